Context: an optimization exercise on an open-source flow, tuned for small area and a short achievable clock period. The choices shown serve that exercise and are no tape-out recipe. Where RTL was checked, it was by simulation tests only, not by an equivalence proof against the original. The runs stand in the order in which they began. Some may have run side by side, so a run need not build on the results above it, and the first need not be the original design. Not every run is shown, and edits may drop behaviour that the tests do not exercise. No functional check of the RTL was part of runs 2, 4, 6, 8, 9, 12, 13 and 15. The flow treats the clock pin as an ideal source, which a real chip does not have.

### flow/run.sh
#!/bin/bash
# synth_recipe.tcl (not shown) runs the flow's synth.tcl, then flattens the netlist and writes it again
# the make line also repeats each setting of config.mk as NAME=value (left out here)
make -C /OpenROAD-flow-scripts/flow DESIGN_CONFIG=/design/flow/config.mk WORK_HOME=/design/flow/orfs CLKGATE_MAP_FILE= SYNTH_SCRIPT=/design/flow/synth_recipe.tcl finish
### flow/config.mk
export PLATFORM = sky130hd
export DESIGN_NAME = cpu_trace_buffer
export DESIGN_NICKNAME = cpu_trace_buffer
export VERILOG_FILES = /design/flow/design.v
export SDC_FILE = /design/flow/constraint.sdc
export NUM_CORES = 4
export LEC_CHECK = 0
export CAP_MARGIN = 20
export CORE_MARGIN = 2
export CORE_UTILIZATION = 40
export SETUP_SLACK_MARGIN = 0.2
export SLEW_MARGIN = 20
### flow/constraint.sdc
create_clock -name core_clock -period 4.0 [get_ports {clk}]
set_input_delay 0.8000 -clock core_clock [delete_from_list [all_inputs] [get_ports {clk}]]
set_output_delay 0.8000 -clock core_clock [all_outputs]
set_load 0.01 [all_outputs]
### flow/design.v
module cpu_trace_buffer #(
    parameter int unsigned DEPTH     = 64,
    parameter int unsigned POST_TRIG = 32,
    parameter int unsigned AW        = $clog2(DEPTH)
) (
    input  logic          clk,
    input  logic          rst,
    input  logic          arm,
    input  logic          force_trig,
    input  logic          trig_en,
    input  logic [15:0]   trig_pc,
    input  logic          trace_valid,
    input  logic [15:0]   trace_pc,
    input  logic [7:0]    trace_ir,
    input  logic [15:0]   trace_sp,
    input  logic [3:0]    trace_flags,
    input  logic          rd_en,
    output logic          rd_valid,
    output logic [43:0]   rd_data,
    output logic [1:0]    state,
    output logic [AW:0]   entries,
    output logic          done
);
    localparam int unsigned ENTRY_W = $bits(rd_data);
    typedef enum logic [1:0] {
        StIdle  = 2'd0,
        StArmed = 2'd1,
        StPost  = 2'd2,
        StDone  = 2'd3
    } state_e;
    state_e             state_q, state_d;
    logic [AW-1:0]      wr_ptr_q, wr_ptr_d;
    logic [AW-1:0]      post_cnt_q, post_cnt_d;
    logic [AW:0]        entries_q, entries_d;
    logic [AW-1:0]      rd_ptr;
    logic               capturing, wr_fire, rd_fire, trig_hit, entries_full;
    logic [ENTRY_W-1:0] wr_entry;
    logic [ENTRY_W-1:0] mem [DEPTH];
    assign capturing    = (state_q == StArmed) || (state_q == StPost);
    assign wr_fire      = !arm && capturing && trace_valid;
    assign rd_fire      = !arm && (state_q == StDone) && rd_en && (entries_q != '0);
    assign trig_hit     = (trig_en && trace_valid && (trace_pc == trig_pc)) || force_trig;
    assign entries_full = (entries_q == (AW+1)'(DEPTH));
    assign rd_ptr       = wr_ptr_q - entries_q[AW-1:0];
    assign wr_entry = {trace_pc, trace_ir, trace_sp, trace_flags};
    always_ff @(posedge clk or negedge rst) begin
        if (!rst) begin
            state_q    <= StIdle;
            wr_ptr_q   <= '0;
            post_cnt_q <= '0;
            entries_q  <= '0;
        end else begin
            state_q    <= state_d;
            wr_ptr_q   <= wr_ptr_d;
            post_cnt_q <= post_cnt_d;
            entries_q  <= entries_d;
        end
    end
    always_comb begin
        state_d    = state_q;
        wr_ptr_d   = wr_ptr_q;
        post_cnt_d = post_cnt_q;
        entries_d  = entries_q;
        if (arm) begin
            state_d    = StArmed;
            wr_ptr_d   = '0;
            post_cnt_d = '0;
            entries_d  = '0;
        end else begin
            if (wr_fire) begin
                wr_ptr_d = wr_ptr_q + AW'(1);
                if (!entries_full) begin
                    entries_d = entries_q + (AW+1)'(1);
                end
            end
            if (rd_fire) begin
                entries_d = entries_q - (AW+1)'(1);
            end
            unique case (state_q)
                StArmed: begin
                    if (trig_hit) begin
                        if (POST_TRIG == 0) begin
                            state_d = StDone;
                        end else begin
                            state_d    = StPost;
                            post_cnt_d = AW'(POST_TRIG);
                        end
                    end
                end
                StPost: begin
                    if (trace_valid) begin
                        post_cnt_d = post_cnt_q - AW'(1);
                        if (post_cnt_q == AW'(1)) begin
                            state_d = StDone;
                        end
                    end
                end
                default: ;
            endcase
        end
    end
    always_comb begin
        state = state_q;
        done  = (state_q == StDone);
    end
    assign entries = entries_q;
    always_ff @(posedge clk) begin
        if (wr_fire) begin
            mem[wr_ptr_q] <= wr_entry;
        end
    end
    always_ff @(posedge clk or negedge rst) begin
        if (!rst) begin
            rd_valid <= 1'b0;
            rd_data  <= '0;
        end else begin
            rd_valid <= rd_fire;
            if (rd_fire) begin
                rd_data <= mem[rd_ptr];
            end
        end
    end
endmodule
==> results of run 1 <==
-- metrics by stage --
stage	cells	hold slack, ns	setup WS (ns)	TNS (ns)	instance area, µm²
3_5_place_dp	8991	0.472	-0.256	-0.648	120000
5_1_grt	9547	0.0973	0.153	0	130000
2_1_floorplan	5121	0.504	0.113	0	111000
3_3_place_gp	8991	0.469	-0.282	-0.846	120000
4_1_cts	9535	0.0787	0.123	0	130000
6_report	9550	0.118	0.252	0	130000
-- cells in the final DEF (no fill, tap or decap), drive strengths merged, types with 66 or more instances in the layout --
cell type	count
edfxtp	2816
mux4	703
clkbuf	395
buf	388
nand2	285
nor2	224
nand3	137
clkinv	109
o211ai	87
clkdlybuf4s50	76
dfrtp	66
-- timing repair --
action                     CTS  global route
setup endpoints to repair    9            36
cloned                       0             1
setup buffers                5             6
pin swaps                    3             8
hold endpoints to repair    38             0
gates resized for setup     21            20
hold buffers                 1             0
-- critical path: stages (launching register included) --
cell	delay, ns
dfrtp_2	0.41
inv_2	0.07
ha_4	0.16
fa_4	0.48
nand2b_4	0.18
a21boi_4	0.26
xnor2_4	0.27
buf_12	0.31
mux2i_1	0.12
o211ai_1	0.51
o221ai_1	0.39
o41ai_2	0.41
-- worst max-delay path by stage --
| stage | end | slack (ns) | cells past startpoint |
|---|---|---|---|
| final | rd_data[9]$_DFFE_PN0P_ | 0.25 | 11 |
| after floorplan | mem[62][0]$_DFFE_PP_ | 0.11 | 4 |
| after detailed placement | rd_data[34]$_DFFE_PN0P_ | -0.26 | 11 |
| after global placement | rd_data[14]$_DFFE_PN0P_ | -0.28 | 11 |
| after global routing | rd_data[16]$_DFFE_PN0P_ | 0.15 | 11 |
| after CTS | rd_data[5]$_DFFE_PN0P_ | 0.12 | 13 |
-- cells in the mapped netlist (3+ instances only) --
cell and n:
edfxtp_1 2816, mux4_2 703, nand2_1 285, nor2_1 222, clkbuf_1 151, nand3_1 137
o211ai_1 87, buf_2 84, dfrtp_1 66, a21oi_1 57, mux2i_1 51, o21ai_0 48
or3_1 48, a22oi_1 44, a22o_1 43, o221ai_1 43, o41ai_2 32, buf_4 30
xnor2_1 25, buf_1 19, ha_1 16, inv_1 16, o41ai_1 11, xor2_1 7
nand4_1 6, nand2b_1 5, nor3_1 5, o31ai_1 5, a21o_1 4, buf_6 4
nor2b_1 4, o21ai_1 3
-- metal layers --
metal | GRT usage [%] | up-vias
met5 | 0 | -
met3 | 4.14 | 485
li1 | - | 22500
met4 | 5.87 | 4
met2 | 33.6 | 2491
met1 | 30.3 | 30500
-- final cells by class --
type                       count  area (µm²)
timing repair buffer         466        5260
multi-input combinational   1934       24000
clock inverter               144        1370
tap                         3705        4640
clock buffer                 394        8330
fill                       22400      146000
inverter                      17        66.3
sequential                  2882       86200
antenna                        8        20.0
-- state kept, by name, indices dropped and copies added (netlist names) --
| register | flops |
|---|---|
| mem | 2816 |
| state_q | 2 |
| rd_data | 44 |
| entries_q | 7 |
| rd_valid | 1 |
| post_cnt_q | 6 |
| wr_ptr_q | 6 |
-- cells by family after synthesis --
logic type,after synthesis,share of synthesized area (%)
compound gates,396,2.82
xor+xnor,35,0.307
fa+ha+maj,18,0.217
buf+inv,305,1.26
flops,2882,77.8
mux,756,14.8
simple gates,729,2.83
==> results by group, run 1 <==
Outcome
  – Status: finished clean

Worst hold path
  – Hold EP: mem[18][27]$_DFFE_PP_
  – Min-Delay Path Class: primary input to flop
  – Worst Hold Depth: 1
  – Min-delay src: trace_ir[7]

Routing
  – Initial DRT Pass Iterations: 6
  – M1 WL: 125000 µm
  – Max layer used: met5
  – Total Wirelength: 301000 µm
  – WL met2: 142000 µm
  – Met3 WL: 25800 µm
  – ANT nets after route: 0
  – Drt drc: 0
  – Routed wire per std cell: approximately 32 µm
  – Vias per cell: 5.86
  – Iteration-0 DRC Markers: 6753
  – Via count: about 56000

Synthesis
  – Async S/R FF share, synth: 2.29%
  – Post-synth EDFFs: 2816
  – Synth Register Bits: 2882
  – Post-synth net total: approximately 5200
  – Sequential share of the synthesized area: between 70% and 80%
  – Synth top area cells: edfxtp_1, mux4_2, dfrtp_1
  – Yosys warning count: 1
  – Area leader, netlist: edfxtp_1
  – Synth cell types: 64
  – Syn avg cell area: 21.6 µm²
  – Top cell type's share of synthesized area: around three quarters
  – Mapped Cells: 5121
  – Post-Synthesis Cell Area: roughly 0.11 mm²
  – Synth Flop Type: edfxtp_1

Die
  – DIE HEIGHT: 530 µm
  – Num ports: between 100 and 150
  – Die Area: 0.281 mm²
  – Initial core utilization: 40.1%
  – Site row count: ~190
  – Die width: around 530 µm
  – Core footprint: 0.276 mm²

Clock tree
  – Clock Path Buffers: 4
  – CTS tree: built
  – Htree depth: 5
  – Clock Pin Slew Worst Setup and Hold Paths: 0.06 ns
  – Clk root buf: clkbuf_16
  – Num CTS Buffers: 312
  – Skew-Pair Late Insertion Delay: 0.95 ns
  – CTS Sinks: approximately 2900

Worst setup path
  – Worst EP required: just under 5 ns
  – Worst endpoint data arrival time: 4.57 ns
  – Worst R2R Setup Slack: 0.25 ns
  – Crit path kind: flop to flop
  – RR Startpoint: wr_ptr_q[0]$_DFFE_PN0P_
  – Startpoint Class: flop
  – FF-to-FF path depth: 11
  – Max Fanout on Critical Path: 47
  – Crit. End Element: flop
  – Critical Path Source: wr_ptr_q[0]$_DFFE_PN0P_
  – R2R Path End: rd_data[9]$_DFFE_PN0P_

Global route
  – Largest net degree at the start of global routing: 68
  – First-pass GRT wire length: 424000 µm
  – Initial antenna violation count: 12
  – GR Overflow Total: 0
  – Vias in the first global route: 56100
  – Total Routing Usage GR: 21.3%

STA
  – Highest Clock Rate: 267 MHz
  – Setup repair after global routing missed its margin: yes
  – Worst slew pin tran: 1.07 ns
  – Final Setup Violations: 0
  – Final Skew: 0.0908 ns
  – Max-slew headroom: 28.6%
  – Max-slew violations: 0
  – Fin crit share: 93.7%
  – Fin crit period: around 3.7 ns
  – Fin. Hold Viols: 0

Final layout
  – # nets final: 5698
  – Core Util, Final: 47.1%
  – Area Overhead vs Synth: 17.2%
  – Share of cells above drive strength 1: between 20% and 30%

Job
  – Max capacitance violation total: 0

Placed design
  – GPL Wtd Cong: 0.824
  – Port-buffer cells: 121
  – DP HPWL: approximately 170000 µm
Power of run 1 is not shown: the default activity estimate is doubtful for this run.
==> run 2: changes to the inputs <==
==> flow/design.v (replaced) <==
module cpu_trace_buffer #(
    parameter int unsigned DEPTH     = 64,
    parameter int unsigned POST_TRIG = 32,
    parameter int unsigned AW        = $clog2(DEPTH)
) (
    input  logic          clk,
    input  logic          rst,
    input  logic          arm,
    input  logic          force_trig,
    input  logic          trig_en,
    input  logic [15:0]   trig_pc,
    input  logic          trace_valid,
    input  logic [15:0]   trace_pc,
    input  logic [7:0]    trace_ir,
    input  logic [15:0]   trace_sp,
    input  logic [3:0]    trace_flags,
    input  logic          rd_en,
    output logic          rd_valid,
    output logic [43:0]   rd_data,
    output logic [1:0]    state,
    output logic [AW:0]   entries,
    output logic          done
);
    localparam int unsigned ENTRY_W = $bits(rd_data);
    localparam int unsigned RD_LO   = (POST_TRIG >= 2) ? POST_TRIG - 2 : 0;
    localparam int unsigned PW      = (POST_TRIG > 1) ? $clog2(POST_TRIG) : 1;
    localparam logic [1:0] StIdle  = 2'd0;
    localparam logic [1:0] StArmed = 2'd1;
    localparam logic [1:0] StPost  = 2'd2;
    localparam logic [1:0] StDone  = 2'd3;
    logic [1:0]         state_q, state_d;
    logic               done_q, done_d;
    logic [AW:0]        entries_q, entries_d;
    logic [PW-1:0]      post_q, post_d;
    logic [AW-1:0]      oldest_q, oldest_d;    
    logic [AW-1:0]      sel_q, sel_d;          
    logic               shift_q, shift_d;
    logic               rd_valid_q;
    logic [ENTRY_W-1:0] din_q;
    logic [ENTRY_W-1:0] rd_q, rd_next;
    logic [DEPTH*ENTRY_W-1:0] buf_q;
    logic               capturing, wr_fire, rd_fire, trig_hit, full, grow, post_last;
    logic [ENTRY_W-1:0] wr_entry;
    assign wr_entry = {trace_pc, trace_ir, trace_sp, trace_flags};
    assign capturing = (state_q == StArmed) || (state_q == StPost);
    assign wr_fire   = !arm && capturing && trace_valid;
    assign rd_fire   = !arm && (state_q == StDone) && rd_en && (entries_q != '0);
    assign trig_hit  = (trig_en && trace_valid && (trace_pc == trig_pc)) || force_trig;
    assign full      = entries_q[AW];
    assign grow      = wr_fire && !full;
    assign post_last = (post_q == PW'(POST_TRIG - 1));
    always_comb begin
        state_d = state_q;
        done_d  = done_q;
        if (arm) begin
            state_d = StArmed;
            done_d  = 1'b0;
        end else begin
            unique case (state_q)
                StArmed: begin
                    if (trig_hit) begin
                        if (POST_TRIG == 0) begin
                            state_d = StDone;
                            done_d  = 1'b1;
                        end else begin
                            state_d = StPost;
                        end
                    end
                end
                StPost: begin
                    if (trace_valid && post_last) begin
                        state_d = StDone;
                        done_d  = 1'b1;
                    end
                end
                default: ;
            endcase
        end
    end
    always_comb begin
        entries_d = entries_q;
        if (arm) begin
            entries_d = '0;
        end else if (grow) begin
            entries_d = entries_q + (AW+1)'(1);
        end else if (rd_fire) begin
            entries_d = entries_q - (AW+1)'(1);
        end
    end
    always_comb begin
        post_d = post_q;
        if (arm) begin
            post_d = '0;
        end else if (state_q == StPost && trace_valid) begin
            post_d = post_q + PW'(1);
        end
    end
    always_comb begin
        oldest_d = oldest_q;
        if (arm) begin
            oldest_d = '1;
        end else if (grow) begin
            oldest_d = oldest_q + AW'(1);
        end
    end
    assign shift_d = wr_fire || rd_fire;
    assign sel_d   = ((wr_fire && full) || rd_fire) ? oldest_q - AW'(1) : oldest_q;
    always_ff @(posedge clk or negedge rst) begin
        if (!rst) begin
            state_q    <= StIdle;
            done_q     <= 1'b0;
            entries_q  <= '0;
            rd_valid_q <= 1'b0;
        end else begin
            state_q    <= state_d;
            done_q     <= done_d;
            entries_q  <= entries_d;
            rd_valid_q <= rd_fire;
        end
    end
    always_ff @(posedge clk) begin
        post_q   <= post_d;
        oldest_q <= oldest_d;
        sel_q    <= sel_d;
        shift_q  <= shift_d;
        din_q    <= wr_entry;
        rd_q     <= rd_next;
    end
    always_ff @(posedge clk) begin
        if (shift_q) begin
            buf_q <= {buf_q[(DEPTH-1)*ENTRY_W-1:0], din_q};
        end
    end
    always_comb begin
        rd_next = '0;
        for (int k = RD_LO; k < DEPTH; k++) begin
            if (sel_q == AW'(k)) begin
                rd_next = rd_next | buf_q[k*ENTRY_W +: ENTRY_W];
            end
        end
    end
    assign state    = state_q;
    assign done     = done_q;
    assign entries  = entries_q;
    assign rd_valid = rd_valid_q;
    assign rd_data  = rd_q;
endmodule
--- a/flow/config.mk
+++ b/flow/config.mk
@@ -8,5 +8,5 @@
 export CAP_MARGIN = 20
 export CORE_MARGIN = 2
-export CORE_UTILIZATION = 40
-export SETUP_SLACK_MARGIN = 0.2
+export CORE_UTILIZATION = 55
+export SETUP_SLACK_MARGIN = 2.2
 export SLEW_MARGIN = 20
==> run 2 against run 1 <==
Design area is 5.9% lower. Area after synthesis shrank 11%. Die area is 35% lower. Sequential cell count increased by 51. Final cell count fell by 15%. Register-to-register slack improved by 1.1 ns. Global-route usage up 5.3 points. Via count shrank 6.4%. Routed wire length down 15%. Still clean. Clock skew down 0.040 ns.
==> results by group, run 2 <==
STA
  – Fin crit period: approximately 2.6 ns
  – Fin crit share: 65.4%
  – Max-slew headroom: 40.7%
  – Final Setup Violations: 0
  – Final Skew: 0.0503 ns
  – Worst slew pin tran: around 0.89 ns
  – Highest Clock Rate: 382 MHz
  – Fin. Hold Viols: 0
  – Max-slew violations: 0
  – Fin Setup TNS: 0 ns
  – Setup repair after global routing missed its margin: yes

Worst hold path
  – Min-Delay Path Class: primary input to flop

Clock tree
  – Htree depth: 5
  – CTS tree: built
  – Clk root buf: clkbuf_16
  – Num CTS Buffers: 306
  – Skew-Pair Late Insertion Delay: about 0.93 ns
  – Clock Path Buffers: 4
  – CTS Sinks: 2933
  – Clock Pin Slew Worst Setup and Hold Paths: 0.06 ns

Final layout
  – Largest regs: buf_q x2816, din_q x44, rd_q x44
  – Commonest non-fill, non-tap cell in the layout: edfxtp_1
  – Reg with most FFs: buf_q
  – Max reg flops: 2816
  – FF/Latch Area: 0.0871 mm²
  – Area Overhead vs Synth: 24.1%
  – Fill cells: around 11000
  – Area of the multi-input gates: 0.0141 mm²
  – Share of cells above drive strength 1: 25.8%
  – # nets final: around 5600
  – Most frequent cells in the layout: edfxtp_1, and3_1, clkbuf_16

Global route
  – Total Routing Usage GR: 26.6%
  – Initial antenna violation count: 27
  – Vias in the first global route: around 49000
  – First-pass GRT wire length: 346000 µm
  – Largest net degree at the start of global routing: 144
  – GR Overflow Total: 0

Routing
  – Initial DRT Pass Iterations: 6
  – Vias per cell: about 6.4
  – Drt drc: 0
  – Total Wirelength: 255000 µm
  – Routed wire per std cell: 31.3 µm
  – Via count: roughly 52000
  – ANT nets after route: 0
  – Iteration-0 DRC Markers: 9291

Placed design
  – GPL Wtd Cong: 0.883
  – Port-buffer cells: about 120
  – DP HPWL: approximately 120000 µm

Worst setup path
  – Slowest-stage cell, CP: or4_4
  – CP Buf/Inv Count: 5
  – Crit path max-delay family: simple AND/OR/NAND/NOR gates
  – Startpoint Class: flop
  – Slowest Stage Delay on Critical Path: 0.56 ns
  – CP cell instances: buf_6 -> nand4b_1 -> buf_4 -> buf_6 -> nor2_4 -> buf_8 -> buf_4 -> a22oi_1 -> nand4_1 -> or4_4
  – Max Fanout on Critical Path: 6
  – Crit. End Element: flop
  – Worst EP required: roughly 4.8 ns
  – Crit path kind: flop to flop
  – Worst endpoint data arrival time: around 3.4 ns

Synthesis
  – Area leader, netlist: edfxtp_1
  – Top-count cell post-synth: edfxtp_1
  – Synth Flop Type: edfxtp_1
  – Syn avg cell area: 21.0 µm²
  – Top cells by count, synth: edfxtp_1, and3_1, a22oi_1
  – Post-synth net total: 4771
  – Sequential share of the synthesized area: between 80 and 90%
  – Post-synth EDFFs: between 2000 and 3000
  – Synth top area cells: edfxtp_1, and3_1, a22oi_1
  – Synth Register Bits: 2933
  – Async S/R FF share, synth: less than 1%
  – Yosys warning count: 1
  – Top cell type's share of synthesized area: 85.9%
  – Post-Synthesis Cell Area: 0.0985 mm²
  – Mapped Cells: 4691
  – Synth cell types: 62

Die
  – Initial core utilization: 55.3%
  – Die Area: 0.182 mm²
  – Core footprint: 0.178 mm²
  – Site row count: 155
  – DIE HEIGHT: 427 µm
  – Die width: 427 µm
  – Num ports: ~120

Job
  – Max capacitance violation total: 0

Outcome
  – Status: finished clean
==> run 2: changes by cell type in the layout (fill, tap and decap cells not counted), moves of 140 or more <==
cell,previous run,this run
nand2_1,285,67
a22oi_1,43,320
nor2_1,155,10
buf_6,1,141
and3_1,1,412
mux4_2,703,0
==> run 2: per-layer routing <==
metal	up-vias	wire length (µm)	global-route usage (%)
met4	14	15200	12.6
met5	-	84	0
met2	3993	110000	38.4
met1	26200	93200	38.4
met3	931	36000	6.65
li1	21200	-	-
==> run 2: cells by family after synthesis <==
| group | after synthesis | synth area share (%) |
|---|---|---|
| simple gates | 864 | 5.26 |
| mux | 2 | 0.0216 |
| xor+xnor | 29 | 0.258 |
| buf+inv | 228 | 0.943 |
| flops | 2933 | 88.3 |
| compound gates | 622 | 5.05 |
| fa+ha+maj | 13 | 0.173 |
==> run 2: path summary, 6_finish.rpt <==
kind | from | end | slack (ns) | depth (start not counted)
setup reg to reg | sel_q[4]$_DFF_P_ | rd_q[15]$_DFF_P_ | 1.38 | 10
min in group asynchronous | rst | state_q[1]$_DFFE_PN0P_ | 0.24 | 1
setup / recovery | sel_q[4]$_DFF_P_ | rd_q[15]$_DFF_P_ | 1.38 | 10
hold reg to reg | buf_q[713]$_DFFE_PP_ | buf_q[757]$_DFFE_PP_ | 0.38 | 0
max in group asynchronous | rst | entries_q[2]$_DFFE_PN0P_ | 3.35 | 1
hold / removal | trace_pc[6] | din_q[34]$_DFF_P_ | 0.17 | 1
==> run 2: per-stage QoR <==
step	hold slack, ns	instances	worst slack (ns)	util [%]	area (µm²)
2_1_floorplan	0.386	4691	-16.11	-	98500
3_3_place_gp	0.386	7164	0.345	58.5	104000
3_5_place_dp	0.389	7165	0.329	58.5	104000
4_1_cts	0.106	7956	1.44	66.5	119000
5_1_grt	0.132	8103	1.29	68.6	122000
6_report	0.166	8123	1.38	68.6	122000
==> run 2: area by class of cell <==
type / instances / area share (%)
Inverter: 10 / 0.0327
Sequential cell: 2933 / 71.2
Timing Repair Buffer: 716 / 7.11
Tap cell: 2355 / 2.41
Clock inverter: 130 / 0.795
Antenna cell: 23 / 0.0471
Clock buffer: 407 / 6.81
Multi-Input combinational cell: 1549 / 11.5
==> run 2: repair_timing <==
| item | 4_1_cts | 5_1_grt |
|---|---|---|
| gates resized for setup | 864 | 354 |
| pin swaps | 99 | 162 |
| setup buffers | 211 | 124 |
| setup endpoints to repair | 2775 | 117 |
| hold buffers | 0 | 0 |
| gates cloned | 43 | 20 |
==> run 2: worst reg2reg max path: cells and delay by family, from the launching register on <==
family                 cells  cell delay [ns]
AND/OR/NAND/NOR            4             1.03
buffers and inverters      5             0.75
AO/OA/AOI/OAI              1             0.20
flip-flops                 1             0.47
Power of run 2 is not shown: the default activity estimate is doubtful for this run.
==> run 3: changes to the inputs <==
==> flow/design.v (replaced) <==
module cpu_trace_buffer #(
    parameter int unsigned DEPTH     = 64,
    parameter int unsigned POST_TRIG = 32,
    parameter int unsigned AW        = $clog2(DEPTH)
) (
    input  logic          clk,
    input  logic          rst,
    input  logic          arm,
    input  logic          force_trig,
    input  logic          trig_en,
    input  logic [15:0]   trig_pc,
    input  logic          trace_valid,
    input  logic [15:0]   trace_pc,
    input  logic [7:0]    trace_ir,
    input  logic [15:0]   trace_sp,
    input  logic [3:0]    trace_flags,
    input  logic          rd_en,
    output logic          rd_valid,
    output logic [43:0]   rd_data,
    output logic [1:0]    state,
    output logic [AW:0]   entries,
    output logic          done
);
    localparam int unsigned ENTRY_W = $bits(rd_data);
    localparam int unsigned RD_LO   = (POST_TRIG >= 1) ? POST_TRIG - 1 : 0;
    localparam int unsigned PW      = (POST_TRIG > 1) ? $clog2(POST_TRIG) : 1;
    localparam logic [1:0] StIdle  = 2'd0;
    localparam logic [1:0] StArmed = 2'd1;
    localparam logic [1:0] StPost  = 2'd2;
    localparam logic [1:0] StDone  = 2'd3;
    logic [1:0]         state_q, state_d;
    logic               armed_q, armed_d;
    logic               post_st_q, post_st_d;
    logic               done_q, done_d;
    logic [AW:0]        entries_q, entries_d;
    logic               nonempty_q, nonempty_d;
    logic [PW-1:0]      post_q, post_d;
    logic [DEPTH-1:RD_LO] sel_q, sel_d;        
    logic               rd_valid_q;
    logic [ENTRY_W-1:0] rd_q, rd_next;
    logic [DEPTH*ENTRY_W-1:0] buf_q;
    logic               wr_fire, rd_fire, shift, trig_hit, full, grow, post_last, to_done;
    logic [ENTRY_W-1:0] wr_entry;
    assign wr_entry = {trace_pc, trace_ir, trace_sp, trace_flags};
    assign wr_fire   = !arm && (armed_q || post_st_q) && trace_valid;
    assign rd_fire   = !arm && done_q && rd_en && nonempty_q;
    assign shift     = wr_fire || rd_fire;
    assign trig_hit  = (trig_en && trace_valid && (trace_pc == trig_pc)) || force_trig;
    assign full      = entries_q[AW];
    assign grow      = wr_fire && !full;
    assign post_last = (post_q == PW'(POST_TRIG - 1));
    always_comb begin
        if (POST_TRIG == 0) begin
            to_done = armed_q && trig_hit;
        end else begin
            to_done = post_st_q && trace_valid && post_last;
        end
    end
    always_comb begin
        if (arm) begin
            armed_d   = 1'b1;
            post_st_d = 1'b0;
            done_d    = 1'b0;
        end else begin
            armed_d   = armed_q && !trig_hit;
            post_st_d = (POST_TRIG != 0) && ((armed_q && trig_hit) || (post_st_q && !to_done));
            done_d    = done_q || to_done;
        end
        state_d = {post_st_d || done_d, armed_d || done_d};
    end
    logic [AW:0] entries_inc, entries_dec;
    assign entries_inc = entries_q + (AW+1)'(1);
    assign entries_dec = entries_q - (AW+1)'(1);
    always_comb begin
        if (arm) begin
            entries_d  = '0;
            nonempty_d = 1'b0;
        end else if (grow) begin
            entries_d  = entries_inc;
            nonempty_d = 1'b1;
        end else if (rd_fire) begin
            entries_d  = entries_dec;
            nonempty_d = (entries_q != (AW+1)'(1));
        end else begin
            entries_d  = entries_q;
            nonempty_d = nonempty_q;
        end
    end
    always_comb begin
        post_d = post_q;
        if (arm) begin
            post_d = '0;
        end else if (post_st_q && trace_valid) begin
            post_d = post_q + PW'(1);
        end
    end
    always_comb begin
        sel_d = sel_q;
        if (arm) begin
            sel_d = '0;
        end else if (grow) begin
            for (int k = RD_LO; k < DEPTH; k++) begin
                if (k == RD_LO) begin
                    sel_d[k] = (entries_q == (AW+1)'(RD_LO));
                end else begin
                    sel_d[k] = sel_q[k-1];
                end
            end
        end
    end
    always_ff @(posedge clk or negedge rst) begin
        if (!rst) begin
            state_q    <= StIdle;
            armed_q    <= 1'b0;
            post_st_q  <= 1'b0;
            done_q     <= 1'b0;
            entries_q  <= '0;
            nonempty_q <= 1'b0;
            rd_valid_q <= 1'b0;
        end else begin
            state_q    <= state_d;
            armed_q    <= armed_d;
            post_st_q  <= post_st_d;
            done_q     <= done_d;
            entries_q  <= entries_d;
            nonempty_q <= nonempty_d;
            rd_valid_q <= rd_fire;
        end
    end
    always_ff @(posedge clk) begin
        post_q <= post_d;
        sel_q  <= sel_d;
        rd_q   <= rd_next;
    end
    always_ff @(posedge clk) begin
        if (shift) begin
            buf_q <= {buf_q[(DEPTH-1)*ENTRY_W-1:0], wr_entry};
        end
    end
    always_comb begin
        rd_next = '0;
        for (int k = RD_LO; k < DEPTH; k++) begin
            rd_next = rd_next | (buf_q[k*ENTRY_W +: ENTRY_W] & {ENTRY_W{sel_q[k]}});
        end
    end
    assign state    = state_q;
    assign done     = done_q;
    assign entries  = entries_q;
    assign rd_valid = rd_valid_q;
    assign rd_data  = rd_q;
endmodule
--- a/flow/config.mk
+++ b/flow/config.mk
@@ -8,5 +8,7 @@
 export CAP_MARGIN = 20
 export CORE_MARGIN = 2
-export CORE_UTILIZATION = 55
-export SETUP_SLACK_MARGIN = 2.2
+export CORE_UTILIZATION = 65
+export CTS_CLUSTER_DIAMETER = 60
+export CTS_CLUSTER_SIZE = 30
+export SETUP_SLACK_MARGIN = 1.4
 export SLEW_MARGIN = 20
==> run 3 against run 2 <==
Still clean. Die area fell by 18%. Global-route usage decreased by 1.6 points. Sequential cell count decreased by 21. Final cell count shrank 20%. Maximum frequency grew 2.1%. Routed wire length shrank 27%. Design area down 14%. Register-to-register slack improved by 0.20 ns. Clock skew shrank 0.015 ns. Synthesized cell count down 8.9%. First-iteration DRC count down 35%. Largest cell class unchanged.
==> results by group, run 3 <==
Synthesis
  – Post-synth EDFFs: between 2000 and 3000
  – Top cells by count, synth: edfxtp_1, a22oi_1, nand4_1
  – Synth Flop Type: edfxtp_1
  – Top cell type's share of synthesized area: 88.7%
  – Area leader, netlist: edfxtp_1
  – Top-count cell post-synth: edfxtp_1
  – Post-Synthesis Cell Area: 0.0953 mm²
  – Mapped Cells: ~4300
  – Syn avg cell area: 22.3 µm²
  – Synth Register Bits: 2912
  – Async S/R FF share, synth: 0.481%
  – Yosys warning count: 1
  – Synth cell types: 44
  – Post-synth net total: about 4300
  – Sequential share of the synthesized area: 90.8%
  – Synth top area cells: edfxtp_1, a22oi_1, dfxtp_1

Die
  – Initial core utilization: 65.5%
  – Site row count: 140
  – DIE HEIGHT: 387 µm
  – Die Area: between 0.1 and 0.15 mm²
  – Die width: 387 µm
  – Num ports: about 120
  – Core footprint: 0.146 mm²

Clock tree
  – CTS tree: built
  – CTS Sinks: 2912
  – Clock Pin Slew Worst Setup and Hold Paths: ~0.10 ns
  – Htree depth: 4
  – Skew-Pair Late Insertion Delay: 0.80 ns
  – Clk root buf: clkbuf_16
  – Num CTS Buffers: 147
  – CTS Hold Bufs: 0
  – Clock Path Buffers: 3

Global route
  – Largest net degree at the start of global routing: 166
  – Vias in the first global route: 40400
  – GR Overflow Total: 0
  – Initial antenna violation count: 1
  – Total Routing Usage GR: about 25%
  – First-pass GRT wire length: 270000 µm

Final layout
  – Largest regs: buf_q x2816, rd_q x44, sel_q x33
  – Most frequent cells in the layout: edfxtp_1, a22oi_1, clkbuf_16
  – # nets final: 4556
  – Share of cells above drive strength 1: 9.45%
  – Max reg flops: 2816
  – Commonest non-fill, non-tap cell in the layout: edfxtp_1
  – Reg with most FFs: buf_q
  – Area Overhead vs Synth: 10.1%

Routing
  – WL met2: approximately 88000 µm
  – ANT nets after route: 0
  – Iteration-0 DRC Markers: approximately 6000
  – Drt drc: 0
  – Max layer used: met4
  – Met3 WL: between 15000 and 20000 µm
  – Via count: between 40000 and 50000
  – Initial DRT Pass Iterations: 9
  – M1 WL: 75400 µm
  – Routed wire per std cell: roughly 29 µm
  – Vias per cell: 6.50
  – Total Wirelength: 187000 µm

Worst setup path
  – Crit. End Element: primary output
  – Crit path kind: flop to primary output
  – Max Fanout on Critical Path: 1
  – Slowest-stage cell, CP: clkdlybuf4s50_1
  – CP cell instances: clkdlybuf4s50_1
  – Crit path max-delay family: buffers and inverters
  – Worst endpoint data arrival time: 1.76 ns
  – CP Buf/Inv Count: 1
  – Slowest Stage Delay on Critical Path: 0.57 ns
  – Startpoint Class: flop
  – Worst EP required: 3.20 ns

STA
  – Fin Setup TNS: 0 ns
  – Max-slew headroom: 25.5%
  – Fin. Hold Viols: 0
  – Fin crit period: 2.56 ns
  – Worst slew pin tran: around 1.1 ns
  – Fin crit share: about 64%
  – Max-slew violations: 0
  – Final Skew: 0.0349 ns
  – Final Setup Violations: 0
  – Highest Clock Rate: 390 MHz
  – Setup repair after global routing missed its margin: yes

Job
  – Max capacitance violation total: 0

Outcome
  – Status: finished clean

Placed design
  – Port-buffer cells: 121
  – GPL Wtd Cong: 0.831
  – DP HPWL: 98400 µm

Worst hold path
  – Min-Delay Path Class: flop to flop
run 3: cell count changes after synthesis, moves of 36 or more:
cell,before,now
a221oi_1,36,0
and3_1,471,3
nand4_1,80,139
clkbuf_1,188,98
a2111oi_0,140,0
buf_1,2,73
a222oi_1,0,44
a22oi_1,345,662
or4_1,52,0
nand2_1,73,122
nor4_1,7,45
run 3: worst register-to-register path: stages (launching register included):
cell and delay, ns:
dfrtp_1 0.39, buf_4 0.12, nand4b_1 0.26, o21ai_4 0.17
buf_12 0.21, buf_12 0.32, buf_12 0.50
run 3: final timing paths:
path | from | to | slack (ns) | cells past startpoint
hold / removal | buf_q[746]$_DFFE_PP_ | buf_q[790]$_DFFE_PP_ | 0.40 | 0
hold reg to reg | buf_q[746]$_DFFE_PP_ | buf_q[790]$_DFFE_PP_ | 0.40 | 0
max in group asynchronous | rst | entries_q[6]$_DFFE_PN0P_ | 3.12 | 1
setup reg to reg | done_q$_DFF_PN0_ | buf_q[333]$_DFFE_PP_ | 1.58 | 6
setup / recovery | rd_q[40]$_DFF_P_ | rd_data[40] | 1.44 | 1
min in group asynchronous | rst | state_q[1]$_DFF_PN0_ | 0.42 | 1
run 3: what timing repair did:
action,4_1_cts,5_1_grt
endpoints found under the hold margin,0,0
resized for setup,15,1
setup endpoints to repair,14,2
setup buffers,7,1
run 3: layout make-up:
type,count,area (µm²)
fillers,8509,40600
inverters,6,22.5
diodes,3,7.51
flip-flops and latches,2912,86700
repair buffers,241,2430
multi-input cells,1176,8050
clock buffers,165,3970
clock inverters,103,1380
well taps,1917,2400
run 3: cells by family (layout without fill, tap and decap cells):
| family | count (synthesis) | after routing | synth area share, % |
|---|---|---|---|
| fa+ha+maj | 5 | 5 | 0.0656 |
| flops | 2912 | 2912 | 90.8 |
| compound gates | 730 | 730 | 5.84 |
| buf+inv | 185 | 515 | 0.742 |
| simple gates | 420 | 420 | 2.33 |
| mux | 2 | 2 | 0.0236 |
| other cells | 0 | 3 | 0 |
| xor+xnor | 19 | 19 | 0.175 |
run 3: stage by stage:
| step | instances | instance area (µm²) | setup WS, ns | hold WS [ns] | util [%] |
|---|---|---|---|---|---|
| after detailed placement | 6244 | 99500 | 0.745 | 0.405 | 68.4 |
| after floorplan | 4273 | 95300 | -42.82 | 0.400 | - |
| after CTS | 6519 | 105000 | 1.34 | 0.383 | 72.1 |
| final | 6523 | 105000 | 1.44 | 0.401 | 72.1 |
| after global placement | 6244 | 99500 | 0.771 | 0.400 | 68.4 |
| after global routing | 6520 | 105000 | 1.40 | 0.415 | 72.1 |
run 3: routing by layer:
metal / track usage, % / vias up
met5: 0 / -
met2: 38.1 / 2279
met4: 6.32 / 0
met1: 37.9 / 21600
met3: 5.23 / 315
li1: - / 18200
Power of run 3 is not shown: the default activity estimate is doubtful for this run.
==> run 4: changes to the inputs <==
--- a/flow/design.v
+++ b/flow/design.v
@@ -24,4 +24,5 @@
     localparam int unsigned ENTRY_W = $bits(rd_data);
     localparam int unsigned RD_LO   = (POST_TRIG >= 1) ? POST_TRIG - 1 : 0;
+    localparam int unsigned MX_LO   = (RD_LO >= 1) ? RD_LO - 1 : 0;
     localparam int unsigned PW      = (POST_TRIG > 1) ? $clog2(POST_TRIG) : 1;
     localparam logic [1:0] StIdle  = 2'd0;
@@ -37,4 +38,7 @@
     logic [PW-1:0]      post_q, post_d;
     logic [DEPTH-1:RD_LO] sel_q, sel_d;        
+    logic [DEPTH-1:MX_LO] rd_sel;              
+    logic               shift_q;
+    logic [ENTRY_W-1:0] din_q;
     logic               rd_valid_q;
     logic [ENTRY_W-1:0] rd_q, rd_next;
@@ -129,17 +133,28 @@
     end
     always_ff @(posedge clk) begin
-        post_q <= post_d;
-        sel_q  <= sel_d;
-        rd_q   <= rd_next;
+        post_q  <= post_d;
+        sel_q   <= sel_d;
+        shift_q <= shift;
+        din_q   <= wr_entry;
+        rd_q    <= rd_next;
     end
     always_ff @(posedge clk) begin
-        if (shift) begin
-            buf_q <= {buf_q[(DEPTH-1)*ENTRY_W-1:0], wr_entry};
+        if (shift_q) begin
+            buf_q <= {buf_q[(DEPTH-1)*ENTRY_W-1:0], din_q};
+        end
+    end
+    always_ff @(posedge clk) begin
+        for (int k = MX_LO; k < DEPTH; k++) begin
+            if (shift) begin
+                rd_sel[k] <= (k + 1 < DEPTH) && (k + 1 >= RD_LO) && sel_d[(k + 1 < DEPTH) ? k + 1 : DEPTH - 1];
+            end else begin
+                rd_sel[k] <= (k >= RD_LO) && sel_d[(k >= RD_LO) ? k : RD_LO];
+            end
         end
     end
     always_comb begin
         rd_next = '0;
-        for (int k = RD_LO; k < DEPTH; k++) begin
-            rd_next = rd_next | (buf_q[k*ENTRY_W +: ENTRY_W] & {ENTRY_W{sel_q[k]}});
+        for (int k = MX_LO; k < DEPTH; k++) begin
+            rd_next = rd_next | (buf_q[k*ENTRY_W +: ENTRY_W] & {ENTRY_W{rd_sel[k]}});
         end
     end
==> flow/flow/run.sh (new file) <==
#!/bin/bash
# Own layout flow: the standard ORFS flow (standard.sh, unchanged synthesis), with two
# changes to how the layout is made:
#  - the port buffers are plain sky130_fd_sc_hd__buf_2 cells (the default pick is a delay
#    cell that footprint-matched repair cannot swap out later);
#  - the clock tree uses sink clusters of 30 within 60 um and no dummy loads.
# make's full output goes to flow_make.log here; each ORFS step keeps its own log under
# orfs/logs/.
set -euo pipefail
cd "$(dirname "$0")/.."
bash standard.sh \
  'BUFFER_PORTS_ARGS=-buffer_cell sky130_fd_sc_hd__buf_2' \
  'CTS_ARGS=-sink_clustering_enable -repair_clock_nets -sink_clustering_size 30 -sink_clustering_max_diameter 60 -dont_use_dummy_load' \
  finish > flow_make.log 2>&1
==> flow/standard.sh (new file) <==
#!/bin/bash
# synth_recipe.tcl (not shown) runs the flow's synth.tcl, then flattens the netlist and writes it again
# the make line also repeats each setting of config.mk as NAME=value (left out here)
make -C /OpenROAD-flow-scripts/flow DESIGN_CONFIG=/design/flow/config.mk WORK_HOME=/design/flow/orfs CLKGATE_MAP_FILE= SYNTH_SCRIPT=/design/flow/synth_recipe.tcl "${@:-finish}"
--- a/flow/config.mk
+++ b/flow/config.mk
@@ -9,6 +9,4 @@
 export CORE_MARGIN = 2
 export CORE_UTILIZATION = 65
-export CTS_CLUSTER_DIAMETER = 60
-export CTS_CLUSTER_SIZE = 30
-export SETUP_SLACK_MARGIN = 1.4
+export SETUP_SLACK_MARGIN = 1.7
 export SLEW_MARGIN = 20
removed: flow/run.sh
==> run 4 against run 3 <==
Still clean. Utilization fell by 1.8 points. Design area grew 0.17%. Worst hold slack worse by 0.30 ns. Critical path type unchanged.
==> results by group, run 4 <==
Routing
  – Vias per cell: 6.54
  – Total Wirelength: roughly 190000 µm
  – Via count: 43500
  – Routed wire per std cell: 28.3 µm
  – ANT nets after route: 0
  – Iteration-0 DRC Markers: 5365
  – Drt drc: 0
  – Initial DRT Pass Iterations: 9

Worst hold path
  – Min-delay src: trace_sp[11]
  – Min-Delay Path Class: primary input to flop

Worst setup path
  – Slowest-stage cell, CP: dfrtp_2
  – Crit path max-delay family: flip-flops
  – Crit path kind: flop to primary output
  – Worst endpoint data arrival time: 1.44 ns
  – RR Startpoint: rd_sel[32]$_DFF_P_
  – Critical Path End: entries[5]
  – Worst R2R Setup Slack: 1.83 ns
  – Critical Path Source: entries_q[5]$_DFFE_PN0P_
  – Worst EP required: about 3.2 ns
  – CP Buf/Inv Count: 1
  – Levels on crit path: 1
  – FF-to-FF path depth: 5
  – Slowest Stage Delay on Critical Path: 0.48 ns
  – Crit. End Element: primary output
  – R2R Path End: rd_q[18]$_DFF_P_
  – Max Fanout on Critical Path: 7
  – Startpoint Class: flop
  – CP cell instances: buf_2

Global route
  – GR Overflow Total: 0
  – Initial antenna violation count: 1
  – First-pass GRT wire length: 274000 µm
  – Vias in the first global route: 41700
  – Total Routing Usage GR: 24.6%
  – Largest net degree at the start of global routing: around 160

Clock tree
  – Clock Path Buffers: 3
  – CTS Sinks: 2991
  – Clock Pin Slew Worst Setup and Hold Paths: 0.10 ns
  – Num CTS Buffers: 150
  – Skew-Pair Late Insertion Delay: 0.81 ns
  – Clk root buf: clkbuf_16
  – CTS tree: built
  – Htree depth: 4

STA
  – Setup repair after global routing missed its margin: no
  – Highest Clock Rate: 447 MHz
  – Worst Slack Setup Final: about 1.8 ns
  – Max-slew headroom: 23.3%
  – Hold slack: 0.101 ns
  – Fin. Hold Viols: 0
  – Fin crit share: 55.9%
  – Worst slew pin tran: 1.15 ns
  – Fin Setup TNS: 0 ns
  – Max-slew violations: 0
  – Final Setup Violations: 0
  – Final Skew: 0.0533 ns
  – Fin crit period: 2.24 ns

Synthesis
  – Post-synth EDFFs: 2816
  – Yosys warning count: 1
  – Top cell type's share of synthesized area: 86.6%
  – Post-Synthesis Cell Area: approximately 0.098 mm²
  – Async S/R FF share, synth: less than 1%
  – Area leader, netlist: edfxtp_1
  – Synth cell types: 44
  – Top cells by count, synth: edfxtp_1, a22oi_1, nand4_1
  – Synth top area cells: edfxtp_1, a22oi_1, dfxtp_1
  – Mapped Cells: 4442
  – Top-count cell post-synth: edfxtp_1
  – Sequential share of the synthesized area: between 90% and 100%
  – Syn avg cell area: ~22 µm²
  – Post-synth net total: 4514
  – Synth Flop Type: edfxtp_1
  – Synth Register Bits: 2991

Final layout
  – Share of cells above drive strength 1: 9.45%
  – Core Util, Final: about 70%
  – Area Overhead vs Synth: 7.64%
  – # nets final: 4710
  – Max reg flops: 2816
  – Largest regs: buf_q x2816, din_q x44, rd_q x44
  – Most frequent cells in the layout: edfxtp_1, a22oi_1, nand4_1
  – Commonest non-fill, non-tap cell in the layout: edfxtp_1
  – Reg with most FFs: buf_q

Outcome
  – Status: finished clean

Placed design
  – GPL Wtd Cong: 0.832
  – Port-buffer cells: 121
  – DP HPWL: 98200 µm
  – Placement Setup Slack: 0.971 ns

Die
  – Initial core utilization: roughly 65%
  – DIE HEIGHT: 392 µm
  – Die Area: between 0.15 and 0.2 mm²
  – Num ports: 122
  – Site row count: 142
  – Core footprint: 0.150 mm²
  – Die width: 392 µm

Job
  – Max capacitance violation total: 0
## run 4: cell count changes after synthesis, moves of 14 or more
cell,previous run,this run
a22oi_1,662,748
dfxtp_1,82,161
nand3_1,81,4
buf_1,73,8
nand2_1,122,58
clkbuf_1,98,160
a222oi_1,44,0
nand4_1,139,182
inv_1,4,38
mux2i_1,0,34
a31oi_1,3,36
and3_1,3,34
buf_2,7,21
## run 4: cells by family after synthesis
kind of cell / synth area share (%)
DFF: 90.2
AOI/OAI and AO/OA: 6.14
and+or+nand+nor: 2.11
buffers and inverters: 0.926
muxes: 0.348
xor gates and xnor gates: 0.179
adders and majority gates: 0.0640
## run 4: worst reg2reg max path: cells and delay by family, from the launching register on
| family | cells | cell delay [ns] |
|---|---|---|
| DFF | 1 | 0.62 |
| AOI/OAI and AO/OA | 1 | 0.29 |
| buffers and inverters | 1 | 0.45 |
| and+or+nand+nor | 3 | 0.68 |
## run 4: area by class of cell
type,instances,area (µm²)
antenna,4,10.0
clock buffer,150,3750
fill,9197,44500
inverter,39,146
multi-input combinational,1220,8650
sequential,2991,88300
tap,2016,2520
timing repair buffer,236,1780
## run 4: per-layer routing
metal | vias up | wire length [µm] | part of all wire (%) | GRT usage (%)
li1 | 18600 | - | - | -
met1 | 22400 | 77200 | 41 | 37.9
met2 | 2164 | 87000 | 46 | 37.3
met3 | 326 | 19400 | 10 | 5.13
met4 | 0 | 4580 | 2.4 | 5.77
met5 | - | 0 | 0 | 0
## run 4: worst min-delay path by stage
stage                          endpoint  cells past startpoint
floorplan            buf_q[0]$_DFFE_PP_                      0
global placement    buf_q[26]$_DFFE_PP_                      0
detailed placement  buf_q[10]$_DFFE_PP_                      0
CTS                    din_q[4]$_DFF_P_                      1
global route           din_q[4]$_DFF_P_                      1
finish                din_q[15]$_DFF_P_                      1
## run 4: timing repair
action / 4_1_cts / 5_1_grt
hold buffers: 1 / 0
resized for setup: 9 / 1
endpoints found under the setup margin: 9 / 14
setup buffers: 2 / 7
hold endpoints to repair: 14 / 0
## run 4: stage by stage
stage / instance area (µm²) / instances
floorplan: 97700 / 4442
CTS: 105000 / 6644
global placement: 101000 / 6491
finish: 105000 / 6656
global route: 105000 / 6652
detailed placement: 101000 / 6491
Power of run 4 is not shown: the default activity estimate is doubtful for this run.
==> run 5: changes to the inputs <==
--- a/flow/design.v
+++ b/flow/design.v
@@ -24,5 +24,4 @@
     localparam int unsigned ENTRY_W = $bits(rd_data);
     localparam int unsigned RD_LO   = (POST_TRIG >= 1) ? POST_TRIG - 1 : 0;
-    localparam int unsigned MX_LO   = (RD_LO >= 1) ? RD_LO - 1 : 0;
     localparam int unsigned PW      = (POST_TRIG > 1) ? $clog2(POST_TRIG) : 1;
     localparam logic [1:0] StIdle  = 2'd0;
@@ -38,7 +37,4 @@
     logic [PW-1:0]      post_q, post_d;
     logic [DEPTH-1:RD_LO] sel_q, sel_d;        
-    logic [DEPTH-1:MX_LO] rd_sel;              
-    logic               shift_q;
-    logic [ENTRY_W-1:0] din_q;
     logic               rd_valid_q;
     logic [ENTRY_W-1:0] rd_q, rd_next;
@@ -133,28 +129,17 @@
     end
     always_ff @(posedge clk) begin
-        post_q  <= post_d;
-        sel_q   <= sel_d;
-        shift_q <= shift;
-        din_q   <= wr_entry;
-        rd_q    <= rd_next;
+        post_q <= post_d;
+        sel_q  <= sel_d;
+        rd_q   <= rd_next;
     end
     always_ff @(posedge clk) begin
-        if (shift_q) begin
-            buf_q <= {buf_q[(DEPTH-1)*ENTRY_W-1:0], din_q};
-        end
-    end
-    always_ff @(posedge clk) begin
-        for (int k = MX_LO; k < DEPTH; k++) begin
-            if (shift) begin
-                rd_sel[k] <= (k + 1 < DEPTH) && (k + 1 >= RD_LO) && sel_d[(k + 1 < DEPTH) ? k + 1 : DEPTH - 1];
-            end else begin
-                rd_sel[k] <= (k >= RD_LO) && sel_d[(k >= RD_LO) ? k : RD_LO];
-            end
+        if (shift) begin
+            buf_q <= {buf_q[(DEPTH-1)*ENTRY_W-1:0], wr_entry};
         end
     end
     always_comb begin
         rd_next = '0;
-        for (int k = MX_LO; k < DEPTH; k++) begin
-            rd_next = rd_next | (buf_q[k*ENTRY_W +: ENTRY_W] & {ENTRY_W{rd_sel[k]}});
+        for (int k = RD_LO; k < DEPTH; k++) begin
+            rd_next = rd_next | (buf_q[k*ENTRY_W +: ENTRY_W] & {ENTRY_W{sel_q[k]}});
         end
     end
==> run 5 against run 4 <==
Design area down 2.3%. Routed wire length is 1.2% lower. Worst setup slack lost 0.20 ns. Utilization grew 0.28 points. Sequential share of layout area increased by 0.42 points. Count of clock-buffer cells in the layout decreased by 4. Area after synthesis shrank 2.4%. Maximum frequency down 8.1%. Critical endpoint is now buf_q[1882]$_DFFE_PP_. Largest cell class unchanged.
==> results by group, run 5 <==
Outcome
  – Status: finished clean

Final layout
  – Commonest non-fill, non-tap cell in the layout: edfxtp_1
  – Most frequent cells in the layout: edfxtp_1, a22oi_1, clkbuf_16
  – # nets final: between 4000 and 5000
  – Reg with most FFs: buf_q
  – Area Overhead vs Synth: 7.79%
  – Max reg flops: 2816
  – Finished Cell Area: 0.103 mm²
  – Largest regs: buf_q x2816, rd_q x44, sel_q x33
  – Share of cells above drive strength 1: 9.44%
  – Fill cells: 8695

Worst setup path
  – CP Buf/Inv Count: 4
  – Levels on crit path: 6
  – Slowest Stage Delay on Critical Path: 0.46 ns
  – CP cell instances: buf_2 -> nand4b_1 -> o21ai_4 -> buf_12 -> buf_12 -> buf_16
  – Crit path kind: primary input to flop
  – Cell mode on critical path: buf_12
  – Crit. End Element: flop
  – Slowest-stage cell, CP: buf_16
  – Worst endpoint data arrival time: about 2.8 ns
  – Startpoint Class: primary input
  – Crit path max-delay family: buffers and inverters
  – Max Fanout on Critical Path: around 130
  – Worst EP required: 4.40 ns
  – FF-to-FF path depth: 5

Synthesis
  – Top-count cell post-synth: edfxtp_1
  – Synth top area cells: edfxtp_1, a22oi_1, dfxtp_1
  – Area leader, netlist: edfxtp_1
  – Async S/R FF share, synth: 0.481%
  – Mapped Cells: roughly 4300
  – Syn avg cell area: roughly 22 µm²
  – Synth Flop Type: edfxtp_1
  – Sequential share of the synthesized area: 90.8%
  – Post-synth net total: 4345
  – Synth Register Bits: about 2900
  – Post-Synthesis Cell Area: between 0.09 and 0.1 mm²
  – Post-synth EDFFs: 2816
  – Yosys warning count: 1
  – Synth cell types: 44
  – Top cell type's share of synthesized area: about 89%
  – Top cells by count, synth: edfxtp_1, a22oi_1, nand4_1

STA
  – Highest Clock Rate: 411 MHz
  – Fin crit period: between 2 and 2.5 ns
  – Worst slew pin tran: 1.10 ns
  – Fin crit share: 60.8%
  – Final Skew: around 0.054 ns
  – Worst Slack Setup Final: roughly 1.6 ns
  – Fin Setup TNS: 0 ns
  – Max-slew violations: 0
  – Setup repair after global routing missed its margin: yes
  – Max-slew headroom: around a quarter
  – Fin. Hold Viols: 0
  – Hold slack: around 0.18 ns
  – Final Setup Violations: 0

Routing
  – Routed wire per std cell: 29.1 µm
  – Initial DRT Pass Iterations: 6
  – Drt drc: 0
  – Via count: ~42000
  – Vias per cell: 6.61
  – Iteration-0 DRC Markers: 5550
  – ANT nets after route: 0
  – Total Wirelength: roughly 190000 µm

Die
  – DIE HEIGHT: about 390 µm
  – Die width: 387 µm
  – Core footprint: 0.146 mm²
  – Initial core utilization: 65.5%
  – Site row count: 140
  – Die Area: 0.150 mm²
  – Num ports: 122

Placed design
  – Port-buffer cells: 121
  – DP HPWL: between 90000 and 100000 µm
  – DP Area: 0.0989 mm²
  – Placement Setup Slack: 0.758 ns
  – GPL Wtd Cong: ~0.83

Worst hold path
  – Min-Delay Path Class: primary input to flop
  – Worst Hold Depth: 1

Clock tree
  – CTS Sinks: 2912
  – Clock Path Buffers: 3
  – Skew-Pair Late Insertion Delay: approximately 0.79 ns
  – Num CTS Buffers: 146
  – Clk root buf: clkbuf_16
  – Clock Pin Slew Worst Setup and Hold Paths: 0.10 ns
  – CTS tree: built
  – Post-CTS setup buffer count: 0
  – Htree depth: 4

Global route
  – Initial antenna violation count: 1
  – Vias in the first global route: 40500
  – First-pass GRT wire length: 271000 µm
  – Largest net degree at the start of global routing: ~160
  – Total Routing Usage GR: 24.8%
  – GR Overflow Total: 0

Job
  – Max capacitance violation total: 0
-- run 5: layout make-up --
class	instances	area (µm²)	share of cell area, %
clock buffers	146	3650	3.56
inverters	6	22.5	0.0219
diodes	1	2.50	0.00244
multi-input cells	1176	8050	7.84
repair buffers	228	1910	1.86
well taps	1917	2400	2.33
flip-flops and latches	2912	86700	84.4
-- run 5: cell families (layout without fill, tap and decap cells) --
kind of cell / Yosys count / count (layout) / synth area share [%]
flops: 2912 / 2912 / 90.8
compound gates: 730 / 730 / 5.84
simple gates: 420 / 420 / 2.33
buf+inv: 185 / 380 / 0.742
xor+xnor: 19 / 19 / 0.175
fa+ha+maj: 5 / 5 / 0.0656
mux: 2 / 2 / 0.0236
other cells: 0 / 1 / 0
-- run 5: worst paths after layout --
| kind | from | end | slack, ns |
|---|---|---|---|
| max | arm | buf_q[1882]$_DFFE_PP_ | 1.57 |
| min | trace_flags[0] | buf_q[0]$_DFFE_PP_ | 0.18 |
| max reg2reg | done_q$_DFF_PN0_ | buf_q[1882]$_DFFE_PP_ | 1.60 |
| min reg2reg | buf_q[925]$_DFFE_PP_ | buf_q[969]$_DFFE_PP_ | 0.39 |
| max in group asynchronous | rst | entries_q[1]$_DFFE_PN0P_ | 3.24 |
| min in group asynchronous | rst | entries_q[0]$_DFFE_PN0P_ | 0.47 |
-- run 5: timing repair --
| item | 4_1_cts | 5_1_grt |
|---|---|---|
| hold buffers | 1 | 0 |
| cloned | 2 | 1 |
| endpoints found under the setup margin | 1073 | 1538 |
| resized for setup | 10 | 14 |
| hold endpoints to repair | 14 | 0 |
-- run 5: metal layers --
metal	GRT usage, %	routed length (µm)	share of wire, %	vias to the layer above
li1	-	-	-	18000
met1	38.0	76000	41	21800
met2	37.9	87000	47	2085
met3	4.49	17900	9.6	334
met4	6.42	5060	2.7	0
met5	0	0	0	-
-- run 5: through the flow --
stage / std cells / util [%]
after floorplan: 4273 / -
after global placement: 6235 / 67.9
after detailed placement: 6235 / 67.9
after CTS: 6384 / 70.5
after global routing: 6385 / 70.6
final: 6386 / 70.6
Power of run 5 is not shown: the default activity estimate is doubtful for this run.
==> run 6: changes to the inputs <==
--- a/flow/design.v
+++ b/flow/design.v
@@ -24,4 +24,5 @@
     localparam int unsigned ENTRY_W = $bits(rd_data);
     localparam int unsigned RD_LO   = (POST_TRIG >= 1) ? POST_TRIG - 1 : 0;
+    localparam int unsigned MX_LO   = (RD_LO >= 1) ? RD_LO - 1 : 0;
     localparam int unsigned PW      = (POST_TRIG > 1) ? $clog2(POST_TRIG) : 1;
     localparam logic [1:0] StIdle  = 2'd0;
@@ -33,19 +34,24 @@
     logic               post_st_q, post_st_d;
     logic               done_q, done_d;
-    logic [AW:0]        entries_q, entries_d;
+    logic [AW:0]        entries_q, entries_d, entn_q, cnt;
     logic               nonempty_q, nonempty_d;
+    logic               rdok_q;                 
     logic [PW-1:0]      post_q, post_d;
-    logic [DEPTH-1:RD_LO] sel_q, sel_d;        
+    logic [DEPTH-1:MX_LO] rd_sel, rd_sel_d;    
+    logic               shift_q;
+    logic [ENTRY_W-1:0] din_q;
     logic               rd_valid_q;
     logic [ENTRY_W-1:0] rd_q, rd_next;
     logic [DEPTH*ENTRY_W-1:0] buf_q;
     logic               wr_fire, rd_fire, shift, trig_hit, full, grow, post_last, to_done;
+    logic               sel_dn;
     logic [ENTRY_W-1:0] wr_entry;
     assign wr_entry = {trace_pc, trace_ir, trace_sp, trace_flags};
     assign wr_fire   = !arm && (armed_q || post_st_q) && trace_valid;
-    assign rd_fire   = !arm && done_q && rd_en && nonempty_q;
+    assign cnt       = ~entn_q;
+    assign rd_fire   = !arm && rdok_q && rd_en;
     assign shift     = wr_fire || rd_fire;
     assign trig_hit  = (trig_en && trace_valid && (trace_pc == trig_pc)) || force_trig;
-    assign full      = entries_q[AW];
+    assign full      = cnt[AW];
     assign grow      = wr_fire && !full;
     assign post_last = (post_q == PW'(POST_TRIG - 1));
@@ -70,6 +76,6 @@
     end
     logic [AW:0] entries_inc, entries_dec;
-    assign entries_inc = entries_q + (AW+1)'(1);
-    assign entries_dec = entries_q - (AW+1)'(1);
+    assign entries_inc = cnt + (AW+1)'(1);
+    assign entries_dec = cnt - (AW+1)'(1);
     always_comb begin
         if (arm) begin
@@ -81,7 +87,7 @@
         end else if (rd_fire) begin
             entries_d  = entries_dec;
-            nonempty_d = (entries_q != (AW+1)'(1));
+            nonempty_d = (cnt != (AW+1)'(1));
         end else begin
-            entries_d  = entries_q;
+            entries_d  = cnt;
             nonempty_d = nonempty_q;
         end
@@ -95,15 +101,22 @@
         end
     end
+    assign sel_dn = rd_fire || (wr_fire && full);
     always_comb begin
-        sel_d = sel_q;
-        if (arm) begin
-            sel_d = '0;
-        end else if (grow) begin
-            for (int k = RD_LO; k < DEPTH; k++) begin
-                if (k == RD_LO) begin
-                    sel_d[k] = (entries_q == (AW+1)'(RD_LO));
-                end else begin
-                    sel_d[k] = sel_q[k-1];
-                end
+        for (int k = MX_LO; k < DEPTH; k++) begin
+            logic below, above;
+            below = (k > MX_LO) ? rd_sel[(k > MX_LO) ? k - 1 : MX_LO] : 1'b0;
+            above = (k + 1 < DEPTH) ? rd_sel[(k + 1 < DEPTH) ? k + 1 : DEPTH - 1] : 1'b0;
+            if (arm) begin
+                rd_sel_d[k] = 1'b0;
+            end else if (shift_q && !sel_dn) begin
+                rd_sel_d[k] = below;
+            end else if (!shift_q && sel_dn) begin
+                rd_sel_d[k] = above;
+            end else begin
+                rd_sel_d[k] = rd_sel[k];
+            end
+            if (k == MX_LO && !arm && (armed_q || post_st_q) &&
+                cnt == (AW+1)'(MX_LO + 1)) begin
+                rd_sel_d[k] = 1'b1;
             end
         end
@@ -116,5 +129,7 @@
             done_q     <= 1'b0;
             entries_q  <= '0;
+            entn_q     <= '1;
             nonempty_q <= 1'b0;
+            rdok_q     <= 1'b0;
             rd_valid_q <= 1'b0;
         end else begin
@@ -124,22 +139,26 @@
             done_q     <= done_d;
             entries_q  <= entries_d;
+            entn_q     <= ~entries_d;
             nonempty_q <= nonempty_d;
+            rdok_q     <= done_d && nonempty_d;
             rd_valid_q <= rd_fire;
         end
     end
     always_ff @(posedge clk) begin
-        post_q <= post_d;
-        sel_q  <= sel_d;
-        rd_q   <= rd_next;
+        post_q  <= post_d;
+        rd_sel  <= rd_sel_d;
+        shift_q <= shift;
+        din_q   <= wr_entry;
+        rd_q    <= rd_next;
     end
     always_ff @(posedge clk) begin
-        if (shift) begin
-            buf_q <= {buf_q[(DEPTH-1)*ENTRY_W-1:0], wr_entry};
+        if (shift_q) begin
+            buf_q <= {buf_q[(DEPTH-1)*ENTRY_W-1:0], din_q};
         end
     end
     always_comb begin
         rd_next = '0;
-        for (int k = RD_LO; k < DEPTH; k++) begin
-            rd_next = rd_next | (buf_q[k*ENTRY_W +: ENTRY_W] & {ENTRY_W{sel_q[k]}});
+        for (int k = MX_LO; k < DEPTH; k++) begin
+            rd_next = rd_next | (buf_q[k*ENTRY_W +: ENTRY_W] & {ENTRY_W{rd_sel[k]}});
         end
     end
==> flow/flow/run.sh (replaced) <==
#!/bin/bash
# Own layout flow: the standard ORFS flow (standard.sh, unchanged synthesis), with these
# changes to how the layout is made:
#  - the port buffers are plain sky130_fd_sc_hd__buf_2 cells (the default pick is a delay
#    cell that footprint-matched repair cannot swap out later);
#  - after repair_design, fanout_tree.tcl replaces the buffering of the storage enable net
#    (about 2800 DE pins) with a two-level grid tree;
#  - the clock tree uses sink clusters of 30 within 60 um and no dummy loads;
#  - after CTS, split_root.tcl gives the clock port four root buffers instead of one (each
#    drives the level-1 buffers on its side), so the balanced tree has a shorter delay.
# make's full output goes to flow_make.log here; each ORFS step keeps its own log under
# orfs/logs/ (the hooks print to 3_4_place_resized.log and 4_1_cts.log).
set -euo pipefail
cd "$(dirname "$0")/.."
bash standard.sh \
  'BUFFER_PORTS_ARGS=-buffer_cell sky130_fd_sc_hd__buf_2' \
  "POST_RESIZE_TCL=$PWD/flow/fanout_tree.tcl" \
  'CTS_ARGS=-sink_clustering_enable -repair_clock_nets -sink_clustering_size 30 -sink_clustering_max_diameter 60 -dont_use_dummy_load' \
  "POST_CTS_TCL=$PWD/flow/split_root.tcl" \
  finish > flow_make.log 2>&1
==> flow/flow/fanout_tree.tcl (new file) <==
# Rebuild the buffer tree of a high-fanout net as a two-level grid tree (own flow, see run.sh).
proc ft_is_buffer { inst } {
  set m [[$inst getMaster] getName]
  return [regexp {^sky130_fd_sc_hd__(buf|clkbuf|bufbuf)_[0-9]+$} $m]
}
proc ft_center { inst } {
  set bb [$inst getBBox]
  return [list [expr {([$bb xMin]+[$bb xMax])/2}] [expr {([$bb yMin]+[$bb yMax])/2}]]
}
proc build_fanout_tree { inst_name pin_name ncol nrow leaf_cell mid_cell prefix sink_pin } {
  set block [ord::get_db_block]
  set drv [$block findInst $inst_name]
  if {$drv == "NULL"} { puts "fanout tree: no instance $inst_name"; return }
  set root_net [[$drv findITerm $pin_name] getNet]
  # collect sinks through existing buffers
  set sinks {}; set bufs {}; set nets {}
  set todo [list $root_net]
  while {[llength $todo]} {
    set net [lindex $todo 0]; set todo [lrange $todo 1 end]
    foreach it [$net getITerms] {
      if {![$it isInputSignal]} continue
      set inst [$it getInst]
      if {[ft_is_buffer $inst]} {
        lappend bufs $inst
        set onet [[$inst findITerm X] getNet]
        if {$onet != "NULL"} { lappend todo $onet; lappend nets $onet }
      } else {
        lappend sinks $it
      }
    }
  }
  puts "fanout tree $inst_name/$pin_name: [llength $sinks] sinks, removing [llength $bufs] buffers"
  foreach b $bufs { foreach it [$b getITerms] { $it disconnect } ; odb::dbInst_destroy $b }
  foreach n $nets { odb::dbNet_destroy $n }
  # only pins named sink_pin go into the tree; other loads hang on the driver's net
  set tree_sinks {}
  foreach it $sinks {
    if {[[$it getMTerm] getName] eq $sink_pin} { lappend tree_sinks $it } else { $it disconnect; $it connect $root_net }
  }
  puts "fanout tree: [llength $tree_sinks] $sink_pin pins in the tree, [expr {[llength $sinks]-[llength $tree_sinks]}] other loads on the driver"
  set sinks $tree_sinks
  # sort sinks into columns by x, then rows by y
  set pts {}
  foreach it $sinks { set c [ft_center [$it getInst]]; lappend pts [list $it [lindex $c 0] [lindex $c 1]] }
  set pts [lsort -integer -index 1 $pts]
  set n [llength $pts]
  set leafm [[ord::get_db] findMaster $leaf_cell]
  set midm [[ord::get_db] findMaster $mid_cell]
  set li 0
  for {set c 0} {$c < $ncol} {incr c} {
    set col [lsort -integer -index 2 [lrange $pts [expr {$c*$n/$ncol}] [expr {($c+1)*$n/$ncol - 1}]]]
    set cn [llength $col]
    if {$cn == 0} continue
    set mid [odb::dbInst_create $block $midm "${prefix}_mid$c"]
    set mnet [odb::dbNet_create $block "${prefix}_midnet$c"]
    [$mid findITerm A] connect $root_net
    [$mid findITerm X] connect $mnet
    set msx 0; set msy 0; set mc 0
    for {set r 0} {$r < $nrow} {incr r} {
      set grp [lrange $col [expr {$r*$cn/$nrow}] [expr {($r+1)*$cn/$nrow - 1}]]
      if {[llength $grp] == 0} continue
      set sx 0; set sy 0
      foreach p $grp { set sx [expr {$sx + [lindex $p 1]}]; set sy [expr {$sy + [lindex $p 2]}] }
      set cx [expr {$sx / [llength $grp]}]; set cy [expr {$sy / [llength $grp]}]
      set leaf [odb::dbInst_create $block $leafm "${prefix}_leaf$li"]
      set lnet [odb::dbNet_create $block "${prefix}_leafnet$li"]
      incr li
      [$leaf findITerm A] connect $mnet
      [$leaf findITerm X] connect $lnet
      foreach p $grp { set it [lindex $p 0]; $it disconnect; $it connect $lnet }
      $leaf setLocation $cx $cy
      $leaf setPlacementStatus PLACED
      set msx [expr {$msx + $cx}]; set msy [expr {$msy + $cy}]; incr mc
    }
    $mid setLocation [expr {$msx / $mc}] [expr {$msy / $mc}]
    $mid setPlacementStatus PLACED
  }
  puts "fanout tree $inst_name/$pin_name: $li leaf buffers ($leaf_cell), $ncol mid buffers ($mid_cell)"
}

# Post-resize hook: the storage enable (shift_q, one flip-flop driving the DE pin of every
# storage flip-flop) gets a two-level tree: 8 column buffers, each driving 8 leaf buffers
# of about 44 DE pins each. Detailed placement legalizes the new buffers next.
build_fanout_tree {shift_q$_DFF_P_} Q 8 8 sky130_fd_sc_hd__buf_8 sky130_fd_sc_hd__buf_16 detree DE
==> flow/flow/split_root.tcl (new file) <==
# Clock root split for the own flow (see run.sh).
# Split the clock root buffer: the clock port drives NROOT buffers of the root's cell,
# each driving the level-1 buffers nearest to it.
proc split_clock_root { nroot } {
  set block [ord::get_db_block]
  set root [$block findInst clkbuf_0_clk]
  set master [$root getMaster]
  set in_net [[$root findITerm A] getNet]
  set out_net [[$root findITerm X] getNet]
  set loads {}
  foreach it [$out_net getITerms] {
    if {[$it isInputSignal]} { lappend loads $it }
  }
  set rx [lindex [$root getLocation] 0]; set ry [lindex [$root getLocation] 1]
  # group loads by angle around the root
  set groups {}
  for {set g 0} {$g < $nroot} {incr g} { lappend groups {} }
  set pi 3.14159265
  foreach it $loads {
    set inst [$it getInst]
    set bb [$inst getBBox]
    set x [expr {([$bb xMin]+[$bb xMax])/2.0 - $rx}]; set y [expr {([$bb yMin]+[$bb yMax])/2.0 - $ry}]
    set a [expr {atan2($y,$x) + $pi}]
    set g [expr {int($a / (2*$pi) * $nroot) % $nroot}]
    lset groups $g [concat [lindex $groups $g] [list $it]]
  }
  set first 1
  for {set g 0} {$g < $nroot} {incr g} {
    set grp [lindex $groups $g]
    if {[llength $grp] == 0} continue
    # centroid of the group's loads, pulled halfway toward the root
    set sx 0; set sy 0
    foreach it $grp { set bb [[$it getInst] getBBox]; set sx [expr {$sx + ([$bb xMin]+[$bb xMax])/2.0}]; set sy [expr {$sy + ([$bb yMin]+[$bb yMax])/2.0}] }
    set cx [expr {int(($sx/[llength $grp] + $rx)/2)}]; set cy [expr {int(($sy/[llength $grp] + $ry)/2)}]
    if {$first} {
      set buf $root; set net $out_net; set first 0
      foreach it $loads { if {[lsearch -exact $grp $it] < 0} { $it disconnect } }
      $root setLocation $cx $cy
    } else {
      set buf [odb::dbInst_create $block $master "clkbuf_0_clk_split$g"]
      $buf setLocation $cx $cy
      $buf setPlacementStatus PLACED
      set net [odb::dbNet_create $block "clknet_0_clk_split$g"]
      $net setSigType CLOCK
      [$buf findITerm A] connect $in_net
      [$buf findITerm X] connect $net
      foreach it $grp { $it connect $net }
    }
    puts "root group $g: [llength $grp] loads at $cx $cy"
  }
}

# Post-CTS hook: the clock port drives four root buffers instead of one, each driving the
# level-1 clock buffers on its side of the die, which shortens the whole clock tree's
# insertion delay; then legalize the new buffers.
split_clock_root 4
detailed_placement
check_placement -verbose
--- a/flow/config.mk
+++ b/flow/config.mk
@@ -9,4 +9,4 @@
 export CORE_MARGIN = 2
 export CORE_UTILIZATION = 65
-export SETUP_SLACK_MARGIN = 1.7
+export SETUP_SLACK_MARGIN = 1.9
 export SLEW_MARGIN = 20
==> run 6 against run 5 <==
Final cell count is 3.1% higher. Area after synthesis is 2.0% higher. Still clean on timing, DRC and antenna. First-iteration DRC count is 4.0% lower. Utilization is 1.1 points higher. Global-route usage is 0.68 points higher. Critical path type is now flop to flop. Worst setup slack better by 0.33 ns. Via count is 4.4% higher.
==> results by group, run 6 <==
Outcome
  – Status: finished clean

Synthesis
  – Async S/R FF share, synth: 0.742%
  – Post-synth EDFFs: approximately 2800
  – Synth Flop Type: edfxtp_1
  – Top-count cell post-synth: edfxtp_1
  – Synth top area cells: edfxtp_1, a22oi_1, dfxtp_1
  – Post-synth net total: roughly 4500
  – Top cells by count, synth: edfxtp_1, a22oi_1, nand4_1
  – Sequential share of the synthesized area: 90.2%
  – Post-Synthesis Cell Area: between 0.09 and 0.1 mm²
  – Yosys warning count: 1
  – Syn avg cell area: 22.2 µm²
  – Top cell type's share of synthesized area: around 87%
  – Synth Register Bits: 2966
  – Area leader, netlist: edfxtp_1
  – Synth cell types: 49
  – Mapped Cells: 4383

Clock tree
  – CTS tree: built
  – Clock Pin Slew Worst Setup and Hold Paths: 0.09 ns
  – CTS Sinks: 2966
  – Skew-Pair Late Insertion Delay: 0.58 ns

Worst setup path
  – Worst EP required: 4.40 ns
  – Max Fanout on Critical Path: 23
  – Worst endpoint data arrival time: roughly 2.5 ns
  – Startpoint Class: flop
  – Crit path kind: flop to flop
  – Crit. End Element: flop

Die
  – Site row count: 141
  – Die Area: 0.153 mm²
  – Num ports: 122
  – Core footprint: 0.148 mm²
  – Initial core utilization: between 60% and 70%
  – Die width: 391 µm
  – DIE HEIGHT: 391 µm

Routing
  – Drt drc: 0
  – Iteration-0 DRC Markers: 5327
  – ANT nets after route: 0
  – Routed wire per std cell: 30.2 µm
  – Initial DRT Pass Iterations: 8
  – Vias per cell: around 6.7
  – Via count: 44100
  – Total Wirelength: 199000 µm

STA
  – Highest Clock Rate: 476 MHz
  – Setup repair after global routing missed its margin: no
  – Fin crit period: 2.10 ns
  – Fin crit share: 52.5%
  – Max-slew violations: 0
  – Final Setup Violations: 0
  – Fin. Hold Viols: 0
  – Final Skew: 0.0495 ns
  – Max-slew headroom: 23.4%
  – Fin Setup TNS: 0 ns
  – Worst slew pin tran: 1.15 ns

Global route
  – GR Overflow Total: 0
  – Vias in the first global route: ~42000
  – Total Routing Usage GR: 25.5%
  – First-pass GRT wire length: 281000 µm
  – Largest net degree at the start of global routing: between 50 and 60
  – Initial antenna violation count: 4

Placed design
  – Port-buffer cells: 121
  – GPL Wtd Cong: roughly 0.83
  – Dpl cells: ~6400
  – DP HPWL: 103000 µm

Final layout
  – Most frequent cells in the layout: edfxtp_1, a22oi_1, nand4_1
  – Largest regs: buf_q x2816, din_q x44, rd_q x44
  – # nets final: 4729
  – Max reg flops: ~2800
  – Commonest non-fill, non-tap cell in the layout: edfxtp_1
  – Area Overhead vs Synth: 9.16%
  – Fin cells: 6584
  – Share of cells above drive strength 1: between 10% and 20%
  – Reg with most FFs: buf_q

Job
  – Max capacitance violation total: 0

Worst hold path
  – Min-Delay Path Class: primary input to flop
[run 6: cell count changes after synthesis, sizes merged, moves of 27 or more]
| cell | delta |
|---|---|
| a21oi | +27 |
| mux2i | +40 |
| a22o | +88 |
| a221oi | +88 |
| nor3 | +40 |
| nand4 | +44 |
| nor2 | +76 |
| dfxtp | +46 |
| nand3 | -78 |
| a222oi | -44 |
| nand2 | -108 |
| nor4 | -45 |
| a22oi | -90 |
[run 6: final cells by class, without the clock buffers]
| class | instances | area, µm² |
|---|---|---|
| Fill cell | 8731 | 41900 |
| Tap cell | 1930 | 2410 |
| Sequential cell | 2966 | 87800 |
| Multi-Input combinational cell | 1223 | 8810 |
| Inverter | 6 | 22.5 |
| Buffer | 75 | 1260 |
| Antenna cell | 1 | 2.50 |
| Timing Repair Buffer | 234 | 2020 |
[run 6: path summary, 6_finish.rpt]
check                      slack (ns)                     from  depth (start not counted)                     end
setup / recovery                 1.90  rd_sel[53]$_SDFFE_PP0P_                          6         rd_q[2]$_DFF_P_
hold / removal                   0.32              trace_ir[7]                          1       din_q[27]$_DFF_P_
setup reg to reg                 1.90  rd_sel[53]$_SDFFE_PP0P_                          6         rd_q[2]$_DFF_P_
hold reg to reg                  0.39     buf_q[302]$_DFFE_PP_                          0    buf_q[346]$_DFFE_PP_
max in group asynchronous        2.87                      rst                          2     entn_q[6]$_DFF_PN1_
min in group asynchronous        0.74                      rst                          2  entries_q[0]$_DFF_PN0_
[run 6: critical path: stages, from the launching register on]
cell and delay (ns):
dfxtp_4 0.56, buf_4 0.35, a22o_1 0.23, a221oi_1 0.27, nand4_1 0.14, nor3_1 0.26
nand4_1 0.14
[run 6: per-layer routing]
layer | routed length [µm] | track usage, %
met1 | 79000 | 39.3
met2 | 92000 | 38.7
met3 | 21700 | 4.68
met4 | 6100 | 6.35
met5 | 0 | 0
[run 6: through the flow]
stage | hold WS [ns] | util, % | setup WS, ns | cell area, µm²
2_1_floorplan | 0.386 | - | -17.88 | 97200
3_3_place_gp | 0.386 | 67.9 | 0.793 | 101000
3_5_place_dp | 0.390 | 68.4 | 0.758 | 101000
5_1_grt | 0.288 | 71.7 | 1.89 | 106000
6_report | 0.316 | 71.7 | 1.90 | 106000
[run 6: cells by family (layout without fill, tap and decap cells)]
family	count (synthesis)	after routing	share of synthesized area [%]
flip-flops	2966	2966	90.2
AO/OA/AOI/OAI	799	799	6.31
AND/OR/NAND/NOR	353	353	1.98
buffers and inverters	194	464	0.772
multiplexers	43	43	0.447
XOR/XNOR	21	21	0.189
adder cells (fa/ha/maj)	7	7	0.0901
other	0	1	0
Power of run 6 is not shown: the default activity estimate is doubtful for this run.
==> run 7: changes to the inputs <==
--- a/flow/design.v
+++ b/flow/design.v
@@ -34,7 +34,6 @@
     logic               post_st_q, post_st_d;
     logic               done_q, done_d;
-    logic [AW:0]        entries_q, entries_d, entn_q, cnt;
+    logic [AW:0]        entries_q, entries_d;
     logic               nonempty_q, nonempty_d;
-    logic               rdok_q;                 
     logic [PW-1:0]      post_q, post_d;
     logic [DEPTH-1:MX_LO] rd_sel, rd_sel_d;    
@@ -49,9 +48,8 @@
     assign wr_entry = {trace_pc, trace_ir, trace_sp, trace_flags};
     assign wr_fire   = !arm && (armed_q || post_st_q) && trace_valid;
-    assign cnt       = ~entn_q;
-    assign rd_fire   = !arm && rdok_q && rd_en;
+    assign rd_fire   = !arm && done_q && rd_en && nonempty_q;
     assign shift     = wr_fire || rd_fire;
     assign trig_hit  = (trig_en && trace_valid && (trace_pc == trig_pc)) || force_trig;
-    assign full      = cnt[AW];
+    assign full      = entries_q[AW];
     assign grow      = wr_fire && !full;
     assign post_last = (post_q == PW'(POST_TRIG - 1));
@@ -76,6 +74,6 @@
     end
     logic [AW:0] entries_inc, entries_dec;
-    assign entries_inc = cnt + (AW+1)'(1);
-    assign entries_dec = cnt - (AW+1)'(1);
+    assign entries_inc = entries_q + (AW+1)'(1);
+    assign entries_dec = entries_q - (AW+1)'(1);
     always_comb begin
         if (arm) begin
@@ -87,7 +85,7 @@
         end else if (rd_fire) begin
             entries_d  = entries_dec;
-            nonempty_d = (cnt != (AW+1)'(1));
+            nonempty_d = (entries_q != (AW+1)'(1));
         end else begin
-            entries_d  = cnt;
+            entries_d  = entries_q;
             nonempty_d = nonempty_q;
         end
@@ -117,5 +115,5 @@
             end
             if (k == MX_LO && !arm && (armed_q || post_st_q) &&
-                cnt == (AW+1)'(MX_LO + 1)) begin
+                entries_q == (AW+1)'(MX_LO + 1)) begin
                 rd_sel_d[k] = 1'b1;
             end
@@ -129,7 +127,5 @@
             done_q     <= 1'b0;
             entries_q  <= '0;
-            entn_q     <= '1;
             nonempty_q <= 1'b0;
-            rdok_q     <= 1'b0;
             rd_valid_q <= 1'b0;
         end else begin
@@ -139,7 +135,5 @@
             done_q     <= done_d;
             entries_q  <= entries_d;
-            entn_q     <= ~entries_d;
             nonempty_q <= nonempty_d;
-            rdok_q     <= done_d && nonempty_d;
             rd_valid_q <= rd_fire;
         end
==> flow/flow/run.sh (replaced) <==
#!/bin/bash
# Own layout flow: the standard ORFS flow (standard.sh, unchanged synthesis), with these
# changes to how the layout is made:
#  - the port buffers are plain sky130_fd_sc_hd__buf_2 cells (the default pick is a delay
#    cell that footprint-matched repair cannot swap out later);
#  - the clock tree uses sink clusters of 30 within 60 um and no dummy loads;
#  - after CTS, split_root.tcl gives the clock port four root buffers instead of one (each
#    drives the level-1 buffers on its side), so the balanced tree has a shorter delay.
# make's full output goes to flow_make.log here; each ORFS step keeps its own log under
# orfs/logs/ (the root split's output is in 4_1_cts.log).
set -euo pipefail
cd "$(dirname "$0")/.."
bash standard.sh \
  'BUFFER_PORTS_ARGS=-buffer_cell sky130_fd_sc_hd__buf_2' \
  'CTS_ARGS=-sink_clustering_enable -repair_clock_nets -sink_clustering_size 30 -sink_clustering_max_diameter 60 -dont_use_dummy_load' \
  "POST_CTS_TCL=$PWD/flow/split_root.tcl" \
  finish > flow_make.log 2>&1
removed: flow/flow/fanout_tree.tcl
==> run 7 against run 6 <==
Critical path depth decreased by 4. Design area decreased by 0.74%. Routed wire length increased by 0.15%. Worst setup slack got worse by 0.025 ns. Area after synthesis decreased by 0.17%. Clock skew increased by 0.012 ns. Global-route usage decreased by 0.33 points. First-iteration DRC count increased by 16%. Still clean. Worst hold slack improved by 0.0071 ns. Sequential share of layout area increased by 0.44 points. Synthesized cell count increased by 0.78%.
==> results by group, run 7 <==
Final layout
  – Fill cells: 8858
  – Core Util, Final: 71.1%
  – Max reg flops: approximately 2800
  – Commonest non-fill, non-tap cell in the layout: edfxtp_1
  – Most frequent cells in the layout: edfxtp_1, a22oi_1, nand4_1
  – Reg with most FFs: buf_q
  – N_diodes: 0
  – # nets final: 4707
  – Largest regs: buf_q x2816, din_q x44, rd_q x44
  – Share of cells above drive strength 1: 10.4%
  – Area Overhead vs Synth: 8.54%

Routing
  – ANT nets after route: 0
  – Initial DRT Pass Iterations: 5
  – Iteration-0 DRC Markers: 6163
  – Total Wirelength: 199000 µm
  – Vias per cell: 6.67
  – Via count: approximately 44000
  – Drt drc: 0
  – Routed wire per std cell: 30.3 µm

STA
  – Fin Setup TNS: 0 ns
  – Final Skew: slightly above 0.06 ns
  – Fin crit period: around 2.1 ns
  – Final Setup Violations: 0
  – Fin. Hold Viols: 0
  – Highest Clock Rate: 470 MHz
  – Max-slew headroom: 24.5%
  – Worst Slack Setup Final: roughly 1.9 ns
  – Max-slew violations: 0
  – Worst slew pin tran: 1.13 ns
  – Fin crit share: 53.2%
  – Setup repair after global routing missed its margin: yes

Die
  – Initial core utilization: 65.5%
  – Die width: 390 µm
  – DIE HEIGHT: 390 µm
  – Num ports: 122
  – Core footprint: 0.148 mm²
  – Site row count: roughly 140
  – Die Area: roughly 0.15 mm²

Synthesis
  – Mapped Cells: around 4400
  – Post-synth EDFFs: ~2800
  – Largest family of logic cells by synthesized area: compound AO/OA/AOI/OAI gates
  – Synth Register Bits: 2958
  – Top cells by count, synth: edfxtp_1, a22oi_1, nand4_1
  – Area leader, netlist: edfxtp_1
  – Yosys warning count: 1
  – Multiplexer share of the synthesized area: 0.386%
  – Post-synthesis xor/xnor area fraction: less than 1%
  – Post-synth net total: 4491
  – Top cell type's share of synthesized area: 87.2%
  – Post-synthesis adder-cell area fraction: 0.0903%
  – Async S/R FF share, synth: less than 1%
  – Post-synthesis compound-gate area fraction: between 6 and 7%
  – Fraction of the mapped netlist area in simple logic gates: 2.21%
  – Synth top area cells: edfxtp_1, a22oi_1, dfxtp_1
  – Top-count cell post-synth: edfxtp_1
  – Sequential share of the synthesized area: 90.2%
  – Post-Synthesis Cell Area: 0.0970 mm²
  – Syn avg cell area: 22.0 µm²
  – Synth Flop Type: edfxtp_1
  – Synth cell types: 46

Worst setup path
  – Crit. End Element: flop
  – Startpoint Class: flop
  – Max Fanout on Critical Path: 74
  – Worst EP required: 4.22 ns
  – Crit path kind: flop to flop
  – Critical Path Source: shift_q$_DFF_P_
  – Worst endpoint data arrival time: 2.34 ns
  – RR Startpoint: shift_q$_DFF_P_

Placed design
  – GPL Wtd Cong: 0.830
  – DP HPWL: 97400 µm
  – Placement Setup Slack: 0.976 ns
  – Port-buffer cells: between 100 and 150

Worst hold path
  – Min-Delay Path Class: primary input to flop
  – Min-delay src: trace_sp[5]

Clock tree
  – CTS tree: built
  – Clock Pin Slew Worst Setup and Hold Paths: ~0.10 ns
  – Skew-Pair Late Insertion Delay: 0.57 ns
  – CTS Sinks: 2958

Global route
  – Total Routing Usage GR: approximately 25%
  – First-pass GRT wire length: 276000 µm
  – Initial antenna violation count: 2
  – Vias in the first global route: 41500
  – Largest net degree at the start of global routing: between 100 and 150
  – GR Overflow Total: 0

Outcome
  – Status: finished clean

Job
  – Max capacitance violation total: 0
==> run 7: layout make-up, without the clock buffers <==
class / count / area [µm²] / share of cell area, %
Sequential cell: 2958 / 87700 / 83.2
Multi-Input combinational cell: 1262 / 8770 / 8.33
Tap cell: 1930 / 2410 / 2.29
Buffer: 3 / 75.1 / 0.0713
Timing Repair Buffer: 255 / 2660 / 2.52
Inverter: 5 / 18.8 / 0.0178
==> run 7: cell families after synthesis <==
group,count (synthesis)
flip-flops,2958
adder cells (fa/ha/maj),7
buffers and inverters,197
multiplexers,37
AO/OA/AOI/OAI,807
XOR/XNOR,19
AND/OR/NAND/NOR,392
==> run 7: path summary, 6_finish.rpt <==
path | slack (ns) | depth (start not counted) | endpoint
setup / recovery | 1.87 | 2 | buf_q[1820]$_DFFE_PP_
hold / removal | 0.32 | 1 | din_q[9]$_DFF_P_
setup reg to reg | 1.87 | 2 | buf_q[1820]$_DFFE_PP_
hold reg to reg | 0.37 | 0 | buf_q[28]$_DFFE_PP_
max in group asynchronous | 3.00 | 2 | entries_q[1]$_DFFE_PN0P_
min in group asynchronous | 0.69 | 2 | entries_q[4]$_DFFE_PN0P_
==> run 7: metrics by stage <==
step | cell area [µm²] | hold slack (ns) | cells
floorplan | 97000 | 0.386 | 4417
global placement | 100000 | 0.386 | 6364
detailed placement | 100000 | 0.389 | 6364
global route | 105000 | 0.305 | 6561
finish | 105000 | 0.323 | 6561
==> run 7: worst max-delay path, stage by stage (launching register included) <==
cell and delay (ns):
dfxtp_4 0.63, buf_16 0.40, bufbuf_16 0.57
==> run 7: per-layer routing <==
metal / vias to the layer above / share of wire (%) / GRT usage, %
met3: 382 / 12 / 6.54
met1: 22300 / 40 / 37.7
met5: - / 0.0065 / 0
met2: 2485 / 45 / 37.4
met4: 2 / 3.4 / 7.43
li1: 18500 / - / -
Power of run 7 is not shown: the default activity estimate is doubtful for this run.
==> run 8: changes to the inputs <==
--- a/flow/design.v
+++ b/flow/design.v
@@ -24,5 +24,4 @@
     localparam int unsigned ENTRY_W = $bits(rd_data);
     localparam int unsigned RD_LO   = (POST_TRIG >= 1) ? POST_TRIG - 1 : 0;
-    localparam int unsigned MX_LO   = (RD_LO >= 1) ? RD_LO - 1 : 0;
     localparam int unsigned PW      = (POST_TRIG > 1) ? $clog2(POST_TRIG) : 1;
     localparam logic [1:0] StIdle  = 2'd0;
@@ -34,23 +33,27 @@
     logic               post_st_q, post_st_d;
     logic               done_q, done_d;
-    logic [AW:0]        entries_q, entries_d;
+    logic [AW:0]        entries_q, entries_d, entn_q, cnt;
     logic               nonempty_q, nonempty_d;
+    logic               rdok_q;                 
+    logic               cap_q, cap_d;           
+    logic               capnf_q;                
+    logic               capfull_q;              
+    logic               at_lo_q, at_lo_d;       
     logic [PW-1:0]      post_q, post_d;
-    logic [DEPTH-1:MX_LO] rd_sel, rd_sel_d;    
-    logic               shift_q;
-    logic [ENTRY_W-1:0] din_q;
+    logic [DEPTH-1:RD_LO] rd_sel, rd_sel_d, rd_seln_q;
+    logic               arm_q;                  
     logic               rd_valid_q;
     logic [ENTRY_W-1:0] rd_q, rd_next;
     logic [DEPTH*ENTRY_W-1:0] buf_q;
     logic               wr_fire, rd_fire, shift, trig_hit, full, grow, post_last, to_done;
-    logic               sel_dn;
     logic [ENTRY_W-1:0] wr_entry;
     assign wr_entry = {trace_pc, trace_ir, trace_sp, trace_flags};
-    assign wr_fire   = !arm && (armed_q || post_st_q) && trace_valid;
-    assign rd_fire   = !arm && done_q && rd_en && nonempty_q;
+    assign wr_fire   = !arm && cap_q && trace_valid;
+    assign cnt       = ~entn_q;
+    assign rd_fire   = !arm && rdok_q && rd_en;
     assign shift     = wr_fire || rd_fire;
     assign trig_hit  = (trig_en && trace_valid && (trace_pc == trig_pc)) || force_trig;
-    assign full      = entries_q[AW];
-    assign grow      = wr_fire && !full;
+    assign full      = cnt[AW];
+    assign grow      = !arm && capnf_q && trace_valid;
     assign post_last = (post_q == PW'(POST_TRIG - 1));
     always_comb begin
@@ -72,8 +75,20 @@
         end
         state_d = {post_st_d || done_d, armed_d || done_d};
+        cap_d   = armed_d || post_st_d;
     end
     logic [AW:0] entries_inc, entries_dec;
-    assign entries_inc = entries_q + (AW+1)'(1);
-    assign entries_dec = entries_q - (AW+1)'(1);
+    assign entries_inc = cnt + (AW+1)'(1);
+    assign entries_dec = cnt - (AW+1)'(1);
+    always_comb begin
+        if (arm) begin
+            at_lo_d = 1'b0;
+        end else if (grow) begin
+            at_lo_d = (cnt == (AW+1)'(RD_LO - 1));
+        end else if (rd_fire) begin
+            at_lo_d = (cnt == (AW+1)'(RD_LO + 1));
+        end else begin
+            at_lo_d = (cnt == (AW+1)'(RD_LO));
+        end
+    end
     always_comb begin
         if (arm) begin
@@ -85,7 +100,7 @@
         end else if (rd_fire) begin
             entries_d  = entries_dec;
-            nonempty_d = (entries_q != (AW+1)'(1));
+            nonempty_d = (cnt != (AW+1)'(1));
         end else begin
-            entries_d  = entries_q;
+            entries_d  = cnt;
             nonempty_d = nonempty_q;
         end
@@ -93,5 +108,5 @@
     always_comb begin
         post_d = post_q;
-        if (arm) begin
+        if (arm_q) begin
             post_d = '0;
         end else if (post_st_q && trace_valid) begin
@@ -99,22 +114,15 @@
         end
     end
-    assign sel_dn = rd_fire || (wr_fire && full);
     always_comb begin
-        for (int k = MX_LO; k < DEPTH; k++) begin
-            logic below, above;
-            below = (k > MX_LO) ? rd_sel[(k > MX_LO) ? k - 1 : MX_LO] : 1'b0;
-            above = (k + 1 < DEPTH) ? rd_sel[(k + 1 < DEPTH) ? k + 1 : DEPTH - 1] : 1'b0;
-            if (arm) begin
-                rd_sel_d[k] = 1'b0;
-            end else if (shift_q && !sel_dn) begin
-                rd_sel_d[k] = below;
-            end else if (!shift_q && sel_dn) begin
-                rd_sel_d[k] = above;
-            end else begin
-                rd_sel_d[k] = rd_sel[k];
-            end
-            if (k == MX_LO && !arm && (armed_q || post_st_q) &&
-                entries_q == (AW+1)'(MX_LO + 1)) begin
-                rd_sel_d[k] = 1'b1;
+        rd_sel_d = rd_sel;
+        if (arm_q) begin
+            rd_sel_d = '0;
+        end else if (grow) begin
+            for (int k = RD_LO; k < DEPTH; k++) begin
+                if (k == RD_LO) begin
+                    rd_sel_d[k] = at_lo_q;
+                end else begin
+                    rd_sel_d[k] = rd_sel[k-1];
+                end
             end
         end
@@ -127,5 +135,11 @@
             done_q     <= 1'b0;
             entries_q  <= '0;
+            entn_q     <= '1;
             nonempty_q <= 1'b0;
+            rdok_q     <= 1'b0;
+            cap_q      <= 1'b0;
+            capnf_q    <= 1'b0;
+            capfull_q  <= 1'b0;
+            at_lo_q    <= 1'b0;
             rd_valid_q <= 1'b0;
         end else begin
@@ -135,5 +149,11 @@
             done_q     <= done_d;
             entries_q  <= entries_d;
+            entn_q     <= ~entries_d;
             nonempty_q <= nonempty_d;
+            rdok_q     <= done_d && nonempty_d;
+            cap_q      <= cap_d;
+            capnf_q    <= cap_d && !entries_d[AW];
+            capfull_q  <= cap_d && entries_d[AW];
+            at_lo_q    <= at_lo_d;
             rd_valid_q <= rd_fire;
         end
@@ -141,18 +161,19 @@
     always_ff @(posedge clk) begin
         post_q  <= post_d;
-        rd_sel  <= rd_sel_d;
-        shift_q <= shift;
-        din_q   <= wr_entry;
+        rd_sel    <= rd_sel_d;
+        rd_seln_q <= ~rd_sel_d;
+        arm_q     <= arm;
         rd_q    <= rd_next;
     end
     always_ff @(posedge clk) begin
-        if (shift_q) begin
-            buf_q <= {buf_q[(DEPTH-1)*ENTRY_W-1:0], din_q};
+        if (shift) begin
+            buf_q <= {buf_q[(DEPTH-1)*ENTRY_W-1:0], wr_entry};
         end
     end
     always_comb begin
         rd_next = '0;
-        for (int k = MX_LO; k < DEPTH; k++) begin
-            rd_next = rd_next | (buf_q[k*ENTRY_W +: ENTRY_W] & {ENTRY_W{rd_sel[k]}});
+        for (int k = RD_LO; k < DEPTH; k++) begin
+            rd_next = rd_next | (buf_q[k*ENTRY_W +: ENTRY_W] &
+                                 {{(ENTRY_W - ENTRY_W/2){~rd_seln_q[k]}}, {(ENTRY_W/2){rd_sel[k]}}});
         end
     end
--- a/flow/flow/run.sh
+++ b/flow/flow/run.sh
@@ -4,13 +4,16 @@
 #  - the port buffers are plain sky130_fd_sc_hd__buf_2 cells (the default pick is a delay
 #    cell that footprint-matched repair cannot swap out later);
+#  - after repair_design, fanout_tree.tcl replaces the buffering of the storage enable net
+#    (about 2800 DE pins) with a two-level grid tree;
 #  - the clock tree uses sink clusters of 30 within 60 um and no dummy loads;
 #  - after CTS, split_root.tcl gives the clock port four root buffers instead of one (each
 #    drives the level-1 buffers on its side), so the balanced tree has a shorter delay.
 # make's full output goes to flow_make.log here; each ORFS step keeps its own log under
-# orfs/logs/ (the root split's output is in 4_1_cts.log).
+# orfs/logs/ (the hooks print to 3_4_place_resized.log and 4_1_cts.log).
 set -euo pipefail
 cd "$(dirname "$0")/.."
 bash standard.sh \
   'BUFFER_PORTS_ARGS=-buffer_cell sky130_fd_sc_hd__buf_2' \
+  "POST_RESIZE_TCL=$PWD/flow/fanout_tree.tcl" \
   'CTS_ARGS=-sink_clustering_enable -repair_clock_nets -sink_clustering_size 30 -sink_clustering_max_diameter 60 -dont_use_dummy_load' \
   "POST_CTS_TCL=$PWD/flow/split_root.tcl" \
==> flow/flow/fanout_tree.tcl (new file) <==
# Rebuild the buffer tree of a high-fanout net as a two-level grid tree (own flow, see run.sh).
proc ft_is_buffer { inst } {
  set m [[$inst getMaster] getName]
  return [regexp {^sky130_fd_sc_hd__(buf|clkbuf|bufbuf)_[0-9]+$} $m]
}
proc ft_center { inst } {
  set bb [$inst getBBox]
  return [list [expr {([$bb xMin]+[$bb xMax])/2}] [expr {([$bb yMin]+[$bb yMax])/2}]]
}
proc build_fanout_tree { root_net ncol nrow leaf_cell mid_cell root_cell prefix sink_pin } {
  set block [ord::get_db_block]
  # collect sinks through existing buffers
  set sinks {}; set bufs {}; set nets {}
  set todo [list $root_net]
  while {[llength $todo]} {
    set net [lindex $todo 0]; set todo [lrange $todo 1 end]
    foreach it [$net getITerms] {
      if {![$it isInputSignal]} continue
      set inst [$it getInst]
      if {[ft_is_buffer $inst]} {
        lappend bufs $inst
        set onet [[$inst findITerm X] getNet]
        if {$onet != "NULL"} { lappend todo $onet; lappend nets $onet }
      } else {
        lappend sinks $it
      }
    }
  }
  puts "fanout tree [$root_net getName]: [llength $sinks] sinks, removing [llength $bufs] buffers"
  foreach b $bufs { foreach it [$b getITerms] { $it disconnect } ; odb::dbInst_destroy $b }
  foreach n $nets { odb::dbNet_destroy $n }
  # only pins named sink_pin go into the tree; other loads hang on the driver's net
  set tree_sinks {}
  foreach it $sinks {
    if {[[$it getMTerm] getName] eq $sink_pin} { lappend tree_sinks $it } else { $it disconnect; $it connect $root_net }
  }
  puts "fanout tree: [llength $tree_sinks] $sink_pin pins in the tree, [expr {[llength $sinks]-[llength $tree_sinks]}] other loads on the driver"
  set sinks $tree_sinks
  # optional root buffer next to the driver
  set top_net $root_net
  if {$root_cell ne ""} {
    set drv_it [$root_net getFirstOutput]
    set rootb [odb::dbInst_create $block [[ord::get_db] findMaster $root_cell] "${prefix}_root"]
    set top_net [odb::dbNet_create $block "${prefix}_rootnet"]
    [$rootb findITerm A] connect $root_net
    [$rootb findITerm X] connect $top_net
    set c [ft_center [$drv_it getInst]]
    $rootb setLocation [lindex $c 0] [lindex $c 1]
    $rootb setPlacementStatus PLACED
  }
  # sort sinks into columns by x, then rows by y
  set pts {}
  foreach it $sinks { set c [ft_center [$it getInst]]; lappend pts [list $it [lindex $c 0] [lindex $c 1]] }
  set pts [lsort -integer -index 1 $pts]
  set n [llength $pts]
  set leafm [[ord::get_db] findMaster $leaf_cell]
  set midm [[ord::get_db] findMaster $mid_cell]
  set li 0
  for {set c 0} {$c < $ncol} {incr c} {
    set col [lsort -integer -index 2 [lrange $pts [expr {$c*$n/$ncol}] [expr {($c+1)*$n/$ncol - 1}]]]
    set cn [llength $col]
    if {$cn == 0} continue
    set mid [odb::dbInst_create $block $midm "${prefix}_mid$c"]
    set mnet [odb::dbNet_create $block "${prefix}_midnet$c"]
    [$mid findITerm A] connect $top_net
    [$mid findITerm X] connect $mnet
    set msx 0; set msy 0; set mc 0
    for {set r 0} {$r < $nrow} {incr r} {
      set grp [lrange $col [expr {$r*$cn/$nrow}] [expr {($r+1)*$cn/$nrow - 1}]]
      if {[llength $grp] == 0} continue
      set sx 0; set sy 0
      foreach p $grp { set sx [expr {$sx + [lindex $p 1]}]; set sy [expr {$sy + [lindex $p 2]}] }
      set cx [expr {$sx / [llength $grp]}]; set cy [expr {$sy / [llength $grp]}]
      set leaf [odb::dbInst_create $block $leafm "${prefix}_leaf$li"]
      set lnet [odb::dbNet_create $block "${prefix}_leafnet$li"]
      incr li
      [$leaf findITerm A] connect $mnet
      [$leaf findITerm X] connect $lnet
      foreach p $grp { set it [lindex $p 0]; $it disconnect; $it connect $lnet }
      $leaf setLocation $cx $cy
      $leaf setPlacementStatus PLACED
      set msx [expr {$msx + $cx}]; set msy [expr {$msy + $cy}]; incr mc
    }
    $mid setLocation [expr {$msx / $mc}] [expr {$msy / $mc}]
    $mid setPlacementStatus PLACED
  }
  puts "fanout tree: $li leaf buffers ($leaf_cell), $ncol mid buffers ($mid_cell), root buffer '$root_cell'"
}

# The net feeding pin sink_pin of the first instance of cell sink_cell, traced back through
# buffers to the first driver that is not a buffer.
proc ft_source_net { sink_cell sink_pin } {
  set block [ord::get_db_block]
  set inst "NULL"
  foreach i [$block getInsts] {
    if {[[$i getMaster] getName] eq $sink_cell} { set inst $i; break }
  }
  set net [[$inst findITerm $sink_pin] getNet]
  while {1} {
    set drv [$net getFirstOutput]
    if {$drv == "NULL"} { return $net }
    set dinst [$drv getInst]
    if {![ft_is_buffer $dinst]} { return $net }
    set net [[$dinst findITerm A] getNet]
  }
}

# Post-resize hook: the storage enable (one net reaching the DE pin of every storage
# flip-flop, about 2800 pins) gets a buffer tree of its own: a root buffer by its driver,
# 8 column buffers, each driving 8 leaf buffers of about 44 DE pins. Detailed placement
# legalizes the new buffers next.
build_fanout_tree [ft_source_net sky130_fd_sc_hd__edfxtp_1 DE] 8 8 sky130_fd_sc_hd__buf_8 sky130_fd_sc_hd__buf_16 sky130_fd_sc_hd__buf_16 detree DE
==> run 8 against run 7 <==
Global-route usage shrank 0.92 points. Clock skew grew 0.0032 ns. Worst setup slack gained 0.043 ns. Design area shrank 0.64%. Maximum frequency grew 2.1%. Synthesized cell count shrank 2.3%. Register-to-register slack gained 0.04 ns. Die area shrank 0.17%. Routed wire length shrank 6.7%.
==> results by group, run 8 <==
Outcome
  – Status: finished clean

Global route
  – Initial antenna violation count: 2
  – GR Overflow Total: 0
  – Largest net degree at the start of global routing: 45
  – M1 GR Usage: 37.5%
  – Global Route met2 Usage: 36.9%
  – Total Routing Usage GR: 24.2%
  – Vias in the first global route: 40300
  – GRT met3 Usage: 3.96%
  – First-pass GRT wire length: 268000 µm
  – Grt peak-use layer: met1

Die
  – DIE HEIGHT: 390 µm
  – Die width: 390 µm
  – Die Area: 0.152 mm²
  – Num ports: ~120
  – Initial core utilization: between 60 and 70%
  – Core footprint: 0.148 mm²
  – Site row count: 141

Routing
  – Initial DRT Pass Iterations: 9
  – Vias per cell: 6.56
  – Drt drc: 0
  – Via count: between 40000 and 50000
  – Iteration-0 DRC Markers: slightly above 6000
  – ANT nets after route: 0
  – Routed wire per std cell: 28.7 µm
  – Total Wirelength: 186000 µm

Synthesis
  – Top cells by count, synth: edfxtp_1, a22oi_1, dfxtp_1
  – Synth Register Bits: 2957
  – Yosys warning count: 1
  – Mapped Cells: around 4300
  – Post-synth net total: 4388
  – Post-Synthesis Cell Area: 0.0969 mm²
  – Syn avg cell area: 22.4 µm²
  – Top-count cell post-synth: edfxtp_1
  – Area leader, netlist: edfxtp_1
  – Synth top area cells: edfxtp_1, a22oi_1, dfxtp_1
  – Post-synth EDFFs: 2816
  – Synth Flop Type: edfxtp_1
  – Async S/R FF share, synth: 0.845%
  – Synth cell types: 60
  – Top cell type's share of synthesized area: 87.3%
  – Sequential share of the synthesized area: 90.4%

Worst setup path
  – Crit. End Element: flop
  – FF-to-FF path depth: 5
  – CP cell instances: inv_2 -> a22o_1 -> a221oi_1 -> nand4_1 -> or3_1
  – Slowest-stage cell, CP: or3_1
  – R2R Path End: rd_q[23]$_DFF_P_
  – Worst endpoint data arrival time: 2.50 ns
  – Max Fanout on Critical Path: 22
  – RR Startpoint: rd_seln_q[48]$_DFF_P_
  – Startpoint Class: flop
  – Slowest Stage Delay on Critical Path: 0.40 ns
  – Crit path max-delay family: compound AO/OA/AOI/OAI gates
  – Crit path kind: flop to flop
  – Worst EP required: 4.42 ns
  – CP Buf/Inv Count: 1
  – Worst R2R Setup Slack: 1.92 ns

Final layout
  – Share of cells above drive strength 1: 10.6%
  – Fill cells: 8846
  – Largest regs: buf_q x2816, rd_q x44
  – Most frequent cells in the layout: edfxtp_1, a22oi_1, clkbuf_16
  – Finished Cell Area: 0.105 mm²
  – Max reg flops: 2816
  – Core Util, Final: 70.8%
  – Area of the multi-input gates: about 0.0085 mm²
  – # nets final: roughly 4600
  – FF/Latch Area: 0.0876 mm²
  – Reg with most FFs: buf_q
  – Area Overhead vs Synth: 8.04%
  – Commonest non-fill, non-tap cell in the layout: edfxtp_1

Job
  – Max capacitance violation total: 0

STA
  – Highest Clock Rate: 480 MHz
  – Fin crit period: 2.08 ns
  – Fin. Hold Viols: 0
  – Max-slew headroom: between 10% and 20%
  – Max-slew violations: 0
  – Setup repair after global routing missed its margin: no
  – Worst slew pin tran: 1.25 ns
  – Worst Slack Setup Final: approximately 1.9 ns
  – Final Setup Violations: 0
  – Fin crit share: 52.1%
  – Fin Setup TNS: 0 ns
  – Final Skew: 0.0651 ns

Worst hold path
  – Worst Hold Depth: 0
  – Min-delay src: buf_q[187]$_DFFE_PP_
  – Hold EP: buf_q[231]$_DFFE_PP_
  – Min-Delay Path Class: flop to flop

Placed design
  – GPL Wtd Cong: between 0.8 and 0.9
  – DP Area: 0.101 mm²
  – Port-buffer cells: 121
  – DP HPWL: 98900 µm
  – Placement Setup Slack: roughly 1.3 ns

Clock tree
  – CTS tree: built
  – CTS Sinks: 2957
  – Clock Pin Slew Worst Setup and Hold Paths: roughly 0.10 ns
  – Skew-Pair Late Insertion Delay: 0.58 ns
## run 8: logic make-up after synthesis
group,after synthesis,share of synthesized area [%]
DFF,2957,90.4
adders and majority gates,5,0.0646
xor gates and xnor gates,22,0.199
buffers and inverters,213,0.881
AOI/OAI and AO/OA,731,5.98
muxes,39,0.410
and+or+nand+nor,349,2.11
## run 8: through the flow
stage	hold WS [ns]	std cells
after floorplan	0.400	4316
after global placement	0.400	6318
after detailed placement	0.405	6317
after global routing	0.372	6468
final	0.374	6470
## run 8: worst max path at each step
stage	start	endpoint	slack (ns)	depth (start not counted)
global route	arm	rd_sel[33]$_DFF_P_	1.90	6
floorplan	arm	buf_q[0]$_DFFE_PP_	-42.97	3
global placement	trace_valid	buf_q[372]$_DFFE_PP_	0.71	5
detailed placement	arm	rd_seln_q[63]$_DFF_P_	1.30	5
finish	rd_seln_q[48]$_DFF_P_	rd_q[23]$_DFF_P_	1.92	5
## run 8: area by class of cell, without the clock buffers
class,instances,share of cell area [%]
sequential,2957,83.7
multi-input combinational,1146,8.13
tap,1930,2.31
buffer,76,1.23
timing repair buffer,141,0.814
inverter,72,0.299
antenna,2,0.00478
## run 8: metal layers
metal  routed length [µm]  up-vias
met3                17900      363
met2                86000     2195
met1                76200    21700
met5                   13        -
met4                 5470        2
li1                     -    18200
## run 8: worst register-to-register path: stages, from the launching register on
cell and delay [ns]:
dfxtp_1 0.33, inv_2 0.34, a22o_1 0.36, a221oi_1 0.36, nand4_1 0.15, or3_1 0.40
Power of run 8 is not shown: the default activity estimate is doubtful for this run.
==> run 9: changes to the inputs <==
--- a/flow/design.v
+++ b/flow/design.v
@@ -118,5 +118,5 @@
         if (arm_q) begin
             rd_sel_d = '0;
-        end else if (grow) begin
+        end else if (capnf_q && trace_valid) begin
             for (int k = RD_LO; k < DEPTH; k++) begin
                 if (k == RD_LO) begin
--- a/flow/config.mk
+++ b/flow/config.mk
@@ -9,4 +9,4 @@
 export CORE_MARGIN = 2
 export CORE_UTILIZATION = 65
-export SETUP_SLACK_MARGIN = 1.9
+export SETUP_SLACK_MARGIN = 2.1
 export SLEW_MARGIN = 20
==> run 9 against run 8 <==
Register-to-register slack improved by 0.096 ns. Routed wire length rose by 12%. Utilization rose by 3.1 points. Final cell count rose by 7.4%. Design area rose by 5.8%. Sequential share of layout area fell by 4.5 points. Still clean.
==> results by group, run 9 <==
Outcome
  – Status: finished clean

STA
  – Fin. Hold Viols: 0
  – Final Skew: a little under 0.09 ns
  – Fin crit share: 49.7%
  – Max-slew headroom: 21.1%
  – Worst slew pin tran: ~1.2 ns
  – Setup repair after global routing missed its margin: yes
  – Highest Clock Rate: 503 MHz
  – Fin crit period: 1.99 ns
  – Final Setup Violations: 0
  – Max-slew violations: 0
  – Fin Setup TNS: 0 ns

Global route
  – Initial antenna violation count: 2
  – GR Overflow Total: 0
  – Largest net degree at the start of global routing: 45
  – Vias in the first global route: 42300
  – Total Routing Usage GR: 26.1%
  – First-pass GRT wire length: 287000 µm

Worst setup path
  – Crit path kind: flop to flop
  – Slowest Stage Delay on Critical Path: 0.56 ns
  – Max Fanout on Critical Path: 12
  – Worst endpoint data arrival time: between 2 and 2.5 ns
  – Slowest-stage cell, CP: or4_1
  – CP Buf/Inv Count: 2
  – Crit path max-delay family: simple AND/OR/NAND/NOR gates
  – Startpoint Class: flop
  – Worst EP required: 4.46 ns
  – Crit. End Element: flop
  – CP cell instances: clkinvlp_4 -> buf_12 -> a2111oi_1 -> nand4_1 -> or4_1

Synthesis
  – Synth top area cells: edfxtp_1, a22oi_1, dfxtp_1
  – Top cell type's share of synthesized area: 86.4%
  – Synth Register Bits: 2957
  – Post-synth net total: 4533
  – Area leader, netlist: edfxtp_1
  – Mapped Cells: 4461
  – Synth cell types: 59
  – Post-Synthesis Cell Area: 0.0979 mm²
  – Top cells by count, synth: edfxtp_1, a22oi_1, nor2b_1
  – Top-count cell post-synth: edfxtp_1
  – Syn avg cell area: 21.9 µm²
  – Async S/R FF share, synth: 0.845%
  – Sequential share of the synthesized area: 89.4%
  – Yosys warning count: 1
  – Synth Flop Type: edfxtp_1
  – Post-synth EDFFs: 2816

Routing
  – Vias per cell: 6.45
  – Drt drc: 0
  – Initial DRT Pass Iterations: 6
  – Total Wirelength: a little over 200000 µm
  – Routed wire per std cell: 29.8 µm
  – Via count: 44800
  – Iteration-0 DRC Markers: 6052
  – ANT nets after route: 0

Final layout
  – Most frequent cells in the layout: edfxtp_1, a22oi_1, nor2b_1
  – Area Overhead vs Synth: 13.1%
  – Largest regs: buf_q x2816, rd_q x44
  – Max reg flops: roughly 2800
  – # nets final: 5000
  – Commonest non-fill, non-tap cell in the layout: edfxtp_1
  – Fill cells: 8457
  – Reg with most FFs: buf_q
  – Share of cells above drive strength 1: 16.6%

Clock tree
  – CTS Sinks: 2957
  – Skew-Pair Late Insertion Delay: 0.60 ns
  – CTS tree: built
  – Clock Pin Slew Worst Setup and Hold Paths: ~0.11 ns

Die
  – Num ports: 122
  – Die width: 392 µm
  – Initial core utilization: between 60% and 70%
  – Site row count: roughly 140
  – DIE HEIGHT: approximately 390 µm
  – Die Area: 0.154 mm²
  – Core footprint: between 0.1 and 0.15 mm²

Job
  – Max capacitance violation total: 0

Worst hold path
  – Min-Delay Path Class: flop to flop

Placed design
  – GPL Wtd Cong: 0.879
  – DP HPWL: around 120000 µm
  – Port-buffer cells: ~120
## run 9: changes by cell type after synthesis, moves of 26 or more
| cell | change |
|---|---|
| nor2b_1 | +204 |
| a22oi_1 | -83 |
| and2b_1 | +77 |
| a22o_1 | -52 |
| a2111oi_0 | +30 |
| or2_1 | -28 |
| or2_2 | +26 |
## run 9: path summary, 6_finish.rpt
check	from	to	slack [ns]	depth (start not counted)
min in group asynchronous	rst	state_q[1]$_DFF_PN0_	0.78	2
worst max register to register	rd_seln_q[49]$_DFF_P_	rd_q[41]$_DFF_P_	2.01	5
worst max-delay path	rd_seln_q[49]$_DFF_P_	rd_q[41]$_DFF_P_	2.01	5
worst min-delay path	buf_q[1228]$_DFFE_PP_	buf_q[1272]$_DFFE_PP_	0.38	0
worst min register to register	buf_q[1228]$_DFFE_PP_	buf_q[1272]$_DFFE_PP_	0.38	0
max in group asynchronous	rst	entries_q[1]$_DFF_PN0_	2.77	2
## run 9: stage by stage
stage	setup slack (ns)	cell area, µm²	cells	hold slack [ns]	utilization [%]
final	2.01	111000	6948	0.379	73.9
after global routing	1.98	111000	6942	0.357	73.9
after detailed placement	1.27	102000	6635	0.405	68.4
after global placement	0.946	103000	6659	0.400	68.4
after floorplan	-8.66	97900	4461	0.400	-
## run 9: worst reg2reg max path, cell delays in order, from the launching register on
cell        delay (ns)
dfxtp_2           0.37
clkinvlp_4        0.16
buf_12            0.22
a2111oi_1         0.43
nand4_1           0.15
or4_1             0.56
## run 9: cell type report, without the clock buffers
cell class / count / area [µm²] / area share [%]
Timing Repair Buffer: 362 / 4260 / 3.85
Buffer: 76 / 1870 / 1.69
Multi-Input combinational cell: 1309 / 10300 / 9.26
Tap cell: 2016 / 2520 / 2.28
Antenna cell: 6 / 15.0 / 0.0136
Inverter: 74 / 338 / 0.305
Sequential cell: 2957 / 87700 / 79.3
## run 9: logic make-up (layout without fill, tap and decap cells)
logic type,after synthesis,after routing,share of synthesized area (%)
AO/OA/AOI/OAI,642,642,5.33
buffers and inverters,195,660,0.837
other,0,6,0
XOR/XNOR,18,18,0.161
adder cells (fa/ha/maj),5,5,0.0639
flip-flops,2957,2957,89.4
multiplexers,39,39,0.401
AND/OR/NAND/NOR,605,605,3.83
## run 9: per-layer routing
layer | wire [µm] | share of wire [%] | GRT usage (%) | vias up
li1 | - | - | - | 19000
met2 | 94400 | 46 | 39.2 | 2404
met1 | 83300 | 40 | 39.6 | 23000
met3 | 21900 | 11 | 4.98 | 456
met4 | 7770 | 3.7 | 8.42 | 0
met5 | 0 | 0 | 0 | -
Power of run 9 is not shown: the default activity estimate is doubtful for this run.
==> run 10: changes to the inputs <==
--- a/flow/design.v
+++ b/flow/design.v
@@ -41,6 +41,5 @@
     logic               at_lo_q, at_lo_d;       
     logic [PW-1:0]      post_q, post_d;
-    logic [DEPTH-1:RD_LO] rd_sel, rd_sel_d, rd_seln_q;
-    logic               arm_q;                  
+    logic [DEPTH-1:RD_LO] rd_sel, rd_sel_d;    
     logic               rd_valid_q;
     logic [ENTRY_W-1:0] rd_q, rd_next;
@@ -108,5 +107,5 @@
     always_comb begin
         post_d = post_q;
-        if (arm_q) begin
+        if (arm) begin
             post_d = '0;
         end else if (post_st_q && trace_valid) begin
@@ -116,7 +115,7 @@
     always_comb begin
         rd_sel_d = rd_sel;
-        if (arm_q) begin
+        if (arm) begin
             rd_sel_d = '0;
-        end else if (capnf_q && trace_valid) begin
+        end else if (grow) begin
             for (int k = RD_LO; k < DEPTH; k++) begin
                 if (k == RD_LO) begin
@@ -161,7 +160,5 @@
     always_ff @(posedge clk) begin
         post_q  <= post_d;
-        rd_sel    <= rd_sel_d;
-        rd_seln_q <= ~rd_sel_d;
-        arm_q     <= arm;
+        rd_sel  <= rd_sel_d;
         rd_q    <= rd_next;
     end
@@ -174,6 +171,5 @@
         rd_next = '0;
         for (int k = RD_LO; k < DEPTH; k++) begin
-            rd_next = rd_next | (buf_q[k*ENTRY_W +: ENTRY_W] &
-                                 {{(ENTRY_W - ENTRY_W/2){~rd_seln_q[k]}}, {(ENTRY_W/2){rd_sel[k]}}});
+            rd_next = rd_next | (buf_q[k*ENTRY_W +: ENTRY_W] & {ENTRY_W{rd_sel[k]}});
         end
     end
--- a/flow/config.mk
+++ b/flow/config.mk
@@ -9,4 +9,4 @@
 export CORE_MARGIN = 2
 export CORE_UTILIZATION = 65
-export SETUP_SLACK_MARGIN = 2.1
+export SETUP_SLACK_MARGIN = 1.9
 export SLEW_MARGIN = 20
==> run 10 against run 9 <==
Final cell count down 7.4%. Sequential share of layout area up 4.3 points. Register-to-register slack worse by 0.09 ns. Synthesized cell count down 3.6%. First-iteration DRC count up 1.1%. Sequential cell count down 34. Design area down 6.0%. Via count down 4.7%. Worst hold slack better by 0.0041 ns. Die area down 2.3%.
==> results by group, run 10 <==
Outcome
  – Status: finished clean

Global route
  – GR Overflow Total: 0
  – Total Routing Usage GR: 24.5%
  – Initial antenna violation count: 2
  – Largest net degree at the start of global routing: 45
  – First-pass GRT wire length: 268000 µm
  – Vias in the first global route: 40400

Worst hold path
  – Min-Delay Path Class: flop to flop
  – Min-delay src: buf_q[1262]$_DFFE_PP_

STA
  – Worst slew pin tran: roughly 1.1 ns
  – Final Setup Violations: 0
  – Fin crit period: 2.08 ns
  – Max-slew violations: 0
  – Setup repair after global routing missed its margin: yes
  – Max-slew headroom: a little over a quarter
  – Final Skew: roughly 0.067 ns
  – Fin. Hold Viols: 0
  – Fin Setup TNS: 0 ns
  – Fin crit share: 52.0%
  – Worst Slack Setup Final: 1.92 ns
  – Highest Clock Rate: 480 MHz

Worst setup path
  – Worst EP required: about 4.4 ns
  – Slowest Stage Delay on Critical Path: 0.61 ns
  – Critical Path Source: rd_sel[54]$_SDFFE_PP0P_
  – Crit path max-delay family: simple AND/OR/NAND/NOR gates
  – RR Startpoint: rd_sel[54]$_SDFFE_PP0P_
  – Slowest-stage cell, CP: dfxtp_4
  – Crit path kind: flop to flop
  – Worst endpoint data arrival time: about 2.5 ns
  – Startpoint Class: flop
  – CP cell instances: buf_6 -> a22oi_1 -> nand4_1 -> nor4_2 -> nand2_1
  – Max Fanout on Critical Path: 29
  – Worst R2R Setup Slack: 1.92 ns
  – CP Buf/Inv Count: 1
  – Crit. End Element: flop

Synthesis
  – Synth top area cells: edfxtp_1, a22oi_1, dfxtp_1
  – Mapped Cells: 4300
  – Top cell type's share of synthesized area: 88.4%
  – Async S/R FF share, synth: 0.855%
  – Sequential share of the synthesized area: 90.8%
  – Yosys warning count: 1
  – Post-synth EDFFs: 2816
  – Synth Register Bits: 2923
  – Synth Flop Type: edfxtp_1
  – Syn avg cell area: 22.2 µm²
  – Area leader, netlist: edfxtp_1
  – Synth cell types: 50
  – Top cells by count, synth: edfxtp_1, a22oi_1, clkbuf_1
  – Post-Synthesis Cell Area: between 0.09 and 0.1 mm²
  – Top-count cell post-synth: edfxtp_1
  – Post-synth net total: between 4000 and 5000

Clock tree
  – CTS Sinks: 2923
  – Clock Pin Slew Worst Setup and Hold Paths: around 0.1 ns
  – CTS tree: built
  – Skew-Pair Late Insertion Delay: 0.60 ns

Placed design
  – Placement Setup Slack: 1.25 ns
  – DP HPWL: between 90000 and 100000 µm
  – GPL Wtd Cong: 0.816
  – Port-buffer cells: about 120

Final layout
  – Share of cells above drive strength 1: 10.2%
  – Fill cells: 8636
  – Reg with most FFs: buf_q
  – Area Overhead vs Synth: 8.81%
  – Max reg flops: 2816
  – Most frequent cells in the layout: edfxtp_1, a22oi_1, clkbuf_16
  – Largest regs: buf_q x2816, rd_q x44, rd_sel x33
  – Commonest non-fill, non-tap cell in the layout: edfxtp_1
  – # nets final: 4587

Die
  – DIE HEIGHT: about 390 µm
  – Die width: 388 µm
  – Site row count: between 100 and 150
  – Num ports: 122
  – Initial core utilization: 65.6%
  – Die Area: roughly 0.15 mm²
  – Core footprint: 0.146 mm²

Routing
  – ANT nets after route: 0
  – Drt drc: 0
  – Initial DRT Pass Iterations: 6
  – Iteration-0 DRC Markers: 6121
  – Via count: 42700
  – Total Wirelength: 189000 µm
  – Routed wire per std cell: between 20 and 30 µm
  – Vias per cell: 6.64

Job
  – Max capacitance violation total: 0
-- run 10: kinds of logic after synthesis --
group           count (synthesis)  share of synthesized area, %
compound gates                733                          5.86
fa+ha+maj                       5                        0.0654
buf+inv                       190                         0.755
xor+xnor                       17                         0.156
mux                             5                        0.0536
simple gates                  427                          2.34
flops                        2923                          90.8
-- run 10: final timing paths --
check	endpoint	depth (start not counted)
setup / recovery	rd_q[20]$_DFF_P_	5
hold / removal	buf_q[1306]$_DFFE_PP_	0
max in group asynchronous	cap_q$_DFF_PN0_	2
setup reg to reg	rd_q[20]$_DFF_P_	5
min in group asynchronous	entries_q[5]$_DFF_PN0_	2
hold reg to reg	buf_q[1306]$_DFFE_PP_	0
-- run 10: through the flow --
step / hold WS [ns] / area (µm²) / cells / util [%]
after detailed placement: 0.405 / 99600 / 6267 / 68.3
final: 0.383 / 104000 / 6431 / 71.3
after global placement: 0.400 / 99600 / 6284 / 68.3
after global routing: 0.375 / 104000 / 6430 / 71.3
after floorplan: 0.400 / 95700 / 4300 / -
-- run 10: metal layers --
| metal | vias to the layer above | track usage, % | wire length, µm |
|---|---|---|---|
| met5 | - | 0 | 13 |
| met4 | 2 | 6.40 | 5490 |
| met3 | 357 | 5.25 | 20900 |
| met2 | 2347 | 36.8 | 86600 |
| met1 | 21900 | 37.6 | 75700 |
| li1 | 18100 | - | - |
-- run 10: final cells by class, without the clock buffers --
| type | instances | area [µm²] | area share (%) |
|---|---|---|---|
| Buffer | 76 | 1580 | 1.52 |
| Inverter | 9 | 46.3 | 0.0445 |
| Antenna cell | 1 | 2.50 | 0.00240 |
| Timing Repair Buffer | 169 | 1230 | 1.18 |
| Tap cell | 1917 | 2400 | 2.30 |
| Multi-Input combinational cell | 1187 | 8120 | 7.80 |
| Sequential cell | 2923 | 87000 | 83.6 |
Power of run 10 is not shown: the default activity estimate is doubtful for this run.
==> run 11: changes to the inputs <==
--- a/flow/flow/fanout_tree.tcl
+++ b/flow/flow/fanout_tree.tcl
@@ -33,5 +33,5 @@
   set tree_sinks {}
   foreach it $sinks {
-    if {[[$it getMTerm] getName] eq $sink_pin} { lappend tree_sinks $it } else { $it disconnect; $it connect $root_net }
+    if {$sink_pin eq "" || [[$it getMTerm] getName] eq $sink_pin} { lappend tree_sinks $it } else { $it disconnect; $it connect $root_net }
   }
   puts "fanout tree: [llength $tree_sinks] $sink_pin pins in the tree, [expr {[llength $sinks]-[llength $tree_sinks]}] other loads on the driver"
@@ -55,5 +55,5 @@
   set n [llength $pts]
   set leafm [[ord::get_db] findMaster $leaf_cell]
-  set midm [[ord::get_db] findMaster $mid_cell]
+  if {$mid_cell ne ""} { set midm [[ord::get_db] findMaster $mid_cell] }
   set li 0
   for {set c 0} {$c < $ncol} {incr c} {
@@ -61,8 +61,12 @@
     set cn [llength $col]
     if {$cn == 0} continue
-    set mid [odb::dbInst_create $block $midm "${prefix}_mid$c"]
-    set mnet [odb::dbNet_create $block "${prefix}_midnet$c"]
-    [$mid findITerm A] connect $top_net
-    [$mid findITerm X] connect $mnet
+    if {$mid_cell ne ""} {
+      set mid [odb::dbInst_create $block $midm "${prefix}_mid$c"]
+      set mnet [odb::dbNet_create $block "${prefix}_midnet$c"]
+      [$mid findITerm A] connect $top_net
+      [$mid findITerm X] connect $mnet
+    } else {
+      set mnet $top_net
+    }
     set msx 0; set msy 0; set mc 0
     for {set r 0} {$r < $nrow} {incr r} {
@@ -82,8 +86,10 @@
       set msx [expr {$msx + $cx}]; set msy [expr {$msy + $cy}]; incr mc
     }
-    $mid setLocation [expr {$msx / $mc}] [expr {$msy / $mc}]
-    $mid setPlacementStatus PLACED
+    if {$mid_cell ne ""} {
+      $mid setLocation [expr {$msx / $mc}] [expr {$msy / $mc}]
+      $mid setPlacementStatus PLACED
+    }
   }
-  puts "fanout tree: $li leaf buffers ($leaf_cell), $ncol mid buffers ($mid_cell), root buffer '$root_cell'"
+  puts "fanout tree [$root_net getName]: $li leaf buffers ($leaf_cell), $ncol mid buffers ($mid_cell), root buffer '$root_cell'"
 }
 
@@ -111,2 +117,14 @@
 # legalizes the new buffers next.
 build_fanout_tree [ft_source_net sky130_fd_sc_hd__edfxtp_1 DE] 8 8 sky130_fd_sc_hd__buf_8 sky130_fd_sc_hd__buf_16 sky130_fd_sc_hd__buf_16 detree DE
+
+# The read select: each one-hot select flip-flop drives one input of the read mux in
+# every bit (44 loads); give each of them 4 leaf buffers of about 11 loads.
+foreach inst [[ord::get_db_block] getInsts] {
+  if {[regexp {^rd_sel} [$inst getName]] && [[$inst getMaster] getName] ne "" && [$inst findITerm Q] ne "NULL"} {
+    set net [[$inst findITerm Q] getNet]
+    if {$net ne "NULL" && [llength [$net getITerms]] > 12} {
+      set tag [regsub -all {[^A-Za-z0-9_]} [$inst getName] {_}]
+      build_fanout_tree $net 2 2 sky130_fd_sc_hd__buf_4 "" "" seltree_$tag ""
+    }
+  }
+}
==> run 11 against run 10 <==
Still clean. Utilization is 0.42 points higher. Global-route usage increased by 1.5 points. Register-to-register slack improved by 0.13 ns. Die area unchanged. First-iteration DRC count rose by 7.2%. Final cell count up 1.7%. Highest routed layer unchanged.
==> results by group, run 11 <==
Routing
  – Initial DRT Pass Iterations: 7
  – ANT nets after route: 0
  – Drt drc: 0
  – Iteration-0 DRC Markers: 6561
  – Total Wirelength: 197000 µm
  – Via count: roughly 44000
  – Routed wire per std cell: 30.2 µm
  – Vias per cell: 6.65

Worst setup path
  – Crit path kind: primary input to flop
  – Worst EP required: 4.23 ns
  – Worst endpoint data arrival time: approximately 2.3 ns
  – CP Buf/Inv Count: 5
  – CP cell instances: buf_2 -> nand3b_1 -> inv_2 -> a31o_4 -> buf_16 -> buf_16 -> buf_12
  – FF-to-FF path depth: 6
  – Cell mode on critical path: buf_16
  – Max Fanout on Critical Path: 44
  – Slowest Stage Delay on Critical Path: about 0.34 ns
  – Crit. End Element: flop
  – Levels on crit path: 7
  – Startpoint Class: primary input
  – Crit path max-delay family: buffers and inverters
  – Slowest-stage cell, CP: nand3b_1

Outcome
  – Status: finished clean

Final layout
  – Area Overhead vs Synth: 9.45%
  – Most frequent cells in the layout: edfxtp_1, a22oi_1, clkbuf_16
  – Share of cells above drive strength 1: 11.9%
  – Reg with most FFs: buf_q
  – Max reg flops: 2816
  – Finished Cell Area: 0.105 mm²
  – Commonest non-fill, non-tap cell in the layout: edfxtp_1
  – Largest regs: buf_q x2816, rd_q x44, rd_sel x33
  – # nets final: 4675

STA
  – Max-slew violations: 0
  – Max-slew headroom: 49.2%
  – Fin. Hold Viols: 0
  – Fin Setup TNS: 0 ns
  – Fin crit period: between 2 and 2.5 ns
  – Worst slew pin tran: 0.762 ns
  – Final Setup Violations: 0
  – Highest Clock Rate: 482 MHz
  – Final Skew: 0.0751 ns
  – Fin crit share: between 50 and 60%
  – Setup repair after global routing missed its margin: yes

Synthesis
  – Mapped Cells: 4300
  – Area leader, netlist: edfxtp_1
  – Post-synth EDFFs: 2816
  – Async S/R FF share, synth: 0.855%
  – Post-Synthesis Cell Area: ~0.096 mm²
  – Yosys warning count: 1
  – Synth top area cells: edfxtp_1, a22oi_1, dfxtp_1
  – Syn avg cell area: 22.2 µm²
  – Synth Flop Type: edfxtp_1
  – Post-synth net total: 4372
  – Top cell type's share of synthesized area: 88.4%
  – Top cells by count, synth: edfxtp_1, a22oi_1, clkbuf_1
  – Top-count cell post-synth: edfxtp_1
  – Synth Register Bits: 2923
  – Sequential share of the synthesized area: 90.8%
  – Synth cell types: 50

Die
  – Num ports: 122
  – Die width: 388 µm
  – Die Area: 0.150 mm²
  – Initial core utilization: 65.6%
  – DIE HEIGHT: a little under 400 µm
  – Core footprint: 0.146 mm²
  – Site row count: 140

Global route
  – First-pass GRT wire length: about 280000 µm
  – Initial antenna violation count: 19
  – Vias in the first global route: 41200
  – Total Routing Usage GR: 26.0%
  – Largest net degree at the start of global routing: 45
  – GR Overflow Total: 0

Clock tree
  – CTS Sinks: 2923
  – Clock Pin Slew Worst Setup and Hold Paths: about 0.09 ns
  – Skew-Pair Late Insertion Delay: 0.60 ns
  – CTS tree: built

Worst hold path
  – Worst Hold Depth: 0
  – Min-Delay Path Class: flop to flop

Placed design
  – DP HPWL: 114000 µm
  – DP Area: 0.100 mm²
  – Port-buffer cells: 121
  – GPL Wtd Cong: 0.816

Job
  – Max capacitance violation total: 0
run 11: cell counts after synthesis:
No cell type changed its count.
run 11: worst paths after layout:
check / startpoint / end / slack, ns
max: arm / buf_q[2787]$_DFFE_PP_ / 1.92
min: buf_q[165]$_DFFE_PP_ / buf_q[209]$_DFFE_PP_ / 0.38
max reg2reg: rdok_q$_DFF_PN0_ / buf_q[2787]$_DFFE_PP_ / 2.05
min reg2reg: buf_q[165]$_DFFE_PP_ / buf_q[209]$_DFFE_PP_ / 0.38
max in group asynchronous: rst / entries_q[2]$_DFF_PN0_ / 2.82
min in group asynchronous: rst / entries_q[5]$_DFF_PN0_ / 0.76
run 11: worst register-to-register path, cell delays in order, from the launching register on:
cell	delay (ns)
dfrtp_1	0.33
nand3b_1	0.27
inv_2	0.16
a31o_4	0.13
buf_16	0.19
buf_16	0.29
buf_12	0.28
run 11: final cells by class, without the clock buffers:
cell class / instances / area [µm²]
diodes: 21 / 52.6
plain buffers: 204 / 2560
fillers: 8598 / 41200
inverters: 9 / 46.3
multi-input cells: 1187 / 8110
flip-flops and latches: 2923 / 87000
well taps: 1917 / 2400
repair buffers: 128 / 790
run 11: cell families (layout without fill, tap and decap cells):
group / after synthesis / count (layout) / share of synthesized area, %
xor gates and xnor gates: 17 / 17 / 0.156
buffers and inverters: 190 / 491 / 0.755
AOI/OAI and AO/OA: 733 / 733 / 5.86
muxes: 5 / 5 / 0.0536
DFF: 2923 / 2923 / 90.8
and+or+nand+nor: 427 / 427 / 2.34
adders and majority gates: 5 / 5 / 0.0654
other: 0 / 21 / 0
run 11: per-stage QoR:
step	std cells	util [%]	setup slack (ns)	hold slack [ns]
final	6539	71.8	1.92	0.377
after global routing	6529	71.7	1.89	0.373
after detailed placement	6362	68.8	1.24	0.405
after global placement	6284	68.3	0.880	0.400
after floorplan	4300	-	-18.60	0.400
run 11: layer usage:
layer | share of wire, % | vias up | global-route usage, %
met2 | 44 | 2628 | 37.7
met5 | 0.16 | - | 0.383
met3 | 12 | 560 | 8.00
li1 | - | 18300 | -
met1 | 39 | 21900 | 37.8
met4 | 4.3 | 28 | 9.78
Power of run 11 is not shown: the default activity estimate is doubtful for this run.
==> run 12: changes to the inputs <==
--- a/flow/design.v
+++ b/flow/design.v
@@ -42,4 +42,5 @@
     logic [PW-1:0]      post_q, post_d;
     logic [DEPTH-1:RD_LO] rd_sel, rd_sel_d;    
+    logic               arm_q;                  
     logic               rd_valid_q;
     logic [ENTRY_W-1:0] rd_q, rd_next;
@@ -107,5 +108,5 @@
     always_comb begin
         post_d = post_q;
-        if (arm) begin
+        if (arm_q) begin
             post_d = '0;
         end else if (post_st_q && trace_valid) begin
@@ -115,7 +116,7 @@
     always_comb begin
         rd_sel_d = rd_sel;
-        if (arm) begin
+        if (arm_q) begin
             rd_sel_d = '0;
-        end else if (grow) begin
+        end else if (capnf_q && trace_valid) begin
             for (int k = RD_LO; k < DEPTH; k++) begin
                 if (k == RD_LO) begin
@@ -160,5 +161,6 @@
     always_ff @(posedge clk) begin
         post_q  <= post_d;
-        rd_sel  <= rd_sel_d;
+        rd_sel    <= rd_sel_d;
+        arm_q     <= arm;
         rd_q    <= rd_next;
     end
==> run 12 against run 11 <==
Via count up 0.64%. Register-to-register slack lost 0.13 ns. Die area about the same. Global-route usage increased by 0.10 points. Design area shrank 0.22%. Sequential share of layout area up 0.22 points. Routed wire length is 0.34% higher. Clock skew is 0.010 ns lower. Critical path type unchanged. Largest cell class unchanged.
==> results by group, run 12 <==
Outcome
  – Status: finished clean

Final layout
  – Area Overhead vs Synth: 9.20%
  – Max reg flops: between 2000 and 3000
  – Area of the multi-input gates: 0.00811 mm²
  – Commonest non-fill, non-tap cell in the layout: edfxtp_1
  – Reg with most FFs: buf_q
  – Share of cells above drive strength 1: between 10% and 20%
  – Largest regs: buf_q x2816, rd_q x44, rd_sel x33
  – FF/Latch Area: 0.0870 mm²
  – Fin cells: approximately 6500
  – Fill cells: 8599
  – # nets final: 4669
  – Most frequent cells in the layout: edfxtp_1, a22oi_1, clkbuf_16

Worst setup path
  – Crit. End Element: flop
  – Crit path kind: primary input to flop
  – Slowest-stage cell, CP: buf_8
  – Cell mode on critical path: buf_16
  – Startpoint Class: primary input
  – Max Fanout on Critical Path: between 40 and 50
  – Worst EP required: 4.22 ns
  – Worst R2R Setup Slack: between 1.5 and 2 ns
  – Slowest Stage Delay on Critical Path: about 0.32 ns
  – CP cell instances: clkbuf_4 -> nand3b_4 -> clkinv_4 -> a31o_4 -> buf_16 -> buf_16 -> buf_8
  – Worst endpoint data arrival time: between 2 and 2.5 ns

STA
  – Max-slew headroom: around 32%
  – Setup repair after global routing missed its margin: yes
  – Fin. Hold Viols: 0
  – Hold slack: 0.387 ns
  – Final Skew: 0.0648 ns
  – Fin crit share: 52.0%
  – Worst slew pin tran: 1.02 ns
  – Final Setup Violations: 0
  – Fin crit period: 2.08 ns
  – Max-slew violations: 0
  – Worst Slack Setup Final: 1.92 ns
  – Fin Setup TNS: 0 ns
  – Highest Clock Rate: 481 MHz

Placed design
  – GPL Wtd Cong: 0.815
  – Dpl cells: 6358
  – Port-buffer cells: 121
  – DP HPWL: 116000 µm
  – Placement Setup Slack: 1.35 ns

Clock tree
  – Clock Pin Slew Worst Setup and Hold Paths: 0.10 ns
  – CTS tree: built
  – Skew-Pair Late Insertion Delay: 0.58 ns
  – CTS Sinks: 2924

Synthesis
  – Top-count cell post-synth: edfxtp_1
  – Yosys warning count: 1
  – Post-synth net total: 4368
  – Syn avg cell area: 22.3 µm²
  – Area leader, netlist: edfxtp_1
  – Synth Register Bits: 2924
  – Post-Synthesis Cell Area: 0.0957 mm²
  – Top cell type's share of synthesized area: 88.4%
  – Sequential share of the synthesized area: roughly nine tenths
  – Async S/R FF share, synth: 0.855%
  – Synth cell types: 48
  – Mapped Cells: 4296
  – Synth Flop Type: edfxtp_1
  – Post-synth EDFFs: about 2800
  – Top cells by count, synth: edfxtp_1, a22oi_1, nand4_1
  – Synth top area cells: edfxtp_1, a22oi_1, dfxtp_1

Routing
  – Initial DRT Pass Iterations: 9
  – Via count: 43800
  – ANT nets after route: 0
  – Vias per cell: ~6.7
  – Drt drc: 0
  – Total Wirelength: between 150000 and 200000 µm
  – Iteration-0 DRC Markers: 6196
  – Routed wire per std cell: 30.3 µm

Global route
  – Initial antenna violation count: 13
  – GR Overflow Total: 0
  – Total Routing Usage GR: a little over a quarter
  – First-pass GRT wire length: 283000 µm
  – Vias in the first global route: 41600
  – Largest net degree at the start of global routing: 45

Die
  – Num ports: 122
  – Core footprint: around 0.15 mm²
  – Site row count: 140
  – Initial core utilization: 65.6%
  – Die width: 388 µm
  – Die Area: 0.150 mm²
  – DIE HEIGHT: 388 µm

Worst hold path
  – Min-Delay Path Class: flop to flop

Job
  – Max capacitance violation total: 0
## run 12: changes by cell type in the layout (fill, tap and decap cells not counted), sizes merged, moves of 2 or more
cell	delta
a21oi	+31
buf	-2
diode	+6
inv	-2
nand2	-2
nand3	-31
nor3	-2
nor4	-3
xnor2	+3
## run 12: path summary, 6_finish.rpt
| kind | from | to | depth (start not counted) |
|---|---|---|---|
| max in group asynchronous | rst | entn_q[3]$_DFF_PN1_ | 2 |
| min reg2reg | buf_q[227]$_DFFE_PP_ | buf_q[271]$_DFFE_PP_ | 0 |
| min in group asynchronous | rst | done_q$_DFF_PN0_ | 2 |
| max reg2reg | rd_sel[32]$_SDFFE_PP0P_ | rd_q[14]$_DFF_P_ | 5 |
| min | buf_q[227]$_DFFE_PP_ | buf_q[271]$_DFFE_PP_ | 0 |
| max | arm | buf_q[2490]$_DFFE_PP_ | 7 |
## run 12: layout make-up, without the clock buffers
cell class	count	area share [%]
antenna	27	0.0647
sequential	2924	83.3
tap	1917	2.30
multi-input combinational	1184	7.77
timing repair buffer	127	0.774
buffer	204	2.20
inverter	7	0.0299
## run 12: stage by stage
stage / utilization [%] / instance area (µm²)
after detailed placement: 68.8 / 100000
after global routing: 71.6 / 104000
final: 71.6 / 104000
after floorplan: - / 95700
after global placement: 68.3 / 99600
## run 12: layer usage
layer / wire, µm / up-vias / GRT usage, %
li1: - / 18300 / -
met1: 75000 / 22200 / 36.7
met2: 89100 / 2688 / 38.8
met3: 24300 / 591 / 8.23
met4: 9280 / 18 / 10.2
met5: 192 / - / 0.957
## run 12: cell families after synthesis
logic type,synth area share (%)
AOI/OAI and AO/OA,6.01
xor gates and xnor gates,0.183
adders and majority gates,0.0654
buffers and inverters,0.752
DFF,90.8
muxes,0.0536
and+or+nand+nor,2.16
## run 12: worst max-delay path, delay by kind of cell
family                 cells  cell delay [ns]
buffers and inverters      5             1.06
AND/OR/NAND/NOR            1             0.23
AO/OA/AOI/OAI              1             0.12
Power of run 12 is not shown: the default activity estimate is doubtful for this run.
==> run 13: changes to the inputs <==
--- a/flow/design.v
+++ b/flow/design.v
@@ -32,5 +32,5 @@
     logic               armed_q, armed_d;
     logic               post_st_q, post_st_d;
-    logic               done_q, done_d;
+    logic               done_q, done_d, fin_n_q;
     logic [AW:0]        entries_q, entries_d, entn_q, cnt;
     logic               nonempty_q, nonempty_d;
@@ -52,5 +52,5 @@
     assign cnt       = ~entn_q;
     assign rd_fire   = !arm && rdok_q && rd_en;
-    assign shift     = wr_fire || rd_fire;
+    assign shift     = (cap_q && trace_valid) || (rdok_q && rd_en);
     assign trig_hit  = (trig_en && trace_valid && (trace_pc == trig_pc)) || force_trig;
     assign full      = cnt[AW];
@@ -72,5 +72,5 @@
             armed_d   = armed_q && !trig_hit;
             post_st_d = (POST_TRIG != 0) && ((armed_q && trig_hit) || (post_st_q && !to_done));
-            done_d    = done_q || to_done;
+            done_d    = !fin_n_q || to_done;
         end
         state_d = {post_st_d || done_d, armed_d || done_d};
@@ -80,29 +80,26 @@
     assign entries_inc = cnt + (AW+1)'(1);
     assign entries_dec = cnt - (AW+1)'(1);
+    logic cap_in, rd_in;
+    logic [AW:0] ent_n;
+    logic        nonempty_n, at_lo_n;
+    assign cap_in = capnf_q && trace_valid;
+    assign rd_in  = rdok_q && rd_en;
     always_comb begin
-        if (arm) begin
-            at_lo_d = 1'b0;
-        end else if (grow) begin
-            at_lo_d = (cnt == (AW+1)'(RD_LO - 1));
-        end else if (rd_fire) begin
-            at_lo_d = (cnt == (AW+1)'(RD_LO + 1));
+        if (cap_in) begin
+            ent_n      = entries_inc;
+            nonempty_n = 1'b1;
+            at_lo_n    = (cnt == (AW+1)'(RD_LO - 1));
+        end else if (rd_in) begin
+            ent_n      = entries_dec;
+            nonempty_n = (cnt != (AW+1)'(1));
+            at_lo_n    = (cnt == (AW+1)'(RD_LO + 1));
         end else begin
-            at_lo_d = (cnt == (AW+1)'(RD_LO));
+            ent_n      = cnt;
+            nonempty_n = nonempty_q;
+            at_lo_n    = (cnt == (AW+1)'(RD_LO));
         end
-    end
-    always_comb begin
-        if (arm) begin
-            entries_d  = '0;
-            nonempty_d = 1'b0;
-        end else if (grow) begin
-            entries_d  = entries_inc;
-            nonempty_d = 1'b1;
-        end else if (rd_fire) begin
-            entries_d  = entries_dec;
-            nonempty_d = (cnt != (AW+1)'(1));
-        end else begin
-            entries_d  = cnt;
-            nonempty_d = nonempty_q;
-        end
+        entries_d  = arm ? '0 : ent_n;
+        nonempty_d = !arm && nonempty_n;
+        at_lo_d    = !arm && at_lo_n;
     end
     always_comb begin
@@ -134,4 +131,5 @@
             post_st_q  <= 1'b0;
             done_q     <= 1'b0;
+            fin_n_q    <= 1'b1;
             entries_q  <= '0;
             entn_q     <= '1;
@@ -148,4 +146,5 @@
             post_st_q  <= post_st_d;
             done_q     <= done_d;
+            fin_n_q    <= !done_d;
             entries_q  <= entries_d;
             entn_q     <= ~entries_d;
--- a/flow/flow/fanout_tree.tcl
+++ b/flow/flow/fanout_tree.tcl
@@ -114,7 +114,7 @@
 # Post-resize hook: the storage enable (one net reaching the DE pin of every storage
 # flip-flop, about 2800 pins) gets a buffer tree of its own: a root buffer by its driver,
-# 8 column buffers, each driving 8 leaf buffers of about 44 DE pins. Detailed placement
+# 8 column buffers, each driving 16 leaf buffers of about 22 DE pins. Detailed placement
 # legalizes the new buffers next.
-build_fanout_tree [ft_source_net sky130_fd_sc_hd__edfxtp_1 DE] 8 8 sky130_fd_sc_hd__buf_8 sky130_fd_sc_hd__buf_16 sky130_fd_sc_hd__buf_16 detree DE
+build_fanout_tree [ft_source_net sky130_fd_sc_hd__edfxtp_1 DE] 8 16 sky130_fd_sc_hd__buf_8 sky130_fd_sc_hd__buf_16 sky130_fd_sc_hd__buf_16 detree DE
 
 # The read select: each one-hot select flip-flop drives one input of the read mux in
==> run 13 against run 12 <==
Global-route usage grew 0.52 points. Sequential share of layout area fell by 0.74 points. Worst setup slack gained 0.070 ns. Maximum frequency up 3.5%. Critical path type is now flop to flop. Final cell count grew 1.2%. Critical path depth down 2. Synthesized cell count hardly changed. Routed wire length rose by 1.5%.
==> results by group, run 13 <==
Outcome
  – Status: finished clean

Die
  – Die width: 388 µm
  – Num ports: 122
  – Core footprint: 0.146 mm²
  – Die Area: 0.150 mm²
  – DIE HEIGHT: between 300 and 400 µm
  – Initial core utilization: 65.6%
  – Site row count: 140

Routing
  – Iteration-0 DRC Markers: 6414
  – Total Wirelength: ~200000 µm
  – Via count: 44200
  – Initial DRT Pass Iterations: 7
  – Drt drc: 0
  – Routed wire per std cell: around 30 µm
  – ANT nets after route: 0
  – Vias per cell: 6.67

Worst setup path
  – Startpoint Class: flop
  – R2R Path End: capnf_q$_DFF_PN0_
  – Worst R2R Setup Slack: a little under 2 ns
  – Slowest Stage Delay on Critical Path: 0.55 ns
  – Crit path kind: flop to flop
  – Crit. End Element: flop
  – FF-to-FF path depth: 5
  – RR Startpoint: entn_q[0]$_DFF_PN1_
  – Worst endpoint data arrival time: 2.44 ns
  – Slowest-stage cell, CP: dfstp_2
  – CP cell instances: ha_1 -> inv_1 -> or4_4 -> a2111o_1 -> o211a_1
  – Critical Path Source: entn_q[0]$_DFF_PN1_
  – Crit path max-delay family: compound AO/OA/AOI/OAI gates
  – Max Fanout on Critical Path: 4
  – CP Buf/Inv Count: 1
  – Worst EP required: around 4.4 ns

Global route
  – First-pass GRT wire length: 288000 µm
  – Total Routing Usage GR: about a quarter
  – Initial antenna violation count: 18
  – Largest net degree at the start of global routing: 42
  – Vias in the first global route: between 40000 and 50000
  – GR Overflow Total: 0

Synthesis
  – Post-synthesis compound-gate area fraction: ~6%
  – Area leader, netlist: edfxtp_1
  – Largest family of logic cells by synthesized area: compound AO/OA/AOI/OAI gates
  – Top cell type's share of synthesized area: between 80% and 90%
  – Async S/R FF share, synth: less than 1%
  – Synth Register Bits: between 2000 and 3000
  – Syn avg cell area: 22.3 µm²
  – Top cells by count, synth: edfxtp_1, a22oi_1, nand4_1
  – Sequential share of the synthesized area: approximately 91%
  – Synth cell types: between 40 and 50
  – Fraction of the mapped netlist area in simple logic gates: ~2.2%
  – Mapped Cells: 4299
  – Post-synth net total: 4371
  – Multiplexer share of the synthesized area: 0.0209%
  – Yosys warning count: 1
  – Synth top area cells: edfxtp_1, a22oi_1, dfxtp_1
  – Post-synthesis adder-cell area fraction: less than 1%
  – Synth Flop Type: edfxtp_1
  – Post-Synthesis Cell Area: 0.0957 mm²
  – Post-synth EDFFs: 2816
  – Post-synthesis xor/xnor area fraction: 0.183%
  – Top-count cell post-synth: edfxtp_1

Placed design
  – GPL Wtd Cong: 0.806
  – DP HPWL: 119000 µm
  – Port-buffer cells: 121

STA
  – Fin crit period: 2.01 ns
  – Fin crit share: 50.3%
  – Highest Clock Rate: 497 MHz
  – Setup repair after global routing missed its margin: no
  – Max-slew violations: 0
  – Hold slack: 0.381 ns
  – Fin Setup TNS: 0 ns
  – Worst slew pin tran: 0.569 ns
  – Final Skew: 0.0552 ns
  – Fin. Hold Viols: 0
  – Final Setup Violations: 0
  – Max-slew headroom: 62.1%

Clock tree
  – Clock Pin Slew Worst Setup and Hold Paths: 0.11 ns
  – CTS tree: built
  – CTS Sinks: 2925
  – Skew-Pair Late Insertion Delay: ~0.59 ns

Worst hold path
  – Hold EP: buf_q[1310]$_DFFE_PP_
  – Min-delay src: buf_q[1266]$_DFFE_PP_
  – Worst Hold Depth: 0
  – Min-Delay Path Class: flop to flop

Final layout
  – Max reg flops: about 2800
  – Commonest non-fill, non-tap cell in the layout: edfxtp_1
  – Reg with most FFs: buf_q
  – Most frequent cells in the layout: edfxtp_1, a22oi_1, clkbuf_16
  – Area Overhead vs Synth: 10.2%
  – Share of cells above drive strength 1: 13.3%
  – # nets final: 4740
  – Largest regs: buf_q x2816, rd_q x44, rd_sel x33

Job
  – Max capacitance violation total: 0
-- run 13: how the worst max path moves through the flow --
stage / slack (ns) / depth (start not counted) / to
6_report: 1.99 / 5 / capnf_q$_DFF_PN0_
5_1_grt: 1.92 / 5 / at_lo_q$_DFF_PN0_
3_5_place_dp: 1.33 / 6 / at_lo_q$_DFF_PN0_
3_3_place_gp: 1.25 / 5 / buf_q[31]$_DFFE_PP_
2_1_floorplan: -8.40 / 2 / buf_q[0]$_DFFE_PP_
-- run 13: per-stage QoR --
stage	instance area (µm²)	utilization [%]	worst slack (ns)	instances
2_1_floorplan	95700	-	-8.40	4299
3_3_place_gp	99600	68.2	1.25	6289
3_5_place_dp	101000	69.5	1.33	6429
5_1_grt	105000	72.2	1.92	6596
6_report	105000	72.3	1.99	6620
-- run 13: layout make-up, without the clock buffers --
type / instances / area, µm²
Buffer: 272 / 3240
Sequential cell: 2925 / 87100
Fill cell: 8464 / 40500
Multi-Input combinational cell: 1188 / 8140
Inverter: 7 / 26.3
Tap cell: 1917 / 2400
Timing Repair Buffer: 127 / 810
Antenna cell: 37 / 92.6
-- run 13: kinds of logic after synthesis --
kind of cell | count (synthesis)
buffers and inverters | 186
muxes | 2
and+or+nand+nor | 395
adders and majority gates | 5
DFF | 2925
xor gates and xnor gates | 20
AOI/OAI and AO/OA | 766
-- run 13: routing by layer --
layer | part of all wire, % | wire length (µm) | vias up | GRT usage [%]
li1 | - | - | 18500 | -
met1 | 38 | 77200 | 22300 | 38.3
met2 | 45 | 90800 | 2737 | 39.8
met3 | 12 | 24300 | 589 | 8.06
met4 | 4.2 | 8410 | 20 | 8.59
met5 | 0.079 | 158 | - | 0
Power of run 13 is not shown: the default activity estimate is doubtful for this run.
==> run 14: changes to the inputs <==
--- a/flow/design.v
+++ b/flow/design.v
@@ -52,5 +52,5 @@
     assign cnt       = ~entn_q;
     assign rd_fire   = !arm && rdok_q && rd_en;
-    assign shift     = (cap_q && trace_valid) || (rdok_q && rd_en);
+    assign shift     = wr_fire || rd_fire;
     assign trig_hit  = (trig_en && trace_valid && (trace_pc == trig_pc)) || force_trig;
     assign full      = cnt[AW];
@@ -80,26 +80,29 @@
     assign entries_inc = cnt + (AW+1)'(1);
     assign entries_dec = cnt - (AW+1)'(1);
-    logic cap_in, rd_in;
-    logic [AW:0] ent_n;
-    logic        nonempty_n, at_lo_n;
-    assign cap_in = capnf_q && trace_valid;
-    assign rd_in  = rdok_q && rd_en;
     always_comb begin
-        if (cap_in) begin
-            ent_n      = entries_inc;
-            nonempty_n = 1'b1;
-            at_lo_n    = (cnt == (AW+1)'(RD_LO - 1));
-        end else if (rd_in) begin
-            ent_n      = entries_dec;
-            nonempty_n = (cnt != (AW+1)'(1));
-            at_lo_n    = (cnt == (AW+1)'(RD_LO + 1));
+        if (arm) begin
+            at_lo_d = 1'b0;
+        end else if (grow) begin
+            at_lo_d = (cnt == (AW+1)'(RD_LO - 1));
+        end else if (rd_fire) begin
+            at_lo_d = (cnt == (AW+1)'(RD_LO + 1));
         end else begin
-            ent_n      = cnt;
-            nonempty_n = nonempty_q;
-            at_lo_n    = (cnt == (AW+1)'(RD_LO));
+            at_lo_d = (cnt == (AW+1)'(RD_LO));
         end
-        entries_d  = arm ? '0 : ent_n;
-        nonempty_d = !arm && nonempty_n;
-        at_lo_d    = !arm && at_lo_n;
+    end
+    always_comb begin
+        if (arm) begin
+            entries_d  = '0;
+            nonempty_d = 1'b0;
+        end else if (grow) begin
+            entries_d  = entries_inc;
+            nonempty_d = 1'b1;
+        end else if (rd_fire) begin
+            entries_d  = entries_dec;
+            nonempty_d = (cnt != (AW+1)'(1));
+        end else begin
+            entries_d  = cnt;
+            nonempty_d = nonempty_q;
+        end
     end
     always_comb begin
==> run 14 against run 13 <==
Still clean on timing, DRC and antenna. Die area about the same. Register-to-register slack improved by 0.11 ns. Via count about the same. Design area barely moved. Sequential share of layout area increased by 0.077 points. Maximum frequency grew 2.6%. First-iteration DRC count down 5.7%. Synthesized cell count unchanged. Worst setup slack gained 0.052 ns. Final cell count is 0.17% lower. Clock skew is 0.017 ns higher. Routed wire length shrank 0.71%. Largest cell class unchanged. Highest routed layer unchanged.
==> results by group, run 14 <==
Worst hold path
  – Hold EP: buf_q[1241]$_DFFE_PP_
  – Min-Delay Path Class: flop to flop
  – Worst Hold Depth: 0
  – Min-delay src: buf_q[1197]$_DFFE_PP_

Final layout
  – # nets final: around 4700
  – Area Overhead vs Synth: 10.1%
  – Share of cells above drive strength 1: 13.1%
  – Fill cells: between 8000 and 9000
  – Most frequent cells in the layout: edfxtp_1, a22oi_1, clkbuf_16
  – Reg with most FFs: buf_q
  – Largest regs: buf_q x2816, rd_q x44, rd_sel x33
  – Commonest non-fill, non-tap cell in the layout: edfxtp_1
  – Max reg flops: 2816

Global route
  – Largest net degree at the start of global routing: 43
  – Total Routing Usage GR: 26.4%
  – GRT met3 Usage: 7.97%
  – M1 GR Usage: roughly 38%
  – Vias in the first global route: 42200
  – First-pass GRT wire length: 287000 µm
  – Grt peak-use layer: met2
  – Initial antenna violation count: 19
  – GR Overflow Total: 0
  – Global Route met2 Usage: 39.3%

Routing
  – ANT nets after route: 0
  – Iteration-0 DRC Markers: 6049
  – Routed wire per std cell: 30.2 µm
  – Via count: 44200
  – Initial DRT Pass Iterations: 7
  – Total Wirelength: 199000 µm
  – Vias per cell: around 6.7
  – Drt drc: 0

STA
  – Max-slew headroom: 46.1%
  – Fin. Hold Viols: 0
  – Worst slew pin tran: 0.808 ns
  – Final Skew: 0.0718 ns
  – Setup repair after global routing missed its margin: no
  – Max-slew violations: 0
  – Fin crit period: 1.96 ns
  – Highest Clock Rate: 510 MHz
  – Final Setup Violations: 0
  – Fin Setup TNS: 0 ns
  – Fin crit share: 49.0%

Worst setup path
  – Startpoint Class: primary input
  – RR Startpoint: entn_q[0]$_DFF_PN1_
  – Crit path kind: primary input to flop
  – FF-to-FF path depth: 5
  – Slowest Stage Delay on Critical Path: 0.25 ns
  – Worst endpoint data arrival time: 2.17 ns
  – Cell mode on critical path: buf_16
  – CP cell instances: buf_2 -> nand2_1 -> a21oi_4 -> buf_16 -> buf_16 -> buf_8
  – R2R Path End: capnf_q$_DFF_PN0_
  – Slowest-stage cell, CP: buf_2
  – Worst R2R Setup Slack: approximately 2.1 ns
  – Max Fanout on Critical Path: 22
  – Crit. End Element: flop
  – CP Buf/Inv Count: 4
  – Crit path max-delay family: buffers and inverters
  – Levels on crit path: 6
  – Worst EP required: between 4 and 5 ns

Synthesis
  – Syn avg cell area: 22.3 µm²
  – Mapped Cells: between 4000 and 5000
  – Top cell type's share of synthesized area: 88.3%
  – Synth top area cells: edfxtp_1, a22oi_1, dfxtp_1
  – Top-count cell post-synth: edfxtp_1
  – Post-Synthesis Cell Area: 0.0957 mm²
  – Yosys warning count: 1
  – Synth cell types: 40
  – Post-synth net total: 4371
  – Async S/R FF share, synth: 0.889%
  – Synth Flop Type: edfxtp_1
  – Post-synth EDFFs: 2816
  – Sequential share of the synthesized area: 90.8%
  – Area leader, netlist: edfxtp_1
  – Top cells by count, synth: edfxtp_1, a22oi_1, nand4_1
  – Synth Register Bits: approximately 2900

Clock tree
  – CTS Sinks: roughly 3000
  – CTS tree: built
  – Skew-Pair Late Insertion Delay: 0.60 ns
  – Clock Pin Slew Worst Setup and Hold Paths: 0.10 ns

Die
  – Die width: 388 µm
  – Num ports: about 120
  – Die Area: 0.150 mm²
  – Initial core utilization: 65.6%
  – Site row count: 140
  – DIE HEIGHT: 388 µm
  – Core footprint: 0.146 mm²

Placed design
  – GPL Wtd Cong: 0.814
  – Port-buffer cells: 121
  – DP HPWL: 119000 µm

Outcome
  – Status: finished clean

Job
  – Max capacitance violation total: 0
==> run 14: changes by cell type after synthesis, sizes merged, moves of 3 or more <==
cell / previous run / this run
o21a: 6 / 1
buf: 67 / 64
clkbuf: 112 / 116
a21oi: 36 / 45
nand2: 129 / 123
nand3: 50 / 55
o21ai: 7 / 3
a31o: 0 / 3
==> run 14: per-stage QoR <==
| step | instance area, µm² | util [%] | hold slack [ns] | setup slack (ns) | std cells |
|---|---|---|---|---|---|
| 5_1_grt | 105000 | 72.2 | 0.365 | 1.97 | 6586 |
| 6_report | 105000 | 72.2 | 0.381 | 2.04 | 6609 |
| 3_5_place_dp | 101000 | 69.5 | 0.405 | 1.51 | 6426 |
| 2_1_floorplan | 95700 | - | 0.400 | -44.64 | 4299 |
| 3_3_place_gp | 99200 | 68.0 | 0.400 | 1.07 | 6241 |
==> run 14: routing by layer <==
metal  vias up  routed length, µm
met3       560              24700
met1     22300              76200
li1      18500                  -
met4        20               7940
met5         -                412
met2      2792              90200
==> run 14: area by class of cell, without the clock buffers <==
cell class              count  area [µm²]  area share [%]
plain buffers             268        3210            3.04
multi-input cells        1186        8150            7.74
inverters                   8        30.0          0.0285
well taps                1917        2400            2.28
repair buffers            126         762           0.723
diodes                     33        82.6          0.0784
flip-flops and latches   2925       87100            82.6
==> run 14: worst max path at each step <==
stage	startpoint	endpoint	slack, ns
3_3_place_gp	trace_valid	buf_q[1841]$_DFFE_PP_	1.07
6_report	trace_valid	buf_q[1193]$_DFFE_PP_	2.04
5_1_grt	trace_valid	capnf_q$_DFF_PN0_	1.97
3_5_place_dp	trace_valid	buf_q[2398]$_DFFE_PP_	1.51
2_1_floorplan	rd_en	buf_q[0]$_DFFE_PP_	-44.64
==> run 14: cells by family after synthesis <==
group                    count (synthesis)  synth area share (%)
AO/OA/AOI/OAI                          768                  6.04
XOR/XNOR                                20                 0.183
adder cells (fa/ha/maj)                  5                0.0654
buffers and inverters                  188                 0.737
flip-flops                            2925                  90.8
multiplexers                             5                0.0549
AND/OR/NAND/NOR                        388                  2.15
Power of run 14 is not shown: the default activity estimate is doubtful for this run.
==> run 15: changes to the inputs <==
--- a/flow/design.v
+++ b/flow/design.v
@@ -52,5 +52,5 @@
     assign cnt       = ~entn_q;
     assign rd_fire   = !arm && rdok_q && rd_en;
-    assign shift     = wr_fire || rd_fire;
+    assign shift     = (cap_q && trace_valid) || (rdok_q && rd_en);
     assign trig_hit  = (trig_en && trace_valid && (trace_pc == trig_pc)) || force_trig;
     assign full      = cnt[AW];
@@ -80,29 +80,26 @@
     assign entries_inc = cnt + (AW+1)'(1);
     assign entries_dec = cnt - (AW+1)'(1);
+    logic cap_in, rd_in;
+    logic [AW:0] ent_n;
+    logic        nonempty_n, at_lo_n;
+    assign cap_in = capnf_q && trace_valid;
+    assign rd_in  = rdok_q && rd_en;
     always_comb begin
-        if (arm) begin
-            at_lo_d = 1'b0;
-        end else if (grow) begin
-            at_lo_d = (cnt == (AW+1)'(RD_LO - 1));
-        end else if (rd_fire) begin
-            at_lo_d = (cnt == (AW+1)'(RD_LO + 1));
+        if (cap_in) begin
+            ent_n      = entries_inc;
+            nonempty_n = 1'b1;
+            at_lo_n    = (cnt == (AW+1)'(RD_LO - 1));
+        end else if (rd_in) begin
+            ent_n      = entries_dec;
+            nonempty_n = (cnt != (AW+1)'(1));
+            at_lo_n    = (cnt == (AW+1)'(RD_LO + 1));
         end else begin
-            at_lo_d = (cnt == (AW+1)'(RD_LO));
+            ent_n      = cnt;
+            nonempty_n = nonempty_q;
+            at_lo_n    = (cnt == (AW+1)'(RD_LO));
         end
-    end
-    always_comb begin
-        if (arm) begin
-            entries_d  = '0;
-            nonempty_d = 1'b0;
-        end else if (grow) begin
-            entries_d  = entries_inc;
-            nonempty_d = 1'b1;
-        end else if (rd_fire) begin
-            entries_d  = entries_dec;
-            nonempty_d = (cnt != (AW+1)'(1));
-        end else begin
-            entries_d  = cnt;
-            nonempty_d = nonempty_q;
-        end
+        entries_d  = arm ? '0 : ent_n;
+        nonempty_d = !arm && nonempty_n;
+        at_lo_d    = !arm && at_lo_n;
     end
     always_comb begin
--- a/flow/flow/fanout_tree.tcl
+++ b/flow/flow/fanout_tree.tcl
@@ -113,8 +113,8 @@
 
 # Post-resize hook: the storage enable (one net reaching the DE pin of every storage
-# flip-flop, about 2800 pins) gets a buffer tree of its own: a root buffer by its driver,
+# flip-flop, about 2800 pins) gets a buffer tree of its own: its driver feeds
 # 8 column buffers, each driving 16 leaf buffers of about 22 DE pins. Detailed placement
 # legalizes the new buffers next.
-build_fanout_tree [ft_source_net sky130_fd_sc_hd__edfxtp_1 DE] 8 16 sky130_fd_sc_hd__buf_8 sky130_fd_sc_hd__buf_16 sky130_fd_sc_hd__buf_16 detree DE
+build_fanout_tree [ft_source_net sky130_fd_sc_hd__edfxtp_1 DE] 8 16 sky130_fd_sc_hd__buf_8 sky130_fd_sc_hd__buf_16 "" detree DE
 
 # The read select: each one-hot select flip-flop drives one input of the read mux in
==> run 15 against run 14 <==
Highest routed layer unchanged. Die area about the same. Critical endpoint is now capnf_q$_DFF_PN0_. Critical path type is now flop to flop. Register-to-register slack got worse by 0.14 ns. Sequential share of layout area is 0.065 points lower. Clock skew is 0.0038 ns lower.
==> results by group, run 15 <==
Global route
  – Total Routing Usage GR: 26.5%
  – Vias in the first global route: 42000
  – GR Overflow Total: 0
  – First-pass GRT wire length: 287000 µm
  – Largest net degree at the start of global routing: 42
  – Initial antenna violation count: 14

Die
  – Die Area: 0.150 mm²
  – Num ports: 122
  – Initial core utilization: about two thirds
  – Core footprint: approximately 0.15 mm²
  – Site row count: 140
  – DIE HEIGHT: 388 µm
  – Die width: 388 µm

Synthesis
  – Fraction of the mapped netlist area in simple logic gates: 2.17%
  – Top-count cell post-synth: edfxtp_1
  – Post-synthesis xor/xnor area fraction: 0.183%
  – Synth cell types: 44
  – Post-synthesis adder-cell area fraction: 0.0654%
  – Area leader, netlist: edfxtp_1
  – Post-synth EDFFs: 2816
  – Mapped Cells: 4299
  – Post-synthesis compound-gate area fraction: 6.02%
  – Post-Synthesis Cell Area: between 0.09 and 0.1 mm²
  – Async S/R FF share, synth: 0.889%
  – Top cells by count, synth: edfxtp_1, a22oi_1, nand4_1
  – Sequential share of the synthesized area: between 90% and 100%
  – Syn avg cell area: between 20 and 25 µm²
  – Synth Register Bits: 2925
  – Synth top area cells: edfxtp_1, a22oi_1, dfxtp_1
  – Synth Flop Type: edfxtp_1
  – Multiplexer share of the synthesized area: less than 1%
  – Largest family of logic cells by synthesized area: compound AO/OA/AOI/OAI gates
  – Post-synth net total: between 4000 and 5000
  – Yosys warning count: 1
  – Top cell type's share of synthesized area: 88.4%

Final layout
  – Area Overhead vs Synth: 10.2%
  – Most frequent cells in the layout: edfxtp_1, a22oi_1, clkbuf_16
  – Largest regs: buf_q x2816, rd_q x44, rd_sel x33
  – Reg with most FFs: buf_q
  – # nets final: 4738
  – Commonest non-fill, non-tap cell in the layout: edfxtp_1
  – Max reg flops: 2816
  – Share of cells above drive strength 1: 13.2%

Routing
  – Via count: 44300
  – ANT nets after route: 0
  – Drt drc: 0
  – Vias per cell: 6.70
  – Initial DRT Pass Iterations: 6
  – Routed wire per std cell: just over 30 µm
  – Iteration-0 DRC Markers: 6343
  – Total Wirelength: 200000 µm

Worst setup path
  – Max Fanout on Critical Path: 6
  – Critical Path Source: entn_q[1]$_DFF_PN1_
  – Crit path kind: flop to flop
  – Startpoint Class: flop
  – Worst EP required: 4.44 ns
  – RR Startpoint: entn_q[1]$_DFF_PN1_
  – FF-to-FF path depth: 5
  – Worst R2R Setup Slack: around 2 ns
  – Crit. End Element: flop
  – Worst endpoint data arrival time: between 2 and 2.5 ns

Worst hold path
  – Min-delay src: buf_q[1211]$_DFFE_PP_
  – Worst Hold Depth: 0
  – Min-Delay Path Class: flop to flop

Clock tree
  – CTS tree: built
  – Skew-Pair Late Insertion Delay: 0.60 ns
  – CTS Sinks: 2925
  – Clock Pin Slew Worst Setup and Hold Paths: 0.10 ns

STA
  – Fin crit share: 51.0%
  – Fin. Hold Viols: 0
  – Fin crit period: 2.04 ns
  – Worst slew pin tran: 0.577 ns
  – Setup repair after global routing missed its margin: yes
  – Fin Setup TNS: 0 ns
  – Max-slew headroom: 61.5%
  – Max-slew violations: 0
  – Final Skew: around 0.068 ns
  – Final Setup Violations: 0
  – Highest Clock Rate: roughly 490 MHz

Placed design
  – Port-buffer cells: 121
  – GPL Wtd Cong: 0.806
  – DP HPWL: approximately 120000 µm

Job
  – Max capacitance violation total: 0

Outcome
  – Status: finished clean
-- run 15: logic make-up after synthesis --
family / count (synthesis)
xor gates and xnor gates: 20
DFF: 2925
buffers and inverters: 186
adders and majority gates: 5
and+or+nand+nor: 395
muxes: 2
AOI/OAI and AO/OA: 766
-- run 15: metal layers --
metal	vias to the layer above	track usage (%)	part of all wire (%)
li1	18500	-	-
met2	2666	39.9	46
met1	22500	38.2	38
met4	12	9.23	4.2
met5	-	0.319	0.075
met3	589	7.26	12
-- run 15: per-stage QoR --
step                utilization (%)  hold slack (ns)  setup slack, ns  instances  area [µm²]
floorplan                         -            0.400            -8.40       4299       95700
global placement               68.2            0.400             1.25       6289       99600
detailed placement             69.4            0.405             1.31       6428      101000
global route                   72.2            0.371             1.87       6589      105000
finish                         72.2            0.380             1.96       6618      105000
-- run 15: worst paths after layout --
kind	end
worst min register to register	buf_q[1255]$_DFFE_PP_
min in group asynchronous	entries_q[4]$_DFF_PN0_
worst max-delay path	capnf_q$_DFF_PN0_
worst min-delay path	buf_q[1255]$_DFFE_PP_
worst max register to register	capnf_q$_DFF_PN0_
max in group asynchronous	fin_n_q$_DFF_PN1_
-- run 15: worst max-delay path, cell delays in order (launching register included) --
cell and delay [ns]:
dfstp_2 0.60, ha_1 0.16, inv_1 0.06, or4_4 0.55, a2111o_1 0.41, o211a_1 0.14
-- run 15: area by class of cell, without the clock buffers --
| class | instances | area (µm²) |
|---|---|---|
| plain buffers | 271 | 3210 |
| diodes | 37 | 92.6 |
| flip-flops and latches | 2925 | 87100 |
| multi-input cells | 1188 | 8130 |
| well taps | 1917 | 2400 |
| fillers | 8480 | 40500 |
| inverters | 7 | 26.3 |
| repair buffers | 124 | 781 |
Power of run 15 is not shown: the default activity estimate is doubtful for this run.
==> run 16: changes to the inputs <==
--- a/flow/design.v
+++ b/flow/design.v
@@ -82,5 +82,5 @@
     logic cap_in, rd_in;
     logic [AW:0] ent_n;
-    logic        nonempty_n, at_lo_n;
+    logic        nonempty_n, at_lo_n, full_d;
     assign cap_in = capnf_q && trace_valid;
     assign rd_in  = rdok_q && rd_en;
@@ -99,4 +99,5 @@
             at_lo_n    = (cnt == (AW+1)'(RD_LO));
         end
+        full_d     = !arm && !rd_in && (full || (cap_in && cnt == (AW+1)'(DEPTH - 1)));
         entries_d  = arm ? '0 : ent_n;
         nonempty_d = !arm && nonempty_n;
@@ -152,6 +153,6 @@
             rdok_q     <= done_d && nonempty_d;
             cap_q      <= cap_d;
-            capnf_q    <= cap_d && !entries_d[AW];
-            capfull_q  <= cap_d && entries_d[AW];
+            capnf_q    <= cap_d && !full_d;
+            capfull_q  <= cap_d && full_d;
             at_lo_q    <= at_lo_d;
             rd_valid_q <= rd_fire;
--- a/flow/flow/fanout_tree.tcl
+++ b/flow/flow/fanout_tree.tcl
@@ -113,8 +113,8 @@
 
 # Post-resize hook: the storage enable (one net reaching the DE pin of every storage
-# flip-flop, about 2800 pins) gets a buffer tree of its own: its driver feeds
+# flip-flop, about 2800 pins) gets a buffer tree of its own: a root buffer by its driver,
 # 8 column buffers, each driving 16 leaf buffers of about 22 DE pins. Detailed placement
 # legalizes the new buffers next.
-build_fanout_tree [ft_source_net sky130_fd_sc_hd__edfxtp_1 DE] 8 16 sky130_fd_sc_hd__buf_8 sky130_fd_sc_hd__buf_16 "" detree DE
+build_fanout_tree [ft_source_net sky130_fd_sc_hd__edfxtp_1 DE] 8 16 sky130_fd_sc_hd__buf_8 sky130_fd_sc_hd__buf_16 sky130_fd_sc_hd__buf_16 detree DE
 
 # The read select: each one-hot select flip-flop drives one input of the read mux in
==> run 16 against run 15 <==
Utilization fell by 0.069 points. Design area barely moved. Routed wire length fell by 0.89%. Final cell count fell by 0.27%. Critical path depth fell by 4. Critical path type is now flop to primary output. First-iteration DRC count fell by 7.4%. Maximum frequency rose by 5.5%. Die area barely moved. Worst setup slack improved by 0.11 ns. Global-route usage fell by 0.38 points.
==> results by group, run 16 <==
Worst setup path
  – Crit path kind: flop to primary output
  – Worst endpoint data arrival time: about 1.1 ns
  – FF-to-FF path depth: 5
  – CP Buf/Inv Count: 1
  – Startpoint Class: flop
  – Crit path max-delay family: flip-flops
  – R2R Path End: rd_q[4]$_DFF_P_
  – Worst EP required: 3.20 ns
  – Max Fanout on Critical Path: 1
  – Crit. End Element: primary output
  – Worst R2R Setup Slack: 2.17 ns
  – Slowest-stage cell, CP: dfxtp_4
  – RR Startpoint: rd_sel[47]$_SDFFE_PP0P_
  – CP cell instances: buf_2
  – Slowest Stage Delay on Critical Path: approximately 0.42 ns

Die
  – Die Area: 0.150 mm²
  – Die width: 388 µm
  – Core footprint: roughly 0.15 mm²
  – DIE HEIGHT: 388 µm
  – Initial core utilization: 65.6%
  – Num ports: ~120
  – Site row count: 140

Synthesis
  – Synth cell types: 46
  – Syn avg cell area: 22.3 µm²
  – Mapped Cells: 4299
  – Yosys warning count: 1
  – Post-synth net total: approximately 4400
  – Area leader, netlist: edfxtp_1
  – Top cell type's share of synthesized area: roughly nine tenths
  – Sequential share of the synthesized area: 90.8%
  – Synth top area cells: edfxtp_1, a22oi_1, dfxtp_1
  – Top cells by count, synth: edfxtp_1, a22oi_1, nand4_1
  – Async S/R FF share, synth: 0.889%
  – Post-synth EDFFs: 2816
  – Synth Register Bits: 2925
  – Synth Flop Type: edfxtp_1
  – Post-Synthesis Cell Area: 0.0957 mm²
  – Top-count cell post-synth: edfxtp_1

Clock tree
  – Clock Pin Slew Worst Setup and Hold Paths: 0.10 ns
  – Skew-Pair Late Insertion Delay: 0.59 ns
  – CTS Sinks: 2925
  – CTS tree: built

STA
  – Worst slew pin tran: 0.580 ns
  – Fin crit share: 48.4%
  – Final Skew: 0.0865 ns
  – Setup repair after global routing missed its margin: no
  – Max-slew headroom: between 60 and 70%
  – Final Setup Violations: 0
  – Fin crit period: around 1.9 ns
  – Fin. Hold Viols: 0
  – Fin Setup TNS: 0 ns
  – Max-slew violations: 0
  – Highest Clock Rate: 517 MHz

Routing
  – Via count: 44100
  – Vias per cell: 6.68
  – Iteration-0 DRC Markers: around 5900
  – ANT nets after route: 0
  – Drt drc: 0
  – Initial DRT Pass Iterations: 6
  – Total Wirelength: 199000 µm
  – Routed wire per std cell: around 30 µm

Global route
  – GR Overflow Total: 0
  – First-pass GRT wire length: about 280000 µm
  – Vias in the first global route: 42000
  – Total Routing Usage GR: about a quarter
  – Largest net degree at the start of global routing: 41
  – Initial antenna violation count: 8

Placed design
  – Port-buffer cells: 121
  – GPL Wtd Cong: between 0.7 and 0.8
  – DP HPWL: 118000 µm

Worst hold path
  – Worst Hold Depth: 0
  – Hold EP: buf_q[679]$_DFFE_PP_
  – Min-delay src: buf_q[635]$_DFFE_PP_
  – Min-Delay Path Class: flop to flop

Final layout
  – Largest regs: buf_q x2816, rd_q x44, rd_sel x33
  – Most frequent cells in the layout: edfxtp_1, a22oi_1, clkbuf_16
  – Commonest non-fill, non-tap cell in the layout: edfxtp_1
  – Area Overhead vs Synth: 10.1%
  – Max reg flops: 2816
  – # nets final: 4735
  – Reg with most FFs: buf_q
  – Share of cells above drive strength 1: 13.1%

Job
  – Max capacitance violation total: 0

Outcome
  – Status: finished clean
-- run 16: area by class of cell, without the clock buffers --
type,count,area [µm²]
inverter,5,18.8
antenna,22,55.1
tap,1917,2400
fill,8490,40600
timing repair buffer,124,777
sequential,2925,87100
multi-input combinational,1189,8120
buffer,272,3240
-- run 16: worst register-to-register path: cells and delay by family, from the launching register on --
family	cells	cell delay, ns
AO/OA/AOI/OAI	1	0.24
buffers and inverters	1	0.30
flip-flops	1	0.46
AND/OR/NAND/NOR	3	0.70
-- run 16: cell families after synthesis --
group,Yosys count,synth area share [%]
DFF,2925,90.8
muxes,2,0.0209
adders and majority gates,5,0.0654
and+or+nand+nor,398,2.18
AOI/OAI and AO/OA,762,5.99
xor gates and xnor gates,22,0.201
buffers and inverters,185,0.740
-- run 16: metal layers --
| layer | up-vias | track usage [%] | routed length (µm) |
|---|---|---|---|
| li1 | 18500 | - | - |
| met3 | 517 | 7.30 | 23400 |
| met1 | 22400 | 38.4 | 78100 |
| met4 | 11 | 8.10 | 7360 |
| met5 | - | 0.255 | 122 |
| met2 | 2646 | 38.8 | 89600 |
-- run 16: how the worst max path moves through the flow --
| stage | start | endpoint | slack (ns) | depth (start not counted) |
|---|---|---|---|---|
| 3_5_place_dp | trace_valid | entries_q[4]$_DFF_PN0_ | 1.67 | 5 |
| 3_3_place_gp | rd_en | buf_q[243]$_DFFE_PP_ | 1.20 | 5 |
| 6_report | rd_q[30]$_DFF_P_ | rd_data[30] | 2.06 | 1 |
| 2_1_floorplan | trace_valid | buf_q[0]$_DFFE_PP_ | -8.53 | 3 |
| 5_1_grt | entries_q[1]$_DFF_PN0_ | entries[1] | 2.02 | 1 |
-- run 16: stage by stage --
stage	setup slack [ns]	instances	hold WS, ns	area, µm²	utilization (%)
floorplan	-8.53	4299	0.400	95700	-
global placement	1.20	6265	0.400	99300	68.1
detailed placement	1.67	6428	0.405	101000	69.4
global route	2.02	6579	0.364	105000	72.1
finish	2.06	6600	0.363	105000	72.2
Power of run 16 is not shown: the default activity estimate is doubtful for this run.
==> run 17: changes to the inputs <==
--- a/flow/flow/run.sh
+++ b/flow/flow/run.sh
@@ -8,5 +8,7 @@
 #  - the clock tree uses sink clusters of 30 within 60 um and no dummy loads;
 #  - after CTS, split_root.tcl gives the clock port four root buffers instead of one (each
-#    drives the level-1 buffers on its side), so the balanced tree has a shorter delay.
+#    drives the level-1 buffers on its side), so the balanced tree has a shorter delay;
+#  - the timing repair right after CTS is skipped (it would see the tree before the split);
+#    the repair after global routing, which also fixes hold, does the work.
 # make's full output goes to flow_make.log here; each ORFS step keeps its own log under
 # orfs/logs/ (the hooks print to 3_4_place_resized.log and 4_1_cts.log).
@@ -18,3 +20,4 @@
   'CTS_ARGS=-sink_clustering_enable -repair_clock_nets -sink_clustering_size 30 -sink_clustering_max_diameter 60 -dont_use_dummy_load' \
   "POST_CTS_TCL=$PWD/flow/split_root.tcl" \
+  'SKIP_CTS_REPAIR_TIMING=1' \
   finish > flow_make.log 2>&1
--- a/flow/config.mk
+++ b/flow/config.mk
@@ -9,4 +9,4 @@
 export CORE_MARGIN = 2
 export CORE_UTILIZATION = 65
-export SETUP_SLACK_MARGIN = 1.9
+export SETUP_SLACK_MARGIN = 2.15
 export SLEW_MARGIN = 20
==> run 17 against run 16 <==
Still clean on timing, DRC and antenna. Maximum frequency is essentially flat. Worst setup slack lost 0.00053 ns. Clock skew shrank 0.00093 ns. Worst hold slack lost 0.12 ns. Synthesized cell count is the same. Area after synthesis is the same. Register-to-register slack is essentially flat. Routed wire length grew 0.22%. Utilization is essentially flat. Final cell count grew 0.12%. Design area is essentially flat.
==> results by group, run 17 <==
STA
  – Fin. Hold Viols: 0
  – Worst slew pin tran: 0.576 ns
  – Final Setup Violations: 0
  – Final Skew: 0.0856 ns
  – Fin crit period: 1.94 ns
  – Max-slew headroom: 61.6%
  – Setup repair after global routing missed its margin: yes
  – Max-slew violations: 0
  – Highest Clock Rate: 517 MHz
  – Fin crit share: 48.4%
  – Fin Setup TNS: 0 ns

Global route
  – Vias in the first global route: 41900
  – Initial antenna violation count: 8
  – Largest net degree at the start of global routing: 41
  – Total Routing Usage GR: 26.1%
  – First-pass GRT wire length: 285000 µm
  – GR Overflow Total: 0

Synthesis
  – Syn avg cell area: 22.3 µm²
  – Synth Flop Type: edfxtp_1
  – Area leader, netlist: edfxtp_1
  – Post-Synthesis Cell Area: ~0.096 mm²
  – Sequential share of the synthesized area: 90.8%
  – Synth cell types: 46
  – Top cells by count, synth: edfxtp_1, a22oi_1, nand4_1
  – Mapped Cells: 4299
  – Post-synth EDFFs: 2816
  – Yosys warning count: 1
  – Synth Register Bits: slightly below 3000
  – Post-synth net total: between 4000 and 5000
  – Top-count cell post-synth: edfxtp_1
  – Async S/R FF share, synth: 0.889%
  – Top cell type's share of synthesized area: 88.4%
  – Synth top area cells: edfxtp_1, a22oi_1, dfxtp_1

Outcome
  – Status: finished clean

Placed design
  – DP HPWL: 118000 µm
  – Port-buffer cells: 121
  – GPL Wtd Cong: roughly 0.8

Worst setup path
  – Worst endpoint data arrival time: 1.14 ns
  – Slowest Stage Delay on Critical Path: 0.42 ns
  – Critical Path Source: rd_q[30]$_DFF_P_
  – CP cell instances: buf_2
  – Slowest-stage cell, CP: dfxtp_4
  – Max Fanout on Critical Path: 1
  – Startpoint Class: flop
  – Crit path max-delay family: flip-flops
  – RR Startpoint: rd_sel[31]$_SDFFE_PP0P_
  – Crit path kind: flop to primary output
  – Worst EP required: 3.20 ns
  – CP Buf/Inv Count: 1
  – Crit. End Element: primary output

Routing
  – Initial DRT Pass Iterations: 6
  – Iteration-0 DRC Markers: 5826
  – WL met2: 89300 µm
  – Drt drc: 0
  – Max layer used: met5
  – Vias per cell: 6.68
  – Met3 WL: 23200 µm
  – Total Wirelength: approximately 200000 µm
  – ANT nets after route: 0
  – Routed wire per std cell: 30.1 µm
  – Via count: 44200
  – M1 WL: 78500 µm

Final layout
  – # nets final: 4739
  – Commonest non-fill, non-tap cell in the layout: edfxtp_1
  – Fill cells: ~8500
  – Area Overhead vs Synth: 10.1%
  – Max reg flops: 2816
  – Largest regs: buf_q x2816, rd_q x44, rd_sel x33
  – Area of the multi-input gates: 0.00814 mm²
  – FF/Latch Area: a little under 0.09 mm²
  – Reg with most FFs: buf_q
  – Most frequent cells in the layout: edfxtp_1, a22oi_1, clkbuf_16
  – Share of cells above drive strength 1: 13.3%

Clock tree
  – Clock Pin Slew Worst Setup and Hold Paths: 0.08 ns
  – CTS Sinks: 2925
  – Skew-Pair Late Insertion Delay: 0.59 ns
  – CTS tree: built

Die
  – Site row count: 140
  – Initial core utilization: 65.6%
  – DIE HEIGHT: 388 µm
  – Num ports: 122
  – Core footprint: 0.146 mm²
  – Die width: 388 µm
  – Die Area: 0.150 mm²

Worst hold path
  – Min-Delay Path Class: primary input to async pin

Job
  – Max capacitance violation total: 0
[run 17: cell counts after synthesis]
No cell type changed its count.
[run 17: through the flow]
| step | worst slack, ns | instances | hold WS, ns | utilization (%) | cell area [µm²] |
|---|---|---|---|---|---|
| global route | 2.02 | 6583 | 0.274 | 72.2 | 105000 |
| global placement | 1.20 | 6265 | 0.400 | 68.1 | 99300 |
| detailed placement | 1.67 | 6428 | 0.405 | 69.4 | 101000 |
| finish | 2.06 | 6608 | 0.246 | 72.2 | 105000 |
| floorplan | -8.53 | 4299 | 0.400 | - | 95700 |
[run 17: kinds of logic (layout without fill, tap and decap cells)]
group	count (synthesis)	in the layout	synth area share, %
simple gates	398	398	2.18
flops	2925	2925	90.8
fa+ha+maj	5	5	0.0654
compound gates	762	762	5.99
xor+xnor	22	22	0.201
other cells	0	26	0
mux	2	2	0.0209
buf+inv	185	551	0.740
[run 17: area by class of cell, without the clock buffers]
| type | count | area share (%) |
|---|---|---|
| antenna | 26 | 0.0617 |
| buffer | 272 | 3.07 |
| inverter | 5 | 0.0178 |
| multi-input combinational | 1189 | 7.72 |
| sequential | 2925 | 82.6 |
| tap | 1917 | 2.28 |
| timing repair buffer | 128 | 0.779 |
[run 17: path summary, 6_finish.rpt]
kind	depth (start not counted)	end	slack (ns)
worst max-delay path	1	rd_data[30]	2.06
worst min-delay path	1	entries_q[1]$_DFF_PN0_	0.25
worst max register to register	5	rd_q[38]$_DFF_P_	2.16
worst min register to register	0	buf_q[679]$_DFFE_PP_	0.36
max in group asynchronous	1	state_q[1]$_DFF_PN0_	3.33
min in group core_clock	0	buf_q[679]$_DFFE_PP_	0.36
[run 17: routing by layer]
layer	vias to the layer above	GRT usage, %
li1	18500	-
met1	22600	38.5
met2	2576	38.8
met3	530	7.24
met4	6	8.09
met5	-	0
Power of run 17 is not shown: the default activity estimate is doubtful for this run.
==> run 18: changes to the inputs <==
--- a/flow/flow/fanout_tree.tcl
+++ b/flow/flow/fanout_tree.tcl
@@ -116,5 +116,5 @@
 # 8 column buffers, each driving 16 leaf buffers of about 22 DE pins. Detailed placement
 # legalizes the new buffers next.
-build_fanout_tree [ft_source_net sky130_fd_sc_hd__edfxtp_1 DE] 8 16 sky130_fd_sc_hd__buf_8 sky130_fd_sc_hd__buf_16 sky130_fd_sc_hd__buf_16 detree DE
+build_fanout_tree [ft_source_net sky130_fd_sc_hd__edfxtp_1 DE] 8 16 sky130_fd_sc_hd__buf_4 sky130_fd_sc_hd__buf_16 sky130_fd_sc_hd__buf_16 detree DE
 
 # The read select: each one-hot select flip-flop drives one input of the read mux in
==> run 18 against run 17 <==
Critical endpoint unchanged. Worst setup slack worse by 0.0015 ns. Routed wire length up 0.20%. Highest routed layer unchanged. Critical path depth stayed put.
==> results by group, run 18 <==
Outcome
  – Status: finished clean

Worst setup path
  – Startpoint Class: flop
  – Slowest Stage Delay on Critical Path: 0.43 ns
  – Crit path max-delay family: flip-flops
  – Worst EP required: around 3.2 ns
  – Max Fanout on Critical Path: 1
  – Worst endpoint data arrival time: 1.14 ns
  – Slowest-stage cell, CP: dfxtp_4
  – CP Buf/Inv Count: 1
  – CP cell instances: buf_6
  – Crit path kind: flop to primary output
  – Crit. End Element: primary output

Routing
  – Drt drc: 0
  – Routed wire per std cell: 30.2 µm
  – WL met2: approximately 90000 µm
  – Vias per cell: 6.67
  – Max layer used: met5
  – M1 WL: between 70000 and 80000 µm
  – Total Wirelength: 199000 µm
  – Iteration-0 DRC Markers: about 5600
  – ANT nets after route: 0
  – Met3 WL: between 20000 and 25000 µm
  – Initial DRT Pass Iterations: 8
  – Via count: 44000

STA
  – Final Skew: 0.0552 ns
  – Final Setup Violations: 0
  – Setup repair after global routing missed its margin: yes
  – Fin Setup TNS: 0 ns
  – Max-slew headroom: 61.5%
  – Fin. Hold Viols: 0
  – Fin crit period: 1.94 ns
  – Worst slew pin tran: 0.578 ns
  – Worst Slack Setup Final: 2.06 ns
  – Fin crit share: roughly 48%
  – Highest Clock Rate: between 500 and 600 MHz
  – Max-slew violations: 0

Synthesis
  – Syn avg cell area: 22.3 µm²
  – Sequential share of the synthesized area: between 90% and 100%
  – Area leader, netlist: edfxtp_1
  – Synth top area cells: edfxtp_1, a22oi_1, dfxtp_1
  – Mapped Cells: 4299
  – Synth Flop Type: edfxtp_1
  – Top-count cell post-synth: edfxtp_1
  – Synth Register Bits: 2925
  – Post-Synthesis Cell Area: 0.0957 mm²
  – Yosys warning count: 1
  – Synth cell types: 46
  – Top cells by count, synth: edfxtp_1, a22oi_1, nand4_1
  – Post-synth EDFFs: about 2800
  – Top cell type's share of synthesized area: 88.4%
  – Post-synth net total: about 4400
  – Async S/R FF share, synth: 0.889%

Final layout
  – Max reg flops: 2816
  – Fin cells: about 6600
  – Area Overhead vs Synth: 9.57%
  – Reg with most FFs: buf_q
  – Largest regs: buf_q x2816, rd_q x44, rd_sel x33
  – # nets final: 4739
  – Share of cells above drive strength 1: 13.3%
  – Most frequent cells in the layout: edfxtp_1, a22oi_1, buf_4
  – Fill cells: 8548
  – Commonest non-fill, non-tap cell in the layout: edfxtp_1

Global route
  – Largest net degree at the start of global routing: 41
  – Vias in the first global route: 42100
  – Total Routing Usage GR: about a quarter
  – First-pass GRT wire length: ~280000 µm
  – GR Overflow Total: 0
  – Initial antenna violation count: 15

Die
  – Num ports: ~120
  – Initial core utilization: about 66%
  – Die Area: 0.150 mm²
  – Die width: 388 µm
  – Core footprint: 0.146 mm²
  – DIE HEIGHT: 388 µm
  – Site row count: 140

Job
  – Max capacitance violation total: 0

Clock tree
  – Skew-Pair Late Insertion Delay: ~0.57 ns
  – CTS tree: built
  – CTS Sinks: 2925
  – Clock Pin Slew Worst Setup and Hold Paths: about 0.090 ns

Placed design
  – Dpl cells: between 6000 and 7000
  – Placement Setup Slack: ~1.6 ns
  – Port-buffer cells: 121
  – DP HPWL: 118000 µm
  – GPL Wtd Cong: 0.800

Worst hold path
  – Min-Delay Path Class: primary input to async pin
run 18: cell types whose count changed in the layout (fill, tap and decap cells not counted), sizes merged:
cell / delta
diode: -2
buf: -1
clkbuf: +1
run 18: logic make-up after synthesis:
| kind of cell | after synthesis | synth area share, % |
|---|---|---|
| flip-flops | 2925 | 90.8 |
| AO/OA/AOI/OAI | 762 | 5.99 |
| AND/OR/NAND/NOR | 398 | 2.18 |
| buffers and inverters | 185 | 0.740 |
| XOR/XNOR | 22 | 0.201 |
| adder cells (fa/ha/maj) | 5 | 0.0654 |
| multiplexers | 2 | 0.0209 |
run 18: worst register-to-register path: cells and delay by family (launching register included):
kind	cells	cell delay, ns
buf+inv	3	0.79
flops	1	0.39
simple gates	2	0.33
run 18: metrics by stage:
step                area [µm²]  hold WS, ns  utilization [%]
detailed placement      100000        0.405             68.8
global route            105000        0.253             71.8
finish                  105000        0.229             71.9
global placement         99300        0.400             68.1
floorplan                95700        0.400                -
run 18: final timing paths:
| path | startpoint | end | slack (ns) | cells past startpoint |
|---|---|---|---|---|
| worst max-delay path | rd_q[30]$_DFF_P_ | rd_data[30] | 2.06 | 1 |
| worst min-delay path | rst | rdok_q$_DFF_PN0_ | 0.23 | 1 |
| worst max register to register | rdok_q$_DFF_PN0_ | buf_q[1112]$_DFFE_PP_ | 2.12 | 5 |
| worst min register to register | buf_q[570]$_DFFE_PP_ | buf_q[614]$_DFFE_PP_ | 0.38 | 0 |
| max in group asynchronous | rst | at_lo_q$_DFF_PN0_ | 3.36 | 1 |
| min in group core_clock | buf_q[570]$_DFFE_PP_ | buf_q[614]$_DFFE_PP_ | 0.38 | 0 |
run 18: area by class of cell, without the clock buffers:
class	count	area, µm²	share of cell area (%)
Timing Repair Buffer	127	820	0.782
Tap cell	1917	2400	2.29
Buffer	272	2660	2.53
Inverter	5	18.8	0.0179
Antenna cell	24	60.1	0.0573
Sequential cell	2925	87100	83.0
Multi-Input combinational cell	1189	8160	7.78
run 18: layer usage:
layer	vias to the layer above	track usage (%)
li1	18500	-
met1	22400	37.9
met2	2625	39.0
met3	541	8.15
met4	12	8.11
met5	-	0
Power of run 18 is not shown: the default activity estimate is doubtful for this run.
==> run 19: changes to the inputs <==
--- a/flow/flow/run.sh
+++ b/flow/flow/run.sh
@@ -8,7 +8,5 @@
 #  - the clock tree uses sink clusters of 30 within 60 um and no dummy loads;
 #  - after CTS, split_root.tcl gives the clock port four root buffers instead of one (each
-#    drives the level-1 buffers on its side), so the balanced tree has a shorter delay;
-#  - the timing repair right after CTS is skipped (it would see the tree before the split);
-#    the repair after global routing, which also fixes hold, does the work.
+#    drives the level-1 buffers on its side), so the balanced tree has a shorter delay.
 # make's full output goes to flow_make.log here; each ORFS step keeps its own log under
 # orfs/logs/ (the hooks print to 3_4_place_resized.log and 4_1_cts.log).
@@ -20,4 +18,3 @@
   'CTS_ARGS=-sink_clustering_enable -repair_clock_nets -sink_clustering_size 30 -sink_clustering_max_diameter 60 -dont_use_dummy_load' \
   "POST_CTS_TCL=$PWD/flow/split_root.tcl" \
-  'SKIP_CTS_REPAIR_TIMING=1' \
   finish > flow_make.log 2>&1
--- a/flow/flow/fanout_tree.tcl
+++ b/flow/flow/fanout_tree.tcl
@@ -116,5 +116,5 @@
 # 8 column buffers, each driving 16 leaf buffers of about 22 DE pins. Detailed placement
 # legalizes the new buffers next.
-build_fanout_tree [ft_source_net sky130_fd_sc_hd__edfxtp_1 DE] 8 16 sky130_fd_sc_hd__buf_4 sky130_fd_sc_hd__buf_16 sky130_fd_sc_hd__buf_16 detree DE
+build_fanout_tree [ft_source_net sky130_fd_sc_hd__edfxtp_1 DE] 8 16 sky130_fd_sc_hd__buf_8 sky130_fd_sc_hd__buf_16 sky130_fd_sc_hd__buf_16 detree DE
 
 # The read select: each one-hot select flip-flop drives one input of the read mux in
==> run 19 against run 18 <==
First-iteration DRC count up 7.5%. Worst setup slack improved by 0.018 ns. Worst hold slack gained 0.13 ns. Synthesized cell count unchanged. Die area is the same. Utilization up 0.40 points.
==> results by group, run 19 <==
Synthesis
  – Top-count cell post-synth: edfxtp_1
  – Synth cell types: 46
  – Top cell type's share of synthesized area: 88.4%
  – Post-synth net total: 4371
  – Yosys warning count: 1
  – Synth top area cells: edfxtp_1, a22oi_1, dfxtp_1
  – Synth Register Bits: 2925
  – Syn avg cell area: 22.3 µm²
  – Synth Flop Type: edfxtp_1
  – Sequential share of the synthesized area: about nine tenths
  – Area leader, netlist: edfxtp_1
  – Post-synth EDFFs: roughly 2800
  – Top cells by count, synth: edfxtp_1, a22oi_1, nand4_1
  – Post-Synthesis Cell Area: 0.0957 mm²
  – Async S/R FF share, synth: 0.889%
  – Mapped Cells: 4299

Worst hold path
  – Worst Hold Depth: 0
  – Min-Delay Path Class: flop to flop

Die
  – Site row count: 140
  – Initial core utilization: 65.6%
  – Core footprint: around 0.15 mm²
  – Die width: 388 µm
  – DIE HEIGHT: 388 µm
  – Die Area: roughly 0.15 mm²
  – Num ports: between 100 and 150

STA
  – Worst slew pin tran: 0.582 ns
  – Fin. Hold Viols: 0
  – Final Setup Violations: 0
  – Max-slew headroom: 61.2%
  – Highest Clock Rate: 521 MHz
  – Fin crit period: 1.92 ns
  – Max-slew violations: 0
  – Fin crit share: approximately 48%
  – Fin Setup TNS: 0 ns
  – Final Skew: 0.0857 ns
  – Hold slack: about 0.36 ns
  – Setup repair after global routing missed its margin: yes

Final layout
  – # nets final: 4740
  – Commonest non-fill, non-tap cell in the layout: edfxtp_1
  – Largest regs: buf_q x2816, rd_q x44, rd_sel x33
  – Most frequent cells in the layout: edfxtp_1, a22oi_1, clkbuf_16
  – Core Util, Final: between 70 and 80%
  – Finished Cell Area: approximately 0.11 mm²
  – Area Overhead vs Synth: 10.2%
  – Max reg flops: roughly 2800
  – Reg with most FFs: buf_q
  – Share of cells above drive strength 1: 13.4%

Global route
  – Largest net degree at the start of global routing: 41
  – Total Routing Usage GR: 26.1%
  – First-pass GRT wire length: 285000 µm
  – Vias in the first global route: 41900
  – GR Overflow Total: 0
  – Initial antenna violation count: 8

Placed design
  – Port-buffer cells: 121
  – DP HPWL: approximately 120000 µm
  – DP Area: 0.101 mm²
  – GPL Wtd Cong: roughly 0.8

Worst setup path
  – FF-to-FF path depth: 5
  – Max Fanout on Critical Path: 1
  – Crit. End Element: primary output
  – CP cell instances: buf_6
  – Slowest-stage cell, CP: dfrtp_1
  – Slowest Stage Delay on Critical Path: 0.43 ns
  – Worst endpoint data arrival time: 1.12 ns
  – Levels on crit path: 1
  – Crit path kind: flop to primary output
  – Worst EP required: approximately 3.2 ns
  – Startpoint Class: flop
  – Crit path max-delay family: flip-flops
  – CP Buf/Inv Count: 1

Routing
  – Via count: 44000
  – Routed wire per std cell: approximately 30 µm
  – Max layer used: met5
  – Initial DRT Pass Iterations: 6
  – Met3 WL: between 20000 and 25000 µm
  – Drt drc: 0
  – Total Wirelength: 199000 µm
  – Vias per cell: 6.66
  – ANT nets after route: 0
  – WL met2: 89600 µm
  – Iteration-0 DRC Markers: 6017
  – M1 WL: 78300 µm

Job
  – Max capacitance violation total: 0

Clock tree
  – Clock Pin Slew Worst Setup and Hold Paths: approximately 0.1 ns
  – CTS tree: built
  – Skew-Pair Late Insertion Delay: 0.59 ns
  – CTS Sinks: 2925

Outcome
  – Status: finished clean
[run 19: area by class of cell, without the clock buffers]
cell class	instances	area [µm²]
multi-input combinational	1189	8140
buffer	272	3240
fill	8476	40500
antenna	17	42.5
sequential	2925	87100
inverter	5	18.8
timing repair buffer	129	881
tap	1917	2400
[run 19: final timing paths]
kind | startpoint | end | slack (ns)
worst max-delay path | entries_q[1]$_DFF_PN0_ | entries[1] | 2.08
worst min register to register | buf_q[635]$_DFFE_PP_ | buf_q[679]$_DFFE_PP_ | 0.36
min in group asynchronous | rst | entries_q[1]$_DFF_PN0_ | 0.78
max in group asynchronous | rst | state_q[1]$_DFF_PN0_ | 2.79
worst max register to register | rd_sel[31]$_SDFFE_PP0P_ | rd_q[38]$_DFF_P_ | 2.14
worst min-delay path | buf_q[635]$_DFFE_PP_ | buf_q[679]$_DFFE_PP_ | 0.36
[run 19: cells by family (layout without fill, tap and decap cells)]
| logic type | count (synthesis) | after routing | synth area share, % |
|---|---|---|---|
| AOI/OAI and AO/OA | 762 | 762 | 5.99 |
| other | 0 | 17 | 0 |
| xor gates and xnor gates | 22 | 22 | 0.201 |
| adders and majority gates | 5 | 5 | 0.0654 |
| DFF | 2925 | 2925 | 90.8 |
| buffers and inverters | 185 | 552 | 0.740 |
| muxes | 2 | 2 | 0.0209 |
| and+or+nand+nor | 398 | 398 | 2.18 |
[run 19: per-stage QoR]
step           setup slack, ns  cells
2_1_floorplan            -8.53   4299
3_3_place_gp              1.20   6265
3_5_place_dp              1.67   6428
5_1_grt                   2.02   6584
6_report                  2.08   6600
[run 19: layer usage]
metal	GRT usage, %	vias to the layer above
li1	-	18500
met1	38.4	22400
met2	38.9	2530
met3	7.30	515
met4	8.10	20
met5	0.255	-
Power of run 19 is not shown: the default activity estimate is doubtful for this run.
==> run 20: changes to the inputs <==
--- a/flow/flow/fanout_tree.tcl
+++ b/flow/flow/fanout_tree.tcl
@@ -116,5 +116,5 @@
 # 8 column buffers, each driving 16 leaf buffers of about 22 DE pins. Detailed placement
 # legalizes the new buffers next.
-build_fanout_tree [ft_source_net sky130_fd_sc_hd__edfxtp_1 DE] 8 16 sky130_fd_sc_hd__buf_8 sky130_fd_sc_hd__buf_16 sky130_fd_sc_hd__buf_16 detree DE
+build_fanout_tree [ft_source_net sky130_fd_sc_hd__edfxtp_1 DE] 8 16 sky130_fd_sc_hd__buf_4 sky130_fd_sc_hd__buf_16 sky130_fd_sc_hd__buf_16 detree DE
 
 # The read select: each one-hot select flip-flop drives one input of the read mux in
==> run 20 against run 19 <==
Still clean. First-iteration DRC count shrank 8.4%. Synthesized cell count is the same. Routed wire length grew 0.44%. Final cell count grew 0.26%. Via count grew 0.30%. Global-route usage grew 0.11 points. Sequential cell count is the same. Clock skew shrank 0.028 ns. Critical path type unchanged. Highest routed layer unchanged.
==> results by group, run 20 <==
Outcome
  – Status: finished clean

Worst setup path
  – Worst EP required: about 3.2 ns
  – Crit path kind: flop to primary output
  – Slowest-stage cell, CP: dfxtp_4
  – CP cell instances: buf_6
  – Slowest Stage Delay on Critical Path: between 0.4 and 0.5 ns
  – Max Fanout on Critical Path: 1
  – Crit. End Element: primary output
  – Worst endpoint data arrival time: between 1 and 1.5 ns
  – Crit path max-delay family: flip-flops
  – Startpoint Class: flop
  – CP Buf/Inv Count: 1

Die
  – DIE HEIGHT: 388 µm
  – Die width: 388 µm
  – Num ports: 122
  – Core footprint: 0.146 mm²
  – Site row count: 140
  – Die Area: 0.150 mm²
  – Initial core utilization: about two thirds

Global route
  – Vias in the first global route: 42100
  – GR Overflow Total: 0
  – First-pass GRT wire length: 285000 µm
  – Total Routing Usage GR: 26.2%
  – Largest net degree at the start of global routing: 41
  – Initial antenna violation count: 12

STA
  – Highest Clock Rate: just over 500 MHz
  – Fin crit share: slightly below 50%
  – Max-slew headroom: 61.3%
  – Worst slew pin tran: 0.580 ns
  – Fin crit period: 1.94 ns
  – Fin Setup TNS: 0 ns
  – Max-slew violations: 0
  – Fin. Hold Viols: 0
  – Final Skew: 0.0578 ns
  – Setup repair after global routing missed its margin: yes
  – Final Setup Violations: 0

Synthesis
  – Synth Flop Type: edfxtp_1
  – Yosys warning count: 1
  – Mapped Cells: 4299
  – Area leader, netlist: edfxtp_1
  – Top-count cell post-synth: edfxtp_1
  – Post-synth EDFFs: 2816
  – Top cells by count, synth: edfxtp_1, a22oi_1, nand4_1
  – Top cell type's share of synthesized area: around 88%
  – Post-Synthesis Cell Area: about 0.096 mm²
  – Synth Register Bits: slightly below 3000
  – Syn avg cell area: ~22 µm²
  – Async S/R FF share, synth: 0.889%
  – Synth top area cells: edfxtp_1, a22oi_1, dfxtp_1
  – Sequential share of the synthesized area: 90.8%
  – Synth cell types: 46
  – Post-synth net total: ~4400

Routing
  – Via count: 44100
  – Vias per cell: 6.67
  – Initial DRT Pass Iterations: 6
  – Routed wire per std cell: roughly 30 µm
  – Total Wirelength: 199000 µm
  – Iteration-0 DRC Markers: 5513
  – Drt drc: 0
  – ANT nets after route: 0

Final layout
  – Commonest non-fill, non-tap cell in the layout: edfxtp_1
  – Share of cells above drive strength 1: 13.4%
  – Most frequent cells in the layout: edfxtp_1, a22oi_1, buf_4
  – Reg with most FFs: buf_q
  – # nets final: 4740
  – Largest regs: buf_q x2816, rd_q x44, rd_sel x33
  – Area Overhead vs Synth: 9.67%
  – Max reg flops: 2816

Placed design
  – Port-buffer cells: roughly 120
  – DP HPWL: 118000 µm
  – GPL Wtd Cong: about 0.80

Clock tree
  – CTS tree: built
  – Clock Pin Slew Worst Setup and Hold Paths: 0.10 ns
  – Skew-Pair Late Insertion Delay: around 0.58 ns
  – CTS Sinks: a little under 3000

Job
  – Max capacitance violation total: 0

Worst hold path
  – Min-Delay Path Class: flop to flop
==> run 20: final timing paths <==
| check | start | end | slack [ns] | depth (start not counted) |
|---|---|---|---|---|
| setup / recovery | rd_q[30]$_DFF_P_ | rd_data[30] | 2.06 | 1 |
| hold / removal | buf_q[570]$_DFFE_PP_ | buf_q[614]$_DFFE_PP_ | 0.38 | 0 |
| setup reg to reg | rdok_q$_DFF_PN0_ | buf_q[2407]$_DFFE_PP_ | 2.12 | 5 |
| hold reg to reg | buf_q[570]$_DFFE_PP_ | buf_q[614]$_DFFE_PP_ | 0.38 | 0 |
| max in group asynchronous | rst | at_lo_q$_DFF_PN0_ | 2.82 | 2 |
| min in group asynchronous | rst | rdok_q$_DFF_PN0_ | 0.77 | 2 |
==> run 20: cell families after synthesis <==
kind of cell	count (synthesis)	share of synthesized area [%]
flops	2925	90.8
compound gates	762	5.99
simple gates	398	2.18
buf+inv	185	0.740
xor+xnor	22	0.201
fa+ha+maj	5	0.0654
mux	2	0.0209
==> run 20: per-layer routing <==
layer	track usage [%]	wire [µm]	vias to the layer above
met5	0	281	-
met4	8.13	7780	14
met3	7.86	23300	544
met2	39.1	89500	2678
met1	38.2	78600	22400
li1	-	-	18500
==> run 20: through the flow <==
step	instances	cell area, µm²	util (%)	setup WS (ns)	hold slack, ns
after floorplan	4299	95700	-	-8.53	0.400
after global placement	6265	99300	68.1	1.20	0.400
after detailed placement	6428	100000	68.8	1.63	0.405
after global routing	6588	105000	71.9	2.04	0.369
final	6617	105000	71.9	2.06	0.376
==> run 20: final cells by class, without the clock buffers <==
cell class	instances	area, µm²
Buffer	272	2650
Tap cell	1917	2400
Sequential cell	2925	87100
Antenna cell	34	85.1
Fill cell	8539	41000
Multi-Input combinational cell	1189	8160
Timing Repair Buffer	128	880
Inverter	5	18.8
Power of run 20 is not shown: the default activity estimate is doubtful for this run.
==> run 21: changes to the inputs <==
--- a/flow/flow/run.sh
+++ b/flow/flow/run.sh
@@ -6,5 +6,6 @@
 #  - after repair_design, fanout_tree.tcl replaces the buffering of the storage enable net
 #    (about 2800 DE pins) with a two-level grid tree;
-#  - the clock tree uses sink clusters of 30 within 60 um and no dummy loads;
+#  - the clock tree uses sink clusters of 18 within 45 um driven by clkbuf_8 leaf buffers,
+#    and no dummy loads;
 #  - after CTS, split_root.tcl gives the clock port four root buffers instead of one (each
 #    drives the level-1 buffers on its side), so the balanced tree has a shorter delay.
@@ -16,5 +17,5 @@
   'BUFFER_PORTS_ARGS=-buffer_cell sky130_fd_sc_hd__buf_2' \
   "POST_RESIZE_TCL=$PWD/flow/fanout_tree.tcl" \
-  'CTS_ARGS=-sink_clustering_enable -repair_clock_nets -sink_clustering_size 30 -sink_clustering_max_diameter 60 -dont_use_dummy_load' \
+  'CTS_ARGS=-sink_clustering_enable -repair_clock_nets -sink_clustering_size 18 -sink_clustering_max_diameter 45 -sink_clustering_buffer sky130_fd_sc_hd__clkbuf_8 -dont_use_dummy_load' \
   "POST_CTS_TCL=$PWD/flow/split_root.tcl" \
   finish > flow_make.log 2>&1
==> run 21 against run 20 <==
Still clean on timing, DRC and antenna. Utilization decreased by 0.54 points. Synthesized cell count unchanged. Design area decreased by 0.75%. Worst hold slack gained 0.0075 ns. Critical path depth did not move. Worst setup slack better by 0.020 ns. Final cell count up 0.85%. First-iteration DRC count down 5.3%. Global-route usage up 0.19 points. Sequential share of layout area increased by 0.63 points. Area after synthesis stayed put.
==> results by group, run 21 <==
Worst setup path
  – Crit path max-delay family: flip-flops
  – Crit path kind: flop to primary output
  – Crit. End Element: primary output
  – Slowest-stage cell, CP: dfxtp_4
  – Worst EP required: approximately 3.2 ns
  – Slowest Stage Delay on Critical Path: 0.43 ns
  – Max Fanout on Critical Path: 1
  – CP Buf/Inv Count: 1
  – CP cell instances: buf_6
  – Worst endpoint data arrival time: ~1.1 ns
  – Startpoint Class: flop

Routing
  – Total Wirelength: 201000 µm
  – Iteration-0 DRC Markers: 5223
  – Vias per cell: 6.65
  – Initial DRT Pass Iterations: 6
  – ANT nets after route: 0
  – Via count: 44400
  – Routed wire per std cell: 30.1 µm
  – Drt drc: 0

STA
  – Hold slack: 0.383 ns
  – Max-slew headroom: roughly 60%
  – Worst slew pin tran: 0.594 ns
  – Fin Setup TNS: 0 ns
  – Highest Clock Rate: 521 MHz
  – Setup repair after global routing missed its margin: yes
  – Fin crit period: 1.92 ns
  – Final Skew: 0.0652 ns
  – Fin. Hold Viols: 0
  – Fin crit share: roughly half
  – Max-slew violations: 0
  – Final Setup Violations: 0
  – Worst Slack Setup Final: 2.08 ns

Final layout
  – Area Overhead vs Synth: 8.84%
  – Largest regs: buf_q x2816, rd_q x44, rd_sel x33
  – Commonest non-fill, non-tap cell in the layout: edfxtp_1
  – Share of cells above drive strength 1: approximately 15%
  – Reg with most FFs: buf_q
  – Fin cells: between 6000 and 7000
  – Fill cells: 8625
  – # nets final: 4811
  – Max reg flops: 2816
  – Most frequent cells in the layout: edfxtp_1, a22oi_1, buf_4

Synthesis
  – Top-count cell post-synth: edfxtp_1
  – Mapped Cells: approximately 4300
  – Synth Register Bits: 2925
  – Top cells by count, synth: edfxtp_1, a22oi_1, nand4_1
  – Post-Synthesis Cell Area: 0.0957 mm²
  – Async S/R FF share, synth: less than 1%
  – Post-synth EDFFs: 2816
  – Area leader, netlist: edfxtp_1
  – Synth top area cells: edfxtp_1, a22oi_1, dfxtp_1
  – Post-synth net total: between 4000 and 5000
  – Synth cell types: 46
  – Sequential share of the synthesized area: 90.8%
  – Syn avg cell area: between 20 and 25 µm²
  – Yosys warning count: 1
  – Synth Flop Type: edfxtp_1
  – Top cell type's share of synthesized area: roughly nine tenths

Global route
  – Total Routing Usage GR: 26.4%
  – GR Overflow Total: 0
  – First-pass GRT wire length: 287000 µm
  – Largest net degree at the start of global routing: 41
  – Initial antenna violation count: 16
  – Vias in the first global route: 42800

Die
  – DIE HEIGHT: 388 µm
  – Initial core utilization: 65.6%
  – Num ports: 122
  – Die width: 388 µm
  – Die Area: around 0.15 mm²
  – Site row count: 140
  – Core footprint: 0.146 mm²

Placed design
  – Placement Setup Slack: about 1.6 ns
  – GPL Wtd Cong: 0.800
  – Dpl cells: 6428
  – Port-buffer cells: around 120
  – DP HPWL: 118000 µm

Worst hold path
  – Min-Delay Path Class: flop to flop

Clock tree
  – Skew-Pair Late Insertion Delay: 0.58 ns
  – CTS Sinks: 2925
  – Clock Pin Slew Worst Setup and Hold Paths: about 0.09 ns
  – CTS tree: built

Outcome
  – Status: finished clean

Job
  – Max capacitance violation total: 0
==> run 21: cell counts after synthesis <==
Identical to the previous run, type by type.
==> run 21: cell type report, without the clock buffers <==
cell class / count / area [µm²] / area share (%)
tap: 1917 / 2400 / 2.30
sequential: 2925 / 87100 / 83.6
inverter: 5 / 18.8 / 0.0180
buffer: 272 / 2390 / 2.30
timing repair buffer: 126 / 865 / 0.830
multi-input combinational: 1189 / 8140 / 7.81
antenna: 19 / 47.5 / 0.0457
==> run 21: logic make-up after synthesis <==
family	Yosys count	synth area share, %
muxes	2	0.0209
and+or+nand+nor	398	2.18
AOI/OAI and AO/OA	762	5.99
xor gates and xnor gates	22	0.201
buffers and inverters	185	0.740
adders and majority gates	5	0.0654
DFF	2925	90.8
==> run 21: stage by stage <==
step | utilization [%] | area (µm²)
after detailed placement | 68.8 | 100000
after floorplan | - | 95700
after global routing | 71.4 | 104000
final | 71.4 | 104000
after global placement | 68.1 | 99300
==> run 21: path summary, 6_finish.rpt <==
path                                          from               endpoint  slack (ns)  cells after the start
min in group asynchronous                      rst   state_q[0]$_DFF_PN0_        0.79                      2
max in group asynchronous                      rst   state_q[1]$_DFF_PN0_        2.79                      2
min reg2reg                  buf_q[1052]$_DFFE_PP_  buf_q[1096]$_DFFE_PP_        0.38                      0
max                               rd_q[30]$_DFF_P_            rd_data[30]        2.08                      1
min                          buf_q[1052]$_DFFE_PP_  buf_q[1096]$_DFFE_PP_        0.38                      0
max reg2reg                rd_sel[31]$_SDFFE_PP0P_       rd_q[38]$_DFF_P_        2.19                      5
==> run 21: layer usage <==
metal	routed length, µm	track usage, %	vias to the layer above
met2	89100	38.9	2800
met1	77200	38.1	22400
li1	-	-	18500
met3	25500	8.38	650
met4	8530	9.15	26
met5	207	0	-
Power of run 21 is not shown: the default activity estimate is doubtful for this run.

==> separate check: timing with driven ports <==
The flow's constraints put no driver on any port. The routed layouts listed below were extracted and timed again, unchanged, in two steps. Step 1 (the two cells are an assumption about what drives the block):
set clk [get_ports {clk}]
set_driving_cell -lib_cell sky130_fd_sc_hd__clkbuf_16 $clk
set_driving_cell -lib_cell sky130_fd_sc_hd__buf_2 [delete_from_list [all_inputs] $clk]
Step 2 moves the port delays by t, midway between the first and last clock arrival at a register: inputs arrive t later, outputs are due t later. That takes back most of the time a late clock gives input paths. a / b / c = no drivers / after step 1 / after step 2; a / b = the first two.
run | shift t [ns] | setup WS [ns] | pins driven straight from the clock port
run 1 | 1.022 | 0.252 / 0.252 / 0.252 | 1
run 2 | 0.998 | 1.383 / 1.383 / 0.788 | 1
run 3 | 0.859 | 1.438 / 1.360 / 0.714 | 1
run 4 | 0.857 | 1.765 / 1.683 / 1.406 | 1
run 5 | 0.855 | 1.568 / 1.596 / 0.779 | 1
run 6 | 0.696 | 1.898 / 1.898 / 1.397 | 4
run 7 | 0.684 | 1.873 / 1.873 / 1.488 | 4
run 8 | 0.680 | 1.916 / 1.913 / 1.392 | 4
run 9 | 0.689 | 2.013 / 1.954 / 1.475 | 4
run 10 | 0.695 | 1.918 / 1.918 / 1.343 | 4
run 11 | 0.690 | 1.924 / 1.912 / 1.338 | 4
run 12 | 0.683 | 1.919 / 1.892 / 1.353 | 4
run 13 | 0.697 | 1.989 / 1.917 / 1.467 | 4
run 14 | 0.698 | 2.041 / 1.946 / 1.463 | 4
run 15 | 0.708 | 1.959 / 1.919 / 1.425 | 4
run 16 | 0.686 | 2.065 / 1.925 / 1.654 | 4
run 17 | 0.684 | 2.064 / 1.927 / 1.651 | 4
run 18 | 0.698 | 2.063 / 1.918 / 1.602 | 4
run 19 | 0.685 | 2.081 / 1.942 / 1.657 | 4
run 20 | 0.700 | 2.060 / 1.913 / 1.601 | 4
run 21 | 0.695 | 2.080 / 1.934 / 1.606 | 4
After both steps setup and hold are still met in every run listed. For run 5, which loses most, drivers alone change the setup slack by +0.028 ns; drivers and shift together by -0.789 ns.
